This design comes from an exercise in tuning for small area on the open sky130 flow, not from production work.
In this exercise RTL edits were held to simulation tests only and were not proved equivalent to the original.
Runs are listed by start time; runs that overlapped did not see each other's results, and the first one shown may already differ from the original design.
The series may have gaps, and a smaller design here may also do less where the tests do not look.

===== flow/run.sh =====
#!/bin/bash
# synth_recipe.tcl (not shown) runs the flow's synth.tcl, then flattens the netlist and writes it again
# the make line also repeats each setting of config.mk as NAME=value (left out here)
make -C /OpenROAD-flow-scripts/flow DESIGN_CONFIG=/design/flow/config.mk WORK_HOME=/design/flow/orfs CLKGATE_MAP_FILE= SYNTH_SCRIPT=/design/flow/synth_recipe.tcl finish

===== flow/config.mk =====
export PLATFORM = sky130hd
export DESIGN_NAME = beaconShooter
export DESIGN_NICKNAME = beaconShooter
export VERILOG_FILES = /design/flow/design.v
export SDC_FILE = /design/flow/constraint.sdc
export NUM_CORES = 4
export LEC_CHECK = 0
export CAP_MARGIN = 20
export CORE_MARGIN = 2
export CORE_UTILIZATION = 40
export SLEW_MARGIN = 20

===== flow/constraint.sdc =====
create_clock -name core_clock -period 10.0 [get_ports {clock}]
set_input_delay 2.0000 -clock core_clock [delete_from_list [all_inputs] [get_ports {clock}]]
set_output_delay 2.0000 -clock core_clock [all_outputs]
set_load 0.01 [all_outputs]

===== flow/design.v =====
`default_nettype none
package roverPkg;
	typedef logic [15:0] countT;
	typedef logic [18:0] rateT;
	typedef logic [20:0] widthT;
	typedef enum logic [1:0] {
		ClassNone  = 2'd0,
		ClassFar   = 2'd1,
		ClassClose = 2'd2
	} beaconClassT;
	localparam int AvgDepth = 8;
	localparam int FarThreshold = 25;
	localparam int CloseThreshold = 250;
	localparam logic [6:0] SegC = 7'b1000110;
	localparam logic [6:0] SegF = 7'b0001110;
	localparam logic [6:0] SegBlank = 7'b1111111;
endpackage
`default_nettype wire
`timescale 1ns/1ps
`default_nettype none
module transitionCounter #(
	parameter int WindowCycles = 64,
	parameter int DebounceDepth = 3
) (
	input wire logic clock,
	input wire logic arstN,
	input wire logic sensor,
	output roverPkg::countT windowCount,
	output logic windowDone
);
	localparam int WinBits = $clog2(WindowCycles);
	logic [1:0] syncQ;
	logic [DebounceDepth-1:0] shiftQ;
	logic accepted;
	logic levelChange;
	roverPkg::countT runCount;
	roverPkg::countT nextCount;
	logic [WinBits-1:0] winCount;
	logic lastCycle;
	always_comb begin
		if (accepted) begin
			levelChange = ~|shiftQ;
		end else begin
			levelChange = &shiftQ;
		end
	end
	always_ff @(posedge clock or negedge arstN) begin
		if (!arstN) begin
			syncQ <= '0;
			shiftQ <= '0;
			accepted <= 1'b0;
		end else begin
			syncQ <= {syncQ[0], sensor};
			shiftQ <= {shiftQ[DebounceDepth-2:0], syncQ[1]};
			if (levelChange) begin
				accepted <= ~accepted;
			end
		end
	end
	assign lastCycle = (winCount == WinBits'(WindowCycles - 1));
	always_comb begin
		nextCount = runCount;
		if (levelChange && (runCount != '1)) begin
			nextCount = runCount + 1'b1;
		end
	end
	always_ff @(posedge clock or negedge arstN) begin
		if (!arstN) begin
			winCount <= '0;
			runCount <= '0;
			windowCount <= '0;
			windowDone <= 1'b0;
		end else begin
			windowDone <= lastCycle;
			if (lastCycle) begin
				winCount <= '0;
				windowCount <= nextCount;
				runCount <= '0;
			end else begin
				winCount <= winCount + 1'b1;
				runCount <= nextCount;
			end
		end
	end
endmodule
`default_nettype wire
`timescale 1ns/1ps
`default_nettype none
module rateAverager (
	input wire logic clock,
	input wire logic arstN,
	input wire roverPkg::countT windowCount,
	input wire logic windowDone,
	output roverPkg::beaconClassT beaconClass
);
	localparam int PtrBits = $clog2(roverPkg::AvgDepth);
	roverPkg::countT ring [roverPkg::AvgDepth];
	logic [PtrBits-1:0] ptr;
	roverPkg::countT newQ;
	roverPkg::countT oldQ;
	logic updatePending;
	roverPkg::rateT rate;
	roverPkg::rateT sumNext;
	roverPkg::beaconClassT classNext;
	always_ff @(posedge clock or negedge arstN) begin
		if (!arstN) begin
			for (int i = 0; i < roverPkg::AvgDepth; i++) begin
				ring[i] <= '0;
			end
			ptr <= '0;
			newQ <= '0;
			oldQ <= '0;
			updatePending <= 1'b0;
		end else begin
			updatePending <= windowDone;
			if (windowDone) begin
				ring[ptr] <= windowCount;
				newQ <= windowCount;
				oldQ <= ring[ptr];
				if (ptr == PtrBits'(roverPkg::AvgDepth - 1)) begin
					ptr <= '0;
				end else begin
					ptr <= ptr + 1'b1;
				end
			end
		end
	end
	always_comb begin
		sumNext = rate + roverPkg::rateT'(newQ) - roverPkg::rateT'(oldQ);
		if (sumNext >= roverPkg::CloseThreshold) begin
			classNext = roverPkg::ClassClose;
		end else if (sumNext > roverPkg::FarThreshold) begin
			classNext = roverPkg::ClassFar;
		end else begin
			classNext = roverPkg::ClassNone;
		end
	end
	always_ff @(posedge clock or negedge arstN) begin
		if (!arstN) begin
			rate <= '0;
			beaconClass <= roverPkg::ClassNone;
		end else if (updatePending) begin
			rate <= sumNext;
			beaconClass <= classNext;
		end
	end
endmodule
`default_nettype wire
`timescale 1ns/1ps
`default_nettype none
module fireSequencer #(
	parameter int HoldCycles = 600,
	parameter roverPkg::widthT RestWidthLeft = 21'd20,
	parameter roverPkg::widthT RestWidthRight = 21'd120,
	parameter roverPkg::widthT FireStep = 21'd40
) (
	input wire logic clock,
	input wire logic arstN,
	input wire roverPkg::beaconClassT classLeft,
	input wire roverPkg::beaconClassT classRight,
	output roverPkg::widthT widthLeft,
	output roverPkg::widthT widthRight
);
	localparam int HoldBits = $clog2(HoldCycles);
	typedef enum logic [1:0] {
		Idle,
		FireLeft,
		FireRight,
		Return
	} stateT;
	stateT state;
	logic [HoldBits-1:0] holdCount;
	logic holdDone;
	assign holdDone = (holdCount == HoldBits'(HoldCycles - 1));
	always_ff @(posedge clock or negedge arstN) begin
		if (!arstN) begin
			state <= Idle;
			holdCount <= '0;
		end else begin
			case (state)
				Idle: begin
					holdCount <= '0;
					if (classLeft == roverPkg::ClassClose) begin
						state <= FireLeft;
					end else if (classRight == roverPkg::ClassClose) begin
						state <= FireRight;
					end
				end
				FireLeft, FireRight: begin
					if (holdDone) begin
						holdCount <= '0;
						state <= Return;
					end else begin
						holdCount <= holdCount + 1'b1;
					end
				end
				Return: begin
					state <= Idle;
				end
				default: begin
					state <= Idle;
				end
			endcase
		end
	end
	always_comb begin
		widthLeft = RestWidthLeft;
		widthRight = RestWidthRight;
		case (state)
			FireLeft: begin
				widthLeft = RestWidthLeft + FireStep;
			end
			FireRight: begin
				widthRight = RestWidthRight - FireStep;
			end
			default: begin
			end
		endcase
	end
endmodule
`default_nettype wire
`timescale 1ns/1ps
`default_nettype none
module servoPwm #(
	parameter roverPkg::widthT ServoPeriod = 21'd200
) (
	input wire logic clock,
	input wire logic arstN,
	input wire roverPkg::widthT pulseWidth,
	output logic servo
);
	roverPkg::widthT periodCount;
	roverPkg::widthT widthQ;
	logic lastCycle;
	assign lastCycle = (periodCount == ServoPeriod - 1'b1);
	always_ff @(posedge clock or negedge arstN) begin
		if (!arstN) begin
			periodCount <= '0;
			widthQ <= '0;
			servo <= 1'b0;
		end else begin
			if (lastCycle) begin
				periodCount <= '0;
				widthQ <= pulseWidth;
				servo <= (pulseWidth != '0);
			end else begin
				periodCount <= periodCount + 1'b1;
				servo <= ((periodCount + 1'b1) < widthQ);
			end
		end
	end
endmodule
`default_nettype wire
`timescale 1ns/1ps
`default_nettype none
module statusDisplay #(
	parameter int ScanBits = 4
) (
	input wire logic clock,
	input wire logic arstN,
	input wire roverPkg::beaconClassT classLeft,
	input wire roverPkg::beaconClassT classRight,
	output logic [6:0] segments,
	output logic [3:0] anodes
);
	logic [ScanBits-1:0] scanCount;
	logic [1:0] digit;
	logic anyClose;
	logic anyFar;
	assign digit = scanCount[ScanBits-1 -: 2];
	assign anyClose = (classLeft == roverPkg::ClassClose) ||
		(classRight == roverPkg::ClassClose);
	assign anyFar = (classLeft == roverPkg::ClassFar) ||
		(classRight == roverPkg::ClassFar);
	always_ff @(posedge clock or negedge arstN) begin
		if (!arstN) begin
			scanCount <= '0;
			anodes <= 4'b1110;
			segments <= roverPkg::SegBlank;
		end else begin
			scanCount <= scanCount + 1'b1;
			case (digit)
				2'd0: begin
					anodes <= 4'b1110;
					segments <= anyClose ? roverPkg::SegC : roverPkg::SegBlank;
				end
				2'd1: begin
					anodes <= 4'b1101;
					segments <= anyFar ? roverPkg::SegF : roverPkg::SegBlank;
				end
				2'd2: begin
					anodes <= 4'b1011;
					segments <= roverPkg::SegBlank;
				end
				default: begin
					anodes <= 4'b0111;
					segments <= roverPkg::SegBlank;
				end
			endcase
		end
	end
endmodule
`default_nettype wire
`timescale 1ns/1ps
`default_nettype none
module beaconShooter #(
	parameter int WindowCycles = 1000,
	parameter int DebounceDepth = 5,
	parameter roverPkg::widthT ServoPeriod = 21'd2000,
	parameter roverPkg::widthT RestWidthLeft = 21'd60,
	parameter roverPkg::widthT RestWidthRight = 21'd225,
	parameter roverPkg::widthT FireStep = 21'd55,
	parameter int HoldCycles = 20000,
	parameter int ScanBits = 10
) (
	input wire logic clock,
	input wire logic arstN,
	input wire logic sensorLeft,
	input wire logic sensorRight,
	output logic servoLeft,
	output logic servoRight,
	output logic [6:0] segments,
	output logic [3:0] anodes
);
	roverPkg::countT windowCountLeft;
	roverPkg::countT windowCountRight;
	logic windowDoneLeft;
	logic windowDoneRight;
	roverPkg::beaconClassT classLeft;
	roverPkg::beaconClassT classRight;
	roverPkg::widthT widthLeft;
	roverPkg::widthT widthRight;
	transitionCounter #(
		.WindowCycles(WindowCycles),
		.DebounceDepth(DebounceDepth)
	) counterLeft (
		.clock(clock),
		.arstN(arstN),
		.sensor(sensorLeft),
		.windowCount(windowCountLeft),
		.windowDone(windowDoneLeft)
	);
	transitionCounter #(
		.WindowCycles(WindowCycles),
		.DebounceDepth(DebounceDepth)
	) counterRight (
		.clock(clock),
		.arstN(arstN),
		.sensor(sensorRight),
		.windowCount(windowCountRight),
		.windowDone(windowDoneRight)
	);
	rateAverager averagerLeft (
		.clock(clock),
		.arstN(arstN),
		.windowCount(windowCountLeft),
		.windowDone(windowDoneLeft),
		.beaconClass(classLeft)
	);
	rateAverager averagerRight (
		.clock(clock),
		.arstN(arstN),
		.windowCount(windowCountRight),
		.windowDone(windowDoneRight),
		.beaconClass(classRight)
	);
	fireSequencer #(
		.HoldCycles(HoldCycles),
		.RestWidthLeft(RestWidthLeft),
		.RestWidthRight(RestWidthRight),
		.FireStep(FireStep)
	) sequencer (
		.clock(clock),
		.arstN(arstN),
		.classLeft(classLeft),
		.classRight(classRight),
		.widthLeft(widthLeft),
		.widthRight(widthRight)
	);
	servoPwm #(
		.ServoPeriod(ServoPeriod)
	) pwmLeft (
		.clock(clock),
		.arstN(arstN),
		.pulseWidth(widthLeft),
		.servo(servoLeft)
	);
	servoPwm #(
		.ServoPeriod(ServoPeriod)
	) pwmRight (
		.clock(clock),
		.arstN(arstN),
		.pulseWidth(widthRight),
		.servo(servoRight)
	);
	statusDisplay #(
		.ScanBits(ScanBits)
	) display (
		.clock(clock),
		.arstN(arstN),
		.classLeft(classLeft),
		.classRight(classRight),
		.segments(segments),
		.anodes(anodes)
	);
endmodule
`default_nettype wire

==> impl_metrics.json, run 1 <==
{
  "startpoint_type": "flop",
  "initial_core_util_pct": 40.50,
  "vias_per_cell": 5.294,
  "setup_violations": 0,
  "min_path_type": "flop to flop",
  "final_cell_mix": "dfrtp_1, mux2_2, nor2_1",
  "die_area_um2": 68890,
  "crit_type": "flop to flop",
  "cts_setup_buffers": 0,
  "regToRegEndpoint": "averagerLeft.beaconClass[0]$_DFFE_PN0P_",
  "cts_root_buf": "clkbuf_16",
  "firstDrtPassIters": 8,
  "first_global_vias": 17890,
  "cts_sinks": 556,
  "grt.overflow.total": 0,
  "avgSynthCellArea_um2": 11.05,
  "ys_seq_area_share_pct": 52.09,
  "cts_tree": "done",
  "drt_iter0_markers": 1127,
  "worstSetupEndpointType": "flop",
  "status": "timing/DRC/antenna clean",
  "postCtsHoldBufs": 0,
  "post-route-period-util_pct": 39.26,
  "drc": 0,
  "maxCapViolCount": 0,
  "top_level_ports": 17,
  "dp_hpwl_um": 35860,
  "syn-instance-count": 2418,
  "synth_area_um2": 26720,
  "design_area_um2": 29530,
  "area_growth_pct": 10.49,
  "cts_buffer_depth": 3,
  "r2r_cells": 12,
  "die_w_um": 262.5,
  "coreArea_um2": 65980,
  "worst_skew_pair.late_latency_ns": 0.63,
  "rrSetupSlack_ns": 6.07,
  "maxSlewHeadroom_pct": 24.06,
  "fp.dieH_um": 262.5,
  "ys_warn_count": 6,
  "timing.rr.start": "averagerLeft.rate[1]$_DFFE_PN0P_",
  "critPathRequiredTime_ns": 10.51,
  "drive_above_1_share_pct": 17.70,
  "drt_wl_total_um": 54570,
  "tightest_slew_ns": 1.137,
  "post_synth_num_cell_types": 77,
  "grt_pass1_wl_um": 92560,
  "numCtsBuffers": 58,
  "dp.cells": 3169,
  "tns_ns": 0,
  "synth_enable_flop_cells": 0,
  "skew_ns": 0.02524,
  "cp_max_fo": 2,
  "clk_pin_slew_ns": 0.06,
  "wl_met2_um": 25300,
  "synth_ff_type": "dfrtp_1",
  "diodes": 0,
  "wire_per_inst_um": 16.65,
  "fin_nets": 2475,
  "whs_endpoint": "counterLeft.shiftQ[0]$_DFF_PN0_",
  "final_antenna_net_count": 0,
  "final_common_cell": "dfrtp_1",
  "hp-start": "counterLeft.syncQ[1]$_DFF_PN0_",
  "wl_met1_um": 26260,
  "grt_max_degree": 150,
  "dpl_cell_area_um2": 27510,
  "cts_resized": 0,
  "hold_depth": 0,
  "via_count": 17350,
  "place.gp.congestion": 0.8349,
  "top_layer_used": "met4",
  "worstPathArrival_ns": 4.44,
  "groute.usage.overall_pct": 16.07,
  "rows": 94,
  "hold_violations": 0,
  "async_flop_share_pct": 100.0,
  "fin_cells": 3277,
  "htree_levels": 2,
  "max_freq_mhz": 254.7,
  "port_buffers": 14,
  "met3_length_um": 1827,
  "antenna_found_initial": 0,
  "rsz0062_at_grt": "false",
  "ys_seq_elements": 556,
  "slew_violations": 0,
  "post-route-min-period_ns": 3.926
}
## logic make-up (layout without fill, tap and decap cells)
group / after synthesis / count (layout) / share of synthesized area, %
AOI/OAI and AO/OA: 411 / 411 / 10.09
xor gates and xnor gates: 137 / 137 / 4.542
adders and majority gates: 106 / 106 / 5.862
buffers and inverters: 314 / 308 / 4.565
DFF: 556 / 556 / 52.09
muxes: 294 / 294 / 12.35
other: 1 / 2 / 0.01403
and+or+nand+nor: 599 / 599 / 10.48
## synth_stat cells (62+ instances only)
master    count  area (µm²)
dfrtp_1     550       13760
mux2_2      286        3221
nor2_1      192       720.7
inv_1       171       641.9
nand2_1     169       634.4
a21oi_1     137       685.7
o21ai_0      98       490.5
clkbuf_1     93       349.1
ha_1         74       925.9
xnor2_1      74       648.1
nand3_1      71       355.3
xor2_1       62       543.0
## worst max-delay path by stage
stage,from,endpoint,slack [ns],cells past startpoint
floorplan,averagerLeft.rate[1]$_DFFE_PN0P_,averagerLeft.beaconClass[0]$_DFFE_PN0P_,6.36,12
global placement,averagerLeft.rate[1]$_DFFE_PN0P_,averagerLeft.beaconClass[0]$_DFFE_PN0P_,6.15,12
detailed placement,averagerLeft.rate[1]$_DFFE_PN0P_,averagerLeft.beaconClass[0]$_DFFE_PN0P_,6.07,12
CTS,averagerLeft.rate[1]$_DFFE_PN0P_,averagerLeft.beaconClass[0]$_DFFE_PN0P_,6.04,12
global route,averagerLeft.rate[1]$_DFFE_PN0P_,averagerLeft.beaconClass[0]$_DFFE_PN0P_,5.84,12
finish,averagerLeft.rate[1]$_DFFE_PN0P_,averagerLeft.beaconClass[0]$_DFFE_PN0P_,6.07,12
## layout make-up
type	count	area, µm²
fill	6028	36450
sequential	556	13920
multi-input combinational	1549	11590
clock buffer	84	1689
tap	864	1081
inverter	171	641.9
clock inverter	24	324.1
timing repair buffer	29	274.0
## flip-flops by register name (all words and copies together), names as in the netlist, 15 cells and up
register	flops
pwmRight.periodCount	21
averagerRight.ring	128
averagerLeft.newQ	16
counterLeft.runCount	16
averagerRight.newQ	16
averagerLeft.rate	19
averagerRight.rate	19
counterLeft.windowCount	16
pwmLeft.periodCount	21
counterRight.runCount	16
counterRight.windowCount	16
averagerLeft.ring	128
averagerRight.oldQ	16
sequencer.holdCount	15
averagerLeft.oldQ	16
## metrics by stage
stage | worst slack (ns) | hold slack [ns] | util [%]
3_5_place_dp | 6.073 | 0.3347 | 41.69
6_report | 6.074 | 0.3477 | 44.75
5_1_grt | 5.844 | 0.3717 | 44.75
2_1_floorplan | 6.357 | 0.3312 | -
4_1_cts | 6.036 | 0.3489 | 44.75
3_3_place_gp | 6.148 | 0.3388 | 41.69
## per-layer routing
metal | track usage [%] | up-vias
met4 | 4.815 | 0
li1 | - | 8309
met5 | 0 | -
met3 | 2.108 | 74
met1 | 22.59 | 8700
met2 | 26.01 | 267
## worst max-delay path: stages (launching register included)
cell and delay (ns):
dfrtp_1 0.33, inv_1 0.06, fa_1 0.54, inv_1 0.07, ha_1 0.31, a211oi_1 0.31, nor3b_1 0.10, o31ai_1 0.42
mux2_2 0.40, or4_4 0.54, a2111oi_4 0.32, nand4_1 0.15, o32ai_1 0.30
Power of run 1 is not shown: the default activity estimate is doubtful for this run.
==> run 2, diff against run 1 <==
==> flow/design.v (replaced) <==
`default_nettype none
package roverPkg;
	localparam int FarThreshold = 25;
	localparam int CloseThreshold = 250;
endpackage
`default_nettype wire
`timescale 1ns/1ps
`default_nettype none
module beaconChannel (
	input wire logic clock,
	input wire logic arstN,
	input wire logic sensor,
	input wire logic winEnd,       
	input wire logic ringFull,     
	input wire logic classLoad,    
	output logic isClose,
	output logic isFar
);
	logic [1:0] syncQ;
	logic accepted;
	logic [2:0] run;              
	logic levelChange;
	logic [7:0] count;
	logic [7:0] countNext;
	logic [55:0] ring;
	logic [7:0] oldest;
	logic [10:0] sum;             
	logic [10:0] sumNext;
	logic pendClose;
	logic pendFar;
	assign levelChange = run[2] & run[0];
	always_ff @(posedge clock or negedge arstN) begin
		if (!arstN) begin
			syncQ <= '0;
			accepted <= 1'b0;
			run <= '0;
		end else begin
			syncQ <= {syncQ[0], sensor};
			accepted <= accepted ^ levelChange;
			if (levelChange) begin
				run <= {2'b00, syncQ[1] == accepted};
			end else if (syncQ[1] != accepted) begin
				run <= run + 1'b1;
			end else begin
				run <= '0;
			end
		end
	end
	assign countNext = count + levelChange;
	always_ff @(posedge clock or negedge arstN) begin
		if (!arstN) begin
			count <= '0;
		end else if (winEnd) begin
			count <= '0;
		end else begin
			count <= countNext;
		end
	end
	always_ff @(posedge clock) begin
		ring <= {ring[54:0], ring[55]};
		if (winEnd) begin
			ring[55:49] <= countNext[6:0];
			ring[0] <= countNext[7];
		end
	end
	assign oldest = ringFull ? ring[55:48] : 8'd0;
	assign sumNext = sum + levelChange;
	always_ff @(posedge clock or negedge arstN) begin
		if (!arstN) begin
			sum <= '0;
			pendClose <= 1'b0;
			pendFar <= 1'b0;
			isClose <= 1'b0;
			isFar <= 1'b0;
		end else begin
			if (winEnd) begin
				sum <= sumNext - oldest;
				pendClose <= (sumNext >= 11'(roverPkg::CloseThreshold));
				pendFar <= (sumNext > 11'(roverPkg::FarThreshold)) &&
					(sumNext < 11'(roverPkg::CloseThreshold));
			end else begin
				sum <= sumNext;
			end
			if (classLoad) begin
				isClose <= pendClose;
				isFar <= pendFar;
			end
		end
	end
endmodule
`default_nettype wire
`timescale 1ns/1ps
`default_nettype none
module fireSequencer #(
	parameter int HoldCycles = 20000
) (
	input wire logic clock,
	input wire logic arstN,
	input wire logic closeLeft,
	input wire logic closeRight,
	output logic fireLeft,
	output logic fireRight
);
	localparam int HoldBits = $clog2(HoldCycles);
	typedef enum logic [1:0] {
		Idle,
		FireLeft,
		FireRight,
		Return
	} stateT;
	stateT state;
	logic [HoldBits-1:0] holdCount;
	assign fireLeft = (state == FireLeft);
	assign fireRight = (state == FireRight);
	always_ff @(posedge clock or negedge arstN) begin
		if (!arstN) begin
			state <= Idle;
		end else begin
			case (state)
				Idle: begin
					if (closeLeft) begin
						state <= FireLeft;
					end else if (closeRight) begin
						state <= FireRight;
					end
				end
				FireLeft, FireRight: begin
					if (holdCount == HoldBits'(HoldCycles - 1)) begin
						state <= Return;
					end
				end
				default: begin
					state <= Idle;
				end
			endcase
		end
	end
	always_ff @(posedge clock) begin
		if (state == Idle) begin
			holdCount <= '0;
		end else begin
			holdCount <= holdCount + 1'b1;
		end
	end
endmodule
`default_nettype wire
`timescale 1ns/1ps
`default_nettype none
module statusDisplay #(
	parameter int ScanBits = 10
) (
	input wire logic clock,
	input wire logic arstN,
	input wire logic anyClose,
	input wire logic anyFar,
	output logic [6:0] segments,
	output logic [3:0] anodes
);
	logic [ScanBits-1:0] scanCount;
	logic [1:0] digit;
	logic [1:0] digitQ;
	logic showC;
	logic showF;
	assign digit = scanCount[ScanBits-1 -: 2];
	always_ff @(posedge clock or negedge arstN) begin
		if (!arstN) begin
			scanCount <= '0;
			digitQ <= '0;
			showC <= 1'b0;
			showF <= 1'b0;
		end else begin
			scanCount <= scanCount + 1'b1;
			digitQ <= digit;
			showC <= (digit == 2'd0) && anyClose;
			showF <= (digit == 2'd1) && anyFar;
		end
	end
	assign anodes = ~(4'b0001 << digitQ);
	assign segments = {~showF, ~(showC | showF), ~(showC | showF), ~showC,
		1'b1, 1'b1, ~(showC | showF)};
endmodule
`default_nettype wire
`timescale 1ns/1ps
`default_nettype none
module beaconShooter #(
	parameter int WindowCycles = 1000,
	parameter int DebounceDepth = 5,
	parameter logic [20:0] ServoPeriod = 21'd2000,
	parameter logic [20:0] RestWidthLeft = 21'd60,
	parameter logic [20:0] RestWidthRight = 21'd225,
	parameter logic [20:0] FireStep = 21'd55,
	parameter int HoldCycles = 20000,
	parameter int ScanBits = 10
) (
	input wire logic clock,
	input wire logic arstN,
	input wire logic sensorLeft,
	input wire logic sensorRight,
	output logic servoLeft,
	output logic servoRight,
	output logic [6:0] segments,
	output logic [3:0] anodes
);
	logic [10:0] periodCount;
	logic periodEnd;
	logic winEnd;
	logic classLoad;
	logic [2:0] windowsDone;      
	logic ringFull;
	logic started;
	assign periodEnd = (periodCount == 11'(ServoPeriod - 1));
	assign winEnd = periodEnd || (periodCount == 11'(WindowCycles - 1));
	assign classLoad = !((periodCount == 11'd0) ||
		(periodCount == 11'(WindowCycles)));
	assign ringFull = &windowsDone;
	assign started = windowsDone[2] | windowsDone[1];
	always_ff @(posedge clock or negedge arstN) begin
		if (!arstN) begin
			periodCount <= '0;
			windowsDone <= '0;
		end else begin
			periodCount <= periodEnd ? 11'd0 : periodCount + 1'b1;
			if (winEnd && !ringFull) begin
				windowsDone <= windowsDone + 1'b1;
			end
		end
	end
	logic closeLeft, farLeft, closeRight, farRight;
	beaconChannel channelLeft (
		.clock(clock),
		.arstN(arstN),
		.sensor(sensorLeft),
		.winEnd(winEnd),
		.ringFull(ringFull),
		.classLoad(classLoad),
		.isClose(closeLeft),
		.isFar(farLeft)
	);
	beaconChannel channelRight (
		.clock(clock),
		.arstN(arstN),
		.sensor(sensorRight),
		.winEnd(winEnd),
		.ringFull(ringFull),
		.classLoad(classLoad),
		.isClose(closeRight),
		.isFar(farRight)
	);
	logic fireLeft, fireRight;
	logic fireLeftQ, fireRightQ;
	fireSequencer #(
		.HoldCycles(HoldCycles)
	) sequencer (
		.clock(clock),
		.arstN(arstN),
		.closeLeft(closeLeft),
		.closeRight(closeRight),
		.fireLeft(fireLeft),
		.fireRight(fireRight)
	);
	always_ff @(posedge clock or negedge arstN) begin
		if (!arstN) begin
			fireLeftQ <= 1'b0;
			fireRightQ <= 1'b0;
		end else if (periodEnd) begin
			fireLeftQ <= fireLeft;
			fireRightQ <= fireRight;
		end
	end
	assign servoLeft = started && (periodCount <
		(fireLeftQ ? 11'(RestWidthLeft + FireStep) : 11'(RestWidthLeft)));
	assign servoRight = started && (periodCount <
		(fireRightQ ? 11'(RestWidthRight - FireStep) : 11'(RestWidthRight)));
	statusDisplay #(
		.ScanBits(ScanBits)
	) display (
		.clock(clock),
		.arstN(arstN),
		.anyClose(closeLeft || closeRight),
		.anyFar(farLeft || farRight),
		.segments(segments),
		.anodes(anodes)
	);
endmodule
`default_nettype wire
==> run 2 against run 1 <==
Maximum frequency shrank 14%. Global-route usage shrank 3.0 points. Critical endpoint is now servoRight. Highest routed layer unchanged. Via count shrank 70%.
==> impl_metrics.json, run 2 <==
{
  "slew_violations": 0,
  "max_freq_mhz": 218.0,
  "tightest_slew_ns": 0.7792,
  "syn-instance-count": 790,
  "via_count": 5179,
  "synth_ff_type": "dfxtp_1",
  "design_area_um2": 9678,
  "diodes": 0,
  "tns_ns": 0,
  "worst_skew_pair.late_latency_ns": 0.50,
  "grt_pass1_wl_um": 24320,
  "dp_hpwl_um": 9171,
  "max_stage_delay_ns": 0.54,
  "timing.rr.start": "windowsDone[0]$_DFFE_PN0P_",
  "ys_seq_elements": 217,
  "final_antenna_net_count": 0,
  "rrSetupSlack_ns": 6.68,
  "final_cell_mix": "dfxtp_1, dfrtp_1, nand2_1",
  "antenna_found_initial": 0,
  "cts_setup_buffers": 0,
  "grt_max_degree": 58,
  "largestRegisters": "channelLeft.ring (56), channelRight.ring (56), sequencer.holdCount (15)",
  "crit_chain": "ha_1, o21ai_0, nand2_1, a211o_1, a31o_2, a21oi_1, clkdlybuf4s50_1",
  "regToRegEndpoint": "channelLeft.sum[6]$_DFF_PN0_",
  "post-route-period-util_pct": 45.87,
  "coreArea_um2": 20890,
  "wire_per_inst_um": 12.53,
  "rsz0062_at_grt": "false",
  "top_level_ports": 17,
  "maxCapViolCount": 0,
  "seq_area_um2": 4795,
  "fp.dieH_um": 149.6,
  "cp-startpoint": "periodCount[1]$_DFF_PN0_",
  "r2r_cells": 12,
  "numCtsBuffers": 23,
  "cts_sinks": 217,
  "hold_violations": 0,
  "avgSynthCellArea_um2": 10.73,
  "first_global_vias": 5228,
  "status": "timing/DRC/antenna clean",
  "post-route-min-period_ns": 4.587,
  "drive_above_1_share_pct": 8.596,
  "cp_max_fo": 5,
  "final_common_cell": "dfxtp_1",
  "groute.usage.overall_pct": 13.08,
  "area_growth_pct": 14.20,
  "multiInputGateArea_um2": 3430,
  "firstDrtPassIters": 4,
  "setup_violations": 0,
  "crit_buf_inv": 1,
  "synth_most_common_cell": "dfxtp_1",
  "rows": 53,
  "htree_levels": 1,
  "drc": 0,
  "ys_seq_area_share_pct": 56.58,
  "synthTopCellsByCount": "dfxtp_1, dfrtp_1, nand2_1",
  "clk_pin_slew_ns": 0.06,
  "cts_root_buf": "clkbuf_16",
  "fin_nets": 856,
  "cts_resized": 0,
  "critPathRequiredTime_ns": 8.00,
  "dpl_cell_area_um2": 8864,
  "cp_slowest_cell": "clkdlybuf4s50_1",
  "synth_top_area_share_pct": 30.00,
  "ys_warn_count": 4,
  "crit_end": "servoRight",
  "cts_buffer_depth": 3,
  "cts_tree": "done",
  "startpoint_type": "flop",
  "synth_area_um2": 8474,
  "place.gp.congestion": 0.7720,
  "die_w_um": 149.6,
  "crit_family": "compound AO/OA/AOI/OAI gates",
  "vias_per_cell": 4.704,
  "maxSlewHeadroom_pct": 48.06,
  "synth_enable_flop_cells": 0,
  "grt.overflow.total": 0,
  "crit_type": "flop to primary output",
  "synth_top_area_cell": "dfxtp_1",
  "drt_wl_total_um": 13800,
  "async_flop_share_pct": 41.47,
  "n_fill_cell": 1911,
  "min_path_type": "flop to flop",
  "drt_iter0_markers": 242,
  "skew_ns": 0.007390,
  "post_synth_num_cell_types": 65,
  "initial_core_util_pct": 40.57,
  "worstPathArrival_ns": 2.59,
  "die_area_um2": 22370,
  "port_buffers": 14,
  "postCtsHoldBufs": 0,
  "synthTopCellsByArea": "dfxtp_1, dfrtp_1, ha_1",
  "worstSetupEndpointType": "primary output",
  "cp_num_cells": 7
}
## run 2: cell count changes after synthesis, moves of 39 or more
cell	delta
nor2_1	-120
a21oi_1	-115
o21ai_0	-55
dfrtp_1	-460
dfxtp_1	+127
clkbuf_1	-80
nand3_1	-45
nand2_1	-84
inv_1	-135
mux2_2	-280
buf_1	-39
## run 2: worst min-delay path by stage
stage / end / slack [ns] / depth (start not counted) / from
2_1_floorplan: channelLeft.ring[10]$_DFF_P_ / 0.31 / 0 / channelLeft.ring[9]$_DFF_P_
3_3_place_gp: channelRight.ring[21]$_DFF_P_ / 0.31 / 0 / channelRight.ring[20]$_DFF_P_
3_5_place_dp: channelLeft.ring[22]$_DFF_P_ / 0.31 / 0 / channelLeft.ring[21]$_DFF_P_
4_1_cts: channelLeft.ring[34]$_DFF_P_ / 0.32 / 0 / channelLeft.ring[33]$_DFF_P_
5_1_grt: channelLeft.ring[34]$_DFF_P_ / 0.33 / 0 / channelLeft.ring[33]$_DFF_P_
6_report: channelLeft.ring[34]$_DFF_P_ / 0.32 / 0 / channelLeft.ring[33]$_DFF_P_
## run 2: kinds of logic (layout without fill, tap and decap cells)
| logic type | after synthesis | count (layout) | synth area share (%) |
|---|---|---|---|
| other | 1 | 2 | 0.04425 |
| AOI/OAI and AO/OA | 100 | 100 | 7.250 |
| muxes | 9 | 9 | 1.152 |
| buffers and inverters | 60 | 95 | 3.145 |
| xor gates and xnor gates | 86 | 86 | 9.612 |
| DFF | 217 | 217 | 56.58 |
| adders and majority gates | 45 | 45 | 6.762 |
| and+or+nand+nor | 272 | 272 | 15.46 |
## run 2: final cells by class
class | instances | area share, %
Tap cell | 275 | 3.555
Clock inverter | 10 | 0.9438
Timing Repair Buffer | 17 | 1.655
Inverter | 36 | 1.396
Multi-Input combinational cell | 514 | 35.44
Clock buffer | 32 | 7.473
Sequential cell | 217 | 49.54
## run 2: per-stage QoR
stage	instances	worst slack, ns	hold WS [ns]	util [%]
after CTS	1101	5.371	0.3167	46.33
after floorplan	791	6.410	0.3096	-
after global placement	1059	5.928	0.3115	42.40
final	1101	5.413	0.3229	46.33
after global routing	1101	5.226	0.3262	46.33
after detailed placement	1059	5.923	0.3121	42.43
## run 2: worst reg2reg max path, cell delays in order (launching register included)
cell and delay [ns]:
dfrtp_1 0.39, ha_1 0.21, ha_1 0.45, and2_1 0.28
ha_1 0.21, fa_1 0.41, inv_1 0.07, a21oi_1 0.07
maj3_1 0.43, o21ai_0 0.25, xnor2_1 0.17, a21oi_1 0.09
a31oi_1 0.19
## run 2: metal layers
layer	vias to the layer above	wire [µm]	global-route usage, %
met5	-	0	0
li1	2672	-	-
met4	0	187	3.667
met2	30	6161	20.96
met3	19	427	2.378
met1	2458	7020	18.19
Power of run 2 is not shown: the default activity estimate is doubtful for this run.
==> run 3, diff against run 2 <==
--- a/flow/design.v
+++ b/flow/design.v
@@ -14,5 +14,4 @@
 	input wire logic ringFull,     
-	input wire logic classLoad,    
-	output logic isClose,
-	output logic isFar
+	output logic newClose,         
+	output logic newFar
 );
@@ -28,4 +27,2 @@
 	logic [10:0] sumNext;
-	logic pendClose;
-	logic pendFar;
 	assign levelChange = run[2] & run[0];
@@ -67,2 +64,4 @@
 	assign sumNext = sum + levelChange;
+	assign newClose = (sumNext >= 11'(roverPkg::CloseThreshold));
+	assign newFar = (sumNext > 11'(roverPkg::FarThreshold)) && !newClose;
 	always_ff @(posedge clock or negedge arstN) begin
@@ -70,28 +69,13 @@
 			sum <= '0;
-			pendClose <= 1'b0;
-			pendFar <= 1'b0;
-			isClose <= 1'b0;
-			isFar <= 1'b0;
-		end else begin
-			if (winEnd) begin
-				sum <= sumNext - oldest;
-				pendClose <= (sumNext >= 11'(roverPkg::CloseThreshold));
-				pendFar <= (sumNext > 11'(roverPkg::FarThreshold)) &&
-					(sumNext < 11'(roverPkg::CloseThreshold));
-			end else begin
-				sum <= sumNext;
-			end
-			if (classLoad) begin
-				isClose <= pendClose;
-				isFar <= pendFar;
-			end
-		end
-	end
-endmodule
-`default_nettype wire
-`timescale 1ns/1ps
-`default_nettype none
-module fireSequencer #(
-	parameter int HoldCycles = 20000
-) (
+		end else if (winEnd) begin
+			sum <= sumNext - oldest;
+		end else begin
+			sum <= sumNext;
+		end
+	end
+endmodule
+`default_nettype wire
+`timescale 1ns/1ps
+`default_nettype none
+module fireSequencer (
 	input wire logic clock,
@@ -103,3 +87,2 @@
 );
-	localparam int HoldBits = $clog2(HoldCycles);
 	typedef enum logic [1:0] {
@@ -110,4 +93,6 @@
 	} stateT;
+	localparam logic [14:0] HoldSeed = 15'h0001;
+	localparam logic [14:0] HoldLast = 15'h6715;
 	stateT state;
-	logic [HoldBits-1:0] holdCount;
+	logic [14:0] hold;
 	assign fireLeft = (state == FireLeft);
@@ -127,3 +112,3 @@
 				FireLeft, FireRight: begin
-					if (holdCount == HoldBits'(HoldCycles - 1)) begin
+					if (hold == HoldLast) begin
 						state <= Return;
@@ -139,16 +124,16 @@
 		if (state == Idle) begin
-			holdCount <= '0;
-		end else begin
-			holdCount <= holdCount + 1'b1;
-		end
-	end
-endmodule
-`default_nettype wire
-`timescale 1ns/1ps
-`default_nettype none
-module statusDisplay #(
-	parameter int ScanBits = 10
-) (
-	input wire logic clock,
-	input wire logic arstN,
+			hold <= HoldSeed;
+		end else begin
+			hold <= {hold[13:0], hold[14] ^ hold[13]};
+		end
+	end
+endmodule
+`default_nettype wire
+`timescale 1ns/1ps
+`default_nettype none
+module statusDisplay (
+	input wire logic clock,
+	input wire logic arstN,
+	input wire logic periodEnd,
+	input wire logic [7:0] periodCountInc,    
 	input wire logic anyClose,
@@ -158,3 +143,3 @@
 );
-	logic [ScanBits-1:0] scanCount;
+	logic [3:0] scanPhase;
 	logic [1:0] digit;
@@ -163,6 +148,8 @@
 	logic showF;
-	assign digit = scanCount[ScanBits-1 -: 2];
-	always_ff @(posedge clock or negedge arstN) begin
-		if (!arstN) begin
-			scanCount <= '0;
+	logic scanWrap;
+	assign scanWrap = (periodCountInc == {scanPhase, 4'b0000});
+	always_ff @(posedge clock or negedge arstN) begin
+		if (!arstN) begin
+			scanPhase <= '0;
+			digit <= '0;
 			digitQ <= '0;
@@ -171,3 +158,8 @@
 		end else begin
-			scanCount <= scanCount + 1'b1;
+			if (periodEnd) begin
+				scanPhase <= scanPhase + 4'd3;
+			end
+			if (scanWrap) begin
+				digit <= digit + 1'b1;
+			end
 			digitQ <= digit;
@@ -204,5 +196,6 @@
 	logic [10:0] periodCount;
+	logic [10:0] periodCountInc;
 	logic periodEnd;
 	logic winEnd;
-	logic classLoad;
+	logic winEndQ;
 	logic [2:0] windowsDone;      
@@ -210,6 +203,5 @@
 	logic started;
+	assign periodCountInc = periodCount + 1'b1;
 	assign periodEnd = (periodCount == 11'(ServoPeriod - 1));
 	assign winEnd = periodEnd || (periodCount == 11'(WindowCycles - 1));
-	assign classLoad = !((periodCount == 11'd0) ||
-		(periodCount == 11'(WindowCycles)));
 	assign ringFull = &windowsDone;
@@ -220,4 +212,6 @@
 			windowsDone <= '0;
-		end else begin
-			periodCount <= periodEnd ? 11'd0 : periodCount + 1'b1;
+			winEndQ <= 1'b0;
+		end else begin
+			periodCount <= periodEnd ? 11'd0 : periodCountInc;
+			winEndQ <= winEnd;
 			if (winEnd && !ringFull) begin
@@ -227,3 +221,5 @@
 	end
-	logic closeLeft, farLeft, closeRight, farRight;
+	logic newCloseLeft, newFarLeft, newCloseRight, newFarRight;
+	logic pendCloseLeft, pendCloseRight, pendFar;
+	logic closeLeft, closeRight, anyFar;
 	beaconChannel channelLeft (
@@ -234,5 +230,4 @@
 		.ringFull(ringFull),
-		.classLoad(classLoad),
-		.isClose(closeLeft),
-		.isFar(farLeft)
+		.newClose(newCloseLeft),
+		.newFar(newFarLeft)
 	);
@@ -244,11 +239,29 @@
 		.ringFull(ringFull),
-		.classLoad(classLoad),
-		.isClose(closeRight),
-		.isFar(farRight)
-	);
+		.newClose(newCloseRight),
+		.newFar(newFarRight)
+	);
+	always_ff @(posedge clock or negedge arstN) begin
+		if (!arstN) begin
+			pendCloseLeft <= 1'b0;
+			pendCloseRight <= 1'b0;
+			pendFar <= 1'b0;
+			closeLeft <= 1'b0;
+			closeRight <= 1'b0;
+			anyFar <= 1'b0;
+		end else begin
+			if (winEnd) begin
+				pendCloseLeft <= newCloseLeft;
+				pendCloseRight <= newCloseRight;
+				pendFar <= newFarLeft || newFarRight;
+			end
+			if (!winEndQ) begin
+				closeLeft <= pendCloseLeft;
+				closeRight <= pendCloseRight;
+				anyFar <= pendFar;
+			end
+		end
+	end
 	logic fireLeft, fireRight;
 	logic fireLeftQ, fireRightQ;
-	fireSequencer #(
-		.HoldCycles(HoldCycles)
-	) sequencer (
+	fireSequencer sequencer (
 		.clock(clock),
@@ -273,9 +286,9 @@
 		(fireRightQ ? 11'(RestWidthRight - FireStep) : 11'(RestWidthRight)));
-	statusDisplay #(
-		.ScanBits(ScanBits)
-	) display (
-		.clock(clock),
-		.arstN(arstN),
+	statusDisplay display (
+		.clock(clock),
+		.arstN(arstN),
+		.periodEnd(periodEnd),
+		.periodCountInc(periodCountInc[7:0]),
 		.anyClose(closeLeft || closeRight),
-		.anyFar(farLeft || farRight),
+		.anyFar(anyFar),
 		.segments(segments),
==> run 3 against run 2 <==
Still clean on timing, DRC and antenna. Die area down 3.3%. Final cell count down 3.6%. Flip-flop and latch count down 5. Clock skew down 0.0012 ns. Sequential share of layout area up 0.49 points. Clock-buffer cell count down 2. Routed wire length down 4.2%. Critical path type unchanged. Highest routed layer unchanged.
==> impl_metrics.json, run 3 <==
{
  "maxCapViolCount": 0,
  "synth_top_area_share_pct": 31.07,
  "grt_pass1_wl_um": 23760,
  "cts_sinks": 212,
  "postCtsHoldBufs": 0,
  "rows": 52,
  "status": "timing/DRC/antenna clean",
  "final_common_cell": "dfxtp_1",
  "final_util_pct": 46.28,
  "first_global_vias": 5034,
  "synth_top_area_cell": "dfxtp_1",
  "dp.cells": 1021,
  "synth_ff_type": "dfxtp_1",
  "synth_fa_ha_area_share_pct": 7.401,
  "worstSetupEndpointType": "primary output",
  "grt.overflow.total": 0,
  "via_count": 5011,
  "grt_max_degree": 71,
  "worstPathArrival_ns": 2.70,
  "drt_iter0_markers": 191,
  "syn-instance-count": 760,
  "hold_depth": 0,
  "synth_area_um2": 8183,
  "area_growth_pct": 14.07,
  "place.gp.congestion": 0.7693,
  "drc": 0,
  "cts_root_buf": "clkbuf_16",
  "setup_violations": 0,
  "cts_tree": "done",
  "synthSimpleGateAreaFrac_pct": 15.43,
  "async_flop_share_pct": 40.09,
  "top_level_ports": 17,
  "largestRegisters": "channelLeft.ring (56), channelRight.ring (56), sequencer.hold (15)",
  "slew_violations": 0,
  "fp.dieH_um": 147.0,
  "fin_cells": 1061,
  "initial_core_util_pct": 40.57,
  "port_buffers": 14,
  "ys_seq_area_share_pct": 57.06,
  "ys_seq_elements": 212,
  "avgSynthCellArea_um2": 10.77,
  "maxSlewHeadroom_pct": 31.05,
  "synth_most_common_cell": "dfxtp_1",
  "tns_ns": 0,
  "post_synth_num_cell_types": 65,
  "post-route-period-util_pct": 46.96,
  "dp_hpwl_um": 8573,
  "final_antenna_net_count": 0,
  "drt_wl_total_um": 13210,
  "cts_setup_buffers": 0,
  "cts_resized": 0,
  "tightest_slew_ns": 1.028,
  "cp_slowest_cell": "clkdlybuf4s50_1",
  "post-route-min-period_ns": 4.696,
  "max_freq_mhz": 212.9,
  "coreArea_um2": 20170,
  "drive_above_1_share_pct": 7.206,
  "rsz0062_at_grt": "false",
  "wire_per_inst_um": 12.45,
  "crit_chain": "ha_1, o21ai_0, nand2_1, a211o_1, a31o_2, a21oi_1, clkdlybuf4s50_1",
  "hold_violations": 0,
  "critPathRequiredTime_ns": 8.00,
  "synth_comb_area_leader": "simple AND/OR/NAND/NOR gates",
  "synth-compound-area-share_pct": 7.722,
  "clk_pin_slew_ns": 0.06,
  "max_stage_delay_ns": 0.56,
  "ys_warn_count": 4,
  "r2r_cells": 12,
  "numCtsBuffers": 22,
  "synthTopCellsByCount": "dfxtp_1, nand2_1, dfrtp_1",
  "fin_nets": 823,
  "min_path_type": "flop to flop",
  "die_w_um": 147.0,
  "firstDrtPassIters": 4,
  "crit_type": "flop to primary output",
  "skew_ns": 0.006208,
  "worst_skew_pair.late_latency_ns": 0.51,
  "synth_enable_flop_cells": 0,
  "synthMuxAreaShare_pct": 1.575,
  "synthTopCellsByArea": "dfxtp_1, dfrtp_1, ha_1",
  "die_area_um2": 21620,
  "diodes": 0,
  "cp_max_fo": 6,
  "cts_buffer_depth": 3,
  "startpoint_type": "flop",
  "antenna_found_initial": 0,
  "vias_per_cell": 4.723,
  "final_cell_mix": "dfxtp_1, nand2_1, dfrtp_1",
  "yosys.area_share.xor_xnor_pct": 7.829,
  "groute.usage.overall_pct": 13.06,
  "htree_levels": 1
}
-- run 3: cell types whose count changed in the layout (fill, tap and decap cells not counted), moves of 5 or more --
cell,change
a21oi_1,-6
and3_1,-8
dfrtp_1,-5
inv_1,-5
nand2b_1,+5
nor2_1,-11
nor2b_1,+16
nor3_1,-6
o21ai_0,-8
xnor2_1,-8
xor2_1,-6
-- run 3: worst paths after layout --
path	from	endpoint	slack (ns)
setup / recovery	periodCount[1]$_DFF_PN0_	servoRight	5.30
hold / removal	channelLeft.ring[39]$_DFF_P_	channelLeft.ring[40]$_DFF_P_	0.32
setup reg to reg	windowsDone[0]$_DFFE_PN0P_	channelRight.sum[10]$_DFF_PN0_	6.29
hold reg to reg	channelLeft.ring[39]$_DFF_P_	channelLeft.ring[40]$_DFF_P_	0.32
max in group asynchronous	arstN	channelRight.syncQ[0]$_DFF_PN0_	7.50
min in group asynchronous	arstN	display.scanPhase[3]$_DFFE_PN0P_	1.35
-- run 3: per-stage QoR --
step	worst slack (ns)	hold WS, ns	cell area [µm²]
floorplan	6.418	0.3096	8187
global route	5.168	0.3253	9334
global placement	5.912	0.3110	8564
finish	5.304	0.3193	9334
CTS	5.293	0.3228	9334
detailed placement	5.852	0.3121	8564
-- run 3: worst max-delay path: cells and delay by family (launching register included) --
family	cells	cell delay, ns
AO/OA/AOI/OAI	4	0.80
AND/OR/NAND/NOR	1	0.07
buffers and inverters	1	0.56
adder cells (fa/ha/maj)	1	0.32
flip-flops	1	0.45
-- run 3: final cells by class --
class                   count  area, µm²
repair buffers             16      152.6
fillers                  1885      10840
multi-input cells         491       3284
flip-flops and latches    212       4669
clock buffers              30      663.1
well taps                 270      337.8
clock inverters            10      106.4
inverters                  32      120.1
-- run 3: per-layer routing --
metal | GRT usage [%] | part of all wire [%] | up-vias
met3 | 2.609 | 3.0 | 25
met1 | 18.11 | 50 | 2348
met2 | 20.85 | 44 | 51
li1 | - | - | 2587
met5 | 0 | 0 | -
met4 | 3.942 | 2.4 | 0
-- run 3: cell families after synthesis --
family | after synthesis
simple gates | 263
flops | 212
compound gates | 96
xor+xnor | 70
buf+inv | 58
fa+ha+maj | 48
mux | 12
other cells | 1
Power of run 3 is not shown: the default activity estimate is doubtful for this run.
==> run 4, diff against run 3 <==
--- a/flow/design.v
+++ b/flow/design.v
@@ -12,6 +12,7 @@
 	input wire logic sensor,
-	input wire logic winEnd,       
+	input wire logic freeze,       
+	input wire logic push,         
 	input wire logic ringFull,     
-	output logic newClose,         
-	output logic newFar
+	output logic isClose,
+	output logic isFar
 );
@@ -21,4 +22,6 @@
 	logic levelChange;
+	logic changeQ;
+	logic countChange;
+	logic sumChange;
 	logic [7:0] count;
-	logic [7:0] countNext;
 	logic [55:0] ring;
@@ -26,3 +29,2 @@
 	logic [10:0] sum;             
-	logic [10:0] sumNext;
 	assign levelChange = run[2] & run[0];
@@ -45,3 +47,6 @@
 	end
-	assign countNext = count + levelChange;
+	always_ff @(posedge clock) begin
+		changeQ <= levelChange;
+	end
+	assign countChange = levelChange && !freeze;
 	always_ff @(posedge clock or negedge arstN) begin
@@ -49,6 +54,6 @@
 			count <= '0;
-		end else if (winEnd) begin
-			count <= '0;
-		end else begin
-			count <= countNext;
+		end else if (push) begin
+			count <= {7'd0, changeQ | levelChange};
+		end else begin
+			count <= count + countChange;
 		end
@@ -57,11 +62,9 @@
 		ring <= {ring[54:0], ring[55]};
-		if (winEnd) begin
-			ring[55:49] <= countNext[6:0];
-			ring[0] <= countNext[7];
-		end
-	end
-	assign oldest = ringFull ? ring[55:48] : 8'd0;
-	assign sumNext = sum + levelChange;
-	assign newClose = (sumNext >= 11'(roverPkg::CloseThreshold));
-	assign newFar = (sumNext > 11'(roverPkg::FarThreshold)) && !newClose;
+		if (push) begin
+			ring[55:49] <= count[6:0];
+			ring[0] <= count[7];
+		end
+	end
+	assign oldest = (push && ringFull) ? ring[55:48] : 8'd0;
+	assign sumChange = push ? (changeQ | levelChange) : countChange;
 	always_ff @(posedge clock or negedge arstN) begin
@@ -69,6 +72,14 @@
 			sum <= '0;
-		end else if (winEnd) begin
-			sum <= sumNext - oldest;
-		end else begin
-			sum <= sumNext;
+		end else begin
+			sum <= sum + sumChange - oldest;
+		end
+	end
+	always_ff @(posedge clock or negedge arstN) begin
+		if (!arstN) begin
+			isClose <= 1'b0;
+			isFar <= 1'b0;
+		end else if (push) begin
+			isClose <= (sum >= 11'(roverPkg::CloseThreshold));
+			isFar <= (sum > 11'(roverPkg::FarThreshold)) &&
+				(sum < 11'(roverPkg::CloseThreshold));
 		end
@@ -87,35 +98,18 @@
 );
-	typedef enum logic [1:0] {
-		Idle,
-		FireLeft,
-		FireRight,
-		Return
-	} stateT;
-	localparam logic [14:0] HoldSeed = 15'h0001;
-	localparam logic [14:0] HoldLast = 15'h6715;
-	stateT state;
+	localparam logic [14:0] FireSeed = 15'h5130;
 	logic [14:0] hold;
-	assign fireLeft = (state == FireLeft);
-	assign fireRight = (state == FireRight);
-	always_ff @(posedge clock or negedge arstN) begin
-		if (!arstN) begin
-			state <= Idle;
-		end else begin
-			case (state)
-				Idle: begin
-					if (closeLeft) begin
-						state <= FireLeft;
-					end else if (closeRight) begin
-						state <= FireRight;
-					end
-				end
-				FireLeft, FireRight: begin
-					if (hold == HoldLast) begin
-						state <= Return;
-					end
-				end
-				default: begin
-					state <= Idle;
-				end
-			endcase
+	logic side;                   
+	logic lowBits;
+	logic idle;
+	logic start;
+	logic feedback;
+	assign lowBits = |hold[13:0];
+	assign idle = !hold[14] && !lowBits;
+	assign start = idle && (closeLeft || closeRight);
+	assign feedback = (hold[14] ^ hold[13]) && lowBits;
+	always_ff @(posedge clock or negedge arstN) begin
+		if (!arstN) begin
+			hold <= '0;
+		end else begin
+			hold <= {hold[13:0], feedback} | (start ? FireSeed : 15'd0);
 		end
@@ -123,8 +117,8 @@
 	always_ff @(posedge clock) begin
-		if (state == Idle) begin
-			hold <= HoldSeed;
-		end else begin
-			hold <= {hold[13:0], hold[14] ^ hold[13]};
-		end
-	end
+		if (idle) begin
+			side <= !closeLeft;
+		end
+	end
+	assign fireLeft = lowBits && !side;
+	assign fireRight = lowBits && side;
 endmodule
@@ -198,5 +192,6 @@
 	logic periodEnd;
-	logic winEnd;
-	logic winEndQ;
-	logic [2:0] windowsDone;      
+	logic afterWindow;
+	logic freeze;
+	logic push;
+	logic [2:0] pushes;           
 	logic ringFull;
@@ -205,5 +200,8 @@
 	assign periodEnd = (periodCount == 11'(ServoPeriod - 1));
-	assign winEnd = periodEnd || (periodCount == 11'(WindowCycles - 1));
-	assign ringFull = &windowsDone;
-	assign started = windowsDone[2] | windowsDone[1];
+	assign afterWindow = (periodCount[10:1] == 10'd0) ||
+		(periodCount[10:1] == 10'(WindowCycles / 2));
+	assign freeze = afterWindow && !periodCount[0];
+	assign push = afterWindow && periodCount[0];
+	assign ringFull = &pushes;
+	assign started = pushes[2] | pushes[1];
 	always_ff @(posedge clock or negedge arstN) begin
@@ -211,15 +209,11 @@
 			periodCount <= '0;
-			windowsDone <= '0;
-			winEndQ <= 1'b0;
+			pushes <= '0;
 		end else begin
 			periodCount <= periodEnd ? 11'd0 : periodCountInc;
-			winEndQ <= winEnd;
-			if (winEnd && !ringFull) begin
-				windowsDone <= windowsDone + 1'b1;
-			end
-		end
-	end
-	logic newCloseLeft, newFarLeft, newCloseRight, newFarRight;
-	logic pendCloseLeft, pendCloseRight, pendFar;
-	logic closeLeft, closeRight, anyFar;
+			if (push && !ringFull) begin
+				pushes <= pushes + 1'b1;
+			end
+		end
+	end
+	logic closeLeft, farLeft, closeRight, farRight;
 	beaconChannel channelLeft (
@@ -228,6 +222,7 @@
 		.sensor(sensorLeft),
-		.winEnd(winEnd),
+		.freeze(freeze),
+		.push(push),
 		.ringFull(ringFull),
-		.newClose(newCloseLeft),
-		.newFar(newFarLeft)
+		.isClose(closeLeft),
+		.isFar(farLeft)
 	);
@@ -237,28 +232,8 @@
 		.sensor(sensorRight),
-		.winEnd(winEnd),
+		.freeze(freeze),
+		.push(push),
 		.ringFull(ringFull),
-		.newClose(newCloseRight),
-		.newFar(newFarRight)
-	);
-	always_ff @(posedge clock or negedge arstN) begin
-		if (!arstN) begin
-			pendCloseLeft <= 1'b0;
-			pendCloseRight <= 1'b0;
-			pendFar <= 1'b0;
-			closeLeft <= 1'b0;
-			closeRight <= 1'b0;
-			anyFar <= 1'b0;
-		end else begin
-			if (winEnd) begin
-				pendCloseLeft <= newCloseLeft;
-				pendCloseRight <= newCloseRight;
-				pendFar <= newFarLeft || newFarRight;
-			end
-			if (!winEndQ) begin
-				closeLeft <= pendCloseLeft;
-				closeRight <= pendCloseRight;
-				anyFar <= pendFar;
-			end
-		end
-	end
+		.isClose(closeRight),
+		.isFar(farRight)
+	);
 	logic fireLeft, fireRight;
@@ -292,3 +267,3 @@
 		.anyClose(closeLeft || closeRight),
-		.anyFar(anyFar),
+		.anyFar(farLeft || farRight),
 		.segments(segments),
--- a/flow/config.mk
+++ b/flow/config.mk
@@ -9,3 +9,4 @@
 export CORE_MARGIN = 2
-export CORE_UTILIZATION = 40
+export CORE_UTILIZATION = 60
+export CTS_BUF_LIST = sky130_fd_sc_hd__clkbuf_8
 export SLEW_MARGIN = 20
==> run 4 against run 3 <==
Design area is 6.5% lower. Routed wire length is 6.8% lower. Hold slack worse by 0.0010 ns. Maximum frequency is 0.98% lower. First-iteration DRC count is 42% higher. Synthesized cell count is 12% lower. Worst setup slack worse by 0.047 ns. Non-clock buffer count stayed put. Critical endpoint is now servoLeft. Synthesized area is 5.2% lower.
==> impl_metrics.json, run 4 <==
{
  "status": "timing/DRC/antenna clean",
  "cp_common_cell": "a21o_1",
  "grt_pass1_wl_um": 21920,
  "post_synth_num_cell_types": 54,
  "synth_top_area_cell": "dfrtp_1",
  "diodes": 0,
  "htree_levels": 2,
  "r2r_cells": 16,
  "firstDrtPassIters": 4,
  "post-route-period-util_pct": 47.42,
  "antenna_found_initial": 0,
  "timing.rr.start": "periodCount[6]$_DFF_PN0_",
  "critPathRequiredTime_ns": 8.00,
  "timing.final.ws_setup_ns": 5.258,
  "cts_sinks": 210,
  "postCtsHoldBufs": 0,
  "post-route-min-period_ns": 4.742,
  "syn-instance-count": 669,
  "synthTopCellsByCount": "dfxtp_1, nand2_1, dfrtp_1",
  "slew_violations": 0,
  "setup_violations": 0,
  "wl_met2_um": 5754,
  "cts_setup_buffers": 0,
  "tns_ns": 0,
  "die_w_um": 117.7,
  "drive_above_1_share_pct": 9.328,
  "area_growth_pct": 12.49,
  "avgSynthCellArea_um2": 11.59,
  "fp.dieH_um": 117.7,
  "vias_per_cell": 5.065,
  "final_util_pct": 69.13,
  "groute.usage.overall_pct": 19.30,
  "hp-start": "channelLeft.ring[42]$_DFF_P_",
  "maxSlewHeadroom_pct": 39.60,
  "final_common_cell": "dfxtp_1",
  "synthTopCellsByArea": "dfrtp_1, dfxtp_1, ha_1",
  "final_cell_mix": "dfxtp_1, nand2_1, dfrtp_1",
  "regToRegEndpoint": "channelLeft.sum[6]$_DFF_PN0_",
  "initial_core_util_pct": 61.45,
  "worstPathArrival_ns": 2.74,
  "rsz0062_at_grt": "false",
  "cts_tree": "done",
  "via_count": 4564,
  "cp_slowest_cell": "clkdlybuf4s50_1",
  "synth_top_area_share_pct": 30.66,
  "grt.overflow.total": 0,
  "ys_seq_elements": 210,
  "crit_type": "flop to primary output",
  "max_freq_mhz": 210.9,
  "rows": 41,
  "whs_endpoint": "channelLeft.ring[43]$_DFF_P_",
  "dp_hpwl_um": 8194,
  "top_level_ports": 17,
  "rrSetupSlack_ns": 5.60,
  "hold_violations": 0,
  "grt_max_degree": 53,
  "final_antenna_net_count": 0,
  "tightest_slew_ns": 0.9012,
  "top_layer_used": "met4",
  "numCtsBuffers": 34,
  "wire_per_inst_um": 13.67,
  "port_buffers": 14,
  "crit_buf_inv": 1,
  "min_path_type": "flop to flop",
  "max_stage_delay_ns": 0.59,
  "cts_buffer_depth": 3,
  "startpoint_type": "flop",
  "cts_resized": 0,
  "die_area_um2": 13850,
  "ys_seq_area_share_pct": 60.47,
  "crit_chain": "ha_1, a21o_1, a21o_1, a21oi_1, nor2_1, nor4_1, clkdlybuf4s50_1",
  "met3_length_um": 490,
  "async_flop_share_pct": 45.24,
  "skew_ns": 0.01249,
  "ys_warn_count": 4,
  "first_global_vias": 4768,
  "drt_iter0_markers": 271,
  "synth_ff_type": "dfxtp_1",
  "synth_most_common_cell": "dfxtp_1",
  "cts_root_buf": "clkbuf_8",
  "worstSetupEndpointType": "primary output",
  "worst_skew_pair.late_latency_ns": 0.51,
  "fin_nets": 769,
  "drt_wl_total_um": 12310,
  "synth_area_um2": 7755,
  "coreArea_um2": 12620,
  "maxCapViolCount": 0,
  "cp_max_fo": 7,
  "crit_family": "buffers and inverters",
  "wl_met1_um": 5776,
  "dpl_cell_area_um2": 8004,
  "place.gp.congestion": 0.8040,
  "synth_enable_flop_cells": 1,
  "hold_depth": 0,
  "largestRegisters": "channelLeft.ring (56), channelRight.ring (56), sequencer.hold (15)",
  "clk_pin_slew_ns": 0.06,
  "drc": 0,
  "dp_slack_ns": 5.601,
  "design_area_um2": 8723
}
-- run 4: cell types whose count changed in the layout (fill, tap and decap cells not counted), sizes merged, moves of 8 or more --
cell,previous run,this run
a31oi,10,2
nand2,87,98
nor2b,19,5
clkbuf,30,38
o21ai,35,14
dfxtp,127,114
xnor2,41,25
dfrtp,85,95
inv,34,45
a21o,2,14
nor2,61,45
ha,42,60
-- run 4: layout make-up --
type / instances / area (µm²)
Sequential cell: 210 / 4690
Tap cell: 172 / 215.2
Clock buffer: 38 / 523.0
Multi-Input combinational cell: 412 / 2838
Inverter: 29 / 108.9
Clock inverter: 24 / 196.4
Fill cell: 959 / 3896
Timing Repair Buffer: 16 / 152.6
-- run 4: worst max-delay path by stage --
stage,start,end,slack [ns],cells past startpoint
2_1_floorplan,periodCount[6]$_DFF_PN0_,channelLeft.sum[9]$_DFF_PN0_,6.21,16
3_3_place_gp,periodCount[7]$_DFF_PN0_,channelLeft.sum[6]$_DFF_PN0_,5.75,16
3_5_place_dp,periodCount[6]$_DFF_PN0_,channelLeft.sum[6]$_DFF_PN0_,5.60,16
4_1_cts,periodCount[1]$_DFF_PN0_,servoLeft,5.22,7
5_1_grt,periodCount[1]$_DFF_PN0_,servoLeft,5.13,7
6_report,periodCount[1]$_DFF_PN0_,servoLeft,5.26,7
-- run 4: per-stage QoR --
stage               std cells  hold slack [ns]
finish                    901           0.3182
global route              901           0.3255
CTS                       901           0.3243
detailed placement        839           0.3121
global placement          839           0.3108
floorplan                 670           0.3096
-- run 4: routing by layer --
metal / vias up / global-route usage, %
met2: 76 / 30.74
met5: - / 0
met3: 28 / 4.021
li1: 2298 / -
met1: 2162 / 25.67
met4: 0 / 8.509
-- run 4: logic make-up after synthesis --
kind of cell,after synthesis,synth area share [%]
other,1,0.04836
adder cells (fa/ha/maj),62,10.20
flip-flops,210,60.47
buffers and inverters,48,3.049
AO/OA/AOI/OAI,71,6.325
AND/OR/NAND/NOR,220,13.31
multiplexers,7,0.9519
XOR/XNOR,50,5.647
Power of run 4 is not shown: the default activity estimate is doubtful for this run.
==> run 5, diff against run 4 <==
--- a/flow/config.mk
+++ b/flow/config.mk
@@ -10,3 +10,5 @@
 export CORE_UTILIZATION = 60
-export CTS_BUF_LIST = sky130_fd_sc_hd__clkbuf_8
+export CTS_BUF_LIST = sky130_fd_sc_hd__clkbuf_4
+export CTS_CLUSTER_DIAMETER = 40
+export CTS_CLUSTER_SIZE = 10
 export SLEW_MARGIN = 20
==> run 5 against run 4 <==
Non-clock buffer count stayed put. Worst setup slack worse by 0.14 ns. Highest routed layer unchanged. Flip-flop and latch count stayed put. Synthesized area stayed put. Register-to-register slack hardly changed. Design area is 3.6% lower.
==> impl_metrics.json, run 5 <==
{
  "clk_pin_slew_ns": 0.10,
  "die_area_um2": 13850,
  "synthTopCellsByCount": "dfxtp_1, nand2_1, dfrtp_1",
  "grt_max_degree": 53,
  "tns_ns": 0,
  "antenna_found_initial": 0,
  "worstSetupEndpointType": "primary output",
  "area_growth_pct": 8.438,
  "timing.rr.start": "periodCount[6]$_DFF_PN0_",
  "drive_above_1_share_pct": 9.637,
  "timing.final.ws_setup_ns": 5.115,
  "synthTopCellsByArea": "dfrtp_1, dfxtp_1, ha_1",
  "ys_seq_area_share_pct": 60.47,
  "regToRegEndpoint": "channelLeft.sum[6]$_DFF_PN0_",
  "coreArea_um2": 12620,
  "htree_levels": 1,
  "maxCapViolCount": 0,
  "status": "timing/DRC/antenna clean",
  "place.gp.congestion": 0.8040,
  "slew_violations": 0,
  "cts_sinks": 210,
  "cts_buffer_depth": 3,
  "vias_per_cell": 5.100,
  "drt_wl_total_um": 11950,
  "post_synth_num_cell_types": 54,
  "rsz0062_at_grt": "false",
  "max_freq_mhz": 204.7,
  "startpoint_type": "flop",
  "top_level_ports": 17,
  "crit_type": "flop to primary output",
  "fin_cells": 888,
  "first_global_vias": 4664,
  "synth_enable_flop_cells": 1,
  "post-route-min-period_ns": 4.885,
  "cts_tree": "done",
  "avgSynthCellArea_um2": 11.59,
  "n_fill_cell": 1006,
  "critPathRequiredTime_ns": 8.00,
  "cts_root_buf": "clkbuf_4",
  "dp_hpwl_um": 8194,
  "firstDrtPassIters": 7,
  "rows": 41,
  "synth_top_area_share_pct": 30.66,
  "port_buffers": 14,
  "synth_top_area_cell": "dfrtp_1",
  "synth_ff_type": "dfxtp_1",
  "worstPathArrival_ns": 2.88,
  "dp_slack_ns": 5.601,
  "async_flop_share_pct": 45.24,
  "worst_skew_pair.late_latency_ns": 0.64,
  "grt_pass1_wl_um": 21550,
  "syn-instance-count": 669,
  "post-route-period-util_pct": 48.85,
  "cts_setup_buffers": 0,
  "multiInputGateArea_um2": 2838,
  "diodes": 0,
  "final_common_cell": "dfxtp_1",
  "min_path_type": "flop to flop",
  "numCtsBuffers": 27,
  "synth_most_common_cell": "dfxtp_1",
  "groute.usage.overall_pct": 18.60,
  "die_w_um": 117.7,
  "tightest_slew_ns": 0.8936,
  "cts_resized": 0,
  "rrSetupSlack_ns": 5.60,
  "initial_core_util_pct": 61.45,
  "seq_area_um2": 4690,
  "whs_endpoint": "channelLeft.ring[21]$_DFF_P_",
  "largestRegisters": "channelLeft.ring (56), channelRight.ring (56), sequencer.hold (15)",
  "hold_violations": 0,
  "dp.cells": 839,
  "setup_violations": 0,
  "maxSlewHeadroom_pct": 40.10,
  "postCtsHoldBufs": 0,
  "wire_per_inst_um": 13.46,
  "grt.overflow.total": 0,
  "r2r_cells": 16,
  "final_cell_mix": "dfxtp_1, nand2_1, dfrtp_1",
  "final_antenna_net_count": 0,
  "cp_max_fo": 7,
  "drc": 0,
  "hold_slack_ns": 0.3155,
  "hp-start": "channelLeft.ring[20]$_DFF_P_",
  "ys_warn_count": 4,
  "ys_seq_elements": 210,
  "via_count": 4529,
  "fin_nets": 762,
  "skew_ns": 0.02824,
  "hold_depth": 0,
  "synth_area_um2": 7755,
  "fp.dieH_um": 117.7,
  "drt_iter0_markers": 219
}
run 5: changes by cell type in the layout (fill, tap and decap cells not counted), sizes merged:
cell      before  now
clkinvlp       1    2
bufinv         3    2
inv           45   29
clkbuf        38   41
run 5: per-stage QoR:
step	cell area [µm²]	utilization (%)
finish	8409	66.64
global route	8409	66.64
CTS	8409	66.64
detailed placement	8004	63.42
global placement	8004	63.42
floorplan	7759	-
run 5: logic make-up after synthesis:
group | Yosys count | share of synthesized area [%]
simple gates | 220 | 13.31
flops | 210 | 60.47
compound gates | 71 | 6.325
fa+ha+maj | 62 | 10.20
xor+xnor | 50 | 5.647
buf+inv | 48 | 3.049
mux | 7 | 0.9519
other cells | 1 | 0.04836
run 5: critical path, cell delays in order (launching register included):
cell and delay (ns):
dfrtp_1 0.50, ha_1 0.34, a21o_1 0.15, a21o_1 0.16, a21oi_1 0.17, nor2_1 0.08
nor4_1 0.24, clkdlybuf4s50_1 0.59
run 5: area by class of cell:
type,instances,share of cell area (%)
Timing Repair Buffer,16,1.815
Inverter,29,1.294
Tap cell,172,2.559
Clock inverter,8,1.161
Clock buffer,41,3.660
Multi-Input combinational cell,412,33.74
Sequential cell,210,55.77
run 5: metal layers:
layer  GRT usage (%)  part of all wire, %  vias up
met5               0                    0        -
met4           5.422                  2.4        0
li1                -                    -     2285
met2           30.70                   46       69
met3           4.021                  3.9       27
met1           24.87                   48     2148
run 5: worst max path at each step:
stage / start / to / slack [ns] / cells past startpoint
after CTS: periodCount[1]$_DFF_PN0_ / servoLeft / 5.05 / 7
after detailed placement: periodCount[6]$_DFF_PN0_ / channelLeft.sum[6]$_DFF_PN0_ / 5.60 / 16
after global placement: periodCount[7]$_DFF_PN0_ / channelLeft.sum[6]$_DFF_PN0_ / 5.75 / 16
after global routing: periodCount[1]$_DFF_PN0_ / servoLeft / 4.94 / 7
final: periodCount[1]$_DFF_PN0_ / servoLeft / 5.12 / 7
after floorplan: periodCount[6]$_DFF_PN0_ / channelLeft.sum[9]$_DFF_PN0_ / 6.21 / 16
Power of run 5 is not shown: the default activity estimate is doubtful for this run.
==> run 6, diff against run 5 <==
--- a/flow/design.v
+++ b/flow/design.v
@@ -4,2 +4,10 @@
 	localparam int CloseThreshold = 250;
+	function automatic logic lessThan(input logic [10:0] x, input logic [10:0] k);
+		logic lt;
+		lt = 1'b0;
+		for (int i = 0; i < 11; i++) begin
+			lt = k[i] ? (!x[i] || lt) : (!x[i] && lt);
+		end
+		lessThan = lt;
+	endfunction
 endpackage
@@ -14,2 +22,3 @@
 	input wire logic push,         
+	input wire logic resume,      
 	input wire logic ringFull,     
@@ -22,5 +31,4 @@
 	logic levelChange;
-	logic changeQ;
-	logic countChange;
-	logic sumChange;
+	logic [1:0] changeQ;          
+	logic change;
 	logic [7:0] count;
@@ -48,5 +56,5 @@
 	always_ff @(posedge clock) begin
-		changeQ <= levelChange;
-	end
-	assign countChange = levelChange && !freeze;
+		changeQ <= {changeQ[0], levelChange};
+	end
+	assign change = (levelChange && !freeze) || (resume && |changeQ);
 	always_ff @(posedge clock or negedge arstN) begin
@@ -55,5 +63,5 @@
 		end else if (push) begin
-			count <= {7'd0, changeQ | levelChange};
-		end else begin
-			count <= count + countChange;
+			count <= '0;
+		end else begin
+			count <= count + change;
 		end
@@ -67,4 +75,3 @@
 	end
-	assign oldest = (push && ringFull) ? ring[55:48] : 8'd0;
-	assign sumChange = push ? (changeQ | levelChange) : countChange;
+	assign oldest = ringFull ? ring[55:48] : 8'd0;
 	always_ff @(posedge clock or negedge arstN) begin
@@ -73,3 +80,3 @@
 		end else begin
-			sum <= sum + sumChange - oldest;
+			sum <= sum + (push ? {3'b111, ~oldest} : 11'd0) + (push | change);
 		end
@@ -81,5 +88,5 @@
 		end else if (push) begin
-			isClose <= (sum >= 11'(roverPkg::CloseThreshold));
-			isFar <= (sum > 11'(roverPkg::FarThreshold)) &&
-				(sum < 11'(roverPkg::CloseThreshold));
+			isClose <= !roverPkg::lessThan(sum, 11'(roverPkg::CloseThreshold));
+			isFar <= !roverPkg::lessThan(sum, 11'(roverPkg::FarThreshold + 1)) &&
+				roverPkg::lessThan(sum, 11'(roverPkg::CloseThreshold));
 		end
@@ -146,3 +153,3 @@
 		if (!arstN) begin
-			scanPhase <= '0;
+			scanPhase <= 4'd3;
 			digit <= '0;
@@ -189,8 +196,9 @@
 );
+	localparam logic [10:0] PeriodBase = 11'd48;
 	logic [10:0] periodCount;
-	logic [10:0] periodCountInc;
+	logic [11:0] periodCountInc;
 	logic periodEnd;
-	logic afterWindow;
 	logic freeze;
 	logic push;
+	logic resume;
 	logic [2:0] pushes;           
@@ -199,7 +207,9 @@
 	assign periodCountInc = periodCount + 1'b1;
-	assign periodEnd = (periodCount == 11'(ServoPeriod - 1));
-	assign afterWindow = (periodCount[10:1] == 10'd0) ||
-		(periodCount[10:1] == 10'(WindowCycles / 2));
-	assign freeze = afterWindow && !periodCount[0];
-	assign push = afterWindow && periodCount[0];
+	assign periodEnd = periodCountInc[11];
+	assign freeze = (periodCount == PeriodBase) ||
+		(periodCount == PeriodBase + 11'(WindowCycles)) || push;
+	assign push = (periodCount == PeriodBase + 11'd1) ||
+		(periodCount == PeriodBase + 11'(WindowCycles + 1));
+	assign resume = (periodCount == PeriodBase + 11'd2) ||
+		(periodCount == PeriodBase + 11'(WindowCycles + 2));
 	assign ringFull = &pushes;
@@ -208,6 +218,6 @@
 		if (!arstN) begin
-			periodCount <= '0;
+			periodCount <= PeriodBase;
 			pushes <= '0;
 		end else begin
-			periodCount <= periodEnd ? 11'd0 : periodCountInc;
+			periodCount <= periodCountInc[10:0] | (periodEnd ? PeriodBase : 11'd0);
 			if (push && !ringFull) begin
@@ -224,2 +234,3 @@
 		.push(push),
+		.resume(resume),
 		.ringFull(ringFull),
@@ -234,2 +245,3 @@
 		.push(push),
+		.resume(resume),
 		.ringFull(ringFull),
@@ -257,6 +269,13 @@
 	end
-	assign servoLeft = started && (periodCount <
-		(fireLeftQ ? 11'(RestWidthLeft + FireStep) : 11'(RestWidthLeft)));
-	assign servoRight = started && (periodCount <
-		(fireRightQ ? 11'(RestWidthRight - FireStep) : 11'(RestWidthRight)));
+	logic belowFireLeft, belowRestLeft, belowFireRight, belowRestRight;
+	assign belowFireLeft = roverPkg::lessThan(periodCount,
+		PeriodBase + 11'(RestWidthLeft + FireStep));
+	assign belowRestLeft = roverPkg::lessThan(periodCount,
+		PeriodBase + 11'(RestWidthLeft));
+	assign belowFireRight = roverPkg::lessThan(periodCount,
+		PeriodBase + 11'(RestWidthRight - FireStep));
+	assign belowRestRight = roverPkg::lessThan(periodCount,
+		PeriodBase + 11'(RestWidthRight));
+	assign servoLeft = started && (fireLeftQ ? belowFireLeft : belowRestLeft);
+	assign servoRight = started && (fireRightQ ? belowFireRight : belowRestRight);
 	statusDisplay display (
==> run 6 against run 5 <==
Synthesized cell count decreased by 7.2%. Register-to-register slack worse by 0.21 ns. Via count down 4.8%. Still clean on timing, DRC and antenna. Critical path depth increased by 9. Highest routed layer unchanged.
==> impl_metrics.json, run 6 <==
{
  "cts_tree": "done",
  "tightest_slew_ns": 0.7860,
  "grt.overflow.total": 0,
  "final_common_cell": "dfxtp_1",
  "dp_hpwl_um": 7543,
  "numCtsBuffers": 27,
  "avgSynthCellArea_um2": 11.85,
  "tns_ns": 0,
  "cp_max_fo": 46,
  "cts_resized": 0,
  "fin_nets": 692,
  "ys_warn_count": 4,
  "die_w_um": 114.8,
  "place.gp.congestion": 0.9352,
  "clk_pin_slew_ns": 0.11,
  "via_count": 4311,
  "timing.rr.start": "periodCount[1]$_DFF_PN0_",
  "top_level_ports": 17,
  "first_global_vias": 4351,
  "post_synth_num_cell_types": 57,
  "worstSetupEndpointType": "flop",
  "synth_top_area_cell": "dfxtp_1",
  "whs_endpoint": "channelLeft.ring[46]$_DFF_P_",
  "vias_per_cell": 5.283,
  "htree_levels": 1,
  "post-route-period-util_pct": 46.11,
  "firstDrtPassIters": 4,
  "regToRegEndpoint": "channelLeft.sum[10]$_DFF_PN0_",
  "rows": 40,
  "synthMuxAreaShare_pct": 0.8669,
  "cts_sinks": 212,
  "worstPathArrival_ns": 5.12,
  "die_area_um2": 13170,
  "final_antenna_net_count": 0,
  "drt_iter0_markers": 197,
  "synthTopCellsByArea": "dfxtp_1, dfrtp_1, ha_1",
  "hold_slack_ns": 0.3195,
  "hold_violations": 0,
  "synth_area_um2": 7361,
  "yosys.area_share.xor_xnor_pct": 6.612,
  "synth-compound-area-share_pct": 7.496,
  "grt_pass1_wl_um": 19940,
  "critPathRequiredTime_ns": 10.51,
  "max_freq_mhz": 216.9,
  "dp_slack_ns": 5.397,
  "final_cell_mix": "dfxtp_1, dfrtp_1, nand2_1",
  "synth_top_area_share_pct": 31.55,
  "area_growth_pct": 9.026,
  "timing.final.ws_setup_ns": 5.389,
  "drive_above_1_share_pct": 10.61,
  "final_util_pct": 66.81,
  "rrSetupSlack_ns": 5.39,
  "wire_per_inst_um": 13.84,
  "postCtsHoldBufs": 0,
  "min_path_type": "flop to flop",
  "setup_violations": 0,
  "groute.usage.overall_pct": 18.55,
  "synthTopCellsByCount": "dfxtp_1, dfrtp_1, nand2_1",
  "ys_seq_elements": 212,
  "post-route-min-period_ns": 4.611,
  "synth_comb_area_leader": "simple AND/OR/NAND/NOR gates",
  "maxSlewHeadroom_pct": 47.60,
  "synthSimpleGateAreaFrac_pct": 11.63,
  "status": "timing/DRC/antenna clean",
  "r2r_cells": 16,
  "grt_max_degree": 51,
  "maxCapViolCount": 0,
  "initial_core_util_pct": 61.28,
  "synth_most_common_cell": "dfxtp_1",
  "port_buffers": 14,
  "cts_setup_buffers": 0,
  "drc": 0,
  "largestRegisters": "channelLeft.ring (56), channelRight.ring (56), sequencer.hold (15)",
  "diodes": 0,
  "synth_ff_type": "dfxtp_1",
  "cts_root_buf": "clkbuf_4",
  "rsz0062_at_grt": "false",
  "n_fill_cell": 946,
  "crit_type": "flop to flop",
  "fp.dieH_um": 114.8,
  "async_flop_share_pct": 44.81,
  "slew_violations": 0,
  "worst_skew_pair.late_latency_ns": 0.62,
  "startpoint_type": "flop",
  "coreArea_um2": 12010,
  "syn-instance-count": 621,
  "drt_wl_total_um": 11300,
  "hp-start": "channelLeft.ring[45]$_DFF_P_",
  "antenna_found_initial": 0,
  "ys_seq_area_share_pct": 64.32,
  "skew_ns": 0.02009,
  "synth_fa_ha_area_share_pct": 6.833,
  "cts_buffer_depth": 3,
  "synth_enable_flop_cells": 1,
  "hold_depth": 0
}
==> run 6: cell types whose count changed in the layout (fill, tap and decap cells not counted), sizes merged, moves of 5 or more <==
cell and change:
a21o -7, a21oi +13, and3 -5, ha -23
inv -10, nand2 -20, nand3 +5, xnor2 +5
==> run 6: worst max path at each step <==
stage	to	start	slack (ns)	depth (start not counted)
after floorplan	channelRight.sum[10]$_DFF_PN0_	periodCount[5]$_DFF_PN1_	5.95	16
after global placement	channelLeft.sum[10]$_DFF_PN0_	periodCount[1]$_DFF_PN0_	5.56	16
after detailed placement	channelLeft.sum[10]$_DFF_PN0_	periodCount[1]$_DFF_PN0_	5.40	16
after CTS	channelLeft.sum[10]$_DFF_PN0_	periodCount[1]$_DFF_PN0_	5.35	16
after global routing	channelLeft.sum[10]$_DFF_PN0_	periodCount[1]$_DFF_PN0_	5.11	16
final	channelLeft.sum[10]$_DFF_PN0_	periodCount[1]$_DFF_PN0_	5.39	16
==> run 6: per-stage QoR <==
stage,instances,instance area [µm²]
after detailed placement,767,7607
after global placement,767,7607
after floorplan,622,7365
after CTS,816,8025
after global routing,816,8025
final,816,8025
==> run 6: cell families after synthesis <==
kind of cell               after synthesis
buffers and inverters                   36
DFF                                    212
adders and majority gates               39
and+or+nand+nor                        189
xor gates and xnor gates                54
muxes                                    6
AOI/OAI and AO/OA                       84
other                                    1
==> run 6: area by class of cell <==
type	instances	area (µm²)	area share, %
multi-input cells	374	2469	30.76
flip-flops and latches	212	4735	59.00
repair buffers	16	152.6	1.902
clock inverters	9	117.6	1.466
clock buffers	40	300.3	3.742
well taps	147	183.9	2.292
inverters	18	67.56	0.8419
==> run 6: worst max-delay path, stage by stage, from the launching register on <==
cell and delay [ns]:
dfrtp_1 0.45, inv_1 0.11, ha_1 0.18, or3b_2 0.44, a211o_1 0.27, buf_4 0.27, inv_2 0.54, a21oi_1 0.15
ha_1 0.24, a21o_1 0.17, fa_1 0.40, a21o_1 0.19, a211oi_1 0.23, nor2_1 0.09, o41ai_1 0.41, o21ai_0 0.19
xnor2_1 0.15
==> run 6: per-layer routing <==
layer | share of wire (%) | track usage, % | vias up
met5 | 0 | 0 | -
met4 | 2.2 | 6.024 | 0
met3 | 3.7 | 3.795 | 30
met2 | 45 | 29.11 | 77
met1 | 49 | 26.27 | 2057
li1 | - | - | 2147
Power of run 6 is not shown: the default activity estimate is doubtful for this run.
==> run 7, diff against run 6 <==
==> flow/flow/run.sh (new file) <==
#!/bin/bash
# Standard layout, with three changes: CTS without dummy loads and with
# small clock buffers, buffers left by ABC removed at floorplan, and power
# recovery (downsizing of gates with slack to spare) after global routing.
set -e
export CTS_ARGS="-sink_clustering_enable -repair_clock_nets -buf_list sky130_fd_sc_hd__clkbuf_4 -sink_clustering_size 10 -sink_clustering_max_diameter 40 -dont_use_dummy_load"
export REMOVE_ABC_BUFFERS=1
export RECOVER_POWER=100
cp standard.sh out/standard.sh.copy 2>/dev/null || true
bash standard.sh > standard.log 2>&1
==> flow/standard.sh (new file) <==
#!/bin/bash
# synth_recipe.tcl (not shown) runs the flow's synth.tcl, then flattens the netlist and writes it again
# the make line also repeats each setting of config.mk as NAME=value (left out here)
make -C /OpenROAD-flow-scripts/flow DESIGN_CONFIG=/design/flow/config.mk WORK_HOME=/design/flow/orfs CLKGATE_MAP_FILE= SYNTH_SCRIPT=/design/flow/synth_recipe.tcl "${@:-finish}"
removed: flow/run.sh
==> run 7 against run 6 <==
Now fails the layout checks on capacitance limit, slew limit. Final cell count down 2.3%. Utilization down 1.9 points. Worst setup slack worse by 1.4 ns. Register-to-register slack worse by 1.4 ns. Synthesized area unchanged. Critical path depth up 1. Non-clock buffer count unchanged. Via count down 1.7%. Flip-flop and latch count unchanged. Hold slack worse by 0.014 ns.
==> impl_metrics.json, run 7 <==
{
  "status": "failed layout checks",
  "violatedChecks": "capacitance limit, slew limit",
  "crit_type": "flop to flop",
  "clk_pin_slew_ns": 0.10,
  "cts_resized": 0,
  "synth_area_um2": 7361,
  "critPathRequiredTime_ns": 10.47,
  "drive_above_1_share_pct": 7.231,
  "cts_setup_buffers": 0,
  "wire_per_inst_um": 13.92,
  "synthSimpleGateAreaFrac_pct": 11.63,
  "synth_fa_ha_area_share_pct": 6.833,
  "avgSynthCellArea_um2": 11.85,
  "synth-compound-area-share_pct": 7.496,
  "drc": 0,
  "worst_skew_pair.late_latency_ns": 0.63,
  "synthTopCellsByArea": "dfxtp_1, dfrtp_1, ha_1",
  "final_cell_mix": "dfxtp_1, dfrtp_1, nand2_1",
  "top_level_ports": 17,
  "setup_violations": 0,
  "grt.overflow.total": 0,
  "async_flop_share_pct": 44.81,
  "rows": 40,
  "cts_buffer_depth": 3,
  "yosys.area_share.xor_xnor_pct": 6.612,
  "rsz0062_at_grt": "false",
  "place.gp.congestion": 0.8168,
  "syn-instance-count": 621,
  "final_common_cell": "dfxtp_1",
  "r2r_cells": 17,
  "ys_seq_elements": 212,
  "synth_comb_area_leader": "simple AND/OR/NAND/NOR gates",
  "post-route-period-util_pct": 60.27,
  "vias_per_cell": 5.319,
  "via_count": 4239,
  "cts_sinks": 212,
  "drt_wl_total_um": 11100,
  "htree_levels": 1,
  "synth_ff_type": "dfxtp_1",
  "startpoint_type": "flop",
  "die_area_um2": 13170,
  "synthMuxAreaShare_pct": 0.8669,
  "worstPathArrival_ns": 6.49,
  "groute.usage.overall_pct": 18.21,
  "dp_hpwl_um": 7273,
  "synth_most_common_cell": "dfxtp_1",
  "ys_seq_area_share_pct": 64.32,
  "postCtsHoldBufs": 0,
  "die_w_um": 114.8,
  "hold_depth": 0,
  "cp_slowest_cell": "clkbuf_1",
  "grt_pass1_wl_um": 19640,
  "synthTopCellsByCount": "dfxtp_1, dfrtp_1, nand2_1",
  "hold_violations": 0,
  "post-route-min-period_ns": 6.027,
  "fin_nets": 695,
  "post_synth_num_cell_types": 57,
  "antenna_found_initial": 0,
  "area_growth_pct": 6.000,
  "drt_iter0_markers": 315,
  "max_stage_delay_ns": 1.36,
  "port_buffers": 14,
  "firstDrtPassIters": 6,
  "ys_warn_count": 4,
  "cp_max_fo": 46,
  "coreArea_um2": 12010,
  "cts_tree": "done",
  "grt_max_degree": 58,
  "crit_chain": "inv_1, ha_1, or3b_2, a211o_1, clkbuf_1, inv_1, nor2_1, a21oi_1, ha_1, a21o_1, fa_1, a21o_1, a211oi_1, nor2_1, o41ai_1, o21ai_0, xnor2_1",
  "skew_ns": 0.06849,
  "maxCapViolCount": 3,
  "first_global_vias": 4260,
  "numCtsBuffers": 30,
  "cts_root_buf": "clkbuf_4",
  "synth_top_area_cell": "dfxtp_1",
  "largestRegisters": "channelLeft.ring (56), channelRight.ring (56), sequencer.hold (15)",
  "max_freq_mhz": 165.9,
  "initial_core_util_pct": 61.28,
  "tns_ns": 0,
  "fp.dieH_um": 114.8,
  "tightest_slew_ns": 3.068,
  "synth_enable_flop_cells": 1,
  "diodes": 0,
  "worstSetupEndpointType": "flop",
  "slew_violations": 145,
  "final_antenna_net_count": 0,
  "min_path_type": "flop to flop",
  "synth_top_area_share_pct": 31.55,
  "maxSlewHeadroom_pct": -104.6
}
run 7: cell counts after synthesis:
Identical to the previous run, type by type.
run 7: critical path: cells and delay by family (launching register included):
family	cells	cell delay, ns
AO/OA/AOI/OAI	7	1.34
XOR/XNOR	1	0.16
adder cells (fa/ha/maj)	3	0.86
buffers and inverters	3	2.56
flip-flops	1	0.43
AND/OR/NAND/NOR	3	0.57
run 7: cell type report:
| class | count | area, µm² |
|---|---|---|
| Sequential cell | 212 | 4735 |
| Fill cell | 965 | 4209 |
| Multi-Input combinational cell | 374 | 2450 |
| Clock buffer | 30 | 225.2 |
| Tap cell | 147 | 183.9 |
| Timing Repair Buffer | 16 | 141.4 |
| Inverter | 18 | 67.56 |
run 7: metal layers:
metal  vias up  routed length, µm  GRT usage [%]  part of all wire, %
li1       2130                  -              -                    -
met1      2030               5417          25.58                   49
met2        56               5068          28.68                   46
met3        23                374          4.112                  3.4
met4         0                235          5.622                  2.1
met5         -                  0              0                    0
run 7: metrics by stage:
stage	utilization, %	setup WS (ns)	instance area, µm²	instances	hold slack (ns)
2_1_floorplan	-	5.618	7271	604	0.3096
3_3_place_gp	63.33	5.547	7607	767	0.3100
3_5_place_dp	63.33	5.427	7607	767	0.3121
4_1_cts	65.21	5.451	7833	797	0.3130
5_1_grt	64.96	3.238	7802	797	0.2991
6_report	64.96	3.973	7802	797	0.3055
run 7: path summary, 6_finish.rpt:
| kind | slack, ns | from | to |
|---|---|---|---|
| max in group asynchronous | 4.30 | arstN | channelLeft.run[0]$_DFF_PN0_ |
| worst max register to register | 3.97 | periodCount[1]$_DFF_PN0_ | channelLeft.sum[10]$_DFF_PN0_ |
| min in group asynchronous | 1.97 | arstN | sequencer.hold[7]$_DFF_PN0_ |
| worst min register to register | 0.31 | channelLeft.ring[34]$_DFF_P_ | channelLeft.ring[35]$_DFF_P_ |
| worst max-delay path | 3.97 | periodCount[1]$_DFF_PN0_ | channelLeft.sum[10]$_DFF_PN0_ |
| worst min-delay path | 0.31 | channelLeft.ring[34]$_DFF_P_ | channelLeft.ring[35]$_DFF_P_ |
run 7: logic make-up after synthesis:
group	count (synthesis)
xor+xnor	54
flops	212
simple gates	189
other cells	1
fa+ha+maj	39
buf+inv	36
compound gates	84
mux	6
Power of run 7 is not shown: the default activity estimate is doubtful for this run.
==> run 8, diff against run 7 <==
==> flow/flow/run.sh (replaced) <==
#!/bin/bash
# Standard layout (standard.sh, standard synthesis) with two changes: CTS
# without dummy loads and with small clock buffers, and the buffers left by
# ABC removed at floorplan. The whole ORFS output goes to standard.log, and
# each step's log stays under orfs/logs.
set -e
export CTS_ARGS="-sink_clustering_enable -repair_clock_nets -buf_list sky130_fd_sc_hd__clkbuf_4 -sink_clustering_size 10 -sink_clustering_max_diameter 40 -dont_use_dummy_load"
export REMOVE_ABC_BUFFERS=1
bash standard.sh > standard.log 2>&1
==> run 8 against run 7 <==
Now clean on timing, DRC and antenna. Worst setup slack gained 1.5 ns. Final cell count unchanged. Highest routed layer unchanged. Critical path depth fell by 1. Largest cell class unchanged. Non-clock buffer count is the same. Routed wire length up 0.23%.
==> impl_metrics.json, run 8 <==
{
  "place.gp.congestion": 0.8168,
  "ys_seq_area_share_pct": 64.32,
  "numCtsBuffers": 30,
  "synth_top_area_share_pct": 31.55,
  "multiInputGateArea_um2": 2469,
  "rsz0062_at_grt": "false",
  "status": "timing/DRC/antenna clean",
  "max_freq_mhz": 221.9,
  "final_cell_mix": "dfxtp_1, dfrtp_1, nand2_1",
  "cp_slowest_cell": "inv_2",
  "groute.usage.overall_pct": 18.21,
  "cts_setup_buffers": 0,
  "htree_levels": 1,
  "postCtsHoldBufs": 0,
  "ys_warn_count": 4,
  "cts_root_buf": "clkbuf_4",
  "setup_violations": 0,
  "fp.dieH_um": 114.8,
  "worstPathArrival_ns": 4.97,
  "cts_tree": "done",
  "grt_max_degree": 58,
  "final_common_cell": "dfxtp_1",
  "drive_above_1_share_pct": 8.154,
  "synthTopCellsByCount": "dfxtp_1, dfrtp_1, nand2_1",
  "crit_type": "flop to flop",
  "rows": 40,
  "drt_wl_total_um": 11120,
  "fin_nets": 695,
  "first_global_vias": 4260,
  "cts_resized": 0,
  "synth_ff_type": "dfxtp_1",
  "cts_sinks": 212,
  "dp_hpwl_um": 7273,
  "avgSynthCellArea_um2": 11.85,
  "top_level_ports": 17,
  "vias_per_cell": 5.324,
  "area_growth_pct": 6.408,
  "ys_seq_elements": 212,
  "cts_buffer_depth": 3,
  "slew_violations": 0,
  "crit_chain": "inv_1, ha_1, or3b_2, a211o_1, buf_4, inv_2, a21oi_1, ha_1, a21o_1, fa_1, a21o_1, a211oi_1, nor2_1, o41ai_1, o21ai_0, xnor2_1",
  "tightest_slew_ns": 0.7361,
  "synth_area_um2": 7361,
  "syn-instance-count": 621,
  "cp_max_fo": 46,
  "maxCapViolCount": 0,
  "initial_core_util_pct": 61.28,
  "die_area_um2": 13170,
  "min_path_type": "flop to flop",
  "crit_buf_inv": 3,
  "drt_iter0_markers": 307,
  "diodes": 0,
  "maxSlewHeadroom_pct": 50.93,
  "via_count": 4243,
  "port_buffers": 14,
  "die_w_um": 114.8,
  "clk_pin_slew_ns": 0.10,
  "grt.overflow.total": 0,
  "critPathRequiredTime_ns": 10.47,
  "tns_ns": 0,
  "post-route-period-util_pct": 45.07,
  "synth_enable_flop_cells": 1,
  "firstDrtPassIters": 6,
  "largestRegisters": "channelLeft.ring (56), channelRight.ring (56), sequencer.hold (15)",
  "synth_top_area_cell": "dfxtp_1",
  "post_synth_num_cell_types": 57,
  "synth_most_common_cell": "dfxtp_1",
  "coreArea_um2": 12010,
  "async_flop_share_pct": 44.81,
  "synthTopCellsByArea": "dfxtp_1, dfrtp_1, ha_1",
  "n_fill_cell": 958,
  "wire_per_inst_um": 13.96,
  "seq_area_um2": 4735,
  "drc": 0,
  "post-route-min-period_ns": 4.507,
  "worstSetupEndpointType": "flop",
  "skew_ns": 0.06959,
  "crit_family": "compound AO/OA/AOI/OAI gates",
  "final_antenna_net_count": 0,
  "max_stage_delay_ns": 0.52,
  "startpoint_type": "flop",
  "hold_violations": 0,
  "antenna_found_initial": 0,
  "grt_pass1_wl_um": 19640,
  "worst_skew_pair.late_latency_ns": 0.63
}
==> run 8: final timing paths <==
kind | endpoint | from | depth (start not counted) | slack, ns
worst min register to register | channelLeft.ring[35]$_DFF_P_ | channelLeft.ring[34]$_DFF_P_ | 0 | 0.31
min in group asynchronous | sequencer.hold[7]$_DFF_PN0_ | arstN | 1 | 1.36
worst max register to register | channelLeft.sum[10]$_DFF_PN0_ | periodCount[1]$_DFF_PN0_ | 16 | 5.49
max in group asynchronous | channelLeft.sum[2]$_DFF_PN0_ | arstN | 2 | 7.52
worst max-delay path | channelLeft.sum[10]$_DFF_PN0_ | periodCount[1]$_DFF_PN0_ | 16 | 5.49
worst min-delay path | channelLeft.ring[35]$_DFF_P_ | channelLeft.ring[34]$_DFF_P_ | 0 | 0.31
==> run 8: metal layers <==
layer / part of all wire [%] / track usage (%)
met5: 0 / 0
met4: 2.2 / 5.622
met3: 3.9 / 4.112
met2: 45 / 28.68
met1: 48 / 25.58
==> run 8: area by class of cell <==
| class | instances | share of cell area [%] |
|---|---|---|
| Sequential cell | 212 | 60.45 |
| Timing Repair Buffer | 16 | 1.949 |
| Clock buffer | 30 | 2.875 |
| Inverter | 18 | 0.8626 |
| Multi-Input combinational cell | 374 | 31.52 |
| Tap cell | 147 | 2.348 |
==> run 8: cells by family after synthesis <==
kind of cell    Yosys count  synth area share [%]
flops                   212                 64.32
simple gates            189                 11.63
compound gates           84                 7.496
xor+xnor                 54                 6.612
fa+ha+maj                39                 6.833
buf+inv                  36                 2.193
mux                       6                0.8669
other cells               1               0.05095
==> run 8: through the flow <==
| step | std cells | utilization [%] | area (µm²) | hold WS [ns] | setup WS [ns] |
|---|---|---|---|---|---|
| CTS | 797 | 65.21 | 7833 | 0.3130 | 5.451 |
| floorplan | 604 | - | 7271 | 0.3096 | 5.618 |
| global route | 797 | 65.21 | 7833 | 0.2991 | 5.084 |
| global placement | 767 | 63.33 | 7607 | 0.3100 | 5.547 |
| finish | 797 | 65.21 | 7833 | 0.3055 | 5.493 |
| detailed placement | 767 | 63.33 | 7607 | 0.3121 | 5.427 |
Power of run 8 is not shown: the default activity estimate is doubtful for this run.
==> run 9, diff against run 8 <==
--- a/flow/design.v
+++ b/flow/design.v
@@ -12,2 +12,24 @@
 	endfunction
+	function automatic logic [10:0] rippleAdd(input logic [10:0] a,
+			input logic [10:0] b, input logic cin);
+		logic carry;
+		logic [10:0] total;
+		carry = cin;
+		for (int i = 0; i < 11; i++) begin
+			total[i] = a[i] ^ b[i] ^ carry;
+			carry = (a[i] & b[i]) | (carry & (a[i] ^ b[i]));
+		end
+		rippleAdd = total;
+	endfunction
+	function automatic logic [10:0] rippleInc(input logic [10:0] a,
+			input logic inc);
+		logic carry;
+		logic [10:0] total;
+		carry = inc;
+		for (int i = 0; i < 11; i++) begin
+			total[i] = a[i] ^ carry;
+			carry = a[i] & carry;
+		end
+		rippleInc = total;
+	endfunction
 endpackage
@@ -37,2 +59,4 @@
 	logic [10:0] sum;             
+	logic [10:0] countNext;
+	logic [10:0] sumNext;
 	assign levelChange = run[2] & run[0];
@@ -59,9 +83,8 @@
 	assign change = (levelChange && !freeze) || (resume && |changeQ);
-	always_ff @(posedge clock or negedge arstN) begin
-		if (!arstN) begin
-			count <= '0;
-		end else if (push) begin
+	assign countNext = roverPkg::rippleInc({3'b000, count}, change);
+	always_ff @(posedge clock) begin
+		if (push) begin
 			count <= '0;
 		end else begin
-			count <= count + change;
+			count <= countNext[7:0];
 		end
@@ -76,2 +99,4 @@
 	assign oldest = ringFull ? ring[55:48] : 8'd0;
+	assign sumNext = roverPkg::rippleAdd(sum,
+		push ? {3'b111, ~oldest} : 11'd0, push | change);
 	always_ff @(posedge clock or negedge arstN) begin
@@ -80,3 +105,3 @@
 		end else begin
-			sum <= sum + (push ? {3'b111, ~oldest} : 11'd0) + (push | change);
+			sum <= sumNext;
 		end
@@ -203,6 +228,6 @@
 	logic resume;
-	logic [2:0] pushes;           
+	logic [3:0] pushes;           
 	logic ringFull;
 	logic started;
-	assign periodCountInc = periodCount + 1'b1;
+	assign periodCountInc = {&periodCount, roverPkg::rippleInc(periodCount, 1'b1)};
 	assign periodEnd = periodCountInc[11];
@@ -214,4 +239,4 @@
 		(periodCount == PeriodBase + 11'(WindowCycles + 2));
-	assign ringFull = &pushes;
-	assign started = pushes[2] | pushes[1];
+	assign ringFull = pushes[3];
+	assign started = |pushes[3:1];
 	always_ff @(posedge clock or negedge arstN) begin
@@ -260,7 +285,4 @@
 	);
-	always_ff @(posedge clock or negedge arstN) begin
-		if (!arstN) begin
-			fireLeftQ <= 1'b0;
-			fireRightQ <= 1'b0;
-		end else if (periodEnd) begin
+	always_ff @(posedge clock) begin
+		if (periodEnd) begin
 			fireLeftQ <= fireLeft;
==> run 9 against run 8 <==
First-iteration DRC count shrank 52%. Design area shrank 4.9%. Worst setup slack lost 1.6 ns. Routed wire length shrank 14%. Clock-buffer cell count shrank 3. Clock skew grew 0.0022 ns. Global-route usage shrank 1.3 points. Flip-flop and latch count grew 1. Via count shrank 19%. Hold slack lost 0.014 ns. Die area shrank 4.7%.
==> impl_metrics.json, run 9 <==
{
  "cts_tree": "done",
  "rows": 39,
  "fin_nets": 578,
  "ys_warn_count": 4,
  "max_freq_mhz": 163.3,
  "maxCapViolCount": 0,
  "drt_wl_total_um": 9565,
  "crit_type": "flop to flop",
  "grt.overflow.total": 0,
  "wl_met1_um": 4599,
  "post-route-period-util_pct": 61.22,
  "wire_per_inst_um": 14.47,
  "setup_violations": 0,
  "cp_max_fo": 7,
  "ys_seq_area_share_pct": 66.95,
  "synthTopCellsByArea": "dfxtp_1, dfrtp_1, ha_1",
  "syn-instance-count": 488,
  "ys_seq_elements": 213,
  "synthTopCellsByCount": "dfxtp_1, dfrtp_1, ha_1",
  "diodes": 0,
  "synth_most_common_cell": "dfxtp_1",
  "skew_ns": 0.07178,
  "tightest_slew_ns": 0.9723,
  "hold_violations": 0,
  "async_flop_share_pct": 36.62,
  "worst_skew_pair.late_latency_ns": 0.63,
  "cp_slowest_cell": "or4_4",
  "fp.dieH_um": 112.0,
  "wl_met2_um": 4284,
  "cts_resized": 0,
  "crit_chain": "or4_4, or3_4, a2111oi_4, o22ai_1, fa_1, fa_1, fa_1, fa_1, fa_1, fa_1, fa_1, fa_1, inv_1, fa_1, fa_1, inv_1",
  "n_fill_cell": 884,
  "final_util_pct": 65.23,
  "status": "timing/DRC/antenna clean",
  "drt_iter0_markers": 148,
  "drive_above_1_share_pct": 13.13,
  "grt_max_degree": 79,
  "top_level_ports": 17,
  "slew_violations": 0,
  "critPathRequiredTime_ns": 10.55,
  "coreArea_um2": 11420,
  "groute.usage.overall_pct": 16.90,
  "cts_sinks": 213,
  "initial_core_util_pct": 61.34,
  "antenna_found_initial": 0,
  "vias_per_cell": 5.189,
  "synth_top_area_cell": "dfxtp_1",
  "cts_buffer_depth": 3,
  "synth_top_area_share_pct": 37.73,
  "r2r_cells": 16,
  "hold_depth": 0,
  "top_layer_used": "met4",
  "dp_hpwl_um": 6161,
  "die_w_um": 112.0,
  "post-route-min-period_ns": 6.122,
  "final_antenna_net_count": 0,
  "cts_root_buf": "clkbuf_4",
  "clk_pin_slew_ns": 0.09,
  "die_area_um2": 12550,
  "tns_ns": 0,
  "postCtsHoldBufs": 0,
  "synth_area_um2": 7004,
  "hold_slack_ns": 0.2918,
  "post_synth_num_cell_types": 48,
  "first_global_vias": 3601,
  "met3_length_um": 385,
  "grt_pass1_wl_um": 17320,
  "numCtsBuffers": 27,
  "largestRegisters": "channelLeft.ring (56), channelRight.ring (56), sequencer.hold (15)",
  "final_cell_mix": "dfxtp_1, dfrtp_1, ha_1",
  "max_stage_delay_ns": 0.59,
  "cts_setup_buffers": 0,
  "place.gp.congestion": 0.8613,
  "area_growth_pct": 6.341,
  "cp_common_cell": "fa_1",
  "firstDrtPassIters": 4,
  "synth_ff_type": "dfxtp_1",
  "startpoint_type": "flop",
  "port_buffers": 14,
  "drc": 0,
  "final_common_cell": "dfxtp_1",
  "htree_levels": 1,
  "rsz0062_at_grt": "false",
  "maxSlewHeadroom_pct": 35.18,
  "via_count": 3430,
  "avgSynthCellArea_um2": 14.35,
  "min_path_type": "flop to flop",
  "worstPathArrival_ns": 6.68,
  "worstSetupEndpointType": "flop",
  "synth_enable_flop_cells": 3
}
[run 9: changes by cell type in the layout (fill, tap and decap cells not counted), sizes merged, moves of 17 or more]
cell and change:
dfrtp -17, fa +18, mux2 +18, nand2 -70, nor2 -32
[run 9: metal layers]
| layer | track usage [%] | vias to the layer above |
|---|---|---|
| met5 | 0 | - |
| met4 | 5.854 | 0 |
| met3 | 4.374 | 26 |
| met2 | 25.13 | 55 |
| met1 | 24.56 | 1673 |
| li1 | - | 1676 |
[run 9: cell families after synthesis]
kind of cell,count (synthesis),synth area share [%]
adder cells (fa/ha/maj),54,11.79
XOR/XNOR,22,2.751
multiplexers,25,4.055
flip-flops,213,66.95
other,1,0.05354
AO/OA/AOI/OAI,46,4.377
buffers and inverters,39,2.751
AND/OR/NAND/NOR,88,7.271
[run 9: path summary, 6_finish.rpt]
check / startpoint / endpoint / slack (ns)
max in group asynchronous: arstN / display.scanPhase[3]$_DFFE_PN0P_ / 7.78
setup reg to reg: periodCount[3]$_DFF_PN0_ / channelRight.sum[9]$_DFF_PN0_ / 3.88
hold / removal: channelLeft.ring[9]$_DFF_P_ / channelLeft.ring[10]$_DFF_P_ / 0.29
setup / recovery: periodCount[3]$_DFF_PN0_ / channelRight.sum[9]$_DFF_PN0_ / 3.88
min in group asynchronous: arstN / channelLeft.sum[0]$_DFF_PN0_ / 1.52
hold reg to reg: channelLeft.ring[9]$_DFF_P_ / channelLeft.ring[10]$_DFF_P_ / 0.29
[run 9: worst max-delay path: cells and delay by family, from the launching register on]
family | cells | cell delay, ns
compound gates | 2 | 0.51
fa+ha+maj | 10 | 3.97
buf+inv | 2 | 0.15
flops | 1 | 0.45
simple gates | 2 | 1.00
[run 9: metrics by stage]
| step | setup WS, ns | cell area, µm² | std cells |
|---|---|---|---|
| 3_5_place_dp | 3.816 | 7246 | 634 |
| 4_1_cts | 3.830 | 7448 | 661 |
| 6_report | 3.878 | 7448 | 661 |
| 5_1_grt | 3.602 | 7448 | 661 |
| 3_3_place_gp | 3.921 | 7246 | 634 |
| 2_1_floorplan | 3.466 | 6913 | 476 |
[run 9: final cells by class]
type | instances | area [µm²] | share of cell area [%]
inverter | 26 | 97.59 | 1.310
timing repair buffer | 15 | 145.1 | 1.949
clock buffer | 27 | 202.7 | 2.721
multi-input combinational | 237 | 2135 | 28.66
tap | 143 | 178.9 | 2.402
sequential | 213 | 4690 | 62.96
Power of run 9 is not shown: the default activity estimate is doubtful for this run.
==> run 10, diff against run 9 <==
--- a/flow/design.v
+++ b/flow/design.v
@@ -46,3 +46,3 @@
 	input wire logic ringFull,     
-	output logic isClose,
+	output logic isClose,          
 	output logic isFar
@@ -108,12 +108,5 @@
 	end
-	always_ff @(posedge clock or negedge arstN) begin
-		if (!arstN) begin
-			isClose <= 1'b0;
-			isFar <= 1'b0;
-		end else if (push) begin
-			isClose <= !roverPkg::lessThan(sum, 11'(roverPkg::CloseThreshold));
-			isFar <= !roverPkg::lessThan(sum, 11'(roverPkg::FarThreshold + 1)) &&
-				roverPkg::lessThan(sum, 11'(roverPkg::CloseThreshold));
-		end
-	end
+	assign isClose = !roverPkg::lessThan(sum, 11'(roverPkg::CloseThreshold));
+	assign isFar = !roverPkg::lessThan(sum, 11'(roverPkg::FarThreshold + 1)) &&
+		!isClose;
 endmodule
@@ -228,3 +221,3 @@
 	logic resume;
-	logic [3:0] pushes;           
+	logic [2:0] periods;          
 	logic ringFull;
@@ -239,4 +232,4 @@
 		(periodCount == PeriodBase + 11'(WindowCycles + 2));
-	assign ringFull = pushes[3];
-	assign started = |pushes[3:1];
+	assign ringFull = periods[2];
+	assign started = |periods;
 	always_ff @(posedge clock or negedge arstN) begin
@@ -244,7 +237,7 @@
 			periodCount <= PeriodBase;
-			pushes <= '0;
+			periods <= '0;
 		end else begin
 			periodCount <= periodCountInc[10:0] | (periodEnd ? PeriodBase : 11'd0);
-			if (push && !ringFull) begin
-				pushes <= pushes + 1'b1;
+			if (periodEnd && !periods[2]) begin
+				periods <= periods + 1'b1;
 			end
@@ -252,3 +245,4 @@
 	end
-	logic closeLeft, farLeft, closeRight, farRight;
+	logic sumCloseLeft, sumFarLeft, sumCloseRight, sumFarRight;
+	logic closeLeft, closeRight, anyFar;
 	beaconChannel channelLeft (
@@ -261,4 +255,4 @@
 		.ringFull(ringFull),
-		.isClose(closeLeft),
-		.isFar(farLeft)
+		.isClose(sumCloseLeft),
+		.isFar(sumFarLeft)
 	);
@@ -272,5 +266,16 @@
 		.ringFull(ringFull),
-		.isClose(closeRight),
-		.isFar(farRight)
+		.isClose(sumCloseRight),
+		.isFar(sumFarRight)
 	);
+	always_ff @(posedge clock or negedge arstN) begin
+		if (!arstN) begin
+			closeLeft <= 1'b0;
+			closeRight <= 1'b0;
+			anyFar <= 1'b0;
+		end else if (push) begin
+			closeLeft <= sumCloseLeft;
+			closeRight <= sumCloseRight;
+			anyFar <= sumFarLeft || sumFarRight;
+		end
+	end
 	logic fireLeft, fireRight;
@@ -308,3 +313,3 @@
 		.anyClose(closeLeft || closeRight),
-		.anyFar(farLeft || farRight),
+		.anyFar(anyFar),
 		.segments(segments),
==> run 10 against run 9 <==
Routed wire length shrank 3.4%. Flip-flop and latch count down 2. Sequential share of layout area shrank 0.60 points. Synthesized area is 0.16% lower. Global-route usage decreased by 0.60 points. Register-to-register slack barely moved. First-iteration DRC count fell by 2.0%. Critical path depth grew 1. Via count decreased by 2.5%. Synthesized cell count decreased by 0.82%. Critical path type unchanged. Largest cell class unchanged.
==> impl_metrics.json, run 10 <==
{
  "status": "timing/DRC/antenna clean",
  "ys_seq_elements": 211,
  "diodes": 0,
  "postCtsHoldBufs": 0,
  "cts_sinks": 211,
  "rows": 39,
  "cts_setup_buffers": 0,
  "top_level_ports": 17,
  "drive_above_1_share_pct": 13.93,
  "groute.usage.overall_pct": 16.30,
  "final_cell_mix": "dfxtp_1, dfrtp_1, ha_1",
  "drt_iter0_markers": 145,
  "coreArea_um2": 11420,
  "die_w_um": 112.0,
  "final_antenna_net_count": 0,
  "vias_per_cell": 5.067,
  "drt_wl_total_um": 9236,
  "maxCapViolCount": 0,
  "startpoint_type": "flop",
  "firstDrtPassIters": 4,
  "post_synth_num_cell_types": 49,
  "die_area_um2": 12530,
  "rsz0062_at_grt": "false",
  "synth_top_area_cell": "dfxtp_1",
  "largestRegisters": "channelLeft.ring (56), channelRight.ring (56), sequencer.hold (15)",
  "cp_slowest_cell": "buf_4",
  "tns_ns": 0,
  "synth_area_um2": 6993,
  "crit_chain": "and3b_1, o2111ai_4, buf_4, a21oi_1, fa_1, fa_1, fa_1, fa_1, fa_1, fa_1, fa_1, fa_1, inv_1, fa_1, fa_1, xnor2_1, xnor2_2",
  "dp_hpwl_um": 5981,
  "maxSlewHeadroom_pct": 37.15,
  "synthTopCellsByArea": "dfxtp_1, dfrtp_1, ha_1",
  "ys_warn_count": 4,
  "ys_seq_area_share_pct": 66.34,
  "htree_levels": 1,
  "avgSynthCellArea_um2": 14.45,
  "critPathRequiredTime_ns": 10.48,
  "slew_violations": 0,
  "post-route-period-util_pct": 61.11,
  "area_growth_pct": 6.388,
  "synth_enable_flop_cells": 3,
  "antenna_found_initial": 0,
  "grt.overflow.total": 0,
  "synthTopCellsByCount": "dfxtp_1, dfrtp_1, ha_1",
  "fin_nets": 578,
  "cts_root_buf": "clkbuf_4",
  "initial_core_util_pct": 61.24,
  "cp_common_cell": "fa_1",
  "syn-instance-count": 484,
  "fp.dieH_um": 112.0,
  "cts_buffer_depth": 3,
  "final_common_cell": "dfxtp_1",
  "worstPathArrival_ns": 6.59,
  "crit_type": "flop to flop",
  "worstSetupEndpointType": "flop",
  "n_fill_cell": 900,
  "worst_skew_pair.late_latency_ns": 0.62,
  "first_global_vias": 3604,
  "skew_ns": 0.04400,
  "hold_violations": 0,
  "max_freq_mhz": 163.6,
  "grt_max_degree": 77,
  "async_flop_share_pct": 36.02,
  "synth_top_area_share_pct": 37.79,
  "cp_max_fo": 60,
  "cts_tree": "done",
  "post-route-min-period_ns": 6.111,
  "drc": 0,
  "via_count": 3344,
  "cts_resized": 0,
  "synth_ff_type": "dfxtp_1",
  "wire_per_inst_um": 13.99,
  "port_buffers": 14,
  "place.gp.congestion": 0.8109,
  "clk_pin_slew_ns": 0.09,
  "setup_violations": 0,
  "synth_most_common_cell": "dfxtp_1",
  "min_path_type": "flop to flop",
  "numCtsBuffers": 28,
  "tightest_slew_ns": 0.9428,
  "max_stage_delay_ns": 0.63,
  "grt_pass1_wl_um": 16920
}
==> run 10: changes by cell type in the layout (fill, tap and decap cells not counted), moves of 3 or more <==
cell,change
mux2_2,-17
mux2_4,+14
nand2_1,+4
nor3_1,-3
xnor2_1,-3
==> run 10: final timing paths <==
| path | from | end | slack (ns) | cells past startpoint |
|---|---|---|---|---|
| min in group asynchronous | arstN | channelRight.run[1]$_DFF_PN0_ | 1.61 | 2 |
| worst min-delay path | channelLeft.ring[40]$_DFF_P_ | channelLeft.ring[41]$_DFF_P_ | 0.32 | 0 |
| worst max-delay path | periodCount[5]$_DFF_PN1_ | channelRight.sum[10]$_DFF_PN0_ | 3.89 | 17 |
| max in group asynchronous | arstN | channelLeft.sum[6]$_DFF_PN0_ | 7.76 | 2 |
| worst max register to register | periodCount[5]$_DFF_PN1_ | channelRight.sum[10]$_DFF_PN0_ | 3.89 | 17 |
| worst min register to register | channelLeft.ring[40]$_DFF_P_ | channelLeft.ring[41]$_DFF_P_ | 0.32 | 0 |
==> run 10: cell families (layout without fill, tap and decap cells) <==
logic type,Yosys count,in the layout,share of synthesized area (%)
and+or+nand+nor,91,91,7.533
buffers and inverters,40,72,3.042
AOI/OAI and AO/OA,44,44,4.008
xor gates and xnor gates,21,21,2.845
DFF,211,211,66.34
other,1,2,0.05363
muxes,21,21,4.187
adders and majority gates,55,55,11.99
==> run 10: layout make-up <==
cell class                      instances  area (µm²)  area share, %
Sequential cell                       211        4639          62.36
Timing Repair Buffer                   16       150.1          2.018
Clock buffer                           28       210.2          2.825
Multi-Input combinational cell        234        2156          28.98
Tap cell                              143       178.9          2.405
Inverter                               28       105.1          1.413
==> run 10: critical path, delay by kind of cell (launching register included) <==
family,cells,cell delay [ns]
AO/OA/AOI/OAI,2,0.34
XOR/XNOR,2,0.24
adder cells (fa/ha/maj),10,3.85
buffers and inverters,2,0.72
flip-flops,1,0.60
AND/OR/NAND/NOR,1,0.23
==> run 10: layer usage <==
metal  up-vias  GRT usage [%]  share of wire [%]
met2        48          24.32                 45
met3        14          3.865                3.8
li1       1651              -                  -
met5         -              0                  0
met4         0          5.691                1.7
met1      1631          23.77                 50
==> run 10: stage by stage <==
stage,setup slack (ns),hold WS [ns],cells,instance area [µm²],utilization [%]
6_report,3.889,0.3221,660,7440,65.15
5_1_grt,3.549,0.3082,660,7440,65.15
4_1_cts,3.817,0.3238,660,7440,65.15
3_5_place_dp,3.823,0.3121,632,7229,63.31
3_3_place_gp,3.981,0.3113,632,7229,63.31
2_1_floorplan,2.942,0.3096,473,6889,-
Power of run 10 is not shown: the default activity estimate is doubtful for this run.
==> run 11, diff against run 10 <==
--- a/flow/flow/run.sh
+++ b/flow/flow/run.sh
@@ -6,3 +6,3 @@
 set -e
-export CTS_ARGS="-sink_clustering_enable -repair_clock_nets -buf_list sky130_fd_sc_hd__clkbuf_4 -sink_clustering_size 10 -sink_clustering_max_diameter 40 -dont_use_dummy_load"
+export CTS_ARGS="-sink_clustering_enable -repair_clock_nets -buf_list sky130_fd_sc_hd__clkbuf_8 -sink_clustering_size 18 -sink_clustering_max_diameter 50 -dont_use_dummy_load"
 export REMOVE_ABC_BUFFERS=1
==> run 11 against run 10 <==
Critical path type unchanged. Critical endpoint unchanged. Global-route usage down 0.52 points. Sequential share of layout area down 0.20 points. Clock skew up 0.00080 ns. Hold slack worse by 0.040 ns. Still clean. Synthesized cell count unchanged. Design area up 0.32%.
==> impl_metrics.json, run 11 <==
{
  "rrSetupSlack_ns": 3.93,
  "status": "timing/DRC/antenna clean",
  "grt.overflow.total": 0,
  "vias_per_cell": 5.054,
  "drt_iter0_markers": 160,
  "ys_seq_area_share_pct": 66.34,
  "synthTopCellsByArea": "dfxtp_1, dfrtp_1, ha_1",
  "synth_top_area_cell": "dfxtp_1",
  "fin_nets": 567,
  "first_global_vias": 3468,
  "clk_pin_slew_ns": 0.11,
  "antenna_found_initial": 0,
  "met3_length_um": 315,
  "via_count": 3280,
  "drive_above_1_share_pct": 12.06,
  "synthTopCellsByCount": "dfxtp_1, dfrtp_1, ha_1",
  "crit_chain": "and3b_1, o2111ai_4, buf_4, a21oi_1, fa_1, fa_1, fa_1, fa_1, fa_1, fa_1, fa_1, fa_1, inv_1, fa_1, fa_1, xnor2_1, xnor2_2",
  "cp_common_cell": "fa_1",
  "cts_root_buf": "clkbuf_8",
  "wl_met1_um": 4616,
  "ys_warn_count": 4,
  "top_layer_used": "met4",
  "syn-instance-count": 484,
  "final_antenna_net_count": 0,
  "r2r_cells": 17,
  "synth_most_common_cell": "dfxtp_1",
  "max_stage_delay_ns": 0.63,
  "startpoint_type": "flop",
  "timing.rr.start": "periodCount[5]$_DFF_PN1_",
  "cp-startpoint": "periodCount[5]$_DFF_PN1_",
  "die_w_um": 112.0,
  "dp_hpwl_um": 5981,
  "post-route-period-util_pct": 60.67,
  "final_common_cell": "dfxtp_1",
  "synth_ff_type": "dfxtp_1",
  "design_area_um2": 7463,
  "port_buffers": 14,
  "fp.dieH_um": 112.0,
  "numCtsBuffers": 17,
  "maxCapViolCount": 0,
  "tightest_slew_ns": 0.9445,
  "place.gp.congestion": 0.8109,
  "dpl_cell_area_um2": 7229,
  "cts_sinks": 211,
  "crit_type": "flop to flop",
  "rsz0062_at_grt": "false",
  "drc": 0,
  "crit_end": "channelRight.sum[10]$_DFF_PN0_",
  "avgSynthCellArea_um2": 14.45,
  "synth_enable_flop_cells": 3,
  "cts_tree": "done",
  "worstPathArrival_ns": 6.42,
  "worst_skew_pair.late_latency_ns": 0.48,
  "htree_levels": 1,
  "setup_violations": 0,
  "max_freq_mhz": 164.8,
  "final_cell_mix": "dfxtp_1, dfrtp_1, ha_1",
  "wl_met2_um": 3985,
  "tns_ns": 0,
  "groute.usage.overall_pct": 15.78,
  "critPathRequiredTime_ns": 10.35,
  "coreArea_um2": 11420,
  "async_flop_share_pct": 36.02,
  "initial_core_util_pct": 61.24,
  "skew_ns": 0.04480,
  "top_level_ports": 17,
  "die_area_um2": 12530,
  "cp_max_fo": 60,
  "hold_violations": 0,
  "cp_slowest_cell": "buf_4",
  "ys_seq_elements": 211,
  "largestRegisters": "channelLeft.ring (56), channelRight.ring (56), sequencer.hold (15)",
  "min_path_type": "flop to flop",
  "postCtsHoldBufs": 0,
  "drt_wl_total_um": 9093,
  "regToRegEndpoint": "channelRight.sum[10]$_DFF_PN0_",
  "cts_buffer_depth": 3,
  "maxSlewHeadroom_pct": 37.03,
  "post_synth_num_cell_types": 49,
  "synth_area_um2": 6993,
  "post-route-min-period_ns": 6.067,
  "area_growth_pct": 6.728,
  "grt_max_degree": 77,
  "cts_resized": 0,
  "diodes": 0,
  "slew_violations": 0,
  "cts_setup_buffers": 0,
  "firstDrtPassIters": 4,
  "grt_pass1_wl_um": 16530,
  "synth_top_area_share_pct": 37.79,
  "worstSetupEndpointType": "flop",
  "wire_per_inst_um": 14.01,
  "rows": 39
}
[run 11: changes by cell type in the layout (fill, tap and decap cells not counted), sizes merged]
cell    delta
clkbuf    -11
[run 11: kinds of logic (layout without fill, tap and decap cells)]
group | Yosys count | after routing | synth area share (%)
AOI/OAI and AO/OA | 44 | 44 | 4.008
buffers and inverters | 40 | 61 | 3.042
adders and majority gates | 55 | 55 | 11.99
xor gates and xnor gates | 21 | 21 | 2.845
and+or+nand+nor | 91 | 91 | 7.533
DFF | 211 | 211 | 66.34
other | 1 | 2 | 0.05363
muxes | 21 | 21 | 4.187
[run 11: critical path, delay by kind of cell, from the launching register on]
| kind | cells | cell delay [ns] |
|---|---|---|
| simple gates | 1 | 0.23 |
| flops | 1 | 0.60 |
| fa+ha+maj | 10 | 3.85 |
| xor+xnor | 2 | 0.24 |
| compound gates | 2 | 0.34 |
| buf+inv | 2 | 0.72 |
[run 11: stage by stage]
stage / util [%] / hold slack [ns] / std cells / worst slack (ns)
after global routing: 65.36 / 0.2883 / 649 / 3.579
after global placement: 63.31 / 0.3113 / 632 / 3.981
final: 65.36 / 0.2818 / 649 / 3.933
after detailed placement: 63.31 / 0.3121 / 632 / 3.823
after floorplan: - / 0.3096 / 473 / 2.942
after CTS: 65.36 / 0.2835 / 649 / 3.863
[run 11: layout make-up]
class / count / area (µm²)
Tap cell: 143 / 178.9
Timing Repair Buffer: 16 / 150.1
Sequential cell: 211 / 4639
Clock buffer: 17 / 234.0
Inverter: 28 / 105.1
Multi-Input combinational cell: 234 / 2156
Fill cell: 902 / 3955
[run 11: how the worst min path moves through the flow]
stage / startpoint / to / cells after the start
2_1_floorplan: channelLeft.ring[9]$_DFF_P_ / channelLeft.ring[10]$_DFF_P_ / 0
3_3_place_gp: channelRight.ring[32]$_DFF_P_ / channelRight.ring[33]$_DFF_P_ / 0
3_5_place_dp: channelLeft.ring[29]$_DFF_P_ / channelLeft.ring[30]$_DFF_P_ / 0
4_1_cts: channelLeft.ring[22]$_DFF_P_ / channelLeft.ring[23]$_DFF_P_ / 0
5_1_grt: channelLeft.ring[22]$_DFF_P_ / channelLeft.ring[23]$_DFF_P_ / 0
6_report: channelRight.ring[5]$_DFF_P_ / channelRight.ring[6]$_DFF_P_ / 0
[run 11: layer usage]
metal,vias to the layer above,GRT usage [%]
li1,1622,-
met1,1608,23.88
met2,36,23.96
met3,14,3.157
met4,0,3.659
met5,-,0
Power of run 11 is not shown: the default activity estimate is doubtful for this run.
==> run 12, diff against run 11 <==
==> flow/flow/run.sh (replaced) <==
#!/bin/bash
# Standard layout (standard.sh, standard synthesis) with three changes: CTS
# without dummy loads and with small clock buffers, the buffers left by ABC
# removed at floorplan, and buf_1 as the port buffer cell (every input and
# output port still gets its own buffer). The whole ORFS output goes to
# standard.log, and each step's log stays under orfs/logs.
set -e
export CTS_ARGS="-sink_clustering_enable -repair_clock_nets -buf_list sky130_fd_sc_hd__clkbuf_4 -sink_clustering_size 10 -sink_clustering_max_diameter 40 -dont_use_dummy_load"
export REMOVE_ABC_BUFFERS=1
export BUFFER_PORTS_ARGS="-buffer_cell sky130_fd_sc_hd__buf_1"
bash standard.sh > standard.log 2>&1
==> run 12 against run 11 <==
Register-to-register slack about the same. Worst setup slack got worse by 0.0072 ns. Design area down 1.5%. Global-route usage is 0.16 points lower. Routed wire length fell by 2.3%. Hold slack improved by 0.017 ns. First-iteration DRC count shrank 24%. Via count grew 1.9%. Critical endpoint unchanged.
==> impl_metrics.json, run 12 <==
{
  "status": "timing/DRC/antenna clean",
  "worstPathArrival_ns": 6.53,
  "cts_tree": "done",
  "drt_iter0_markers": 121,
  "cts_resized": 0,
  "die_w_um": 112.0,
  "maxSlewHeadroom_pct": 38.72,
  "critPathRequiredTime_ns": 10.46,
  "postCtsHoldBufs": 0,
  "cts_root_buf": "clkbuf_4",
  "synth_ff_type": "dfxtp_1",
  "design_area_um2": 7351,
  "clk_pin_slew_ns": 0.09,
  "wire_per_inst_um": 13.48,
  "grt_pass1_wl_um": 16260,
  "htree_levels": 1,
  "cts_buffer_depth": 3,
  "diodes": 0,
  "ys_warn_count": 4,
  "numCtsBuffers": 27,
  "final_antenna_net_count": 0,
  "post-route-period-util_pct": 60.75,
  "crit_family": "adder cells",
  "port_buffers": 14,
  "vias_per_cell": 5.071,
  "timing.rr.start": "periodCount[5]$_DFF_PN1_",
  "crit_buf_inv": 2,
  "crit_type": "flop to flop",
  "synth_enable_flop_cells": 3,
  "place.gp.congestion": 0.8149,
  "worstSetupEndpointType": "flop",
  "drive_above_1_share_pct": 13.76,
  "fin_nets": 577,
  "cts_setup_buffers": 0,
  "timing.final.ws_setup_ns": 3.925,
  "max_stage_delay_ns": 0.62,
  "synth_top_area_share_pct": 37.79,
  "die_area_um2": 12530,
  "synth_top_area_cell": "dfxtp_1",
  "fp.dieH_um": 112.0,
  "grt.overflow.total": 0,
  "coreArea_um2": 11420,
  "ys_seq_elements": 211,
  "r2r_cells": 17,
  "worst_skew_pair.late_latency_ns": 0.60,
  "setup_violations": 0,
  "top_level_ports": 17,
  "first_global_vias": 3497,
  "multiInputGateArea_um2": 2156,
  "slew_violations": 0,
  "rows": 39,
  "avgSynthCellArea_um2": 14.45,
  "hp-start": "channelLeft.ring[24]$_DFF_P_",
  "dp_slack_ns": 3.858,
  "cp_max_fo": 60,
  "cts_sinks": 211,
  "largestRegisters": "channelLeft.ring (56), channelRight.ring (56), sequencer.hold (15)",
  "seq_area_um2": 4639,
  "initial_core_util_pct": 61.24,
  "skew_ns": 0.05583,
  "ys_seq_area_share_pct": 66.34,
  "final_common_cell": "dfxtp_1",
  "syn-instance-count": 484,
  "firstDrtPassIters": 5,
  "post-route-min-period_ns": 6.075,
  "post_synth_num_cell_types": 49,
  "groute.usage.overall_pct": 15.62,
  "cp_common_cell": "fa_1",
  "synth_most_common_cell": "dfxtp_1",
  "n_fill_cell": 874,
  "rsz0062_at_grt": "false",
  "max_freq_mhz": 164.6,
  "startpoint_type": "flop",
  "via_count": 3342,
  "maxCapViolCount": 0,
  "tightest_slew_ns": 0.9192,
  "synthTopCellsByArea": "dfxtp_1, dfrtp_1, ha_1",
  "hold_violations": 0,
  "tns_ns": 0,
  "crit_chain": "and3b_1, o2111ai_4, buf_4, a21oi_1, fa_1, fa_1, fa_1, fa_1, fa_1, fa_1, fa_1, fa_1, inv_1, fa_1, fa_1, xnor2_1, xnor2_2",
  "drc": 0,
  "antenna_found_initial": 0,
  "synthTopCellsByCount": "dfxtp_1, dfrtp_1, ha_1",
  "hold_depth": 0,
  "grt_max_degree": 77,
  "whs_endpoint": "channelLeft.ring[25]$_DFF_P_",
  "area_growth_pct": 5.117,
  "synth_area_um2": 6993,
  "regToRegEndpoint": "channelRight.sum[10]$_DFF_PN0_",
  "cp_slowest_cell": "buf_4",
  "drt_wl_total_um": 8885,
  "rrSetupSlack_ns": 3.93,
  "async_flop_share_pct": 36.02,
  "dpl_cell_area_um2": 7148,
  "final_cell_mix": "dfxtp_1, dfrtp_1, ha_1",
  "min_path_type": "flop to flop",
  "dp_hpwl_um": 5711
}
## run 12: area by class of cell
cell class | instances | area share [%]
Sequential cell | 211 | 63.11
Inverter | 28 | 1.430
Clock buffer | 27 | 2.757
Tap cell | 143 | 2.434
Multi-Input combinational cell | 234 | 29.33
Timing Repair Buffer | 16 | 0.9362
## run 12: kinds of logic after synthesis
| group | Yosys count | share of synthesized area (%) |
|---|---|---|
| other | 1 | 0.05363 |
| DFF | 211 | 66.34 |
| AOI/OAI and AO/OA | 44 | 4.008 |
| xor gates and xnor gates | 21 | 2.845 |
| and+or+nand+nor | 91 | 7.533 |
| muxes | 21 | 4.187 |
| adders and majority gates | 55 | 11.99 |
| buffers and inverters | 40 | 3.042 |
## run 12: routing by layer
metal,wire [µm],GRT usage [%],vias up
li1,-,-,1651
met1,4520,23.40,1613
met2,3797,22.59,52
met3,319,3.484,26
met4,247,5.854,0
met5,0,0,-
## run 12: stage by stage
stage                     instances  utilization, %  hold slack [ns]
after CTS                       659           64.38           0.3026
after detailed placement        632           62.60           0.3121
after global routing            659           64.38           0.2982
final                           659           64.38           0.2992
after floorplan                 473               -           0.3096
after global placement          632           62.60           0.3121
## run 12: worst max path at each step
| stage | startpoint | end | slack [ns] | cells past startpoint |
|---|---|---|---|---|
| after floorplan | periodCount[5]$_DFF_PN1_ | channelLeft.sum[10]$_DFF_PN0_ | 2.94 | 16 |
| final | periodCount[5]$_DFF_PN1_ | channelRight.sum[10]$_DFF_PN0_ | 3.93 | 17 |
| after CTS | periodCount[5]$_DFF_PN1_ | channelRight.sum[10]$_DFF_PN0_ | 3.88 | 17 |
| after global placement | periodCount[5]$_DFF_PN1_ | channelLeft.sum[10]$_DFF_PN0_ | 3.98 | 17 |
| after detailed placement | periodCount[5]$_DFF_PN1_ | channelLeft.sum[10]$_DFF_PN0_ | 3.86 | 17 |
| after global routing | periodCount[5]$_DFF_PN1_ | channelRight.sum[10]$_DFF_PN0_ | 3.52 | 17 |
Power of run 12 is not shown: the default activity estimate is doubtful for this run.
==> run 13, diff against run 12 <==
--- a/flow/design.v
+++ b/flow/design.v
@@ -53,3 +53,3 @@
 	logic levelChange;
-	logic [1:0] changeQ;          
+	logic deferred;               
 	logic change;
@@ -80,5 +80,5 @@
 	always_ff @(posedge clock) begin
-		changeQ <= {changeQ[0], levelChange};
+		deferred <= levelChange || (push && deferred);
 	end
-	assign change = (levelChange && !freeze) || (resume && |changeQ);
+	assign change = (levelChange && !freeze) || (resume && deferred);
 	assign countNext = roverPkg::rippleInc({3'b000, count}, change);
==> run 13 against run 12 <==
Non-clock buffer count fell by 1. Critical path depth increased by 2. Highest routed layer unchanged. Clock-buffer cell count up 2.
==> impl_metrics.json, run 13 <==
{
  "place.gp.congestion": 0.9306,
  "worstPathArrival_ns": 6.62,
  "largestRegisters": "channelLeft.ring (56), channelRight.ring (56), sequencer.hold (15)",
  "initial_core_util_pct": 60.94,
  "final_common_cell": "dfxtp_1",
  "tns_ns": 0,
  "firstDrtPassIters": 4,
  "ys_warn_count": 4,
  "timing.rr.start": "periodCount[5]$_DFF_PN1_",
  "final_cell_mix": "dfxtp_1, dfrtp_1, ha_1",
  "wire_per_inst_um": 13.87,
  "hold_violations": 0,
  "drt_iter0_markers": 128,
  "use_met2_pct": 22.89,
  "crit_family": "adder cells",
  "cp_slowest_cell": "dfstp_2",
  "synthTopCellsByCount": "dfxtp_1, dfrtp_1, ha_1",
  "die_w_um": 111.2,
  "synth_enable_flop_cells": 3,
  "skew_ns": 0.06182,
  "maxCapViolCount": 0,
  "area_growth_pct": 5.350,
  "antenna_found_initial": 0,
  "ys_seq_area_share_pct": 66.67,
  "cts_buffer_depth": 3,
  "worstSetupEndpointType": "flop",
  "ys_seq_elements": 209,
  "synth_most_common_cell": "dfxtp_1",
  "vias_per_cell": 5.024,
  "met1_usage_pct": 23.89,
  "slew_violations": 0,
  "drive_above_1_share_pct": 14.37,
  "grt_max_degree": 77,
  "post_synth_num_cell_types": 48,
  "post-route-period-util_pct": 61.55,
  "numCtsBuffers": 29,
  "post-route-min-period_ns": 6.155,
  "crit_chain": "and3b_1, o211ai_4, nor2_4, inv_2, buf_4, a21oi_2, fa_1, fa_1, fa_1, fa_1, fa_1, fa_1, fa_1, fa_1, inv_1, fa_1, fa_1, xnor2_1, xnor2_1",
  "cts_sinks": 209,
  "regToRegEndpoint": "channelRight.sum[10]$_DFF_PN0_",
  "cp_max_fo": 54,
  "r2r_cells": 19,
  "max_freq_mhz": 162.5,
  "cts_root_buf": "clkbuf_4",
  "grt.overflow.total": 0,
  "rsz0062_at_grt": "false",
  "maxSlewHeadroom_pct": 37.40,
  "whs_endpoint": "channelLeft.ring[21]$_DFF_P_",
  "top_level_ports": 17,
  "diodes": 0,
  "synth_top_area_cell": "dfxtp_1",
  "min_path_type": "flop to flop",
  "fin_cells": 665,
  "critPathRequiredTime_ns": 10.47,
  "synthTopCellsByArea": "dfxtp_1, dfrtp_1, ha_1",
  "port_buffers": 14,
  "synth_area_um2": 6899,
  "rrSetupSlack_ns": 3.84,
  "cp_num_cells": 19,
  "postCtsHoldBufs": 0,
  "met3_usage_pct": 3.718,
  "dp_hpwl_um": 6031,
  "htree_levels": 1,
  "hp-start": "channelLeft.ring[20]$_DFF_P_",
  "via_count": 3341,
  "synth_ff_type": "dfxtp_1",
  "rows": 39,
  "syn-instance-count": 489,
  "avgSynthCellArea_um2": 14.11,
  "fin_nets": 583,
  "synth_top_area_share_pct": 37.72,
  "worst_skew_pair.late_latency_ns": 0.61,
  "hold_depth": 0,
  "setup_violations": 0,
  "status": "timing/DRC/antenna clean",
  "n_fill_cell": 882,
  "async_flop_share_pct": 36.36,
  "groute.usage.overall_pct": 16.17,
  "drc": 0,
  "die_area_um2": 12370,
  "dp.cells": 636,
  "multiInputGateArea_um2": 2085,
  "cts_resized": 0,
  "fp.dieH_um": 111.2,
  "top_usage_layer": "met1",
  "crit_buf_inv": 3,
  "drt_wl_total_um": 9224,
  "tightest_slew_ns": 0.9390,
  "cts_tree": "done",
  "cts_setup_buffers": 0,
  "startpoint_type": "flop",
  "crit_type": "flop to flop",
  "clk_pin_slew_ns": 0.09,
  "coreArea_um2": 11320,
  "cp_common_cell": "fa_1",
  "final_antenna_net_count": 0,
  "grt_pass1_wl_um": 16550,
  "max_stage_delay_ns": 0.61,
  "seq_area_um2": 4599,
  "first_global_vias": 3529
}
## run 13: kinds of logic (layout without fill, tap and decap cells)
family	after synthesis	count (layout)	synth area share [%]
buf+inv	45	77	3.174
simple gates	90	90	7.363
xor+xnor	21	21	2.666
flops	209	209	66.67
other cells	1	2	0.05435
compound gates	49	49	4.860
mux	19	19	3.065
fa+ha+maj	55	55	12.15
## run 13: final cells by class
type | count | area share, %
tap | 143 | 2.462
timing repair buffer | 15 | 0.8779
inverter | 33 | 1.704
sequential | 209 | 63.28
clock buffer | 29 | 2.995
multi-input combinational | 236 | 28.68
## run 13: stage by stage
step                area (µm²)  setup slack [ns]  util, %  hold slack [ns]
floorplan                 6808             4.062        -           0.3096
finish                    7268             3.845    64.20           0.3037
detailed placement        7051             3.792    62.28           0.3121
CTS                       7268             3.799    64.20           0.3021
global placement          7051             3.926    62.28           0.3104
global route              7268             3.449    64.20           0.3051
## run 13: how the worst max path moves through the flow
stage	to	start	slack, ns
floorplan	channelRight.sum[10]$_DFF_PN0_	periodCount[5]$_DFF_PN1_	4.06
CTS	channelRight.sum[10]$_DFF_PN0_	periodCount[5]$_DFF_PN1_	3.80
finish	channelRight.sum[10]$_DFF_PN0_	periodCount[5]$_DFF_PN1_	3.84
global route	channelRight.sum[10]$_DFF_PN0_	periodCount[5]$_DFF_PN1_	3.45
detailed placement	channelRight.sum[10]$_DFF_PN0_	periodCount[5]$_DFF_PN1_	3.79
global placement	channelLeft.sum[10]$_DFF_PN0_	periodCount[5]$_DFF_PN1_	3.93
## run 13: per-layer routing
metal,vias to the layer above,routed length (µm)
met5,-,0
met3,30,387
met4,0,386
met2,58,3781
li1,1667,-
met1,1586,4668
Power of run 13 is not shown: the default activity estimate is doubtful for this run.
==> run 14, diff against run 13 <==
==> flow/flow/run.sh (replaced) <==
#!/bin/bash
# Standard layout (standard.sh, standard synthesis) with four changes: CTS
# without dummy loads and with small clock buffers, the buffers left by ABC
# removed at floorplan, buf_1 as the port buffer cell (every input and output
# port still gets its own buffer), and gates with slack downsized before the
# placement repair (flow/pre_resize.tcl). The whole ORFS output goes to
# standard.log, and each step's log stays under orfs/logs.
set -e
export CTS_ARGS="-sink_clustering_enable -repair_clock_nets -buf_list sky130_fd_sc_hd__clkbuf_4 -sink_clustering_size 10 -sink_clustering_max_diameter 40 -dont_use_dummy_load"
export REMOVE_ABC_BUFFERS=1
export BUFFER_PORTS_ARGS="-buffer_cell sky130_fd_sc_hd__buf_1"
export PRE_RESIZE_TCL="$(pwd)/flow/pre_resize.tcl"
bash standard.sh > standard.log 2>&1
==> flow/flow/pre_resize.tcl (new file) <==
# Downsize gates that have slack to spare (power recovery) before the
# placement repair, which then fixes any slew or capacitance it leaves.
set_dont_use $::env(DONT_USE_CELLS)
estimate_parasitics -placement
repair_timing -recover_power 100 -verbose
==> run 14 against run 13 <==
Sequential share of layout area up 0.32 points. Routed wire length about the same. Utilization down 0.32 points. Synthesized area unchanged. Clock-buffer cell count down 2. Flip-flop and latch count unchanged. Synthesized cell count unchanged. Global-route usage up 0.25 points. Via count up 1.2%. Design area down 0.50%. First-iteration DRC count up 14%. Die area unchanged. Critical endpoint is now channelRight.sum[9]$_DFF_PN0_.
==> impl_metrics.json, run 14 <==
{
  "status": "timing/DRC/antenna clean",
  "final_common_cell": "dfxtp_1",
  "port_buffers": 14,
  "tns_ns": 0,
  "rsz0062_at_grt": "false",
  "htree_levels": 1,
  "maxCapViolCount": 0,
  "synthTopCellsByArea": "dfxtp_1, dfrtp_1, ha_1",
  "worstSetupEndpointType": "flop",
  "postCtsHoldBufs": 0,
  "cp_slowest_cell": "dfstp_1",
  "place.gp.congestion": 0.9306,
  "startpoint_type": "flop",
  "final_antenna_net_count": 0,
  "hold_violations": 0,
  "via_count": 3381,
  "synth_area_um2": 6899,
  "first_global_vias": 3556,
  "die_w_um": 111.2,
  "post-route-min-period_ns": 6.521,
  "slew_violations": 0,
  "dp_hpwl_um": 6121,
  "cts_setup_buffers": 0,
  "synthTopCellsByCount": "dfxtp_1, dfrtp_1, ha_1",
  "synth_top_area_cell": "dfxtp_1",
  "cts_resized": 0,
  "largestRegisters": "channelLeft.ring (56), channelRight.ring (56), sequencer.hold (15)",
  "rows": 39,
  "rrSetupSlack_ns": 3.48,
  "maxSlewHeadroom_pct": 32.78,
  "crit_chain": "and3b_1, o211ai_1, nor2_1, clkinv_1, clkbuf_4, a21oi_2, fa_1, fa_1, fa_1, fa_1, fa_1, fa_1, fa_1, fa_1, inv_1, fa_1, fa_1, inv_1",
  "cts_tree": "done",
  "min_path_type": "flop to flop",
  "synth_most_common_cell": "dfxtp_1",
  "cts_root_buf": "clkbuf_4",
  "worstPathArrival_ns": 7.06,
  "grt.overflow.total": 0,
  "antenna_found_initial": 0,
  "clk_pin_slew_ns": 0.10,
  "post-route-period-util_pct": 65.21,
  "synth_enable_flop_cells": 3,
  "drt_wl_total_um": 9217,
  "grt_pass1_wl_um": 16700,
  "async_flop_share_pct": 36.36,
  "ys_warn_count": 4,
  "top_level_ports": 17,
  "setup_violations": 0,
  "fp.dieH_um": 111.2,
  "critPathRequiredTime_ns": 10.54,
  "synth_ff_type": "dfxtp_1",
  "ys_seq_elements": 209,
  "max_freq_mhz": 153.4,
  "fin_nets": 582,
  "crit_type": "flop to flop",
  "n_fill_cell": 888,
  "cts_sinks": 209,
  "ys_seq_area_share_pct": 66.67,
  "worst_skew_pair.late_latency_ns": 0.60,
  "drive_above_1_share_pct": 12.86,
  "groute.usage.overall_pct": 16.42,
  "tightest_slew_ns": 1.001,
  "numCtsBuffers": 27,
  "wire_per_inst_um": 13.88,
  "timing.final.ws_setup_ns": 3.479,
  "dp_slack_ns": 3.386,
  "vias_per_cell": 5.092,
  "skew_ns": 0.05583,
  "syn-instance-count": 489,
  "grt_max_degree": 55,
  "area_growth_pct": 4.824,
  "diodes": 0,
  "synth_top_area_share_pct": 37.72,
  "final_cell_mix": "dfxtp_1, dfrtp_1, ha_1",
  "avgSynthCellArea_um2": 14.11,
  "coreArea_um2": 11320,
  "drt_iter0_markers": 146,
  "cp_max_fo": 54,
  "drc": 0,
  "cts_buffer_depth": 3,
  "firstDrtPassIters": 4,
  "initial_core_util_pct": 60.94,
  "post_synth_num_cell_types": 48,
  "cp_common_cell": "fa_1",
  "hold_slack_ns": 0.3196,
  "final_util_pct": 63.88,
  "die_area_um2": 12370,
  "max_stage_delay_ns": 0.64
}
run 14: layout make-up:
type                            instances  area, µm²  share of cell area [%]
Timing Repair Buffer                   16      83.83                   1.159
Clock buffer                           27      202.7                   2.803
Sequential cell                       209       4599                   63.60
Multi-Input combinational cell        236       2043                   28.25
Tap cell                              143      178.9                   2.474
Inverter                               33      123.9                   1.713
run 14: per-layer routing:
| metal | wire (µm) | part of all wire (%) | global-route usage, % |
|---|---|---|---|
| met5 | 0 | 0 | 0 |
| met4 | 347 | 3.8 | 6.996 |
| met3 | 383 | 4.2 | 3.718 |
| met2 | 3833 | 42 | 23.25 |
| met1 | 4652 | 50 | 24.55 |
run 14: worst paths after layout:
path,startpoint,to,depth (start not counted)
worst max register to register,periodCount[5]$_DFF_PN1_,channelRight.sum[9]$_DFF_PN0_,18
worst max-delay path,periodCount[5]$_DFF_PN1_,channelRight.sum[9]$_DFF_PN0_,18
worst min-delay path,channelLeft.ring[6]$_DFF_P_,channelLeft.ring[7]$_DFF_P_,0
worst min register to register,channelLeft.ring[6]$_DFF_P_,channelLeft.ring[7]$_DFF_P_,0
max in group asynchronous,arstN,periodCount[5]$_DFF_PN1_,2
min in group asynchronous,arstN,channelRight.sum[5]$_DFF_PN0_,1
run 14: critical path, delay by kind of cell (launching register included):
family	cells	cell delay (ns)
adders and majority gates	10	4.04
buffers and inverters	4	0.88
DFF	1	0.64
AOI/OAI and AO/OA	2	0.51
and+or+nand+nor	2	0.40
run 14: per-stage QoR:
| step | cells | instance area [µm²] |
|---|---|---|
| 4_1_cts | 664 | 7232 |
| 2_1_floorplan | 478 | 6808 |
| 3_3_place_gp | 636 | 7051 |
| 3_5_place_dp | 637 | 7029 |
| 5_1_grt | 664 | 7232 |
| 6_report | 664 | 7232 |
run 14: kinds of logic (layout without fill, tap and decap cells):
kind of cell / Yosys count / count (layout) / synth area share, %
xor gates and xnor gates: 21 / 21 / 2.666
other: 1 / 2 / 0.05435
AOI/OAI and AO/OA: 49 / 49 / 4.860
buffers and inverters: 45 / 76 / 3.174
adders and majority gates: 55 / 55 / 12.15
muxes: 19 / 19 / 3.065
and+or+nand+nor: 90 / 90 / 7.363
DFF: 209 / 209 / 66.67
Power of run 14 is not shown: the default activity estimate is doubtful for this run.
==> run 15, diff against run 14 <==
--- a/flow/design.v
+++ b/flow/design.v
@@ -163,4 +163,5 @@
 	logic [3:0] scanPhase;
-	logic [1:0] digit;
-	logic [1:0] digitQ;
+	logic [1:0] digit;            
+	logic [1:0] digitQ;           
+	logic scanWrapQ;
 	logic showC;
@@ -169,2 +170,3 @@
 	assign scanWrap = (periodCountInc == {scanPhase, 4'b0000});
+	assign digit = digitQ + scanWrapQ;
 	always_ff @(posedge clock or negedge arstN) begin
@@ -172,3 +174,3 @@
 			scanPhase <= 4'd3;
-			digit <= '0;
+			scanWrapQ <= 1'b0;
 			digitQ <= '0;
@@ -180,5 +182,3 @@
 			end
-			if (scanWrap) begin
-				digit <= digit + 1'b1;
-			end
+			scanWrapQ <= scanWrap;
 			digitQ <= digit;
==> run 15 against run 14 <==
Utilization increased by 0.45 points. Synthesized cell count decreased by 2.2%. Critical endpoint is now channelLeft.sum[9]$_DFF_PN0_. First-iteration DRC count decreased by 25%.
==> impl_metrics.json, run 15 <==
{
  "die_area_um2": 12280,
  "drive_above_1_share_pct": 10.92,
  "final_antenna_net_count": 0,
  "port_buffers": 14,
  "fin_nets": 572,
  "avgSynthCellArea_um2": 14.32,
  "synth_top_area_cell": "dfxtp_1",
  "post-route-min-period_ns": 5.927,
  "worst_skew_pair.late_latency_ns": 0.65,
  "largestRegisters": "channelLeft.ring (56), channelRight.ring (56), sequencer.hold (15)",
  "post_synth_num_cell_types": 46,
  "crit_family": "adder cells",
  "cts_resized": 0,
  "ys_seq_area_share_pct": 66.84,
  "maxCapViolCount": 0,
  "syn-instance-count": 478,
  "crit_type": "flop to flop",
  "drt_wl_total_um": 8947,
  "rows": 39,
  "numCtsBuffers": 28,
  "cp_common_cell": "fa_1",
  "min_path_type": "flop to flop",
  "area_growth_pct": 5.960,
  "synth_top_area_share_pct": 38.03,
  "top_level_ports": 17,
  "synthTopCellsByCount": "dfxtp_1, dfrtp_1, ha_1",
  "status": "timing/DRC/antenna clean",
  "worstSetupEndpointType": "flop",
  "grt_max_degree": 55,
  "drt_iter0_markers": 110,
  "max_freq_mhz": 168.7,
  "cp_max_fo": 34,
  "tns_ns": 0,
  "ys_seq_elements": 208,
  "synth_ff_type": "dfxtp_1",
  "skew_ns": 0.1206,
  "final_cell_mix": "dfxtp_1, dfrtp_1, ha_1",
  "htree_levels": 1,
  "cts_sinks": 208,
  "dpl_cell_area_um2": 7042,
  "startpoint_type": "flop",
  "place.gp.congestion": 0.8069,
  "firstDrtPassIters": 4,
  "synth_most_common_cell": "dfxtp_1",
  "fin_cells": 656,
  "async_flop_share_pct": 36.06,
  "tightest_slew_ns": 0.6473,
  "crit_buf_inv": 3,
  "groute.usage.overall_pct": 16.39,
  "post-route-period-util_pct": 59.27,
  "fp.dieH_um": 110.8,
  "synth_enable_flop_cells": 3,
  "diodes": 0,
  "coreArea_um2": 11270,
  "drc": 0,
  "vias_per_cell": 5.130,
  "die_w_um": 110.8,
  "dp.cells": 628,
  "postCtsHoldBufs": 0,
  "critPathRequiredTime_ns": 10.50,
  "synthTopCellsByArea": "dfxtp_1, dfrtp_1, ha_1",
  "final_util_pct": 64.34,
  "dp_hpwl_um": 5923,
  "max_stage_delay_ns": 0.64,
  "grt.overflow.total": 0,
  "maxSlewHeadroom_pct": 56.85,
  "cts_tree": "done",
  "final_common_cell": "dfxtp_1",
  "setup_violations": 0,
  "clk_pin_slew_ns": 0.09,
  "ys_warn_count": 4,
  "grt_pass1_wl_um": 16690,
  "cts_setup_buffers": 0,
  "hold_violations": 0,
  "antenna_found_initial": 0,
  "synth_area_um2": 6844,
  "rsz0062_at_grt": "false",
  "worstPathArrival_ns": 6.43,
  "via_count": 3365,
  "design_area_um2": 7252,
  "first_global_vias": 3477,
  "cts_buffer_depth": 3,
  "cts_root_buf": "clkbuf_4",
  "crit_chain": "and3b_1, o2111ai_4, buf_4, a21oi_1, fa_1, fa_1, fa_1, fa_1, fa_1, fa_1, fa_1, fa_1, inv_1, fa_1, fa_1, inv_1",
  "slew_violations": 0,
  "wire_per_inst_um": 13.64,
  "cp_slowest_cell": "dfstp_1",
  "initial_core_util_pct": 60.72
}
-- run 15: changes by cell type in the layout (fill, tap and decap cells not counted), sizes merged, moves of 3 or more --
| cell | before | now |
|---|---|---|
| inv | 32 | 26 |
| nor3 | 3 | 7 |
| a21o | 0 | 3 |
| a21oi | 24 | 21 |
| nor2 | 21 | 17 |
| xor2 | 6 | 10 |
| buf | 14 | 17 |
| nand2b | 2 | 6 |
| nand3 | 6 | 3 |
| xnor2 | 15 | 11 |
-- run 15: area by class of cell --
cell class | instances | area, µm²
inverter | 26 | 97.59
multi-input combinational | 233 | 2067
timing repair buffer | 18 | 123.9
sequential | 208 | 4574
fill | 853 | 4020
clock buffer | 28 | 210.2
tap | 143 | 178.9
-- run 15: cell families after synthesis --
logic type | synth area share (%)
AO/OA/AOI/OAI | 4.333
XOR/XNOR | 2.687
adder cells (fa/ha/maj) | 11.88
buffers and inverters | 2.687
flip-flops | 66.84
multiplexers | 3.967
other | 0.05479
AND/OR/NAND/NOR | 7.550
-- run 15: per-layer routing --
| metal | track usage [%] | vias up | routed length (µm) |
|---|---|---|---|
| met4 | 6.667 | 0 | 231 |
| met2 | 23.39 | 44 | 3837 |
| met1 | 24.67 | 1656 | 4581 |
| met3 | 3.499 | 20 | 296 |
| met5 | 0 | - | 0 |
| li1 | - | 1645 | - |
-- run 15: worst reg2reg max path: stages (launching register included) --
cell	delay (ns)
dfstp_1	0.64
and3b_1	0.26
o2111ai_4	0.30
buf_4	0.42
a21oi_1	0.12
fa_1	0.47
fa_1	0.43
fa_1	0.43
fa_1	0.43
fa_1	0.42
fa_1	0.42
fa_1	0.42
fa_1	0.39
inv_1	0.08
fa_1	0.20
fa_1	0.41
inv_1	0.06
-- run 15: final timing paths --
path,from,to,slack [ns],cells past startpoint
setup / recovery,periodCount[5]$_DFF_PN1_,channelLeft.sum[9]$_DFF_PN0_,4.07,16
hold / removal,channelLeft.ring[41]$_DFF_P_,channelLeft.ring[42]$_DFF_P_,0.28,0
setup reg to reg,periodCount[5]$_DFF_PN1_,channelLeft.sum[9]$_DFF_PN0_,4.07,16
hold reg to reg,channelLeft.ring[41]$_DFF_P_,channelLeft.ring[42]$_DFF_P_,0.28,0
max in group asynchronous,arstN,display.scanPhase[1]$_DFFE_PN1P_,7.91,3
min in group asynchronous,arstN,channelRight.sum[4]$_DFF_PN0_,1.36,2
-- run 15: stage by stage --
stage,hold slack (ns),worst slack (ns)
floorplan,0.3096,3.058
finish,0.2829,4.073
global placement,0.3124,3.608
CTS,0.2782,4.024
detailed placement,0.3121,4.018
global route,0.2813,3.704
Power of run 15 is not shown: the default activity estimate is doubtful for this run.
==> run 16, diff against run 15 <==
--- a/flow/config.mk
+++ b/flow/config.mk
@@ -9,3 +9,3 @@
 export CORE_MARGIN = 2
-export CORE_UTILIZATION = 60
+export CORE_UTILIZATION = 75
 export CTS_BUF_LIST = sky130_fd_sc_hd__clkbuf_4
==> run 16 against run 15 <==
Non-clock buffer count is the same. Critical path depth unchanged. Final cell count decreased by 5.6%. Synthesized cell count unchanged. Utilization grew 17 points. Design area is 1.1% lower. Sequential share of layout area up 0.72 points. Global-route usage is 5.6 points higher. Via count increased by 0.15%. Maximum frequency down 6.0%.
==> impl_metrics.json, run 16 <==
{
  "status": "timing/DRC/antenna clean",
  "cts_buffer_depth": 3,
  "antenna_found_initial": 0,
  "numCtsBuffers": 26,
  "coreArea_um2": 8806,
  "slew_violations": 0,
  "worstSetupEndpointType": "flop",
  "via_count": 3370,
  "ys_warn_count": 4,
  "ys_seq_area_share_pct": 66.84,
  "top_layer_used": "met4",
  "place.gp.congestion": 0.8147,
  "htree_levels": 1,
  "fin_nets": 570,
  "crit_family": "adder cells",
  "wl_met2_um": 4681,
  "fp.dieH_um": 99.53,
  "rsz0062_at_grt": "false",
  "async_flop_share_pct": 36.06,
  "drive_above_1_share_pct": 10.18,
  "final_util_pct": 81.43,
  "grt.overflow.total": 0,
  "crit_chain": "nor4b_1, o211ai_1, nor2_1, o22ai_1, fa_1, fa_1, fa_1, fa_1, fa_1, fa_1, fa_1, fa_1, inv_1, fa_1, fa_1, inv_1",
  "cts_setup_buffers": 0,
  "final_cell_mix": "dfxtp_1, dfrtp_1, ha_1",
  "firstDrtPassIters": 4,
  "die_w_um": 99.53,
  "hold_slack_ns": 0.2869,
  "vias_per_cell": 5.444,
  "hold_violations": 0,
  "setup_violations": 0,
  "final_common_cell": "dfxtp_1",
  "postCtsHoldBufs": 0,
  "seq_area_um2": 4574,
  "max_stage_delay_ns": 0.67,
  "grt_pass1_wl_um": 17360,
  "top_level_ports": 17,
  "drc": 0,
  "largestRegisters": "channelLeft.ring (56), channelRight.ring (56), sequencer.hold (15)",
  "area_growth_pct": 4.772,
  "synth_most_common_cell": "dfxtp_1",
  "syn-instance-count": 478,
  "crit_buf_inv": 2,
  "grt_max_degree": 47,
  "first_global_vias": 3659,
  "post_synth_num_cell_types": 46,
  "post-route-period-util_pct": 63.07,
  "min_path_type": "flop to flop",
  "cts_tree": "done",
  "drt_iter0_markers": 134,
  "tightest_slew_ns": 0.7699,
  "synthTopCellsByCount": "dfxtp_1, dfrtp_1, ha_1",
  "critPathRequiredTime_ns": 10.52,
  "die_area_um2": 9905,
  "ys_seq_elements": 208,
  "fin_cells": 619,
  "initial_core_util_pct": 77.72,
  "synth_area_um2": 6844,
  "max_freq_mhz": 158.6,
  "synth_ff_type": "dfxtp_1",
  "startpoint_type": "flop",
  "n_fill_cell": 502,
  "synthTopCellsByArea": "dfxtp_1, dfrtp_1, ha_1",
  "rows": 34,
  "final_antenna_net_count": 0,
  "skew_ns": 0.04429,
  "synth_enable_flop_cells": 3,
  "dp.cells": 593,
  "worstPathArrival_ns": 6.82,
  "clk_pin_slew_ns": 0.10,
  "maxCapViolCount": 0,
  "cts_resized": 0,
  "dp_hpwl_um": 6849,
  "drt_wl_total_um": 9896,
  "cp_max_fo": 7,
  "worst_skew_pair.late_latency_ns": 0.59,
  "wire_per_inst_um": 15.99,
  "wl_met1_um": 4686,
  "post-route-min-period_ns": 6.307,
  "diodes": 0,
  "crit_type": "flop to flop",
  "cp_common_cell": "fa_1",
  "cts_sinks": 208,
  "avgSynthCellArea_um2": 14.32,
  "cts_root_buf": "clkbuf_4",
  "tns_ns": 0,
  "port_buffers": 14,
  "multiInputGateArea_um2": 2052,
  "synth_top_area_share_pct": 38.03,
  "groute.usage.overall_pct": 21.99,
  "synth_top_area_cell": "dfxtp_1",
  "cp_slowest_cell": "nor4b_1",
  "maxSlewHeadroom_pct": 47.95,
  "met3_length_um": 339
}
run 16: worst register-to-register path: stages, from the launching register on:
cell and delay [ns]:
dfstp_1 0.63, nor4b_1 0.67, o211ai_1 0.37, nor2_1 0.24
o22ai_1 0.14, fa_1 0.46, fa_1 0.44, fa_1 0.44
fa_1 0.42, fa_1 0.43, fa_1 0.43, fa_1 0.43
fa_1 0.41, inv_1 0.08, fa_1 0.19, fa_1 0.42
inv_1 0.07
run 16: layout make-up:
cell class	instances	share of cell area [%]
tap	108	1.884
multi-input combinational	233	28.62
clock buffer	26	2.722
inverter	26	1.361
sequential	208	63.79
timing repair buffer	18	1.623
run 16: worst paths after layout:
| check | from | endpoint | slack (ns) | depth (start not counted) |
|---|---|---|---|---|
| max in group asynchronous | arstN | display.scanPhase[1]$_DFFE_PN1P_ | 7.86 | 3 |
| max | periodCount[4]$_DFF_PN1_ | channelLeft.sum[9]$_DFF_PN0_ | 3.69 | 16 |
| min reg2reg | channelLeft.ring[20]$_DFF_P_ | channelLeft.ring[21]$_DFF_P_ | 0.29 | 0 |
| max reg2reg | periodCount[4]$_DFF_PN1_ | channelLeft.sum[9]$_DFF_PN0_ | 3.69 | 16 |
| min in group asynchronous | arstN | channelRight.syncQ[1]$_DFF_PN0_ | 1.46 | 2 |
| min | channelLeft.ring[20]$_DFF_P_ | channelLeft.ring[21]$_DFF_P_ | 0.29 | 0 |
run 16: stage by stage:
step                      cell area (µm²)  worst slack [ns]
after global routing                 7171             3.357
after floorplan                      6761             3.058
after global placement               6977             3.641
final                                7171             3.693
after detailed placement             6975             3.650
after CTS                            7171             3.672
run 16: kinds of logic (layout without fill, tap and decap cells):
kind of cell	Yosys count	in the layout	share of synthesized area, %
flops	208	208	66.84
simple gates	90	90	7.550
fa+ha+maj	53	53	11.88
compound gates	48	48	4.333
buf+inv	38	70	2.687
xor+xnor	21	21	2.687
mux	19	19	3.967
other cells	1	2	0.05479
run 16: layer usage:
| metal | up-vias | GRT usage (%) |
|---|---|---|
| li1 | 1640 | - |
| met2 | 63 | 35.14 |
| met5 | - | 0 |
| met3 | 18 | 3.725 |
| met1 | 1649 | 31.40 |
| met4 | 0 | 7.060 |
Power of run 16 is not shown: the default activity estimate is doubtful for this run.
==> run 17, diff against run 16 <==
--- a/flow/flow/run.sh
+++ b/flow/flow/run.sh
@@ -8,3 +8,3 @@
 set -e
-export CTS_ARGS="-sink_clustering_enable -repair_clock_nets -buf_list sky130_fd_sc_hd__clkbuf_4 -sink_clustering_size 10 -sink_clustering_max_diameter 40 -dont_use_dummy_load"
+export CTS_ARGS="-sink_clustering_enable -repair_clock_nets -buf_list {sky130_fd_sc_hd__clkbuf_2 sky130_fd_sc_hd__clkbuf_4} -sink_clustering_size 8 -sink_clustering_max_diameter 35 -dont_use_dummy_load"
 export REMOVE_ABC_BUFFERS=1
--- a/flow/config.mk
+++ b/flow/config.mk
@@ -9,3 +9,3 @@
 export CORE_MARGIN = 2
-export CORE_UTILIZATION = 75
+export CORE_UTILIZATION = 60
 export CTS_BUF_LIST = sky130_fd_sc_hd__clkbuf_4
==> run 17 against run 16 <==
First-iteration DRC count is 3.0% lower. Synthesized area did not move. Maximum frequency rose by 5.8%. Final cell count is 7.1% higher. Die area up 24%. Critical path depth up 1. Sequential share of layout area down 1.2 points. Design area rose by 1.9%. Hold slack better by 0.031 ns. Flip-flop and latch count is the same. Synthesized cell count is the same.
==> impl_metrics.json, run 17 <==
{
  "drc": 0,
  "crit_type": "flop to flop",
  "critPathRequiredTime_ns": 10.43,
  "final_cell_mix": "dfxtp_1, dfrtp_1, clkbuf_4",
  "worstPathArrival_ns": 6.39,
  "grt_pass1_wl_um": 16760,
  "maxCapViolCount": 0,
  "via_count": 3360,
  "synth_most_common_cell": "dfxtp_1",
  "final_common_cell": "dfxtp_1",
  "synth_top_area_cell": "dfxtp_1",
  "post_synth_num_cell_types": 46,
  "wire_per_inst_um": 13.60,
  "die_area_um2": 12280,
  "final_util_pct": 64.80,
  "worstSetupEndpointType": "flop",
  "cts_tree": "done",
  "syn-instance-count": 478,
  "cp_max_fo": 34,
  "hp-start": "channelLeft.ring[23]$_DFF_P_",
  "worst_skew_pair.late_latency_ns": 0.55,
  "initial_core_util_pct": 60.72,
  "skew_ns": 0.04670,
  "slew_violations": 0,
  "design_area_um2": 7305,
  "async_flop_share_pct": 36.06,
  "ys_warn_count": 4,
  "vias_per_cell": 5.068,
  "min_path_type": "flop to flop",
  "hold_violations": 0,
  "grt.overflow.total": 0,
  "maxSlewHeadroom_pct": 57.12,
  "tightest_slew_ns": 0.6432,
  "post-route-min-period_ns": 5.962,
  "synthTopCellsByArea": "dfxtp_1, dfrtp_1, ha_1",
  "rsz0062_at_grt": "false",
  "clk_pin_slew_ns": 0.08,
  "htree_levels": 2,
  "drt_iter0_markers": 130,
  "coreArea_um2": 11270,
  "regToRegEndpoint": "channelLeft.sum[10]$_DFF_PN0_",
  "dpl_cell_area_um2": 7042,
  "max_freq_mhz": 167.7,
  "fin_nets": 579,
  "status": "timing/DRC/antenna clean",
  "port_buffers": 14,
  "fp.dieH_um": 110.8,
  "numCtsBuffers": 35,
  "startpoint_type": "flop",
  "groute.usage.overall_pct": 16.55,
  "top_level_ports": 17,
  "r2r_cells": 17,
  "synth_enable_flop_cells": 3,
  "dp_hpwl_um": 5923,
  "place.gp.congestion": 0.8069,
  "final_antenna_net_count": 0,
  "firstDrtPassIters": 4,
  "timing.rr.start": "periodCount[5]$_DFF_PN1_",
  "area_growth_pct": 6.728,
  "seq_area_um2": 4574,
  "diodes": 0,
  "synthTopCellsByCount": "dfxtp_1, dfrtp_1, ha_1",
  "n_fill_cell": 861,
  "cts_setup_buffers": 0,
  "cts_sinks": 208,
  "grt_max_degree": 55,
  "postCtsHoldBufs": 0,
  "cts_resized": 0,
  "synth_area_um2": 6844,
  "post-route-period-util_pct": 59.62,
  "tns_ns": 0,
  "drt_wl_total_um": 9015,
  "largestRegisters": "channelLeft.ring (56), channelRight.ring (56), sequencer.hold (15)",
  "cts_buffer_depth": 3,
  "synth_ff_type": "dfxtp_1",
  "hold_depth": 0,
  "antenna_found_initial": 0,
  "first_global_vias": 3493,
  "synth_top_area_share_pct": 38.03,
  "whs_endpoint": "channelLeft.ring[24]$_DFF_P_",
  "drive_above_1_share_pct": 12.12,
  "ys_seq_elements": 208,
  "rrSetupSlack_ns": 4.04,
  "cp-startpoint": "periodCount[5]$_DFF_PN1_",
  "die_w_um": 110.8,
  "cts_root_buf": "clkbuf_4",
  "setup_violations": 0,
  "avgSynthCellArea_um2": 14.32,
  "multiInputGateArea_um2": 2067,
  "rows": 39,
  "ys_seq_area_share_pct": 66.84
}
-- run 17: cell counts after synthesis --
Identical to the previous run, type by type.
-- run 17: cell type report --
| cell class | instances | share of cell area [%] |
|---|---|---|
| Inverter | 26 | 1.336 |
| Clock buffer | 35 | 3.597 |
| Sequential cell | 208 | 62.62 |
| Multi-Input combinational cell | 233 | 28.30 |
| Tap cell | 143 | 2.449 |
| Timing Repair Buffer | 18 | 1.696 |
-- run 17: how the worst max path moves through the flow --
stage	to	slack, ns	cells past startpoint
after floorplan	channelLeft.sum[10]$_DFF_PN0_	3.06	16
after global placement	channelLeft.sum[9]$_DFF_PN0_	3.61	16
after detailed placement	channelLeft.sum[10]$_DFF_PN0_	4.02	17
after CTS	channelLeft.sum[10]$_DFF_PN0_	3.98	17
after global routing	channelLeft.sum[10]$_DFF_PN0_	3.66	17
final	channelLeft.sum[10]$_DFF_PN0_	4.04	17
-- run 17: cell families after synthesis --
group           Yosys count  share of synthesized area (%)
buf+inv                  38                          2.687
compound gates           48                          4.333
other cells               1                        0.05479
simple gates             90                          7.550
xor+xnor                 21                          2.687
fa+ha+maj                53                          11.88
mux                      19                          3.967
flops                   208                          66.84
-- run 17: critical path, stage by stage (launching register included) --
cell and delay [ns]:
dfstp_1 0.64, and3b_1 0.25, o2111ai_4 0.30, buf_4 0.42, a21oi_1 0.11, fa_1 0.46, fa_1 0.43, fa_1 0.43
fa_1 0.43, fa_1 0.42, fa_1 0.42, fa_1 0.42, fa_1 0.39, inv_1 0.08, fa_1 0.20, fa_1 0.19
xnor2_1 0.13, xnor2_1 0.13
-- run 17: per-layer routing --
| layer | track usage (%) | share of wire (%) | wire length (µm) |
|---|---|---|---|
| met2 | 23.11 | 42 | 3760 |
| met3 | 4.319 | 3.8 | 346 |
| met1 | 24.78 | 52 | 4692 |
| met4 | 6.833 | 2.4 | 214 |
| met5 | 0 | 0 | 0 |
-- run 17: through the flow --
stage	setup WS [ns]	hold WS, ns	std cells
final	4.038	0.3175	663
after global routing	3.662	0.3166	663
after CTS	3.981	0.3180	663
after detailed placement	4.018	0.3121	628
after global placement	3.608	0.3124	626
after floorplan	3.058	0.3096	467
Power of run 17 is not shown: the default activity estimate is doubtful for this run.
==> run 18, diff against run 17 <==
--- a/flow/flow/run.sh
+++ b/flow/flow/run.sh
@@ -8,3 +8,3 @@
 set -e
-export CTS_ARGS="-sink_clustering_enable -repair_clock_nets -buf_list {sky130_fd_sc_hd__clkbuf_2 sky130_fd_sc_hd__clkbuf_4} -sink_clustering_size 8 -sink_clustering_max_diameter 35 -dont_use_dummy_load"
+export CTS_ARGS="-sink_clustering_enable -repair_clock_nets -buf_list sky130_fd_sc_hd__clkbuf_4 -sink_clustering_size 10 -sink_clustering_max_diameter 40 -dont_use_dummy_load"
 export REMOVE_ABC_BUFFERS=1
--- a/flow/flow/pre_resize.tcl
+++ b/flow/flow/pre_resize.tcl
@@ -2,3 +2,6 @@
 # placement repair, which then fixes any slew or capacitance it leaves.
+# The largest buffers and inverters are left out of the repairs, so that
+# high-fanout nets get a tree of small buffers rather than one large one.
 set_dont_use $::env(DONT_USE_CELLS)
+set_dont_use {sky130_fd_sc_hd__buf_8 sky130_fd_sc_hd__buf_12 sky130_fd_sc_hd__buf_16 sky130_fd_sc_hd__bufbuf_8 sky130_fd_sc_hd__bufbuf_16 sky130_fd_sc_hd__bufinv_8 sky130_fd_sc_hd__bufinv_16 sky130_fd_sc_hd__clkbuf_8 sky130_fd_sc_hd__clkbuf_16 sky130_fd_sc_hd__clkinv_8 sky130_fd_sc_hd__clkinv_16 sky130_fd_sc_hd__inv_8 sky130_fd_sc_hd__inv_12 sky130_fd_sc_hd__inv_16}
 estimate_parasitics -placement
==> run 18 against run 17 <==
Still clean. Clock-buffer cell count decreased by 7. Critical path depth unchanged. Sequential share of layout area grew 0.77 points. Routed wire length is 0.22% higher. First-iteration DRC count rose by 3.8%. Hold slack worse by 0.051 ns. Die area is the same. Maximum frequency up 1.3%. Synthesized cell count unchanged. Synthesized area is the same. Global-route usage down 0.34 points.
==> impl_metrics.json, run 18 <==
{
  "status": "timing/DRC/antenna clean",
  "first_global_vias": 3446,
  "top_usage_layer": "met1",
  "die_area_um2": 12280,
  "post_synth_num_cell_types": 46,
  "met1_usage_pct": 24.71,
  "async_flop_share_pct": 36.06,
  "final_cell_mix": "dfxtp_1, dfrtp_1, ha_1",
  "wire_per_inst_um": 13.77,
  "firstDrtPassIters": 4,
  "cts_tree": "done",
  "avgSynthCellArea_um2": 14.32,
  "worstSetupEndpointType": "flop",
  "rows": 39,
  "cts_root_buf": "clkbuf_4",
  "top_level_ports": 17,
  "grt.overflow.total": 0,
  "maxCapViolCount": 0,
  "synth_most_common_cell": "dfxtp_1",
  "max_freq_mhz": 169.9,
  "numCtsBuffers": 28,
  "area_growth_pct": 5.430,
  "met3_usage_pct": 3.937,
  "grt_pass1_wl_um": 16570,
  "htree_levels": 1,
  "synth_top_area_cell": "dfxtp_1",
  "final_antenna_net_count": 0,
  "synth_ff_type": "dfxtp_1",
  "antenna_found_initial": 0,
  "startpoint_type": "flop",
  "cts_setup_buffers": 0,
  "groute.usage.overall_pct": 16.21,
  "ys_seq_area_share_pct": 66.84,
  "initial_core_util_pct": 60.72,
  "postCtsHoldBufs": 0,
  "synth_enable_flop_cells": 3,
  "slew_violations": 0,
  "fp.dieH_um": 110.8,
  "vias_per_cell": 5.087,
  "synth_area_um2": 6844,
  "synthTopCellsByArea": "dfxtp_1, dfrtp_1, ha_1",
  "ys_warn_count": 4,
  "drt_iter0_markers": 135,
  "crit_type": "flop to flop",
  "place.gp.congestion": 0.8069,
  "use_met2_pct": 22.78,
  "post-route-period-util_pct": 58.85,
  "cp_max_fo": 34,
  "ys_seq_elements": 208,
  "die_w_um": 110.8,
  "synth-compound-area-share_pct": 4.333,
  "diodes": 0,
  "maxSlewHeadroom_pct": 57.02,
  "final_common_cell": "dfxtp_1",
  "synthMuxAreaShare_pct": 3.967,
  "synth_comb_area_leader": "adder cells",
  "yosys.area_share.xor_xnor_pct": 2.687,
  "max_stage_delay_ns": 0.64,
  "clk_pin_slew_ns": 0.09,
  "synthSimpleGateAreaFrac_pct": 7.550,
  "synth_top_area_share_pct": 38.03,
  "cts_resized": 0,
  "post-route-min-period_ns": 5.885,
  "coreArea_um2": 11270,
  "cts_buffer_depth": 3,
  "cp_common_cell": "fa_1",
  "synth_fa_ha_area_share_pct": 11.88,
  "via_count": 3337,
  "tightest_slew_ns": 0.6447,
  "fin_nets": 572,
  "drive_above_1_share_pct": 10.92,
  "crit_chain": "and3b_1, o2111ai_4, buf_4, a21oi_1, fa_1, fa_1, fa_1, fa_1, fa_1, fa_1, fa_1, fa_1, inv_1, fa_1, fa_1, xnor2_1, xnor2_1",
  "critPathRequiredTime_ns": 10.52,
  "dp_hpwl_um": 5923,
  "largestRegisters": "channelLeft.ring (56), channelRight.ring (56), sequencer.hold (15)",
  "rsz0062_at_grt": "false",
  "cp_slowest_cell": "dfstp_1",
  "drc": 0,
  "cts_sinks": 208,
  "setup_violations": 0,
  "syn-instance-count": 478,
  "drt_wl_total_um": 9035,
  "worstPathArrival_ns": 6.40,
  "skew_ns": 0.05473,
  "grt_max_degree": 55,
  "min_path_type": "flop to flop",
  "hold_violations": 0,
  "worst_skew_pair.late_latency_ns": 0.59,
  "port_buffers": 14,
  "tns_ns": 0,
  "synthTopCellsByCount": "dfxtp_1, dfrtp_1, ha_1"
}
==> run 18: cell types whose count changed in the layout (fill, tap and decap cells not counted), sizes merged <==
cell    before  now
clkbuf      36   29
==> run 18: kinds of logic after synthesis <==
group,Yosys count
AND/OR/NAND/NOR,90
multiplexers,19
buffers and inverters,38
adder cells (fa/ha/maj),53
AO/OA/AOI/OAI,48
XOR/XNOR,21
flip-flops,208
other,1
==> run 18: worst paths after layout <==
path                                                   start                            end  slack (ns)  cells past startpoint
worst max-delay path                periodCount[5]$_DFF_PN1_  channelLeft.sum[10]$_DFF_PN0_        4.12                     17
worst min-delay path            channelLeft.ring[14]$_DFF_P_   channelLeft.ring[15]$_DFF_P_        0.27                      0
worst max register to register      periodCount[5]$_DFF_PN1_  channelLeft.sum[10]$_DFF_PN0_        4.12                     17
worst min register to register  channelLeft.ring[14]$_DFF_P_   channelLeft.ring[15]$_DFF_P_        0.27                      0
max in group asynchronous                              arstN    sequencer.hold[4]$_DFF_PN0_        7.81                      3
min in group asynchronous                              arstN   channelLeft.run[1]$_DFF_PN0_        1.36                      2
==> run 18: per-stage QoR <==
step / hold WS (ns) / util (%) / instance area, µm² / worst slack (ns) / instances
floorplan: 0.3096 / - / 6761 / 3.058 / 467
global placement: 0.3124 / 62.28 / 7020 / 3.608 / 626
detailed placement: 0.3121 / 62.15 / 7005 / 4.096 / 628
CTS: 0.2668 / 64.01 / 7216 / 4.073 / 656
global route: 0.2738 / 64.01 / 7216 / 3.740 / 656
finish: 0.2668 / 64.01 / 7216 / 4.115 / 656
==> run 18: worst max-delay path, delay by kind of cell (launching register included) <==
kind,cells,cell delay [ns]
DFF,1,0.64
xor gates and xnor gates,2,0.26
AOI/OAI and AO/OA,2,0.36
buffers and inverters,2,0.48
adders and majority gates,10,3.80
and+or+nand+nor,1,0.26
==> run 18: final cells by class <==
type | instances | area (µm²)
inverters | 26 | 97.59
clock buffers | 28 | 210.2
flip-flops and latches | 208 | 4574
fillers | 875 | 4056
repair buffers | 18 | 91.34
multi-input cells | 233 | 2063
well taps | 143 | 178.9
==> run 18: routing by layer <==
metal  vias to the layer above  share of wire [%]
li1                       1652                  -
met1                      1605                 51
met2                        48                 41
met3                        32                4.5
met4                         0                3.4
met5                         -                  0
Power of run 18 is not shown: the default activity estimate is doubtful for this run.
==> run 19, diff against run 18 <==
--- a/flow/config.mk
+++ b/flow/config.mk
@@ -9,3 +9,3 @@
 export CORE_MARGIN = 2
-export CORE_UTILIZATION = 60
+export CORE_UTILIZATION = 75
 export CTS_BUF_LIST = sky130_fd_sc_hd__clkbuf_4
==> run 19 against run 18 <==
Still clean on timing, DRC and antenna. First-iteration DRC count down 28%. Die area is 19% lower. Worst setup slack got worse by 0.37 ns. Sequential share of layout area up 0.66 points. Routed wire length up 8.1%. Synthesized cell count is the same. Hold slack improved by 0.053 ns. Clock skew grew 0.0094 ns.
==> impl_metrics.json, run 19 <==
{
  "die_area_um2": 9905,
  "synth_most_common_cell": "dfxtp_1",
  "tightest_slew_ns": 0.7195,
  "avgSynthCellArea_um2": 14.32,
  "drt_iter0_markers": 97,
  "drt_wl_total_um": 9768,
  "firstDrtPassIters": 6,
  "critPathRequiredTime_ns": 10.51,
  "cts_tree": "done",
  "rsz0062_at_grt": "false",
  "fin_nets": 570,
  "antenna_found_initial": 0,
  "worstPathArrival_ns": 6.76,
  "synth_ff_type": "dfxtp_1",
  "drc": 0,
  "initial_core_util_pct": 77.72,
  "skew_ns": 0.06415,
  "top_level_ports": 17,
  "clk_pin_slew_ns": 0.09,
  "async_flop_share_pct": 36.06,
  "post-route-min-period_ns": 6.256,
  "synth_area_um2": 6844,
  "via_count": 3378,
  "ys_seq_area_share_pct": 66.84,
  "tns_ns": 0,
  "die_w_um": 99.53,
  "grt_max_degree": 47,
  "fp.dieH_um": 99.53,
  "vias_per_cell": 5.457,
  "max_freq_mhz": 159.9,
  "setup_violations": 0,
  "port_buffers": 14,
  "cts_sinks": 208,
  "cts_resized": 0,
  "slew_violations": 0,
  "dp.cells": 593,
  "worstSetupEndpointType": "flop",
  "maxSlewHeadroom_pct": 51.36,
  "grt.overflow.total": 0,
  "synthTopCellsByArea": "dfxtp_1, dfrtp_1, ha_1",
  "post_synth_num_cell_types": 46,
  "min_path_type": "flop to flop",
  "ys_warn_count": 4,
  "first_global_vias": 3691,
  "rows": 34,
  "cts_root_buf": "clkbuf_4",
  "synth_top_area_share_pct": 38.03,
  "fin_cells": 619,
  "grt_pass1_wl_um": 17270,
  "crit_type": "flop to flop",
  "synth_top_area_cell": "dfxtp_1",
  "syn-instance-count": 478,
  "worst_skew_pair.late_latency_ns": 0.59,
  "area_growth_pct": 4.351,
  "htree_levels": 1,
  "final_common_cell": "dfxtp_1",
  "status": "timing/DRC/antenna clean",
  "startpoint_type": "flop",
  "maxCapViolCount": 0,
  "postCtsHoldBufs": 0,
  "synth_enable_flop_cells": 3,
  "cp_max_fo": 7,
  "cts_buffer_depth": 3,
  "post-route-period-util_pct": 62.56,
  "dp_hpwl_um": 6758,
  "numCtsBuffers": 26,
  "final_antenna_net_count": 0,
  "hold_violations": 0,
  "drive_above_1_share_pct": 10.18,
  "diodes": 0,
  "final_cell_mix": "dfxtp_1, dfrtp_1, ha_1",
  "synthTopCellsByCount": "dfxtp_1, dfrtp_1, ha_1",
  "groute.usage.overall_pct": 21.83,
  "ys_seq_elements": 208,
  "place.gp.congestion": 0.8147,
  "wire_per_inst_um": 15.78,
  "coreArea_um2": 8806,
  "largestRegisters": "channelLeft.ring (56), channelRight.ring (56), sequencer.hold (15)",
  "cts_setup_buffers": 0
}
-- run 19: changes by cell type in the layout (fill, tap and decap cells not counted), sizes merged --
cell / delta
clkbuf: -2
-- run 19: kinds of logic after synthesis --
| family | share of synthesized area, % |
|---|---|
| xor gates and xnor gates | 2.687 |
| adders and majority gates | 11.88 |
| buffers and inverters | 2.687 |
| and+or+nand+nor | 7.550 |
| other | 0.05479 |
| DFF | 66.84 |
| AOI/OAI and AO/OA | 4.333 |
| muxes | 3.967 |
-- run 19: critical path: stages, from the launching register on --
cell and delay [ns]:
dfstp_1 0.63, nor4b_1 0.63, o211ai_1 0.35, nor2_1 0.24
o22ai_1 0.14, fa_1 0.46, fa_1 0.44, fa_1 0.44
fa_1 0.43, fa_1 0.43, fa_1 0.43, fa_1 0.43
fa_1 0.41, inv_1 0.08, fa_1 0.19, fa_1 0.42
inv_1 0.07
-- run 19: through the flow --
step                hold slack, ns  setup slack (ns)  instance area [µm²]  utilization (%)
CTS                         0.3230             3.710                 7142            81.10
floorplan                   0.3096             3.058                 6761                -
detailed placement          0.3121             3.723                 6947            78.89
global route                0.3326             3.386                 7142            81.10
finish                      0.3196             3.744                 7142            81.10
global placement            0.3120             3.641                 6977            79.23
-- run 19: final timing paths --
path | startpoint | endpoint | slack, ns | cells after the start
setup reg to reg | periodCount[4]$_DFF_PN1_ | channelLeft.sum[9]$_DFF_PN0_ | 3.74 | 16
hold reg to reg | channelLeft.ring[22]$_DFF_P_ | channelLeft.ring[23]$_DFF_P_ | 0.32 | 0
setup / recovery | periodCount[4]$_DFF_PN1_ | channelLeft.sum[9]$_DFF_PN0_ | 3.74 | 16
max in group asynchronous | arstN | display.scanPhase[1]$_DFFE_PN1P_ | 7.73 | 3
hold / removal | channelLeft.ring[22]$_DFF_P_ | channelLeft.ring[23]$_DFF_P_ | 0.32 | 0
min in group asynchronous | arstN | channelRight.accepted$_DFF_PN0_ | 1.45 | 2
-- run 19: per-layer routing --
layer  up-vias  GRT usage, %  wire, µm
met5         -             0         0
met4         0         6.955       180
met3        16         4.287       304
met2        54         34.72      4617
met1      1654         30.95      4665
li1       1654             -         -
-- run 19: cell type report --
type	instances	area, µm²
clock buffer	26	195.2
tap	108	135.1
inverter	26	97.59
fill	514	1664
timing repair buffer	18	91.34
sequential	208	4574
multi-input combinational	233	2048
Power of run 19 is not shown: the default activity estimate is doubtful for this run.

static timing again, ports no longer ideal:
The flow's constraints put no driver on any port. The routed layouts listed below were extracted and timed again, unchanged, in two steps.
Step 1 sets driving cells, clkbuf_16 on the clock port and buf_2 on the other inputs (assumed; they add their load-dependent delay and slew).
Step 2, shift: input delay + t, output delay - t, t = (earliest + latest rising clock arrival at the registers) / 2. This alone moves slack from input paths to output paths.
a / b / c = ideal ports / drivers / drivers and shift; a / b = the first two.
run	shift t [ns]	setup slack, ns	hold slack, ns
run 1	0.680	6.074 / 6.074 / 6.074	0.348 / 0.348 / 0.348
run 2	0.542	5.413 / 5.372 / 5.913	0.323 / 0.323 / 0.323
run 3	0.550	5.304 / 5.260 / 5.810	0.319 / 0.319 / 0.319
run 4	0.542	5.258 / 5.222 / 5.598	0.318 / 0.318 / 0.318
run 5	0.659	5.115 / 5.082 / 5.596	0.315 / 0.315 / 0.315
run 6	0.641	5.389 / 5.389 / 5.389	0.319 / 0.319 / 0.319
run 7	0.633	3.973 / 3.973 / 3.658	0.305 / 0.305 / 0.305
run 8	0.630	5.493 / 5.493 / 5.493	0.306 / 0.306 / 0.306
run 9	0.626	3.878 / 3.878 / 3.878	0.292 / 0.292 / 0.292
run 10	0.633	3.889 / 3.889 / 3.889	0.322 / 0.322 / 0.322
run 11	0.493	3.933 / 3.933 / 3.933	0.282 / 0.282 / 0.282
run 12	0.601	3.925 / 3.925 / 3.925	0.299 / 0.299 / 0.299
run 13	0.608	3.845 / 3.845 / 3.845	0.304 / 0.304 / 0.304
run 14	0.603	3.479 / 3.479 / 3.479	0.320 / 0.320 / 0.320
run 15	0.618	4.073 / 4.073 / 4.073	0.283 / 0.283 / 0.283
run 16	0.597	3.693 / 3.693 / 3.693	0.287 / 0.287 / 0.287
run 17	0.554	4.038 / 4.038 / 4.038	0.318 / 0.318 / 0.318
run 18	0.619	4.115 / 4.115 / 4.115	0.267 / 0.267 / 0.267
run 19	0.590	3.744 / 3.744 / 3.744	0.320 / 0.320 / 0.320
The setup slack of run 7, which loses most, moves by 0.000 ns with the drivers and by -0.315 ns with both steps. Setup slack includes reset recovery checks.
